Context: an optimization exercise on an open-source flow, tuned for a short achievable clock period and few clock cycles per item. The choices shown serve that exercise and are no tape-out recipe.
Where RTL was checked, it was by simulation tests only, not by an equivalence proof against the original.
The runs stand in the order in which they began. Some may have run side by side, so a run need not build on the results above it, and the first need not be the original design.
Not every run is shown, and edits may drop behaviour that the tests do not exercise.
Only the layout flow was run in runs 4 to 6 and 13 to 15; the RTL was not checked for function there.
Power is estimated from default activity; no workload was simulated.

**design/flow/config.mk**
```make
export PLATFORM = sky130hd
export DESIGN_NAME = avc_sps_header_parser
export DESIGN_NICKNAME = avc_sps_header_parser
export VERILOG_FILES = /design/flow/design.v
export SDC_FILE = /design/flow/constraint.sdc
export NUM_CORES = 4
export LEC_CHECK = 0
export CAP_MARGIN = 20
export CORE_MARGIN = 2
export CORE_UTILIZATION = 40
export SLEW_MARGIN = 20
```
**design/flow/constraint.sdc**
```tcl
create_clock -name core_clock -period 20.0 [get_ports {clk}]
set_input_delay 4.0000 -clock core_clock [delete_from_list [all_inputs] [get_ports {clk}]]
set_output_delay 4.0000 -clock core_clock [all_outputs]
set_load 0.01 [all_outputs]
```
**design/flow/design.v**
```verilog
package avcsps_pkg;
    localparam logic [2:0] STS_OK          = 3'd0;
    localparam logic [2:0] STS_NO_SPS      = 3'd1;
    localparam logic [2:0] STS_NOT_SPS_NAL = 3'd2;
    localparam logic [2:0] STS_TRUNC       = 3'd3;
    localparam logic [2:0] STS_SCALING     = 3'd4;
    localparam logic [2:0] STS_GOLOMB      = 3'd5;
    localparam logic [2:0] STS_BAD_SIZE    = 3'd6;
    localparam logic [4:0] GOLOMB_MAX_ZEROS = 5'd31;
    localparam logic [5:0] ST_VERSION     = 6'd0;
    localparam logic [5:0] ST_PROFILE     = 6'd1;
    localparam logic [5:0] ST_COMPAT      = 6'd2;
    localparam logic [5:0] ST_LEVEL       = 6'd3;
    localparam logic [5:0] ST_NAL_LEN     = 6'd4;
    localparam logic [5:0] ST_NUM_SPS     = 6'd5;
    localparam logic [5:0] ST_NAL_HDR     = 6'd8;
    localparam logic [5:0] ST_PROFILE_IDC = 6'd9;
    localparam logic [5:0] ST_SPS_ID    = 6'd12;
    localparam logic [5:0] ST_CHROMA    = 6'd13;
    localparam logic [5:0] ST_SEP       = 6'd14;
    localparam logic [5:0] ST_DEPTH_L   = 6'd15;
    localparam logic [5:0] ST_DEPTH_C   = 6'd16;
    localparam logic [5:0] ST_BYPASS    = 6'd17;
    localparam logic [5:0] ST_MATRIX    = 6'd18;
    localparam logic [5:0] ST_LISTS     = 6'd19;
    localparam logic [5:0] ST_LOG2FN    = 6'd20;
    localparam logic [5:0] ST_POC       = 6'd21;
    localparam logic [5:0] ST_MAX_POC   = 6'd22;
    localparam logic [5:0] ST_DELTA0    = 6'd23;
    localparam logic [5:0] ST_OFF_NR    = 6'd24;
    localparam logic [5:0] ST_OFF_TB    = 6'd25;
    localparam logic [5:0] ST_CYCLE     = 6'd26;
    localparam logic [5:0] ST_CYCLE_OFF = 6'd27;
    localparam logic [5:0] ST_NUM_REF   = 6'd28;
    localparam logic [5:0] ST_GAPS      = 6'd29;
    localparam logic [5:0] ST_WIDTH     = 6'd30;
    localparam logic [5:0] ST_HEIGHT    = 6'd31;
    localparam logic [5:0] ST_FMO       = 6'd32;
    localparam logic [5:0] ST_MBAFF     = 6'd33;
    localparam logic [5:0] ST_DIRECT    = 6'd34;
    localparam logic [5:0] ST_CROPF     = 6'd35;
    localparam logic [5:0] ST_CL        = 6'd36;
    localparam logic [5:0] ST_CR        = 6'd37;
    localparam logic [5:0] ST_CT        = 6'd38;
    localparam logic [5:0] ST_CB        = 6'd39;
    localparam logic [5:0] ST_DONE      = 6'd40;
    localparam logic [7:0] SPS_NAL_HDR = 8'h67;
    typedef struct packed {
        logic en;
        logic bin;
        logic clear;
    } golomb_ctl_t;
    typedef struct packed {
        logic        done;
        logic        ovf;
        logic [31:0] value;
    } golomb_res_t;
endpackage
import avcsps_pkg::*;
module avcsps_golomb
(
    input  logic        clk,
    input  logic        rst_n,
    input  avcsps_pkg::golomb_ctl_t ctl,
    output avcsps_pkg::golomb_res_t res
);
    logic        suffix_reg, suffix_next;
    logic [4:0]  zc_reg, zc_next;
    logic [31:0] val_reg, val_next;
    logic [31:0] shifted;
    always_comb
    begin
        suffix_next = suffix_reg;
        zc_next     = zc_reg;
        val_next    = val_reg;
        res         = '0;
        shifted     = {val_reg[30:0], ctl.bin};
        if (ctl.en)
        begin
            if (!suffix_reg)
            begin
                if (!ctl.bin)
                begin
                    if (zc_reg >= GOLOMB_MAX_ZEROS)
                        res.ovf = 1'b1;
                    else
                        zc_next = zc_reg + 5'd1;
                end
                else if (zc_reg == 5'd0)
                begin
                    res.done = 1'b1;
                end
                else
                begin
                    suffix_next = 1'b1;
                    val_next    = 32'd1;
                end
            end
            else
            begin
                zc_next = zc_reg - 5'd1;
                if (zc_next == 5'd0)
                begin
                    res.done    = 1'b1;
                    res.value   = shifted - 32'd1;
                    suffix_next = 1'b0;
                    val_next    = '0;
                end
                else
                begin
                    val_next = shifted;
                end
            end
        end
    end
    always_ff @(posedge clk or negedge rst_n)
    begin
        if (!rst_n)
        begin
            suffix_reg <= 1'b0;
            zc_reg     <= '0;
            val_reg    <= '0;
        end
        else if (ctl.clear)
        begin
            suffix_reg <= 1'b0;
            zc_reg     <= '0;
            val_reg    <= '0;
        end
        else
        begin
            suffix_reg <= suffix_next;
            zc_reg     <= zc_next;
            val_reg    <= val_next;
        end
    end
endmodule
import avcsps_pkg::*;
module avc_sps_header_parser
(
    input  logic          clk,
    input  logic          rst_n,
    input  logic          in_valid,
    output logic          in_ready,
    input  logic [7:0]    in_data_byte,
    input  logic          in_last_byte,
    output logic          out_valid,
    input  logic          out_ready,
    output logic [2:0]    out_status,
    output logic [7:0]    out_profile,
    output logic [7:0]    out_compat,
    output logic [7:0]    out_level,
    output logic [2:0]    out_nal_length_size,
    output logic [7:0]    out_ref_frames,
    output logic [15:0]   out_pixel_width,
    output logic [15:0]   out_pixel_height
);
    logic [5:0]  step_reg, step_next;
    logic [7:0]  shift_reg, shift_next;
    logic [3:0]  cnt_reg, cnt_next;           
    logic        last_reg, last_next;
    logic [31:0] loop_reg, loop_next;
    logic [7:0]  pidc_reg, pidc_next;
    logic [1:0]  chroma_reg, chroma_next;
    logic        sep_reg, sep_next;
    logic [31:0] w_reg, w_next;
    logic [31:0] h_reg, h_next;
    logic        frame_reg, frame_next;
    logic [32:0] crop0_reg, crop0_next;
    logic [32:0] crop1_reg, crop1_next;
    logic [7:0]  prof_reg, prof_next;
    logic [7:0]  compat_reg, compat_next;
    logic [7:0]  level_reg, level_next;
    logic [2:0]  nal_reg, nal_next;
    logic [7:0]  ref_reg, ref_next;
    logic [15:0] width_reg, width_next;
    logic [15:0] height_reg, height_next;
    logic [2:0]  err_reg, err_next;
    logic        out_valid_reg;
    logic [2:0]  o_status_reg;
    logic [7:0]  o_prof_reg, o_compat_reg, o_level_reg, o_ref_reg;
    logic [2:0]  o_nal_reg;
    logic [15:0] o_width_reg, o_height_reg;
    logic        busy, in_fire, emit, bit_in, finish;
    logic [2:0]  status_next;
    avcsps_pkg::golomb_ctl_t g_ctl;
    avcsps_pkg::golomb_res_t g_res;
    function automatic logic high_profile;
        input logic [7:0] p;
        high_profile = (p == 8'd100) || (p == 8'd110) || (p == 8'd122) || (p == 8'd244) ||
               (p == 8'd44) || (p == 8'd83) || (p == 8'd86) || (p == 8'd118);
    endfunction
    function automatic logic is_golomb_step;
        input logic [5:0] s;
        is_golomb_step = (s == ST_SPS_ID) || (s == ST_CHROMA) || (s == ST_DEPTH_L) ||
               (s == ST_DEPTH_C) || (s == ST_LOG2FN) || (s == ST_POC) ||
               (s == ST_MAX_POC) || (s == ST_OFF_NR) || (s == ST_OFF_TB) ||
               (s == ST_CYCLE) || (s == ST_CYCLE_OFF) || (s == ST_NUM_REF) ||
               (s == ST_WIDTH) || (s == ST_HEIGHT) || (s == ST_CL) ||
               (s == ST_CR) || (s == ST_CT) || (s == ST_CB);
    endfunction
    logic [1:0]  ct;
    logic        ux2;
    logic [1:0]  sy;
    logic [32:0] wp1, hp1;
    logic [37:0] fw, fh, cw, ch, dw, dh;
    logic        bad_size;
    assign busy          = (cnt_reg != 4'd0);
    assign in_ready = !busy && (!out_valid_reg || out_ready);
    assign in_fire       = in_valid && in_ready;
    assign bit_in        = shift_reg[7];
    avcsps_golomb u_golomb (
        .clk   (clk),
        .rst_n (rst_n),
        .ctl   (g_ctl),
        .res   (g_res)
    );
    always_comb
    begin
        ct  = sep_reg ? 2'd0 : chroma_reg;
        ux2 = (ct == 2'd1) || (ct == 2'd2);
        if (ct == 2'd1)
            sy = frame_reg ? 2'd1 : 2'd2;
        else
            sy = frame_reg ? 2'd0 : 2'd1;
        wp1 = {1'b0, w_reg} + 33'd1;
        hp1 = {1'b0, h_reg} + 33'd1;
        fw  = {1'b0, wp1, 4'b0000};
        fh  = frame_reg ? {1'b0, hp1, 4'b0000} : {hp1, 5'b00000};
        cw  = ux2 ? {4'b0000, crop0_next, 1'b0} : {5'b00000, crop0_next};
        ch  = {5'b00000, crop1_next} << sy;
        dw  = fw - cw;
        dh  = fh - ch;
        bad_size = (cw >= fw) || (ch >= fh) || (dw[37:16] != 22'd0) ||
                   (dh[37:16] != 22'd0);
    end
    always_comb
    begin
        step_next   = step_reg;
        shift_next  = shift_reg;
        cnt_next    = cnt_reg;
        last_next   = last_reg;
        loop_next   = loop_reg;
        pidc_next   = pidc_reg;
        chroma_next = chroma_reg;
        sep_next    = sep_reg;
        w_next      = w_reg;
        h_next      = h_reg;
        frame_next  = frame_reg;
        crop0_next  = crop0_reg;
        crop1_next  = crop1_reg;
        prof_next   = prof_reg;
        compat_next = compat_reg;
        level_next  = level_reg;
        nal_next    = nal_reg;
        ref_next    = ref_reg;
        width_next  = width_reg;
        height_next = height_reg;
        err_next    = err_reg;
        emit        = 1'b0;
        finish      = 1'b0;
        g_ctl.en    = 1'b0;
        g_ctl.bin   = bit_in;
        if (in_fire)
        begin
            if (step_reg < ST_SPS_ID)
            begin
                step_next = step_reg + 6'd1;
                unique case (step_reg)
                    ST_PROFILE:     prof_next   = in_data_byte;
                    ST_COMPAT:      compat_next = in_data_byte;
                    ST_LEVEL:       level_next  = in_data_byte;
                    ST_NAL_LEN:     nal_next    = {1'b0, in_data_byte[1:0]} + 3'd1;
                    ST_NUM_SPS:
                    begin
                        if (in_data_byte[4:0] == 5'd0)
                        begin
                            err_next  = STS_NO_SPS;
                            step_next = ST_DONE;
                        end
                    end
                    ST_NAL_HDR:
                    begin
                        if (in_data_byte != SPS_NAL_HDR)
                        begin
                            err_next  = STS_NOT_SPS_NAL;
                            step_next = ST_DONE;
                        end
                    end
                    ST_PROFILE_IDC: pidc_next = in_data_byte;
                    default:        ;
                endcase
                emit = in_last_byte;
            end
            else if (step_reg == ST_DONE)
            begin
                emit = in_last_byte;
            end
            else
            begin
                shift_next = in_data_byte;
                cnt_next   = 4'd8;
                last_next  = in_last_byte;
            end
        end
        else if (busy)
        begin
            g_ctl.en = is_golomb_step(step_reg);
            if (g_ctl.en && g_res.ovf)
            begin
                err_next  = STS_GOLOMB;
                step_next = ST_DONE;
            end
            else if (!g_ctl.en || g_res.done)
            begin
                unique case (step_reg)
                    ST_SPS_ID:
                        step_next = high_profile(pidc_reg) ? ST_CHROMA : ST_LOG2FN;
                    ST_CHROMA:
                    begin
                        chroma_next = (g_res.value <= 32'd3) ? g_res.value[1:0] : 2'd1;
                        step_next   = (g_res.value == 32'd3) ? ST_SEP : ST_DEPTH_L;
                    end
                    ST_SEP:
                    begin
                        sep_next  = bit_in;
                        step_next = ST_DEPTH_L;
                    end
                    ST_DEPTH_L: step_next = ST_DEPTH_C;
                    ST_DEPTH_C: step_next = ST_BYPASS;
                    ST_BYPASS:  step_next = ST_MATRIX;
                    ST_MATRIX:
                    begin
                        if (bit_in)
                        begin
                            loop_next = (chroma_reg == 2'd3) ? 32'd12 : 32'd8;
                            step_next = ST_LISTS;
                        end
                        else
                        begin
                            step_next = ST_LOG2FN;
                        end
                    end
                    ST_LISTS:
                    begin
                        if (bit_in)
                        begin
                            err_next  = STS_SCALING;
                            step_next = ST_DONE;
                        end
                        else
                        begin
                            loop_next = loop_reg - 32'd1;
                            if (loop_next == 32'd0)
                                step_next = ST_LOG2FN;
                        end
                    end
                    ST_LOG2FN: step_next = ST_POC;
                    ST_POC:
                    begin
                        if (g_res.value == 32'd0)
                            step_next = ST_MAX_POC;
                        else if (g_res.value == 32'd1)
                            step_next = ST_DELTA0;
                        else
                            step_next = ST_NUM_REF;
                    end
                    ST_MAX_POC: step_next = ST_NUM_REF;
                    ST_DELTA0:  step_next = ST_OFF_NR;
                    ST_OFF_NR:  step_next = ST_OFF_TB;
                    ST_OFF_TB:  step_next = ST_CYCLE;
                    ST_CYCLE:
                    begin
                        loop_next = g_res.value;
                        step_next = (g_res.value == 32'd0) ? ST_NUM_REF : ST_CYCLE_OFF;
                    end
                    ST_CYCLE_OFF:
                    begin
                        loop_next = loop_reg - 32'd1;
                        if (loop_next == 32'd0)
                            step_next = ST_NUM_REF;
                    end
                    ST_NUM_REF:
                    begin
                        ref_next  = (g_res.value > 32'd255) ? 8'd255 : g_res.value[7:0];
                        step_next = ST_GAPS;
                    end
                    ST_GAPS: step_next = ST_WIDTH;
                    ST_WIDTH:
                    begin
                        w_next    = g_res.value;
                        step_next = ST_HEIGHT;
                    end
                    ST_HEIGHT:
                    begin
                        h_next    = g_res.value;
                        step_next = ST_FMO;
                    end
                    ST_FMO:
                    begin
                        frame_next = bit_in;
                        step_next  = bit_in ? ST_DIRECT : ST_MBAFF;
                    end
                    ST_MBAFF:  step_next = ST_DIRECT;
                    ST_DIRECT: step_next = ST_CROPF;
                    ST_CROPF:
                    begin
                        if (bit_in)
                            step_next = ST_CL;
                        else
                            finish = 1'b1;
                    end
                    ST_CL:
                    begin
                        crop0_next = {1'b0, g_res.value};
                        step_next  = ST_CR;
                    end
                    ST_CR:
                    begin
                        crop0_next = crop0_reg + {1'b0, g_res.value};
                        step_next  = ST_CT;
                    end
                    ST_CT:
                    begin
                        crop1_next = {1'b0, g_res.value};
                        step_next  = ST_CB;
                    end
                    ST_CB:
                    begin
                        crop1_next = crop1_reg + {1'b0, g_res.value};
                        finish     = 1'b1;
                    end
                    default: step_next = ST_DONE;
                endcase
            end
            if (finish)
            begin
                step_next = ST_DONE;
                if (bad_size)
                begin
                    err_next = STS_BAD_SIZE;
                end
                else
                begin
                    err_next    = STS_OK;
                    width_next  = dw[15:0];
                    height_next = dh[15:0];
                end
            end
            shift_next = {shift_reg[6:0], 1'b0};
            cnt_next   = (step_next == ST_DONE) ? 4'd0 : cnt_reg - 4'd1;
            emit       = last_reg && (cnt_next == 4'd0);
        end
        g_ctl.clear = emit;
        status_next = (step_next == ST_DONE) ? err_next : STS_TRUNC;
    end
    always_ff @(posedge clk or negedge rst_n)
    begin
        if (!rst_n)
        begin
            step_reg   <= ST_VERSION;
            cnt_reg    <= '0;
            last_reg   <= 1'b0;
            loop_reg   <= '0;
            pidc_reg   <= '0;
            chroma_reg <= 2'd1;
            sep_reg    <= 1'b0;
            w_reg      <= '0;
            h_reg      <= '0;
            frame_reg  <= 1'b0;
            crop0_reg  <= '0;
            crop1_reg  <= '0;
            prof_reg   <= '0;
            compat_reg <= '0;
            level_reg  <= '0;
            nal_reg    <= '0;
            ref_reg    <= '0;
            width_reg  <= '0;
            height_reg <= '0;
            err_reg    <= STS_OK;
        end
        else if (emit)
        begin
            step_reg   <= ST_VERSION;
            cnt_reg    <= '0;
            last_reg   <= 1'b0;
            loop_reg   <= '0;
            pidc_reg   <= '0;
            chroma_reg <= 2'd1;
            sep_reg    <= 1'b0;
            w_reg      <= '0;
            h_reg      <= '0;
            frame_reg  <= 1'b0;
            crop0_reg  <= '0;
            crop1_reg  <= '0;
            prof_reg   <= '0;
            compat_reg <= '0;
            level_reg  <= '0;
            nal_reg    <= '0;
            ref_reg    <= '0;
            width_reg  <= '0;
            height_reg <= '0;
            err_reg    <= STS_OK;
        end
        else
        begin
            step_reg   <= step_next;
            cnt_reg    <= cnt_next;
            last_reg   <= last_next;
            loop_reg   <= loop_next;
            pidc_reg   <= pidc_next;
            chroma_reg <= chroma_next;
            sep_reg    <= sep_next;
            w_reg      <= w_next;
            h_reg      <= h_next;
            frame_reg  <= frame_next;
            crop0_reg  <= crop0_next;
            crop1_reg  <= crop1_next;
            prof_reg   <= prof_next;
            compat_reg <= compat_next;
            level_reg  <= level_next;
            nal_reg    <= nal_next;
            ref_reg    <= ref_next;
            width_reg  <= width_next;
            height_reg <= height_next;
            err_reg    <= err_next;
        end
    end
    always_ff @(posedge clk)
    begin
        shift_reg <= shift_next;
    end
    always_ff @(posedge clk or negedge rst_n)
    begin
        if (!rst_n)
            out_valid_reg <= 1'b0;
        else if (emit)
            out_valid_reg <= 1'b1;
        else if (out_ready)
            out_valid_reg <= 1'b0;
    end
    always_ff @(posedge clk)
    begin
        if (emit)
        begin
            o_status_reg <= status_next;
            o_prof_reg   <= prof_next;
            o_compat_reg <= compat_next;
            o_level_reg  <= level_next;
            o_nal_reg    <= nal_next;
            o_ref_reg    <= (status_next == STS_OK) ? ref_next : 8'd0;
            o_width_reg  <= (status_next == STS_OK) ? width_next : 16'd0;
            o_height_reg <= (status_next == STS_OK) ? height_next : 16'd0;
        end
    end
    assign out_valid           = out_valid_reg;
    assign out_status          = o_status_reg;
    assign out_profile         = o_prof_reg;
    assign out_compat          = o_compat_reg;
    assign out_level           = o_level_reg;
    assign out_nal_length_size = o_nal_reg;
    assign out_ref_frames      = o_ref_reg;
    assign out_pixel_width     = o_width_reg;
    assign out_pixel_height    = o_height_reg;
endmodule
```
**design/flow/run.sh**
```bash
#!/bin/bash
# synth_recipe.tcl (not shown) runs the flow's synth.tcl, then flattens the netlist and writes it again
# the make line also repeats each setting of config.mk as NAME=value (left out here)
make -C /OpenROAD-flow-scripts/flow DESIGN_CONFIG=/design/flow/config.mk WORK_HOME=/design/flow/orfs CLKGATE_MAP_FILE= SYNTH_SCRIPT=/design/flow/synth_recipe.tcl finish
```
==> results of run 1 <==
-- worst max path at each step --
stage	startpoint	to	slack (ns)	cells after the start
after floorplan	step_reg[0]$_DFF_PN0_	o_ref_reg[0]$_SDFFCE_PP0P_	10.70	43
after global placement	step_reg[0]$_DFF_PN0_	width_reg[7]$_DFF_PN0_	7.84	41
after detailed placement	step_reg[0]$_DFF_PN0_	width_reg[7]$_DFF_PN0_	7.63	41
after CTS	step_reg[0]$_DFF_PN0_	width_reg[7]$_DFF_PN0_	7.55	41
after global routing	step_reg[0]$_DFF_PN0_	width_reg[7]$_DFF_PN0_	6.53	41
final	step_reg[0]$_DFF_PN0_	width_reg[7]$_DFF_PN0_	7.23	41
-- cell families after synthesis --
logic type	count (synthesis)	synth area share (%)
XOR/XNOR	181	5.18
AO/OA/AOI/OAI	1099	24.3
multiplexers	139	5.02
adder cells (fa/ha/maj)	148	6.08
flip-flops	371	31.6
buffers and inverters	328	4.34
AND/OR/NAND/NOR	1550	23.4
-- routing by layer --
| layer | up-vias | GRT usage [%] | routed length, um |
|---|---|---|---|
| met5 | - | 0 | 0 |
| met4 | 0 | 7.72 | 3240 |
| met1 | 14600 | 39.9 | 50900 |
| met3 | 174 | 3.58 | 7380 |
| met2 | 1058 | 43.3 | 49800 |
| li1 | 13900 | - | - |
-- power by group through the flow --
stage / Combinational (uW) / Clock (uW) / Sequential [uW]
final: 2650 / 804 / 967
after global routing: 2840 / 847 / 978
after CTS: 2600 / 819 / 966
after detailed placement: 2590 / 0 / 979
after global placement: 2600 / 0 / 979
after floorplan: 1800 / 0 / 956
-- worst register-to-register path, delay by kind of cell, from the launching register on --
family | cells | cell delay [ns]
DFF | 1 | 0.42
and+or+nand+nor | 13 | 4.60
adders and majority gates | 4 | 1.60
buffers and inverters | 5 | 1.03
muxes | 1 | 0.41
AOI/OAI and AO/OA | 18 | 4.59
-- layout by cell type (no fill, tap or decap), drive strengths merged, types with 26 or more instances in the layout --
cell type and instances:
nor2 540, nand2 450, a21oi 301, dfrtp 292
o21ai 193, ha 143, nor3 113, xnor2 108
clkdlybuf4s50 83, inv 82, mux2i 79, edfxtp 78
xor2 73, nand3 72, and2 70, a21o 69
buf 69, nand4 63, a22oi 57, clkbuf 57
a211oi 55, mux2 54, or3 43, a31oi 41
nor4 38, a31o 37, and3 34, o21a 28
o21bai 26, or2 26
-- through the flow --
step | util, % | hold WS (ns) | worst slack [ns] | cell area (um2) | total power (uW)
after CTS | 44.3 | 0.525 | 7.55 | 33600 | 4390
after detailed placement | 42.5 | 0.510 | 7.63 | 32200 | 3560
after global routing | 44.3 | 0.532 | 6.53 | 33600 | 4670
final | 44.3 | 0.520 | 7.23 | 33600 | 4420
after floorplan | - | 0.491 | 10.70 | 30600 | 2760
after global placement | 42.5 | 0.498 | 7.84 | 32200 | 3580
-- final cells by class --
type	instances	area share (%)
inverter	82	0.938
clock buffer	57	3.70
tap	978	3.64
multi-input combinational	3117	58.4
clock inverter	22	0.514
timing repair buffer	152	4.05
sequential	371	28.8
==> run notes, run 1 <==
======================================================================================
RSZ-0062 raised after global routing ....................................           no
Crit Path Class ......................................................... flop to flop
Number of standard-cell rows in the floorplan ...........................          101
Post-Syn Instances ......................................................         3816
Vias per std cell .......................................................         6.22
R2R Setup Slk ...........................................................      7.23 ns
Count of port buffers added during placement ............................           84
List of most frequent post-synthesis cells .............................. 538 x nor2_1, 450 x nand2_1, 299 x a21oi_1
Post-synthesis instance area ............................................    30600 um2
Cell variety after synth ................................................          106
Mean post-synth cell area ...............................................     8.01 um2
Sinks on the clock net ..................................................          371
Final number of max-transition violations ...............................            0
Post-Route Skew .........................................................    0.0444 ns
Average wire per cell in the routed design ..............................      23.3 um
Maximum clock path buffer count .........................................            3
Post-cts sizing count ...................................................            0
Flip-flop and latch area ................................................     9680 um2
Post-synth net total ....................................................         3974
Share of final-layout standard cells stronger than drive strength 1 .....        7.95%
Critical Path End Type ..................................................         flop
Kind of cell adding the most delay to the critical path ................. simple AND/OR/NAND/NOR gates
Total number of yosys warnings ..........................................            2
GP Congestion ...........................................................        0.998
Hold Path End ........................................................... shift_reg[6]$_DFFE_PP_
Crit-path max FO ........................................................           36
Die outline area ........................................................    78700 um2
Number of instances on the worst hold path ..............................            2
DP HPWL .................................................................     81500 um
H-Tree Depth ............................................................            2
Final critical path time including I/O delays and setup .................     12.77 ns
Share of Yosys cell area claimed by the top area cell type ..............        23.9%
Run status .............................................................. finished clean
Power share of the sequential group .....................................        21.9%
DR pass1 iterations .....................................................            6
Buffer type at the clock tree root ......................................    clkbuf_16
Antenna diodes ..........................................................            0
Hold buffers post-CTS ...................................................            0
TritonCTS clock tree ....................................................         done
Summed negative setup slack over all endpoints ..........................         0 ns
Number of top-level design ports ........................................           85
Pwr/cell area ...........................................................   131 nW/um2
DIE WIDTH ...............................................................       280 um
Static power due to leakage .............................................    0.0147 uW
Routed via count ........................................................        29700
Flops & latches, synth ..................................................          371
Vert. Die Dim ...........................................................       280 um
Worst-margin pin slew ...................................................      1.13 ns
Peak supply drop ........................................................  0.0000647 V
First-pass GRT wire length ..............................................    170000 um
Std-Cell Core Area ......................................................    75800 um2
Final hold violation count ..............................................            0
Final setup viols .......................................................            0
Overflow after GRT ......................................................            0
Clock slew at the register clock pins of the worst setup and hold paths .      0.06 ns
Largest net degree at the start of global routing .......................          129
Via count of the first global-routing pass ..............................        27200
Combinational share of power ............................................        59.9%
Drt drc .................................................................            0
Main area contributors after synthesis .................................. dfrtp_1 24%, edfxtp_1 7.7%, nor2_1 6.6%
Top cell type by total area after synthesis .............................      dfrtp_1
Net switching fraction of the power .....................................        48.9%
Number of cells traversed by the worst register-to-register path ........           41
R2r startpoint .......................................................... step_reg[0]$_DFF_PN0_
Placed Instances ........................................................         4700
Endpoint required time on the critical path .............................     20.48 ns
Relative slew slack .....................................................        23.6%
Endpoint of the lowest-slack register-to-register path .................. width_reg[7]$_DFF_PN0_
Most common cell in the netlist .........................................       nor2_1
Primary FF master, synth ................................................      dfrtp_1
Startpoint kind of the worst setup timing path ..........................         flop
Area of the multi-input gates ...........................................    19600 um2
GRT Util Overall ........................................................        27.7%
Clock buffer count from CTS .............................................           46
Maximum clock frequency .................................................     78.3 MHz
Initial core utilization ................................................        40.3%
Remaining antenna violation count after routing .........................            0
Arrival time of data at the critical path endpoint ......................     13.25 ns
Cell-internal power .....................................................      2260 uW
Final wirelength ........................................................    111000 um
Share of the cycle needed by the critical path after routing ............        63.8%
Post-layout nets ........................................................         3928
Max-cap violation count .................................................            0
Post-synthesis sequential area ratio ....................................        31.6%
CP max stage cell .......................................................    a2111oi_0
Growth of design area from synthesis to finish ..........................        9.96%
Kind of path behind the tightest hold check ............................. flop to flop
Buffers and inverters on the worst path .................................            5
Starting DRT DRC Count ..................................................         3242
Number of antenna violations at the first check in global routing .......            0
Post-CTS setup buffer count .............................................            0
Worst skew pair latency .................................................      0.60 ns
Total net switching power ...............................................      2160 uW
Number of enable-type register cells in the synthesized netlist .........           78
HP Start ................................................................ shift_reg[5]$_DFFE_PP_
Peak per-stage delay on the critical path ...............................      0.71 ns
Share of power burned in the clock network ..............................        18.2%
Filler cell count .......................................................         7608
Post-Layout Cell Count ..................................................         4779
Share of synthesized registers carrying an async set or reset ...........        79.0%
======================================================================================
Testbench counts, summed over its fixed seeds: cycles 41,456, items 384.
==> run 2: changes to the inputs <==
==> design/flow/design.v (replaced) <==
package avcsps_pkg;
    localparam logic [2:0] STS_OK          = 3'd0;
    localparam logic [2:0] STS_NO_SPS      = 3'd1;
    localparam logic [2:0] STS_NOT_SPS_NAL = 3'd2;
    localparam logic [2:0] STS_TRUNC       = 3'd3;
    localparam logic [2:0] STS_SCALING     = 3'd4;
    localparam logic [2:0] STS_GOLOMB      = 3'd5;
    localparam logic [2:0] STS_BAD_SIZE    = 3'd6;
    localparam logic [7:0] SPS_NAL_HDR = 8'h67;
    localparam logic [4:0] P_ID     = 5'd0;    
    localparam logic [4:0] P_CHROMA = 5'd1;    
    localparam logic [4:0] P_DL     = 5'd2;    
    localparam logic [4:0] P_DL1    = 5'd3;    
    localparam logic [4:0] P_DC     = 5'd4;    
    localparam logic [4:0] P_BML    = 5'd5;    
    localparam logic [4:0] P_LOG2   = 5'd6;    
    localparam logic [4:0] P_POC    = 5'd7;    
    localparam logic [4:0] P_MAXPOC = 5'd8;    
    localparam logic [4:0] P_ONR1   = 5'd9;    
    localparam logic [4:0] P_OTB    = 5'd10;   
    localparam logic [4:0] P_NCYC   = 5'd11;   
    localparam logic [4:0] P_NCYC2  = 5'd12;   
    localparam logic [4:0] P_COFF   = 5'd13;   
    localparam logic [4:0] P_NREF   = 5'd14;   
    localparam logic [4:0] P_W1     = 5'd15;   
    localparam logic [4:0] P_H      = 5'd16;   
    localparam logic [4:0] P_FDC    = 5'd17;   
    localparam logic [4:0] P_CL     = 5'd18;
    localparam logic [4:0] P_CR     = 5'd19;
    localparam logic [4:0] P_CT     = 5'd20;
    localparam logic [4:0] P_CB     = 5'd21;
    localparam logic [4:0] P_FIN    = 5'd22;
    localparam logic [1:0] SL_NONE   = 2'd0;
    localparam logic [1:0] SL_PREFIX = 2'd1;
    localparam logic [1:0] SL_SUFFIX = 2'd2;
    localparam logic [3:0] D_NONE = 4'd0;
    localparam logic [3:0] D_LOOP = 4'd1;
    localparam logic [3:0] D_REF  = 4'd2;
    localparam logic [3:0] D_W    = 4'd3;
    localparam logic [3:0] D_H    = 4'd4;
    localparam logic [3:0] D_CL   = 4'd5;
    localparam logic [3:0] D_CR   = 4'd6;
    localparam logic [3:0] D_CT   = 4'd7;
    localparam logic [3:0] D_CB   = 4'd8;
endpackage
import avcsps_pkg::*;
module avc_sps_header_parser
(
    input  logic          clk,
    input  logic          rst_n,
    input  logic          in_valid,
    output logic          in_ready,
    input  logic [7:0]    in_data_byte,
    input  logic          in_last_byte,
    output logic          out_valid,
    input  logic          out_ready,
    output logic [2:0]    out_status,
    output logic [7:0]    out_profile,
    output logic [7:0]    out_compat,
    output logic [7:0]    out_level,
    output logic [2:0]    out_nal_length_size,
    output logic [7:0]    out_ref_frames,
    output logic [15:0]   out_pixel_width,
    output logic [15:0]   out_pixel_height
);
    logic [8:0]  iq0, iq1;
    logic        iq_wp, iq_rp;
    logic [1:0]  iq_cnt, iq_cnt_next;
    logic        in_ready_r;
    logic        push, pop;
    logic [8:0]  head;
    logic        head_v, hd_last;
    logic [7:0]  hd;
    assign in_ready = in_ready_r;
    assign push     = in_valid && in_ready_r;
    assign head     = iq_rp ? iq1 : iq0;
    assign head_v   = (iq_cnt != 2'd0);
    assign hd       = head[7:0];
    assign hd_last  = head[8];
    assign iq_cnt_next = iq_cnt + {1'b0, push} - {1'b0, pop};
    always_ff @(posedge clk)
    begin
        if (push && !iq_wp)
            iq0 <= {in_last_byte, in_data_byte};
        if (push && iq_wp)
            iq1 <= {in_last_byte, in_data_byte};
    end
    always_ff @(posedge clk or negedge rst_n)
    begin
        if (!rst_n)
        begin
            iq_wp      <= 1'b0;
            iq_rp      <= 1'b0;
            iq_cnt     <= 2'd0;
            in_ready_r <= 1'b1;
        end
        else
        begin
            iq_wp      <= iq_wp ^ push;
            iq_rp      <= iq_rp ^ pop;
            iq_cnt     <= iq_cnt_next;
            in_ready_r <= (iq_cnt_next != 2'd2);
        end
    end
    logic [3:0]  hidx;                  
    logic [7:0]  prof_r, compat_r, level_r, pidc_r;
    logic [2:0]  nal_r;
    logic        pdone;                 
    logic        res_ready;             
    logic        rec_end;               
    logic [2:0]  st_r;
    logic [7:0]  mem [0:15];
    logic [4:0]  wptr;                  
    logic [7:0]  rptr;                  
    logic [7:0]  avail;
    logic        full16, buf_space;
    logic [4:0]  used_bytes;
    logic [4:0]  pst;
    logic [1:0]  sl_mode;
    logic [1:0]  zch;                   
    logic [4:0]  rem;                   
    logic [31:0] acc;                   
    logic [31:0] loop_r;
    logic [1:0]  chroma_r;
    logic        sep_r, fonly_r;
    logic        chk_r, ok_r;
    logic        vb_v, vb_fast;
    logic [3:0]  vb_dest;
    logic [15:0] vb_win;
    logic [2:0]  vb_lz;
    logic [31:0] vb_acc;
    logic [31:0] codeval;
    logic [7:0]  ref_r;
    logic [31:0] wc_r, hc_r;            
    logic [31:0] cl_r, cr_r, ct_r, cb_r;
    logic        fin1, fin2, fin3, fin4;
    logic [32:0] sw_r, sh_r;
    logic [37:0] fw_r, fh_r;
    logic [38:0] dw_r, dh_r;
    logic [7:0]  ref_o;
    logic [15:0] wid_o, hei_o;
    logic        out_valid_r, ob_v;
    logic [2:0]  ob_status;
    logic [7:0]  ob_prof, ob_compat, ob_level, ob_ref;
    logic [2:0]  ob_nal;
    logic [15:0] ob_w, ob_h;
    logic [2:0]  oa_status;
    logic [7:0]  oa_prof, oa_compat, oa_level, oa_ref;
    logic [2:0]  oa_nal;
    logic [15:0] oa_w, oa_h;
    logic        is_hdr, wr_sps, emit, emit_now, emit_end, a_free;
    function automatic logic high_profile;
        input logic [7:0] p;
        high_profile = (p == 8'd100) || (p == 8'd110) || (p == 8'd122) || (p == 8'd244) ||
               (p == 8'd44) || (p == 8'd83) || (p == 8'd86) || (p == 8'd118);
    endfunction
    function automatic logic [2:0] lzc8;
        input logic [7:0] v;
        if (v[7])      lzc8 = 3'd0;
        else if (v[6]) lzc8 = 3'd1;
        else if (v[5]) lzc8 = 3'd2;
        else if (v[4]) lzc8 = 3'd3;
        else if (v[3]) lzc8 = 3'd4;
        else if (v[2]) lzc8 = 3'd5;
        else if (v[1]) lzc8 = 3'd6;
        else           lzc8 = 3'd7;
    endfunction
    assign avail      = {wptr, 3'b000} - rptr;
    assign full16     = (avail[7:4] != 4'd0);
    assign used_bytes = wptr - rptr[7:3];
    assign buf_space  = !used_bytes[4];
    assign is_hdr   = (hidx != 4'd12);
    assign wr_sps   = !is_hdr && !pdone;
    assign pop      = head_v && !rec_end && (!wr_sps || buf_space);
    assign emit_now = pop && hd_last && res_ready && !ob_v;
    assign emit_end = rec_end && res_ready && !ob_v;
    assign emit     = emit_now || emit_end;
    always_ff @(posedge clk)
    begin
        if (pop && wr_sps)
            mem[wptr[3:0]] <= hd;
    end
    logic [127:0] mflat;
    logic [127:0] rot;
    logic [15:0]  win;
    logic         off;
    logic [15:0]  uwin;
    logic         zero8;
    logic [2:0]   lz;
    logic [4:0]   ue_len;
    logic         is_ue;
    always_comb
    begin
        for (int i = 0; i < 16; i++)
            mflat[127 - 8*i -: 8] = mem[i];
        rot = mflat;
        for (int k = 0; k < 7; k++)
            if (rptr[k])
                rot = (rot << (1 << k)) | (rot >> (128 - (1 << k)));
        win = rot[127:112];
    end
    assign off    = (pst == P_DL1) || (pst == P_ONR1) || (pst == P_W1);
    assign uwin   = off ? {win[14:0], 1'b0} : win;
    assign zero8  = (uwin[15:8] == 8'd0);
    assign lz     = lzc8(uwin[15:8]);
    assign ue_len = {1'b0, lz, 1'b1} + {4'd0, off};
    assign is_ue  = !((pst == P_BML) || (pst == P_FDC) || (pst == P_NCYC2) || (pst == P_FIN));
    logic [4:0]  need;
    logic        el_done;       
    logic        el_fast;       
    logic        sl_start, sl_more;
    logic [1:0]  sl_mode_n;
    logic [1:0]  zch_n;
    logic [4:0]  rem_n;
    logic [31:0] acc_n;
    logic        fail_scl, fail_gol, finish;
    logic [4:0]  pst_el;        
    logic        is3, poc0, poc1, ncyc0;
    logic [1:0]  chroma_fast;
    logic        mat;
    logic [11:0] lists;
    logic [3:0]  nl;
    logic [3:0]  lpos;
    logic        lfound;
    logic [2:0]  pz;
    logic [3:0]  k;
    logic        fdc_crop;
    always_comb
    begin
        need      = 5'd0;
        el_done   = 1'b0;
        el_fast   = 1'b0;
        sl_start  = 1'b0;
        sl_more   = 1'b0;
        sl_mode_n = sl_mode;
        zch_n     = zch;
        rem_n     = rem;
        acc_n     = acc;
        fail_scl  = 1'b0;
        fail_gol  = 1'b0;
        finish    = 1'b0;
        pst_el    = pst;
        pz        = lzc8(win[15:8]);
        k         = (rem > 5'd8) ? 4'd8 : rem[3:0];
        is3   = (sl_mode == SL_NONE) && (uwin[15:11] == 5'b00100);
        poc0  = (sl_mode == SL_NONE) && uwin[15];
        poc1  = (sl_mode == SL_NONE) && (uwin[15:13] == 3'b010);
        ncyc0 = (sl_mode == SL_NONE) && uwin[15];
        if (sl_mode != SL_NONE)
            chroma_fast = 2'd1;
        else if (uwin[15])
            chroma_fast = 2'd0;
        else if (uwin[15:13] == 3'b010)
            chroma_fast = 2'd1;
        else if (uwin[15:13] == 3'b011)
            chroma_fast = 2'd2;
        else if (uwin[15:11] == 5'b00100)
            chroma_fast = 2'd3;
        else
            chroma_fast = 2'd1;
        mat    = win[14];
        lists  = win[13:2];
        nl     = (chroma_r == 2'd3) ? 4'd12 : 4'd8;
        lfound = 1'b0;
        lpos   = 4'd0;
        for (int i = 11; i >= 0; i--)
            if (lists[11 - i] && (4'(i) < nl))
            begin
                lfound = 1'b1;
                lpos   = 4'(i);
            end
        fdc_crop = win[15] ? win[13] : win[12];
        if (sl_mode == SL_PREFIX)
        begin
            if (win[15:8] == 8'd0)
            begin
                need = 5'd8;
                if (zch == 2'd3)
                    fail_gol = 1'b1;
                else
                    zch_n = zch + 2'd1;
            end
            else
            begin
                need      = {2'b00, pz} + 5'd1;
                sl_mode_n = SL_SUFFIX;
                rem_n     = {zch, pz};
                acc_n     = 32'd1;
            end
        end
        else if (sl_mode == SL_SUFFIX)
        begin
            need  = {1'b0, k};
            rem_n = rem - {1'b0, k};
            acc_n = (acc << k) | ({24'd0, win[15:8]} >> (4'd8 - k));
            if (rem_n == 5'd0)
            begin
                el_done   = 1'b1;
                sl_mode_n = SL_NONE;
            end
        end
        else if (is_ue)
        begin
            if (zero8)
            begin
                need      = 5'd8 + {4'd0, off};
                sl_start  = 1'b1;
                sl_mode_n = SL_PREFIX;
                zch_n     = 2'd1;
            end
            else
            begin
                need    = ue_len;
                el_done = 1'b1;
                el_fast = 1'b1;
            end
        end
        else if (pst == P_BML)
        begin
            if (!mat)
            begin
                need    = 5'd2;
                el_done = 1'b1;
            end
            else if (lfound)
            begin
                need     = 5'd3 + {1'b0, lpos};
                fail_scl = 1'b1;
            end
            else
            begin
                need    = 5'd2 + {1'b0, nl};
                el_done = 1'b1;
            end
        end
        else if (pst == P_FDC)
        begin
            need    = win[15] ? 5'd3 : 5'd4;
            el_done = 1'b1;
        end
        else if (pst == P_NCYC2)
        begin
            need    = 5'd0;
            el_done = 1'b1;
        end
        unique case (pst)
            P_ID:     pst_el = high_profile(pidc_r) ? P_CHROMA : P_LOG2;
            P_CHROMA: pst_el = is3 ? P_DL1 : P_DL;
            P_DL:     pst_el = P_DC;
            P_DL1:    pst_el = P_DC;
            P_DC:     pst_el = P_BML;
            P_BML:    pst_el = P_LOG2;
            P_LOG2:   pst_el = P_POC;
            P_POC:    pst_el = poc0 ? P_MAXPOC : (poc1 ? P_ONR1 : P_NREF);
            P_MAXPOC: pst_el = P_NREF;
            P_ONR1:   pst_el = P_OTB;
            P_OTB:    pst_el = P_NCYC;
            P_NCYC:   pst_el = ncyc0 ? P_NREF : P_NCYC2;
            P_NCYC2:  pst_el = P_COFF;
            P_COFF:   pst_el = (loop_r == 32'd2) ? P_NREF : P_COFF;
            P_NREF:   pst_el = P_W1;
            P_W1:     pst_el = P_H;
            P_H:      pst_el = P_FDC;
            P_FDC:    pst_el = fdc_crop ? P_CL : P_FIN;
            P_CL:     pst_el = P_CR;
            P_CR:     pst_el = P_CT;
            P_CT:     pst_el = P_CB;
            P_CB:     pst_el = P_FIN;
            default:  pst_el = P_FIN;
        endcase
        finish = el_done && (pst_el == P_FIN);
    end
    logic active, go, trunc;
    logic [3:0] dest_el;
    assign active = !pdone && (pst != P_FIN);
    assign go     = active && (full16 || (rec_end && chk_r && ok_r));
    assign trunc  = active && rec_end && !full16 && chk_r && !ok_r;
    always_comb
    begin
        unique case (pst)
            P_NCYC:  dest_el = D_LOOP;
            P_NREF:  dest_el = D_REF;
            P_W1:    dest_el = D_W;
            P_H:     dest_el = D_H;
            P_CL:    dest_el = D_CL;
            P_CR:    dest_el = D_CR;
            P_CT:    dest_el = D_CT;
            P_CB:    dest_el = D_CB;
            default: dest_el = D_NONE;
        endcase
    end
    assign codeval = vb_fast ? {16'd0, vb_win >> (4'd15 - {vb_lz, 1'b0})} : vb_acc;
    always_ff @(posedge clk or negedge rst_n)
    begin
        if (!rst_n)
        begin
            hidx      <= 4'd0;
            prof_r    <= 8'd0;
            compat_r  <= 8'd0;
            level_r   <= 8'd0;
            nal_r     <= 3'd0;
            pidc_r    <= 8'd0;
            pdone     <= 1'b0;
            res_ready <= 1'b0;
            rec_end   <= 1'b0;
            st_r      <= STS_OK;
            wptr      <= 5'd0;
            rptr      <= 8'd0;
            pst       <= P_ID;
            sl_mode   <= SL_NONE;
            zch       <= 2'd0;
            rem       <= 5'd0;
            acc       <= 32'd0;
            loop_r    <= 32'd0;
            chroma_r  <= 2'd1;
            sep_r     <= 1'b0;
            fonly_r   <= 1'b0;
            chk_r     <= 1'b0;
            ok_r      <= 1'b0;
            vb_v      <= 1'b0;
            vb_fast   <= 1'b0;
            vb_dest   <= D_NONE;
            vb_win    <= 16'd0;
            vb_lz     <= 3'd0;
            vb_acc    <= 32'd0;
            ref_r     <= 8'd0;
            wc_r      <= 32'd0;
            hc_r      <= 32'd0;
            cl_r      <= 32'd0;
            cr_r      <= 32'd0;
            ct_r      <= 32'd0;
            cb_r      <= 32'd0;
            fin1      <= 1'b0;
            fin2      <= 1'b0;
            fin3      <= 1'b0;
            fin4      <= 1'b0;
            sw_r      <= 33'd0;
            sh_r      <= 33'd0;
            fw_r      <= 38'd0;
            fh_r      <= 38'd0;
            dw_r      <= 39'd0;
            dh_r      <= 39'd0;
            ref_o     <= 8'd0;
            wid_o     <= 16'd0;
            hei_o     <= 16'd0;
        end
        else if (emit)
        begin
            hidx      <= 4'd0;
            prof_r    <= 8'd0;
            compat_r  <= 8'd0;
            level_r   <= 8'd0;
            nal_r     <= 3'd0;
            pidc_r    <= 8'd0;
            pdone     <= 1'b0;
            res_ready <= 1'b0;
            rec_end   <= 1'b0;
            st_r      <= STS_OK;
            wptr      <= 5'd0;
            rptr      <= 8'd0;
            pst       <= P_ID;
            sl_mode   <= SL_NONE;
            zch       <= 2'd0;
            rem       <= 5'd0;
            acc       <= 32'd0;
            loop_r    <= 32'd0;
            chroma_r  <= 2'd1;
            sep_r     <= 1'b0;
            fonly_r   <= 1'b0;
            chk_r     <= 1'b0;
            ok_r      <= 1'b0;
            vb_v      <= 1'b0;
            vb_fast   <= 1'b0;
            vb_dest   <= D_NONE;
            ref_r     <= 8'd0;
            wc_r      <= 32'd0;
            hc_r      <= 32'd0;
            cl_r      <= 32'd0;
            cr_r      <= 32'd0;
            ct_r      <= 32'd0;
            cb_r      <= 32'd0;
            fin1      <= 1'b0;
            fin2      <= 1'b0;
            fin3      <= 1'b0;
            fin4      <= 1'b0;
            ref_o     <= 8'd0;
            wid_o     <= 16'd0;
            hei_o     <= 16'd0;
        end
        else
        begin
            if (pop)
            begin
                if (is_hdr)
                begin
                    hidx <= hidx + 4'd1;
                    unique case (hidx)
                        4'd1: prof_r   <= hd;
                        4'd2: compat_r <= hd;
                        4'd3: level_r  <= hd;
                        4'd4: nal_r    <= {1'b0, hd[1:0]} + 3'd1;
                        4'd5:
                            if (hd[4:0] == 5'd0)
                            begin
                                pdone     <= 1'b1;
                                res_ready <= 1'b1;
                                st_r      <= STS_NO_SPS;
                            end
                        4'd8:
                            if (hd != SPS_NAL_HDR && !pdone)
                            begin
                                pdone     <= 1'b1;
                                res_ready <= 1'b1;
                                st_r      <= STS_NOT_SPS_NAL;
                            end
                        4'd9: pidc_r   <= hd;
                        default: ;
                    endcase
                end
                else if (wr_sps)
                begin
                    wptr <= wptr + 5'd1;
                end
                if (hd_last)
                    rec_end <= 1'b1;
            end
            if (rec_end && active && !full16)
            begin
                chk_r <= !chk_r;
                ok_r  <= (need <= avail[4:0]);
            end
            else
            begin
                chk_r <= 1'b0;
            end
            vb_v <= 1'b0;
            if (trunc)
            begin
                pdone     <= 1'b1;
                res_ready <= 1'b1;
                st_r      <= STS_TRUNC;
            end
            else if (go)
            begin
                rptr    <= rptr + {3'd0, need};
                sl_mode <= sl_mode_n;
                zch     <= zch_n;
                rem     <= rem_n;
                acc     <= acc_n;
                if ((sl_mode == SL_NONE) && (pst == P_DL1))
                    sep_r <= win[15];
                if (fail_gol)
                begin
                    pdone     <= 1'b1;
                    res_ready <= 1'b1;
                    st_r      <= STS_GOLOMB;
                end
                else if (fail_scl)
                begin
                    pdone     <= 1'b1;
                    res_ready <= 1'b1;
                    st_r      <= STS_SCALING;
                end
                else if (el_done)
                begin
                    pst     <= pst_el;
                    vb_v    <= 1'b1;
                    vb_fast <= el_fast;
                    vb_dest <= dest_el;
                    vb_win  <= uwin;
                    vb_lz   <= lz;
                    vb_acc  <= acc_n;
                    if (pst == P_CHROMA)
                        chroma_r <= chroma_fast;
                    if (pst == P_FDC)
                        fonly_r <= win[15];
                    if (pst == P_COFF)
                        loop_r <= loop_r - 32'd1;
                    if (finish)
                    begin
                        pdone <= 1'b1;
                        fin1  <= 1'b1;
                    end
                end
            end
            if (vb_v)
            begin
                unique case (vb_dest)
                    D_LOOP: loop_r <= codeval;
                    D_REF:  ref_r  <= (codeval > 32'd256) ? 8'd255 : 8'(codeval - 32'd1);
                    D_W:    wc_r   <= codeval;
                    D_H:    hc_r   <= codeval;
                    D_CL:   cl_r   <= codeval - 32'd1;
                    D_CR:   cr_r   <= codeval - 32'd1;
                    D_CT:   ct_r   <= codeval - 32'd1;
                    D_CB:   cb_r   <= codeval - 32'd1;
                    default: ;
                endcase
            end
            fin2 <= fin1;
            fin3 <= fin2;
            fin4 <= fin3;
            if (fin2)
            begin
                sw_r <= {1'b0, cl_r} + {1'b0, cr_r};
                sh_r <= {1'b0, ct_r} + {1'b0, cb_r};
                fw_r <= {2'b00, wc_r, 4'b0000};
                fh_r <= fonly_r ? {2'b00, hc_r, 4'b0000} : {1'b0, hc_r, 5'b00000};
            end
            if (fin3)
            begin
                dw_r <= {1'b0, fw_r} - (ux2 ? {5'd0, sw_r, 1'b0} : {6'd0, sw_r});
                dh_r <= {1'b0, fh_r} - ({6'd0, sh_r} << sy);
            end
            if (fin4)
            begin
                res_ready <= 1'b1;
                if (bad_size)
                    st_r <= STS_BAD_SIZE;
                else
                begin
                    st_r  <= STS_OK;
                    ref_o <= ref_r;
                    wid_o <= dw_r[15:0];
                    hei_o <= dh_r[15:0];
                end
            end
        end
    end
    logic [1:0] ct;
    logic       ux2;
    logic [1:0] sy;
    logic       bad_size;
    always_comb
    begin
        ct  = sep_r ? 2'd0 : chroma_r;
        ux2 = (ct == 2'd1) || (ct == 2'd2);
        if (ct == 2'd1)
            sy = fonly_r ? 2'd1 : 2'd2;
        else
            sy = fonly_r ? 2'd0 : 2'd1;
        bad_size = dw_r[38] || (dw_r[37:0] == 38'd0) || (dw_r[37:16] != 22'd0) ||
                   dh_r[38] || (dh_r[37:0] == 38'd0) || (dh_r[37:16] != 22'd0);
    end
    assign a_free = !out_valid_r || out_ready;
    always_ff @(posedge clk or negedge rst_n)
    begin
        if (!rst_n)
        begin
            out_valid_r <= 1'b0;
            ob_v        <= 1'b0;
        end
        else
        begin
            if (a_free)
                out_valid_r <= ob_v || emit;
            if (ob_v)
                ob_v <= !a_free;
            else
                ob_v <= emit && !a_free;
        end
    end
    always_ff @(posedge clk)
    begin
        if (a_free)
        begin
            if (ob_v)
            begin
                oa_status <= ob_status;
                oa_prof   <= ob_prof;
                oa_compat <= ob_compat;
                oa_level  <= ob_level;
                oa_nal    <= ob_nal;
                oa_ref    <= ob_ref;
                oa_w      <= ob_w;
                oa_h      <= ob_h;
            end
            else
            begin
                oa_status <= st_r;
                oa_prof   <= prof_r;
                oa_compat <= compat_r;
                oa_level  <= level_r;
                oa_nal    <= nal_r;
                oa_ref    <= ref_o;
                oa_w      <= wid_o;
                oa_h      <= hei_o;
            end
        end
        if (!ob_v && !a_free)
        begin
            ob_status <= st_r;
            ob_prof   <= prof_r;
            ob_compat <= compat_r;
            ob_level  <= level_r;
            ob_nal    <= nal_r;
            ob_ref    <= ref_o;
            ob_w      <= wid_o;
            ob_h      <= hei_o;
        end
    end
    assign out_valid           = out_valid_r;
    assign out_status          = oa_status;
    assign out_profile         = oa_prof;
    assign out_compat          = oa_compat;
    assign out_level           = oa_level;
    assign out_nal_length_size = oa_nal;
    assign out_ref_frames      = oa_ref;
    assign out_pixel_width     = oa_w;
    assign out_pixel_height    = oa_h;
endmodule
==> run notes, run 2 <==
======================================================================================
Run status .............................................................. finished clean
Cell variety after synth ................................................          100
Final wirelength ........................................................    179000 um
Worst skew pair latency .................................................      0.73 ns
Share of the cycle needed by the critical path after routing ............        38.3%
Net switching fraction of the power .....................................        44.8%
Growth of design area from synthesis to finish ..........................        11.2%
Average wire per cell in the routed design ..............................      24.2 um
Number of flip-flops in the largest register ............................          128
Post-layout nets ........................................................         5627
Post-Syn Instances ......................................................         5486
Largest net degree at the start of global routing .......................          158
Combinational share of power ............................................        54.8%
First-pass GRT wire length ..............................................    273000 um
Pwr/cell area ...........................................................   177 nW/um2
Buffer type at the clock tree root ......................................    clkbuf_16
Starting DRT DRC Count ..................................................         4384
Critical Path End Type ..................................................         flop
Crit-path max FO ........................................................           66
Std-Cell Core Area ......................................................   140000 um2
Die outline area ........................................................   143000 um2
Post-synthesis sequential area ratio ....................................        44.5%
GP Congestion ...........................................................         1.02
DR pass1 iterations .....................................................            6
Post-cts sizing count ...................................................            0
Placed Instances ........................................................         7210
Number of cells traversed by the worst register-to-register path ........           24
Drt drc .................................................................            0
H-Tree Depth ............................................................            3
Overflow after GRT ......................................................            0
Mean post-synth cell area ...............................................     10.2 um2
Commonest cells after routing, fill and taps aside ...................... 750 x nand2_1, 647 x dfrtp_1, 494 x nor2_1, 384 x o21ai_0, 306 x mux2i_1
Hold buffers post-CTS ...................................................            0
Final setup viols .......................................................            0
Number of standard-cell rows in the floorplan ...........................          137
Post-synth net total ....................................................         5675
Peak supply drop ........................................................   0.000102 V
Post-Route Skew .........................................................    0.0671 ns
TritonCTS clock tree ....................................................         done
Clock buffer count from CTS .............................................          102
Number of antenna violations at the first check in global routing .......            4
Vias per std cell .......................................................         5.94
Final number of max-transition violations ...............................            0
Flops & latches, synth ..................................................          942
Routed via count ........................................................        44000
Post-Layout Cell Count ..................................................         7403
Power share of the sequential group .....................................        27.0%
Most common cell in the netlist .........................................      nand2_1
Main area contributors after synthesis .................................. dfrtp_1 29%, edfxtp_1 15%, mux4_2 8.9%
Relative slew slack .....................................................        23.2%
GRT Util Overall ........................................................        24.8%
Primary FF master, synth ................................................      dfrtp_1
Share of final-layout standard cells stronger than drive strength 1 .....        12.5%
Summed negative setup slack over all endpoints ..........................         0 ns
Kind of path behind the tightest hold check ............................. flop to flop
Number of enable-type register cells in the synthesized netlist .........          286
Total number of yosys warnings ..........................................            1
Maximum clock path buffer count .........................................            3
Max-cap violation count .................................................            0
Count of port buffers added during placement ............................           84
Clock slew at the register clock pins of the worst setup and hold paths .      0.06 ns
Final critical path time including I/O delays and setup .................      7.65 ns
Post-CTS setup buffer count .............................................            0
Static power due to leakage .............................................    0.0259 uW
Arrival time of data at the critical path endpoint ......................      8.21 ns
Maximum clock frequency .................................................      131 MHz
Via count of the first global-routing pass ..............................        43100
Share of Yosys cell area claimed by the top area cell type ..............        29.1%
Most common cell after layout, fill and taps aside ......................      nand2_1
List of most frequent post-synthesis cells .............................. 754 x nand2_1, 654 x dfrtp_1, 501 x nor2_1
RSZ-0062 raised after global routing ....................................           no
Share of power burned in the clock network ..............................        18.2%
Initial core utilization ................................................        40.3%
Vert. Die Dim ...........................................................       379 um
DIE WIDTH ...............................................................       379 um
Post-synthesis instance area ............................................    56200 um2
Startpoint kind of the worst setup timing path ..........................         flop
Cell-internal power .....................................................      6120 uW
Share of synthesized registers carrying an async set or reset ...........        69.6%
Number of instances on the worst hold path ..............................            1
Total net switching power ...............................................      4960 uW
DP HPWL .................................................................    128000 um
Final hold violation count ..............................................            0
Endpoint required time on the critical path .............................     20.56 ns
Top cell type by total area after synthesis .............................      dfrtp_1
Number of top-level design ports ........................................           85
Remaining antenna violation count after routing .........................            0
Crit Path Class ......................................................... flop to flop
Sinks on the clock net ..................................................          942
Worst-margin pin slew ...................................................      1.14 ns
======================================================================================
[run 2: changes by cell type in the layout (fill, tap and decap cells not counted), moves of 32 or more]
cell	before	now
clkbuf_16	46	104
mux2_2	52	101
nor2_1	534	494
a31o_2	37	4
edfxtp_1	78	286
a211oi_1	48	153
inv_1	79	128
nand2_1	450	750
dfrtp_1	291	647
buf_4	67	99
mux4_2	6	223
o21ai_0	190	384
mux2i_1	79	306
[run 2: through the flow]
| stage | cell area [um2] | utilization [%] | hold slack, ns | setup slack, ns | power [uW] |
|---|---|---|---|---|---|
| final | 62500 | 44.8 | 0.453 | 12.35 | 11100 |
| after detailed placement | 58800 | 42.2 | 0.444 | 12.40 | 9020 |
| after global routing | 62500 | 44.8 | 0.477 | 11.83 | 11800 |
| after global placement | 58800 | 42.2 | 0.440 | 12.36 | 9000 |
| after CTS | 62500 | 44.8 | 0.456 | 12.36 | 11100 |
| after floorplan | 56200 | - | 0.425 | 10.67 | 7250 |
[run 2: cells by family after synthesis]
logic type	after synthesis	synth area share (%)
AO/OA/AOI/OAI	1290	14.4
XOR/XNOR	192	2.99
adder cells (fa/ha/maj)	177	3.98
buffers and inverters	476	3.53
flip-flops	942	44.5
multiplexers	634	16.5
other	2	0.0134
AND/OR/NAND/NOR	1773	14.0
[run 2: path summary, 6_finish.rpt]
| path | start | endpoint | slack [ns] |
|---|---|---|---|
| worst max-delay path | rptr[1]$_DFFE_PN0P_ | rptr[6]$_DFFE_PN0P_ | 12.35 |
| worst min-delay path | chk_r$_DFF_PN0_ | chk_r$_DFF_PN0_ | 0.45 |
| worst max register to register | rptr[1]$_DFFE_PN0P_ | rptr[6]$_DFFE_PN0P_ | 12.35 |
| worst min register to register | chk_r$_DFF_PN0_ | chk_r$_DFF_PN0_ | 0.45 |
| max in group asynchronous | rst_n | ob_v$_DFF_PN0_ | 13.42 |
| min in group asynchronous | rst_n | dh_r[15]$_DFFE_PN0P_ | 3.33 |
[run 2: final cells by class]
type                    instances  area, um2
clock buffers                 135       2880
inverters                     140        526
repair buffers                184       1610
diodes                          1       2.50
flip-flops and latches        942      25000
fillers                     13200      77100
well taps                    1876       2350
clock inverters                57        741
multi-input cells            4068      29300
[run 2: metal layers]
metal,up-vias,GRT usage [%],part of all wire [%]
met5,-,0,0.021
met1,21800,31.8,41
met3,453,4.80,6.8
li1,20100,-,-
met2,1625,40.7,47
met4,2,11.0,4.9
[run 2: power by group through the flow]
stage          Sequential (uW)  Clock (uW)  Combinational [uW]
6_report                  2990        2020                6070
5_1_grt                   3050        2150                6630
4_1_cts                   2990        2070                6030
3_5_place_dp              3020           0                6000
3_3_place_gp              3010           0                5990
2_1_floorplan             2820           0                4430
[run 2: worst max-delay path: stages, from the launching register on]
cell and delay [ns]:
dfrtp_4 1.05, buf_4 0.87, mux4_2 0.61, a222oi_1 0.26
buf_4 0.22, o22ai_1 0.07, or4_1 0.51, nor3_1 0.55
o41ai_1 0.21, a21oi_1 0.18, nor2_1 0.06, o31ai_1 0.35
ha_1 0.31, nand2_1 0.07, a221oi_1 0.07, a221oi_1 0.51
inv_1 0.13, fa_1 0.46, nor2b_1 0.13, o21ai_0 0.08
nand2b_1 0.12, a21oi_1 0.08, or3_1 0.32, xnor2_1 0.16
nor2_1 0.05
Testbench counts for the RTL of run 2, summed over its fixed seeds: cycles 14,022, items 384.
==> run 3: changes to the inputs <==
--- a/design/flow/config.mk
+++ b/design/flow/config.mk
@@ -7,2 +7,3 @@
 export LEC_CHECK = 0
+export ABC_CLOCK_PERIOD_IN_PS = 3000
 export CAP_MARGIN = 20
==> run notes, run 3 <==
======================================================================================
Run status .............................................................. finished clean
Maximum clock path buffer count .........................................            3
Mean post-synth cell area ...............................................     10.2 um2
Worst-margin pin slew ...................................................      1.14 ns
DR pass1 iterations .....................................................            6
Post-Syn Instances ......................................................         5486
Growth of design area from synthesis to finish ..........................        11.2%
Initial core utilization ................................................        40.3%
Share of final-layout standard cells stronger than drive strength 1 .....        12.5%
Relative slew slack .....................................................        23.2%
Peak supply drop ........................................................   0.000102 V
Startpoint kind of the worst setup timing path ..........................         flop
Static power due to leakage .............................................    0.0259 uW
Count of port buffers added during placement ............................           84
Vias per std cell .......................................................         5.94
Number of instances on the worst hold path ..............................            1
Post-layout nets ........................................................         5627
Post-synth net total ....................................................         5675
GRT Util Overall ........................................................        24.8%
Number of enable-type register cells in the synthesized netlist .........          286
Routed via count ........................................................        44000
Via count of the first global-routing pass ..............................        43100
Hold buffers post-CTS ...................................................            0
Crit Path Class ......................................................... flop to flop
H-Tree Depth ............................................................            3
Share of Yosys cell area claimed by the top area cell type ..............        29.1%
Kind of path behind the tightest hold check ............................. flop to flop
Post-synthesis instance area ............................................    56200 um2
Primary FF master, synth ................................................      dfrtp_1
Main area contributors after synthesis .................................. dfrtp_1 29%, edfxtp_1 15%, mux4_2 8.9%
Largest net degree at the start of global routing .......................          158
Cell variety after synth ................................................          100
Post-layout utilization of the core .....................................        44.8%
Starting DRT DRC Count ..................................................         4384
HP Start ................................................................ chk_r$_DFF_PN0_
Final hold violation count ..............................................            0
R2r startpoint .......................................................... rptr[1]$_DFFE_PN0P_
Top cell type by total area after synthesis .............................      dfrtp_1
Final setup viols .......................................................            0
R2R Setup Slk ...........................................................     12.35 ns
TritonCTS clock tree ....................................................         done
Hold Path End ........................................................... chk_r$_DFF_PN0_
Remaining antenna violation count after routing .........................            0
GR Layer Usage met2 .....................................................        40.7%
Total number of yosys warnings ..........................................            1
Summed negative setup slack over all endpoints ..........................         0 ns
CP max stage cell .......................................................      dfrtp_4
Std-Cell Core Area ......................................................   140000 um2
Final critical path time including I/O delays and setup .................      7.65 ns
Max-cap violation count .................................................            0
DP HPWL .................................................................    128000 um
Met3 demand-to-capacity share in global routing .........................        4.80%
Average wire per cell in the routed design ..............................      24.2 um
Die outline area ........................................................   143000 um2
DIE WIDTH ...............................................................       379 um
Clock slew at the register clock pins of the worst setup and hold paths .      0.06 ns
Vert. Die Dim ...........................................................       379 um
Post-CTS setup buffer count .............................................            0
Endpoint required time on the critical path .............................     20.56 ns
Most common cell in the netlist .........................................      nand2_1
Clock buffer count from CTS .............................................          102
List of most frequent post-synthesis cells .............................. 754 x nand2_1, 654 x dfrtp_1, 501 x nor2_1
Crit-path max FO ........................................................           66
Met1 Track Usage GR .....................................................        31.8%
Number of antenna violations at the first check in global routing .......            4
Sinks on the clock net ..................................................          942
Critical Path End Type ..................................................         flop
Overflow after GRT ......................................................            0
Commonest cells after routing, fill and taps aside ...................... 750 x nand2_1, 647 x dfrtp_1, 494 x nor2_1, 384 x o21ai_0, 306 x mux2i_1
Drt drc .................................................................            0
Most crowded layer after global routing .................................         met2
Final number of max-transition violations ...............................            0
RSZ-0062 raised after global routing ....................................           no
Final wirelength ........................................................    179000 um
Pwr/cell area ...........................................................   177 nW/um2
Number of top-level design ports ........................................           85
Worst skew pair latency .................................................      0.73 ns
Maximum clock frequency .................................................      131 MHz
First-pass GRT wire length ..............................................    273000 um
Number of cells traversed by the worst register-to-register path ........           24
Most common cell after layout, fill and taps aside ......................      nand2_1
Endpoint of the lowest-slack register-to-register path .................. rptr[6]$_DFFE_PN0P_
Post-Route Skew .........................................................    0.0671 ns
Flops & latches, synth ..................................................          942
Number of standard-cell rows in the floorplan ...........................          137
Share of the cycle needed by the critical path after routing ............        38.3%
Number of flip-flops in the largest register ............................          128
Post-cts sizing count ...................................................            0
Ordered cell list for the critical path ................................. buf_4 > mux4_2 > a222oi_1 > buf_4 > o22ai_1 > or4_1 > nor3_1 > o41ai_1 > a21oi_1 > nor2_1 > o31ai_1 > ha_1 > nand2_1 > a221oi_1 > a221oi_1 > inv_1 > fa_1 > nor2b_1 > o21ai_0 > nand2b_1 > a21oi_1 > or3_1 > xnor2_1 > nor2_1
Peak per-stage delay on the critical path ...............................      1.05 ns
Share of synthesized registers carrying an async set or reset ...........        69.6%
Post-synthesis sequential area ratio ....................................        44.5%
GP Congestion ...........................................................         1.02
Arrival time of data at the critical path endpoint ......................      8.21 ns
Buffer type at the clock tree root ......................................    clkbuf_16
======================================================================================
[run 3: cell counts in the layout (fill, tap and decap cells not counted)]
No cell type changed its count.
[run 3: metrics by stage]
| stage | area, um2 | instances | hold slack (ns) | power [uW] | worst slack (ns) |
|---|---|---|---|---|---|
| floorplan | 56200 | 5486 | 0.425 | 7250 | 10.67 |
| global placement | 58800 | 7210 | 0.440 | 9000 | 12.36 |
| detailed placement | 58800 | 7210 | 0.444 | 9020 | 12.40 |
| CTS | 62500 | 7402 | 0.456 | 11100 | 12.36 |
| global route | 62500 | 7402 | 0.477 | 11800 | 11.83 |
| finish | 62500 | 7403 | 0.453 | 11100 | 12.35 |
[run 3: cells by family after synthesis]
logic type      share of synthesized area (%)
flops                                    44.5
other cells                            0.0134
xor+xnor                                 2.99
mux                                      16.5
compound gates                           14.4
simple gates                             14.0
buf+inv                                  3.53
fa+ha+maj                                3.98
[run 3: worst max-delay path by stage]
stage                             endpoint                start  slack [ns]
floorplan           ob_compat[0]$_DFFE_PP_            out_ready       10.67
global placement       rptr[6]$_DFFE_PN0P_  rptr[1]$_DFFE_PN0P_       12.36
detailed placement     rptr[6]$_DFFE_PN0P_  rptr[1]$_DFFE_PN0P_       12.40
CTS                    rptr[6]$_DFFE_PN0P_  rptr[1]$_DFFE_PN0P_       12.36
global route           rptr[6]$_DFFE_PN0P_  rptr[1]$_DFFE_PN0P_       11.83
finish                 rptr[6]$_DFFE_PN0P_  rptr[1]$_DFFE_PN0P_       12.35
[run 3: cell type report]
class	count	area [um2]
fill	13200	77100
multi-input combinational	4068	29300
sequential	942	25000
clock buffer	135	2880
tap	1876	2350
timing repair buffer	184	1610
clock inverter	57	741
inverter	140	526
antenna	1	2.50
[run 3: routing by layer]
layer  vias to the layer above  routed length (um)  share of wire (%)
li1                      20100                   -                  -
met1                     21800               73700                 41
met2                      1625               84500                 47
met3                       453               12100                6.8
met4                         2                8840                4.9
met5                         -                  38              0.021
[run 3: critical path: cells and delay by family, from the launching register on]
kind | cells | cell delay (ns)
simple gates | 8 | 1.81
compound gates | 9 | 1.81
buf+inv | 3 | 1.22
flops | 1 | 1.05
fa+ha+maj | 2 | 0.77
mux | 1 | 0.61
xor+xnor | 1 | 0.16
[run 3: where the power goes]
| part | internal (uW) | switching (uW) | total [uW] | leakage (uW) |
|---|---|---|---|---|
| clock network | 1190 | 832 | 2020 | 0.00177 |
| logic | 2390 | 3680 | 6070 | 0.0126 |
| registers | 2540 | 451 | 2990 | 0.0116 |
| total | 6120 | 4960 | 11100 | 0.0259 |
==> run 4: changes to the inputs <==
--- a/design/flow/design.v
+++ b/design/flow/design.v
@@ -105,3 +105,3 @@
     logic [3:0]  hidx;                  
-    logic [7:0]  prof_r, compat_r, level_r, pidc_r;
+    logic [7:0]  prof_r, compat_r, level_r;
     logic [2:0]  nal_r;
@@ -111,8 +111,10 @@
     logic [2:0]  st_r;
-    logic [7:0]  mem [0:15];
-    logic [4:0]  wptr;                  
-    logic [7:0]  rptr;                  
-    logic [7:0]  avail;
-    logic        full16, buf_space;
-    logic [4:0]  used_bytes;
+    logic [7:0]  buf_q [0:15];
+    logic [7:0]  buf_e [0:17];
+    logic [4:0]  cnt;                   
+    logic [2:0]  off;                   
+    logic [4:0]  avail;                 
+    logic        full16, buf_space, wr;
+    logic [4:0]  pos_n;
+    logic [1:0]  carry;
     logic [4:0]  pst;
@@ -150,3 +152,4 @@
     logic [15:0] oa_w, oa_h;
-    logic        is_hdr, wr_sps, emit, emit_now, emit_end, a_free;
+    logic        is_hdr, wr_sps, emit, emit_now, emit_end, a_free, first;
+    logic        hi_r, loop2_r;
     function automatic logic high_profile;
@@ -167,6 +170,5 @@
     endfunction
-    assign avail      = {wptr, 3'b000} - rptr;
-    assign full16     = (avail[7:4] != 4'd0);
-    assign used_bytes = wptr - rptr[7:3];
-    assign buf_space  = !used_bytes[4];
+    assign avail      = {cnt[1:0], 3'b000} - {2'b00, off};
+    assign full16     = (cnt >= 5'd3) || ((cnt == 5'd2) && (off == 3'd0));
+    assign buf_space  = !cnt[4];
     assign is_hdr   = (hidx != 4'd12);
@@ -177,11 +179,19 @@
     assign emit     = emit_now || emit_end;
+    assign wr       = pop && wr_sps;
+    assign first    = pop && (hidx == 4'd0);
+    always_comb
+    begin
+        for (int j = 0; j < 16; j++)
+            buf_e[j] = (cnt == 5'(j)) ? hd : buf_q[j];
+        buf_e[16] = hd;
+        buf_e[17] = hd;
+    end
     always_ff @(posedge clk)
     begin
-        if (pop && wr_sps)
-            mem[wptr[3:0]] <= hd;
+        for (int i = 0; i < 16; i++)
+            buf_q[i] <= buf_e[i + carry];
     end
-    logic [127:0] mflat;
-    logic [127:0] rot;
+    logic [23:0]  w24;
     logic [15:0]  win;
-    logic         off;
+    logic         uoff;
     logic [15:0]  uwin;
@@ -191,17 +201,9 @@
     logic         is_ue;
-    always_comb
-    begin
-        for (int i = 0; i < 16; i++)
-            mflat[127 - 8*i -: 8] = mem[i];
-        rot = mflat;
-        for (int k = 0; k < 7; k++)
-            if (rptr[k])
-                rot = (rot << (1 << k)) | (rot >> (128 - (1 << k)));
-        win = rot[127:112];
-    end
-    assign off    = (pst == P_DL1) || (pst == P_ONR1) || (pst == P_W1);
-    assign uwin   = off ? {win[14:0], 1'b0} : win;
+    assign w24 = {buf_q[0], buf_q[1], buf_q[2]};
+    assign win = w24[23 - off -: 16];
+    assign uoff   = (pst == P_DL1) || (pst == P_ONR1) || (pst == P_W1);
+    assign uwin   = uoff ? {win[14:0], 1'b0} : win;
     assign zero8  = (uwin[15:8] == 8'd0);
     assign lz     = lzc8(uwin[15:8]);
-    assign ue_len = {1'b0, lz, 1'b1} + {4'd0, off};
+    assign ue_len = {1'b0, lz, 1'b1} + {4'd0, uoff};
     assign is_ue  = !((pst == P_BML) || (pst == P_FDC) || (pst == P_NCYC2) || (pst == P_FIN));
@@ -305,3 +307,3 @@
             begin
-                need      = 5'd8 + {4'd0, off};
+                need      = 5'd8 + {4'd0, uoff};
                 sl_start  = 1'b1;
@@ -346,3 +348,3 @@
         unique case (pst)
-            P_ID:     pst_el = high_profile(pidc_r) ? P_CHROMA : P_LOG2;
+            P_ID:     pst_el = hi_r ? P_CHROMA : P_LOG2;
             P_CHROMA: pst_el = is3 ? P_DL1 : P_DL;
@@ -359,3 +361,3 @@
             P_NCYC2:  pst_el = P_COFF;
-            P_COFF:   pst_el = (loop_r == 32'd2) ? P_NREF : P_COFF;
+            P_COFF:   pst_el = loop2_r ? P_NREF : P_COFF;
             P_NREF:   pst_el = P_W1;
@@ -377,2 +379,4 @@
     assign trunc  = active && rec_end && !full16 && chk_r && !ok_r;
+    assign pos_n  = {2'b00, off} + need;
+    assign carry  = go ? pos_n[4:3] : 2'd0;
     always_comb
@@ -397,7 +401,2 @@
             hidx      <= 4'd0;
-            prof_r    <= 8'd0;
-            compat_r  <= 8'd0;
-            level_r   <= 8'd0;
-            nal_r     <= 3'd0;
-            pidc_r    <= 8'd0;
             pdone     <= 1'b0;
@@ -405,29 +404,8 @@
             rec_end   <= 1'b0;
-            st_r      <= STS_OK;
-            wptr      <= 5'd0;
-            rptr      <= 8'd0;
+            cnt       <= 5'd0;
+            off       <= 3'd0;
             pst       <= P_ID;
             sl_mode   <= SL_NONE;
-            zch       <= 2'd0;
-            rem       <= 5'd0;
-            acc       <= 32'd0;
-            loop_r    <= 32'd0;
-            chroma_r  <= 2'd1;
-            sep_r     <= 1'b0;
-            fonly_r   <= 1'b0;
             chk_r     <= 1'b0;
-            ok_r      <= 1'b0;
             vb_v      <= 1'b0;
-            vb_fast   <= 1'b0;
-            vb_dest   <= D_NONE;
-            vb_win    <= 16'd0;
-            vb_lz     <= 3'd0;
-            vb_acc    <= 32'd0;
-            ref_r     <= 8'd0;
-            wc_r      <= 32'd0;
-            hc_r      <= 32'd0;
-            cl_r      <= 32'd0;
-            cr_r      <= 32'd0;
-            ct_r      <= 32'd0;
-            cb_r      <= 32'd0;
             fin1      <= 1'b0;
@@ -436,11 +414,2 @@
             fin4      <= 1'b0;
-            sw_r      <= 33'd0;
-            sh_r      <= 33'd0;
-            fw_r      <= 38'd0;
-            fh_r      <= 38'd0;
-            dw_r      <= 39'd0;
-            dh_r      <= 39'd0;
-            ref_o     <= 8'd0;
-            wid_o     <= 16'd0;
-            hei_o     <= 16'd0;
         end
@@ -449,7 +418,2 @@
             hidx      <= 4'd0;
-            prof_r    <= 8'd0;
-            compat_r  <= 8'd0;
-            level_r   <= 8'd0;
-            nal_r     <= 3'd0;
-            pidc_r    <= 8'd0;
             pdone     <= 1'b0;
@@ -457,26 +421,8 @@
             rec_end   <= 1'b0;
-            st_r      <= STS_OK;
-            wptr      <= 5'd0;
-            rptr      <= 8'd0;
+            cnt       <= 5'd0;
+            off       <= 3'd0;
             pst       <= P_ID;
             sl_mode   <= SL_NONE;
-            zch       <= 2'd0;
-            rem       <= 5'd0;
-            acc       <= 32'd0;
-            loop_r    <= 32'd0;
-            chroma_r  <= 2'd1;
-            sep_r     <= 1'b0;
-            fonly_r   <= 1'b0;
             chk_r     <= 1'b0;
-            ok_r      <= 1'b0;
             vb_v      <= 1'b0;
-            vb_fast   <= 1'b0;
-            vb_dest   <= D_NONE;
-            ref_r     <= 8'd0;
-            wc_r      <= 32'd0;
-            hc_r      <= 32'd0;
-            cl_r      <= 32'd0;
-            cr_r      <= 32'd0;
-            ct_r      <= 32'd0;
-            cb_r      <= 32'd0;
             fin1      <= 1'b0;
@@ -485,5 +431,2 @@
             fin4      <= 1'b0;
-            ref_o     <= 8'd0;
-            wid_o     <= 16'd0;
-            hei_o     <= 16'd0;
         end
@@ -491,2 +434,3 @@
         begin
+            cnt <= cnt + {4'd0, wr} - {3'd0, carry};
             if (pop)
@@ -496,28 +440,12 @@
                     hidx <= hidx + 4'd1;
-                    unique case (hidx)
-                        4'd1: prof_r   <= hd;
-                        4'd2: compat_r <= hd;
-                        4'd3: level_r  <= hd;
-                        4'd4: nal_r    <= {1'b0, hd[1:0]} + 3'd1;
-                        4'd5:
-                            if (hd[4:0] == 5'd0)
-                            begin
-                                pdone     <= 1'b1;
-                                res_ready <= 1'b1;
-                                st_r      <= STS_NO_SPS;
-                            end
-                        4'd8:
-                            if (hd != SPS_NAL_HDR && !pdone)
-                            begin
-                                pdone     <= 1'b1;
-                                res_ready <= 1'b1;
-                                st_r      <= STS_NOT_SPS_NAL;
-                            end
-                        4'd9: pidc_r   <= hd;
-                        default: ;
-                    endcase
-                end
-                else if (wr_sps)
-                begin
-                    wptr <= wptr + 5'd1;
+                    if ((hidx == 4'd5) && (hd[4:0] == 5'd0))
+                    begin
+                        pdone     <= 1'b1;
+                        res_ready <= 1'b1;
+                    end
+                    if ((hidx == 4'd8) && (hd != SPS_NAL_HDR))
+                    begin
+                        pdone     <= 1'b1;
+                        res_ready <= 1'b1;
+                    end
                 end
@@ -527,10 +455,5 @@
             if (rec_end && active && !full16)
-            begin
                 chk_r <= !chk_r;
-                ok_r  <= (need <= avail[4:0]);
-            end
             else
-            begin
                 chk_r <= 1'b0;
-            end
             vb_v <= 1'b0;
@@ -540,3 +463,2 @@
                 res_ready <= 1'b1;
-                st_r      <= STS_TRUNC;
             end
@@ -544,10 +466,5 @@
             begin
-                rptr    <= rptr + {3'd0, need};
+                off     <= pos_n[2:0];
                 sl_mode <= sl_mode_n;
-                zch     <= zch_n;
-                rem     <= rem_n;
-                acc     <= acc_n;
-                if ((sl_mode == SL_NONE) && (pst == P_DL1))
-                    sep_r <= win[15];
-                if (fail_gol)
+                if (fail_gol || fail_scl)
                 begin
@@ -555,9 +472,2 @@
                     res_ready <= 1'b1;
-                    st_r      <= STS_GOLOMB;
-                end
-                else if (fail_scl)
-                begin
-                    pdone     <= 1'b1;
-                    res_ready <= 1'b1;
-                    st_r      <= STS_SCALING;
                 end
@@ -565,15 +475,4 @@
                 begin
-                    pst     <= pst_el;
-                    vb_v    <= 1'b1;
-                    vb_fast <= el_fast;
-                    vb_dest <= dest_el;
-                    vb_win  <= uwin;
-                    vb_lz   <= lz;
-                    vb_acc  <= acc_n;
-                    if (pst == P_CHROMA)
-                        chroma_r <= chroma_fast;
-                    if (pst == P_FDC)
-                        fonly_r <= win[15];
-                    if (pst == P_COFF)
-                        loop_r <= loop_r - 32'd1;
+                    pst  <= pst_el;
+                    vb_v <= 1'b1;
                     if (finish)
@@ -585,16 +484,2 @@
             end
-            if (vb_v)
-            begin
-                unique case (vb_dest)
-                    D_LOOP: loop_r <= codeval;
-                    D_REF:  ref_r  <= (codeval > 32'd256) ? 8'd255 : 8'(codeval - 32'd1);
-                    D_W:    wc_r   <= codeval;
-                    D_H:    hc_r   <= codeval;
-                    D_CL:   cl_r   <= codeval - 32'd1;
-                    D_CR:   cr_r   <= codeval - 32'd1;
-                    D_CT:   ct_r   <= codeval - 32'd1;
-                    D_CB:   cb_r   <= codeval - 32'd1;
-                    default: ;
-                endcase
-            end
             fin2 <= fin1;
@@ -602,27 +487,117 @@
             fin4 <= fin3;
-            if (fin2)
-            begin
-                sw_r <= {1'b0, cl_r} + {1'b0, cr_r};
-                sh_r <= {1'b0, ct_r} + {1'b0, cb_r};
-                fw_r <= {2'b00, wc_r, 4'b0000};
-                fh_r <= fonly_r ? {2'b00, hc_r, 4'b0000} : {1'b0, hc_r, 5'b00000};
-            end
-            if (fin3)
-            begin
-                dw_r <= {1'b0, fw_r} - (ux2 ? {5'd0, sw_r, 1'b0} : {6'd0, sw_r});
-                dh_r <= {1'b0, fh_r} - ({6'd0, sh_r} << sy);
-            end
             if (fin4)
-            begin
                 res_ready <= 1'b1;
-                if (bad_size)
-                    st_r <= STS_BAD_SIZE;
-                else
+        end
+    end
+    always_ff @(posedge clk)
+    begin
+        if (first)
+        begin
+            prof_r   <= 8'd0;
+            compat_r <= 8'd0;
+            level_r  <= 8'd0;
+            nal_r    <= 3'd0;
+            hi_r     <= 1'b0;
+            chroma_r <= 2'd1;
+            sep_r    <= 1'b0;
+            fonly_r  <= 1'b0;
+            cl_r     <= 32'd0;
+            cr_r     <= 32'd0;
+            ct_r     <= 32'd0;
+            cb_r     <= 32'd0;
+            ref_o    <= 8'd0;
+            wid_o    <= 16'd0;
+            hei_o    <= 16'd0;
+        end
+        if (pop && is_hdr)
+        begin
+            unique case (hidx)
+                4'd1: prof_r   <= hd;
+                4'd2: compat_r <= hd;
+                4'd3: level_r  <= hd;
+                4'd4: nal_r    <= {1'b0, hd[1:0]} + 3'd1;
+                4'd5:
+                    if (hd[4:0] == 5'd0)
+                        st_r <= STS_NO_SPS;
+                4'd8:
+                    if (hd != SPS_NAL_HDR && !pdone)
+                        st_r <= STS_NOT_SPS_NAL;
+                4'd9: hi_r     <= high_profile(hd);
+                default: ;
+            endcase
+        end
+        if (rec_end && active && !full16)
+            ok_r <= (need <= avail);
+        if (trunc)
+            st_r <= STS_TRUNC;
+        else if (go)
+        begin
+            zch <= zch_n;
+            rem <= rem_n;
+            acc <= acc_n;
+            if ((sl_mode == SL_NONE) && (pst == P_DL1))
+                sep_r <= win[15];
+            if (fail_gol)
+                st_r <= STS_GOLOMB;
+            else if (fail_scl)
+                st_r <= STS_SCALING;
+            else if (el_done)
+            begin
+                vb_fast <= el_fast;
+                vb_dest <= dest_el;
+                vb_win  <= uwin;
+                vb_lz   <= lz;
+                vb_acc  <= acc_n;
+                if (pst == P_CHROMA)
+                    chroma_r <= chroma_fast;
+                if (pst == P_FDC)
+                    fonly_r <= win[15];
+                if (pst == P_COFF)
                 begin
-                    st_r  <= STS_OK;
-                    ref_o <= ref_r;
-                    wid_o <= dw_r[15:0];
-                    hei_o <= dh_r[15:0];
+                    loop_r  <= loop_r - 32'd1;
+                    loop2_r <= (loop_r == 32'd3);
                 end
             end
+        end
+        if (vb_v)
+        begin
+            unique case (vb_dest)
+                D_LOOP:
+                begin
+                    loop_r  <= codeval;
+                    loop2_r <= (codeval == 32'd2);
+                end
+                D_REF:  ref_r  <= (codeval > 32'd256) ? 8'd255 : 8'(codeval - 32'd1);
+                D_W:    wc_r   <= codeval;
+                D_H:    hc_r   <= codeval;
+                D_CL:   cl_r   <= codeval - 32'd1;
+                D_CR:   cr_r   <= codeval - 32'd1;
+                D_CT:   ct_r   <= codeval - 32'd1;
+                D_CB:   cb_r   <= codeval - 32'd1;
+                default: ;
+            endcase
+        end
+        if (fin2)
+        begin
+            sw_r <= {1'b0, cl_r} + {1'b0, cr_r};
+            sh_r <= {1'b0, ct_r} + {1'b0, cb_r};
+            fw_r <= {2'b00, wc_r, 4'b0000};
+            fh_r <= fonly_r ? {2'b00, hc_r, 4'b0000} : {1'b0, hc_r, 5'b00000};
+        end
+        if (fin3)
+        begin
+            dw_r <= {1'b0, fw_r} - (ux2 ? {5'd0, sw_r, 1'b0} : {6'd0, sw_r});
+            dh_r <= {1'b0, fh_r} - ({6'd0, sh_r} << sy);
+        end
+        if (fin4)
+        begin
+            if (bad_size)
+                st_r <= STS_BAD_SIZE;
+            else
+            begin
+                st_r  <= STS_OK;
+                ref_o <= ref_r;
+                wid_o <= dw_r[15:0];
+                hei_o <= dh_r[15:0];
+            end
         end
==> run notes, run 4 <==
======================================================================================
DR pass1 iterations .....................................................            7
Max-cap violation count .................................................            0
Post-Route Skew .........................................................    0.0990 ns
Overflow after GRT ......................................................            0
Relative slew slack .....................................................        18.2%
Number of enable-type register cells in the synthesized netlist .........          532
List of most frequent post-synthesis cells .............................. 532 x edfxtp_1, 442 x nand2_1, 388 x nor2_1
R2R Setup Slk ...........................................................     10.55 ns
RSZ-0062 raised after global routing ....................................           no
Timing startpoint of the critical path .................................. off[0]$_DFFE_PN0P_
Final setup viols .......................................................            0
Total number of yosys warnings ..........................................            4
First-pass GRT wire length ..............................................    223000 um
Worst-margin pin slew ...................................................      1.22 ns
GRT Util Overall ........................................................        21.3%
Arrival time of data at the critical path endpoint ......................     10.10 ns
Average wire per cell in the routed design ..............................      21.1 um
H-Tree Depth ............................................................            3
DP HPWL .................................................................     98500 um
Post-synth net total ....................................................         5310
Clock slew at the register clock pins of the worst setup and hold paths .      0.06 ns
Number of cells traversed by the worst register-to-register path ........           27
Startpoint kind of the worst setup timing path ..........................         flop
Post-layout nets ........................................................         5242
Most common cell in the netlist .........................................     edfxtp_1
Hold buffers post-CTS ...................................................            0
Most common cell after layout, fill and taps aside ......................     edfxtp_1
Number of antenna violations at the first check in global routing .......            1
Primary FF master, synth ................................................     edfxtp_1
Share of Yosys cell area claimed by the top area cell type ..............        31.2%
Vias per std cell .......................................................         5.91
Final hold violation count ..............................................            0
Starting DRT DRC Count ..................................................         3525
Worst skew pair latency .................................................      0.76 ns
Endpoint required time on the critical path .............................     20.65 ns
Die outline area ........................................................   131000 um2
R2r startpoint .......................................................... off[0]$_DFFE_PN0P_
Number of flip-flops in the largest register ............................          128
Via count of the first global-routing pass ..............................        38200
Endpoint of the lowest-slack register-to-register path .................. buf_q[6][3]$_DFF_P_
Post-synthesis instance area ............................................    51300 um2
Vert. Die Dim ...........................................................       362 um
Number of standard-cell rows in the floorplan ...........................          131
Sinks on the clock net ..................................................          931
Filler cell count .......................................................        12000
Share of the cycle needed by the critical path after routing ............        47.3%
Std-Cell Core Area ......................................................   127000 um2
Main area contributors after synthesis .................................. edfxtp_1 31%, dfxtp_1 14%, ha_1 4.5%
Post-synthesis sequential area ratio ....................................        47.1%
Flops & latches, synth ..................................................          931
Final wirelength ........................................................    143000 um
Share of final-layout standard cells stronger than drive strength 1 .....        10.5%
Growth of design area from synthesis to finish ..........................        11.8%
Critical Path End Type ..................................................         flop
Number of top-level design ports ........................................           85
Cell variety after synth ................................................          116
Kind of path behind the tightest hold check ............................. flop to flop
TritonCTS clock tree ....................................................         done
Clock buffer count from CTS .............................................          102
Crit Path Class ......................................................... flop to flop
Final critical path time including I/O delays and setup .................      9.45 ns
Crit-path max FO ........................................................           50
Commonest cells after routing, fill and taps aside ...................... 532 x edfxtp_1, 440 x nand2_1, 380 x nor2_1, 369 x a21oi_1, 364 x dfxtp_1
Count of port buffers added during placement ............................           84
Summed negative setup slack over all endpoints ..........................         0 ns
Maximum clock frequency .................................................      106 MHz
DIE WIDTH ...............................................................       362 um
Post-cts sizing count ...................................................            0
Final number of max-transition violations ...............................            0
Largest net degree at the start of global routing .......................           89
Mean post-synth cell area ...............................................     10.0 um2
Share of synthesized registers carrying an async set or reset ...........        3.76%
Run status .............................................................. finished clean
Remaining antenna violation count after routing .........................            0
Buffer type at the clock tree root ......................................    clkbuf_16
Routed via count ........................................................        40200
Capturing instance or port of the critical path ......................... buf_q[6][3]$_DFF_P_
Post-CTS setup buffer count .............................................            0
Drt drc .................................................................            0
Post-Syn Instances ......................................................         5109
Maximum clock path buffer count .........................................            3
Initial core utilization ................................................        40.2%
GP Congestion ...........................................................        0.888
Top cell type by total area after synthesis .............................     edfxtp_1
======================================================================================
## run 4: cell types whose count changed after synthesis, moves of 159 or more
cell | before | now
edfxtp_1 | 286 | 532
nand2_1 | 754 | 442
mux4_2 | 223 | 64
dfrtp_1 | 654 | 34
dfxtp_1 | 0 | 364
nand3_1 | 96 | 284
## run 4: final cells by class
type,instances,area (um2),area share (%)
multi-input cells,3716,25500,44.5
inverters,135,509,0.889
repair buffers,155,1390,2.43
flip-flops and latches,931,24200,42.2
diodes,1,2.50,0.00437
well taps,1662,2080,3.63
clock inverters,63,808,1.41
clock buffers,129,2830,4.94
## run 4: metal layers
layer	GRT usage, %	part of all wire [%]
met4	7.93	3.3
met1	28.4	44
met2	35.0	47
met5	0	0.0091
met3	3.37	6.1
## run 4: stage by stage
stage	setup WS [ns]	instances	area (um2)	utilization, %	hold WS, ns
finish	10.55	6792	57300	45.0	0.379
global route	10.00	6791	57300	45.0	0.397
CTS	10.71	6789	57200	44.9	0.372
detailed placement	10.74	6597	53600	42.1	0.405
global placement	10.84	6597	53600	42.1	0.401
floorplan	10.67	5109	51300	-	0.400
## run 4: worst max-delay path, stage by stage, from the launching register on
cell and delay, ns:
dfrtp_2 0.34, buf_4 0.52, inv_1 0.11, ha_1 0.25, ha_1 0.87, mux4_2 0.61, mux4_2 0.54, a2111oi_2 0.41
a21oi_1 0.22, ha_1 0.34, and2_1 0.14, nor3b_1 0.41, inv_1 0.11, fa_1 0.42, inv_1 0.10, a21oi_1 0.12
o31a_2 0.46, nor2_8 0.61, inv_4 0.25, ha_4 0.40, or2_2 0.41, nor3_1 0.73, buf_4 0.27, nand2_1 0.17
and3_1 0.23, nand2_1 0.07, nor3_1 0.05, a31oi_2 0.15
## run 4: logic make-up after synthesis
kind of cell | Yosys count | synth area share, %
and+or+nand+nor | 1585 | 14.8
xor gates and xnor gates | 160 | 2.73
buffers and inverters | 462 | 3.56
muxes | 357 | 8.85
DFF | 931 | 47.1
adders and majority gates | 188 | 4.65
AOI/OAI and AO/OA | 1425 | 18.3
other | 1 | 0.00732
## run 4: worst min path at each step
stage                        from                 end  slack [ns]  depth (start not counted)
5_1_grt        wc_r[24]$_DFFE_PP_  fw_r[28]$_DFFE_PP_        0.40                          0
6_report       wc_r[25]$_DFFE_PP_  fw_r[29]$_DFFE_PP_        0.38                          0
2_1_floorplan   wc_r[6]$_DFFE_PP_  fw_r[10]$_DFFE_PP_        0.40                          0
4_1_cts        wc_r[25]$_DFFE_PP_  fw_r[29]$_DFFE_PP_        0.37                          0
3_3_place_gp   wc_r[21]$_DFFE_PP_  fw_r[25]$_DFFE_PP_        0.40                          0
3_5_place_dp   wc_r[12]$_DFFE_PP_  fw_r[16]$_DFFE_PP_        0.40                          0
Power of run 4 is not shown: default switching activity piles up to over one toggle a cycle in this logic, so the estimate is an artifact.
==> run 5: changes to the inputs <==
==> design/flow/flow/run.sh (new file) <==
#!/bin/bash
set -euo pipefail
bash standard.sh SETUP_SLACK_MARGIN=14 finish > flow_make.log 2>&1
==> design/flow/standard.sh (new file) <==
#!/bin/bash
# synth_recipe.tcl (not shown) runs the flow's synth.tcl, then flattens the netlist and writes it again
# the make line also repeats each setting of config.mk as NAME=value (left out here)
make -C /OpenROAD-flow-scripts/flow DESIGN_CONFIG=/design/flow/config.mk WORK_HOME=/design/flow/orfs CLKGATE_MAP_FILE= SYNTH_SCRIPT=/design/flow/synth_recipe.tcl "${@:-finish}"
--- a/design/flow/config.mk
+++ b/design/flow/config.mk
@@ -7,3 +7,2 @@
 export LEC_CHECK = 0
-export ABC_CLOCK_PERIOD_IN_PS = 3000
 export CAP_MARGIN = 20
removed: design/flow/run.sh
==> run notes, run 5 <==
==========================================================================================
Run status .................................................................. finished clean
Average wire per cell in the routed design ..................................      22.0 um
Largest family of logic cells by synthesized area ........................... compound AO/OA/AOI/OAI gates
Filler cell count ...........................................................        11600
List of most frequent post-synthesis cells .................................. 532 x edfxtp_1, 442 x nand2_1, 388 x nor2_1
Final hold violation count ..................................................            0
Share of Yosys cell area claimed by the top area cell type ..................        31.2%
Number of standard-cell rows in the floorplan ...............................          131
RSZ-0062 raised after global routing ........................................          yes
Share of synthesized cell area in full adder, half adder and majority cells .        4.65%
Critical Path End Type ......................................................         flop
Crit Path Class ............................................................. flop to flop
Area of the multi-input gates ...............................................    26700 um2
Most common cell after layout, fill and taps aside ..........................     edfxtp_1
Share of synthesized registers carrying an async set or reset ...............        3.76%
Die outline area ............................................................   131000 um2
Number of top-level design ports ............................................           85
Maximum clock frequency .....................................................      163 MHz
Overflow after GRT ..........................................................            0
Final number of max-transition violations ...................................            0
Buffer type at the clock tree root ..........................................    clkbuf_16
DR pass1 iterations .........................................................            9
Area share of xor/xnor cells in the synthesized design ......................        2.73%
Share of final-layout standard cells stronger than drive strength 1 .........        16.3%
Remaining antenna violation count after routing .............................            0
Via count of the first global-routing pass ..................................        39100
Sinks on the clock net ......................................................          931
TritonCTS clock tree ........................................................         done
Mean post-synth cell area ...................................................     10.0 um2
Std-Cell Core Area ..........................................................   127000 um2
Number of flip-flops in the largest register ................................          128
Fraction of the mapped netlist area in compound gates .......................        18.3%
Number of antenna violations at the first check in global routing ...........            2
Total number of yosys warnings ..............................................            4
Clock slew at the register clock pins of the worst setup and hold paths .....      0.06 ns
Peak per-stage delay on the critical path ...................................      0.59 ns
Flops & latches, synth ......................................................          931
Vias per std cell ...........................................................         5.96
Relative slew slack .........................................................        13.9%
Commonest cells after routing, fill and taps aside .......................... 532 x edfxtp_1, 424 x nand2_1, 371 x nor2_1, 364 x dfxtp_1, 353 x a21oi_1
Clock buffer count from CTS .................................................          102
Worst skew pair latency .....................................................      0.73 ns
CP max stage cell ...........................................................       mux4_2
Arrival time of data at the critical path endpoint ..........................      6.78 ns
Max-cap violation count .....................................................            0
First-pass GRT wire length ..................................................    232000 um
Maximum clock path buffer count .............................................            3
Post-synth net total ........................................................         5310
Growth of design area from synthesis to finish ..............................        17.4%
Drt drc .....................................................................            0
Initial core utilization ....................................................        40.2%
Post-synthesis sequential area ratio ........................................        47.1%
Post-layout nets ............................................................         5408
DP HPWL .....................................................................    101000 um
Primary FF master, synth ....................................................     edfxtp_1
Summed negative setup slack over all endpoints ..............................         0 ns
Post-synthesis instance area ................................................    51300 um2
Number of enable-type register cells in the synthesized netlist .............          532
Top cell type by total area after synthesis .................................     edfxtp_1
Worst-margin pin slew .......................................................      1.28 ns
Crit-path max FO ............................................................            6
Kind of path behind the tightest hold check ................................. flop to flop
Main area contributors after synthesis ...................................... edfxtp_1 31%, dfxtp_1 14%, ha_1 4.5%
Endpoint required time on the critical path .................................     20.66 ns
Most common cell in the netlist .............................................     edfxtp_1
Final wirelength ............................................................    153000 um
Multiplexer share of the synthesized area ...................................        8.85%
Flip-flop and latch area ....................................................    24200 um2
Count of port buffers added during placement ................................           84
Vert. Die Dim ...............................................................       362 um
H-Tree Depth ................................................................            3
Startpoint kind of the worst setup timing path ..............................         flop
GP Congestion ...............................................................        0.886
Routed via count ............................................................        41500
Post-synthesis simple-gate area fraction ....................................        14.8%
DIE WIDTH ...................................................................       362 um
Final setup viols ...........................................................            0
Share of the cycle needed by the critical path after routing ................        30.6%
Final critical path time including I/O delays and setup .....................      6.12 ns
GRT Util Overall ............................................................        22.3%
Post-Syn Instances ..........................................................         5109
Post-Route Skew .............................................................    0.0723 ns
Starting DRT DRC Count ......................................................         4534
Cell variety after synth ....................................................          116
Largest net degree at the start of global routing ...........................           83
==========================================================================================
-- run 5: cell types whose count changed in the layout (fill, tap and decap cells not counted), sizes merged --
| cell | before | now |
|---|---|---|
| and2 | 47 | 49 |
| buf | 72 | 219 |
| bufbuf | 0 | 4 |
| bufinv | 13 | 9 |
| clkbuf | 129 | 144 |
| clkinv | 44 | 42 |
| clkinvlp | 4 | 9 |
| diode | 1 | 3 |
| inv | 137 | 135 |
| nor2 | 392 | 393 |
| or2 | 19 | 20 |
| or3 | 23 | 24 |
-- run 5: timing repair --
action,in CTS,in global routing
pin swaps,36,49
setup buffers,83,62
setup endpoints to repair,133,111
gates resized for setup,100,125
hold buffers,0,0
cloned,7,12
-- run 5: path summary, 6_finish.rpt --
kind                               startpoint  slack [ns]  cells after the start                   end
setup reg to reg           off[0]$_DFFE_PN0P_       13.88                     27  buf_q[10][1]$_DFF_P_
max in group asynchronous               rst_n       15.78                      1        fin3$_DFF_PN0_
min in group asynchronous               rst_n        3.43                      1       iq_wp$_DFF_PN0_
setup / recovery           off[0]$_DFFE_PN0P_       13.88                     27  buf_q[10][1]$_DFF_P_
hold reg to reg            wc_r[25]$_DFFE_PP_        0.42                      0    fw_r[29]$_DFFE_PP_
hold / removal             wc_r[25]$_DFFE_PP_        0.42                      0    fw_r[29]$_DFFE_PP_
-- run 5: logic make-up (layout without fill, tap and decap cells) --
| family | Yosys count | in the layout |
|---|---|---|
| compound gates | 1425 | 1425 |
| xor+xnor | 160 | 160 |
| fa+ha+maj | 188 | 188 |
| buf+inv | 462 | 645 |
| flops | 931 | 931 |
| mux | 357 | 357 |
| other cells | 1 | 4 |
| simple gates | 1585 | 1590 |
-- run 5: layer usage --
metal / vias to the layer above / global-route usage (%) / part of all wire (%)
met3: 426 / 4.07 / 8.2
met1: 19900 / 30.2 / 43
met4: 2 / 8.46 / 3.9
li1: 19500 / - / -
met2: 1730 / 35.6 / 45
met5: - / 0 / 0.0085
-- run 5: cell type report --
type	count	area share [%]
Multi-Input combinational cell	3721	44.3
Sequential cell	931	40.2
Timing Repair Buffer	315	5.38
Clock buffer	135	4.70
Tap cell	1662	3.46
Clock inverter	59	1.13
Inverter	135	0.867
Antenna cell	3	0.0125
Timing Repair inverter	1	0.00832
-- run 5: stage by stage --
step	worst slack (ns)	util [%]	hold slack, ns	cells	cell area [um2]
after global routing	13.69	47.2	0.420	6959	60200
after floorplan	13.39	-	0.400	5109	52100
final	13.88	47.2	0.415	6962	60200
after detailed placement	11.83	42.4	0.405	6599	54000
after CTS	14.00	46.2	0.416	6883	58800
after global placement	11.98	42.4	0.402	6599	54000
-- run 5: worst max-delay path, delay by kind of cell, from the launching register on --
kind | cells | cell delay (ns)
muxes | 2 | 1.11
adders and majority gates | 4 | 1.18
AOI/OAI and AO/OA | 7 | 0.91
buffers and inverters | 5 | 0.37
and+or+nand+nor | 9 | 2.04
DFF | 1 | 0.40
Power of run 5 is left out for the same reason.
==> run 6: changes to the inputs <==
--- a/design/flow/design.v
+++ b/design/flow/design.v
@@ -181,2 +181,6 @@
     assign first    = pop && (hidx == 4'd0);
+    logic [4:0] cnt_w, cnt_w1, cnt_w2;
+    assign cnt_w  = cnt + {4'd0, wr};
+    assign cnt_w1 = cnt_w - 5'd1;
+    assign cnt_w2 = cnt_w - 5'd2;
     always_comb
@@ -191,3 +195,9 @@
         for (int i = 0; i < 16; i++)
-            buf_q[i] <= buf_e[i + carry];
+        begin
+            unique case (carry)
+                2'd0:    buf_q[i] <= buf_e[i];
+                2'd1:    buf_q[i] <= buf_e[i + 1];
+                default: buf_q[i] <= buf_e[i + 2];
+            endcase
+        end
     end
@@ -201,4 +211,6 @@
     logic         is_ue;
-    assign w24 = {buf_q[0], buf_q[1], buf_q[2]};
-    assign win = w24[23 - off -: 16];
+    logic [23:0]  w24s;
+    assign w24  = {buf_q[0], buf_q[1], buf_q[2]};
+    assign w24s = w24 << off;
+    assign win  = w24s[23:8];
     assign uoff   = (pst == P_DL1) || (pst == P_ONR1) || (pst == P_W1);
@@ -434,3 +446,7 @@
         begin
-            cnt <= cnt + {4'd0, wr} - {3'd0, carry};
+            unique case (carry)
+                2'd0:    cnt <= cnt_w;
+                2'd1:    cnt <= cnt_w1;
+                default: cnt <= cnt_w2;
+            endcase
             if (pop)
==> design/flow/run.sh (new file) <==
#!/bin/bash
# synth_recipe.tcl (not shown) runs the flow's synth.tcl, then flattens the netlist and writes it again
# the make line also repeats each setting of config.mk as NAME=value (left out here)
make -C /OpenROAD-flow-scripts/flow DESIGN_CONFIG=/design/flow/config.mk WORK_HOME=/design/flow/orfs CLKGATE_MAP_FILE= SYNTH_SCRIPT=/design/flow/synth_recipe.tcl finish
--- a/design/flow/config.mk
+++ b/design/flow/config.mk
@@ -7,5 +7,5 @@
 export LEC_CHECK = 0
-export CAP_MARGIN = 20
+export CAP_MARGIN = 80
 export CORE_MARGIN = 2
 export CORE_UTILIZATION = 40
-export SLEW_MARGIN = 20
+export SLEW_MARGIN = 80
removed: design/flow/flow/run.sh
removed: design/flow/standard.sh
==> run notes, run 6 <==
======================================================================================
Main area contributors after synthesis .................................. edfxtp_1 34%, dfxtp_1 15%, mux2i_1 5.2%
Post-CTS setup buffer count .............................................            0
GP Congestion ...........................................................        0.872
Crit Path Class ......................................................... flop to flop
Number of flip-flops in the largest register ............................          128
Share of the cycle needed by the critical path after routing ............        29.9%
Final setup viols .......................................................            0
Number of cells traversed by the worst register-to-register path ........           24
DIE WIDTH ...............................................................       351 um
Endpoint required time on the critical path .............................     20.41 ns
Most crowded layer after global routing .................................         met2
R2r startpoint .......................................................... off[0]$_DFFE_PN0P_
Buffer type at the clock tree root ......................................    clkbuf_16
Std-Cell Core Area ......................................................   120000 um2
Hold buffers post-CTS ...................................................            0
Via count of the first global-routing pass ..............................        33300
Post-Layout Cell Count ..................................................         6311
Dpl ws ..................................................................     14.03 ns
Number of antenna violations at the first check in global routing .......            0
Kind of path behind the tightest hold check ............................. flop to flop
Number of top-level design ports ........................................           85
Post-cts sizing count ...................................................            0
First-pass GRT wire length ..............................................    185000 um
Die outline area ........................................................   123000 um2
H-Tree Depth ............................................................            3
Share of Yosys cell area claimed by the top area cell type ..............        33.6%
Final critical path time including I/O delays and setup .................      5.98 ns
RSZ-0062 raised after global routing ....................................           no
Worst skew pair latency .................................................      0.70 ns
Flops & latches, synth ..................................................          931
Met3 demand-to-capacity share in global routing .........................        2.37%
Count of port buffers added during placement ............................           84
DP HPWL .................................................................     85500 um
Met1 Track Usage GR .....................................................        24.2%
DR pass1 iterations .....................................................            5
Maximum clock frequency .................................................      167 MHz
Placed Instances ........................................................         6103
Share of synthesized registers carrying an async set or reset ...........        3.76%
Share of final-layout standard cells stronger than drive strength 1 .....        22.0%
Top cell type by total area after synthesis .............................     edfxtp_1
Most common cell after layout, fill and taps aside ......................     edfxtp_1
Cell variety after synth ................................................           97
Filler cell count .......................................................        10600
Drt drc .................................................................            0
Sinks on the clock net ..................................................          931
Summed negative setup slack over all endpoints ..........................         0 ns
Post-layout nets ........................................................         4796
Routed via count ........................................................        34000
Final number of max-transition violations ...............................            0
Number of enable-type register cells in the synthesized netlist .........          540
Remaining antenna violation count after routing .........................            0
HP Start ................................................................ wc_r[29]$_DFFE_PP_
Final wirelength ........................................................    116000 um
Clock slew at the register clock pins of the worst setup and hold paths .      0.06 ns
Arrival time of data at the critical path endpoint ......................      6.40 ns
Largest net degree at the start of global routing .......................           54
Post-synth net total ....................................................         4617
Total number of yosys warnings ..........................................            3
Growth of design area from synthesis to finish ..........................        21.6%
Number of instances on the worst hold path ..............................            0
Maximum clock path buffer count .........................................            3
Number of standard-cell rows in the floorplan ...........................          127
Primary FF master, synth ................................................     edfxtp_1
Critical Path End Type ..................................................         flop
TritonCTS clock tree ....................................................         done
Post-Route Skew .........................................................    0.0558 ns
Vias per std cell .......................................................         5.39
GR Layer Usage met2 .....................................................        32.3%
Average wire per cell in the routed design ..............................      18.4 um
Most common cell in the netlist .........................................     edfxtp_1
Clock buffer count from CTS .............................................          100
Post-Syn Instances ......................................................         4433
Antenna diodes ..........................................................            0
Starting DRT DRC Count ..................................................         2311
List of most frequent post-synthesis cells .............................. 540 x edfxtp_1, 362 x nand2_1, 356 x dfxtp_1
Overflow after GRT ......................................................            0
Crit-path max FO ........................................................           14
Setup slack after layout ................................................     14.02 ns
Run status .............................................................. finished clean
Post-synthesis sequential area ratio ....................................        50.3%
Mean post-synth cell area ...............................................     10.9 um2
Smallest hold slack .....................................................     0.404 ns
Initial core utilization ................................................        40.3%
Startpoint kind of the worst setup timing path ..........................         flop
Endpoint of the lowest-slack register-to-register path .................. buf_q[0][3]$_DFFE_PP_
Vert. Die Dim ...........................................................       351 um
Final hold violation count ..............................................            0
R2R Setup Slk ...........................................................     14.02 ns
GRT Util Overall ........................................................        18.7%
Commonest cells after routing, fill and taps aside ...................... 540 x edfxtp_1, 344 x nand2_1, 343 x dfxtp_1, 264 x nand3_1, 252 x o21ai_0
Hold Path End ........................................................... fw_r[33]$_DFFE_PP_
Max-cap violation count .................................................            0
Post-synthesis instance area ............................................    48200 um2
======================================================================================
## run 6: cell types whose count changed after synthesis, sizes merged, moves of 36 or more
cell and change:
nand2 -81, a31oi -36, clkbuf -91, mux2 +119
a21oi -95, a22oi -162, a222oi -36, a221oi -54
nor2 -133, mux2i +82
## run 6: per-stage QoR
stage               area [um2]  util [%]
floorplan                48200         -
global placement         50400      42.1
detailed placement       54400      45.4
CTS                      57700      48.2
global route             58600      49.0
finish                   58600      49.0
## run 6: cell type report
type / count / area (um2) / area share (%)
clock buffer: 133 / 2750 / 4.70
clock inverter: 56 / 601 / 1.03
inverter: 132 / 512 / 0.874
multi-input combinational: 3126 / 24800 / 42.3
sequential: 931 / 24300 / 41.5
tap: 1612 / 2020 / 3.44
timing repair buffer: 321 / 3620 / 6.18
## run 6: critical path, stage by stage, from the launching register on
cell      delay [ns]
dfrtp_4         0.48
buf_6           0.20
buf_6           0.20
mux4_2          0.61
mux2i_4         0.24
nand4_1         0.12
o32a_1          0.34
nor2_1          0.10
o21ai_0         0.09
ha_1            0.29
nor3b_1         0.14
or3_1           0.35
a221oi_4        0.30
ha_1            0.28
a21o_1          0.17
a21oi_2         0.23
nor3_4          0.07
buf_2           0.16
nor4_4          0.20
buf_1           0.22
buf_1           0.22
buf_1           0.21
buf_1           0.17
mux2i_1         0.19
mux2i_1         0.11
## run 6: cell families after synthesis
| kind of cell | count (synthesis) | synth area share [%] |
|---|---|---|
| mux | 559 | 14.0 |
| compound gates | 960 | 12.1 |
| xor+xnor | 191 | 3.47 |
| buf+inv | 376 | 3.31 |
| simple gates | 1243 | 12.3 |
| flops | 931 | 50.3 |
| other cells | 1 | 0.00778 |
| fa+ha+maj | 172 | 4.51 |
## run 6: worst max path at each step
stage	startpoint	end	depth (start not counted)
final	off[0]$_DFFE_PN0P_	buf_q[0][3]$_DFFE_PP_	24
after global routing	off[0]$_DFFE_PN0P_	buf_q[0][3]$_DFFE_PP_	24
after CTS	off[0]$_DFFE_PN0P_	buf_q[0][3]$_DFFE_PP_	24
after detailed placement	off[0]$_DFFE_PN0P_	buf_q[15][1]$_DFF_P_	22
after global placement	off[0]$_DFFE_PN0P_	buf_q[2][1]$_DFF_P_	19
after floorplan	out_ready	ob_compat[0]$_DFFE_PP_	2
## run 6: routing by layer
metal  wire (um)  vias to the layer above
li1            -                    16800
met3        3940                      171
met5           0                        -
met1       51600                    16500
met4        3250                        0
met2       57100                      562
Power of run 6 is not shown: the default activity estimate is doubtful for this run.
==> run 7: changes to the inputs <==
--- a/design/flow/design.v
+++ b/design/flow/design.v
@@ -110,2 +110,9 @@
     logic        rec_end;               
+    logic        pclr;                  
+    logic [7:0]  prof_n, compat_n, level_n;
+    logic [2:0]  nal_n;
+    logic [7:0]  sn_prof, sn_compat, sn_level;
+    logic [2:0]  sn_nal;
+    logic [7:0]  e_prof, e_compat, e_level;
+    logic [2:0]  e_nal;
     logic [2:0]  st_r;
@@ -175,4 +182,5 @@
     assign wr_sps   = !is_hdr && !pdone;
-    assign pop      = head_v && !rec_end && (!wr_sps || buf_space);
-    assign emit_now = pop && hd_last && res_ready && !ob_v;
+    assign pop      = head_v && !(rec_end && (hd_last || (hidx >= 4'd5))) &&
+                      (!wr_sps || buf_space);
+    assign emit_now = pop && hd_last && res_ready && !ob_v && !rec_end;
     assign emit_end = rec_end && res_ready && !ob_v;
@@ -181,2 +189,20 @@
     assign first    = pop && (hidx == 4'd0);
+    always_comb
+    begin
+        prof_n   = first ? 8'd0 : prof_r;
+        compat_n = first ? 8'd0 : compat_r;
+        level_n  = first ? 8'd0 : level_r;
+        nal_n    = first ? 3'd0 : nal_r;
+        if (pop && is_hdr)
+        begin
+            if (hidx == 4'd1) prof_n   = hd;
+            if (hidx == 4'd2) compat_n = hd;
+            if (hidx == 4'd3) level_n  = hd;
+            if (hidx == 4'd4) nal_n    = {1'b0, hd[1:0]} + 3'd1;
+        end
+    end
+    assign e_prof   = rec_end ? sn_prof   : prof_r;
+    assign e_compat = rec_end ? sn_compat : compat_r;
+    assign e_level  = rec_end ? sn_level  : level_r;
+    assign e_nal    = rec_end ? sn_nal    : nal_r;
     logic [4:0] cnt_w, cnt_w1, cnt_w2;
@@ -412,6 +438,28 @@
         begin
-            hidx      <= 4'd0;
+            hidx    <= 4'd0;
+            rec_end <= 1'b0;
+            pclr    <= 1'b1;
+        end
+        else
+        begin
+            pclr <= 1'b0;
+            if (pop)
+            begin
+                if (hd_last)
+                    hidx <= 4'd0;
+                else if (is_hdr)
+                    hidx <= hidx + 4'd1;
+            end
+            if (pop && hd_last && !emit_now)
+                rec_end <= 1'b1;
+            else if (emit_end)
+                rec_end <= 1'b0;
+        end
+    end
+    always_ff @(posedge clk or negedge rst_n)
+    begin
+        if (!rst_n)
+        begin
             pdone     <= 1'b0;
             res_ready <= 1'b0;
-            rec_end   <= 1'b0;
             cnt       <= 5'd0;
@@ -429,6 +477,4 @@
         begin
-            hidx      <= 4'd0;
             pdone     <= 1'b0;
             res_ready <= 1'b0;
-            rec_end   <= 1'b0;
             cnt       <= 5'd0;
@@ -455,3 +501,2 @@
                 begin
-                    hidx <= hidx + 4'd1;
                     if ((hidx == 4'd5) && (hd[4:0] == 5'd0))
@@ -467,4 +512,2 @@
                 end
-                if (hd_last)
-                    rec_end <= 1'b1;
             end
@@ -509,9 +552,15 @@
     begin
-        if (first)
+        prof_r   <= prof_n;
+        compat_r <= compat_n;
+        level_r  <= level_n;
+        nal_r    <= nal_n;
+        if (pop && hd_last && !emit_now)
+        begin
+            sn_prof   <= prof_n;
+            sn_compat <= compat_n;
+            sn_level  <= level_n;
+            sn_nal    <= nal_n;
+        end
+        if (emit || pclr)
         begin
-            prof_r   <= 8'd0;
-            compat_r <= 8'd0;
-            level_r  <= 8'd0;
-            nal_r    <= 3'd0;
-            hi_r     <= 1'b0;
             chroma_r <= 2'd1;
@@ -530,6 +579,2 @@
             unique case (hidx)
-                4'd1: prof_r   <= hd;
-                4'd2: compat_r <= hd;
-                4'd3: level_r  <= hd;
-                4'd4: nal_r    <= {1'b0, hd[1:0]} + 3'd1;
                 4'd5:
@@ -546,3 +591,5 @@
             ok_r <= (need <= avail);
-        if (trunc)
+        if (emit)
+            ;
+        else if (trunc)
             st_r <= STS_TRUNC;
@@ -577,3 +624,3 @@
         end
-        if (vb_v)
+        if (vb_v && !emit)
         begin
@@ -607,3 +654,3 @@
         end
-        if (fin4)
+        if (fin4 && !emit)
         begin
@@ -671,6 +718,6 @@
                 oa_status <= st_r;
-                oa_prof   <= prof_r;
-                oa_compat <= compat_r;
-                oa_level  <= level_r;
-                oa_nal    <= nal_r;
+                oa_prof   <= e_prof;
+                oa_compat <= e_compat;
+                oa_level  <= e_level;
+                oa_nal    <= e_nal;
                 oa_ref    <= ref_o;
@@ -683,6 +730,6 @@
             ob_status <= st_r;
-            ob_prof   <= prof_r;
-            ob_compat <= compat_r;
-            ob_level  <= level_r;
-            ob_nal    <= nal_r;
+            ob_prof   <= e_prof;
+            ob_compat <= e_compat;
+            ob_level  <= e_level;
+            ob_nal    <= e_nal;
             ob_ref    <= ref_o;
==> run notes, run 7 <==
======================================================================================
Run status .............................................................. finished clean
Antenna diodes ..........................................................            0
Number of antenna violations at the first check in global routing .......            1
Maximum clock frequency .................................................      148 MHz
Arrival time of data at the critical path endpoint ......................      7.37 ns
Kind of path behind the tightest hold check ............................. flop to flop
Share of the cycle needed by the critical path after routing ............        33.7%
Setup slack after layout ................................................     13.25 ns
TritonCTS clock tree ....................................................         done
Flops & latches, synth ..................................................          959
R2R Setup Slk ...........................................................     13.25 ns
Drt drc .................................................................            0
List of most frequent post-synthesis cells .............................. 568 x edfxtp_1, 529 x o21ai_0, 483 x nor2_1
Met1 wire length ........................................................     53600 um
Static power due to leakage .............................................    0.0222 uW
Pwr/cell area ...........................................................   156 nW/um2
Number of top-level design ports ........................................           85
Final number of max-transition violations ...............................            0
Via count of the first global-routing pass ..............................        34700
Final critical path time including I/O delays and setup .................      6.75 ns
Crit-path max FO ........................................................           42
Maximum clock path buffer count .........................................            3
GP Congestion ...........................................................        0.900
Highest Signal Layer ....................................................         met4
Final setup viols .......................................................            0
Number of cells traversed by the worst register-to-register path ........           28
Main area contributors after synthesis .................................. edfxtp_1 35%, dfxtp_1 15%, o21ai_0 5.4%
Post-cts sizing count ...................................................            0
Most common cell after layout, fill and taps aside ......................     edfxtp_1
Worst skew pair latency .................................................      0.72 ns
Growth of design area from synthesis to finish ..........................        23.0%
Sinks on the clock net ..................................................          959
Buffer type at the clock tree root ......................................    clkbuf_16
R2r startpoint .......................................................... off[1]$_DFFE_PN0P_
Overflow after GRT ......................................................            0
Total number of yosys warnings ..........................................            3
Post-layout utilization of the core .....................................        49.4%
H-Tree Depth ............................................................            3
DP HPWL .................................................................     88900 um
Count of port buffers added during placement ............................           84
First-pass GRT wire length ..............................................    194000 um
Endpoint of the lowest-slack register-to-register path .................. buf_q[14][5]$_DFF_P_
Clock buffer count from CTS .............................................          103
GRT Util Overall ........................................................        19.1%
Number of flip-flops in the largest register ............................          128
Number of instances on the worst hold path ..............................            0
Peak per-stage delay on the critical path ...............................      0.63 ns
Top cell type by total area after synthesis .............................     edfxtp_1
Post-synth net total ....................................................         4918
Post-synthesis instance area ............................................    48800 um2
Commonest cells after routing, fill and taps aside ...................... 568 x edfxtp_1, 457 x nor2_1, 445 x o21ai_0, 389 x nand2_1, 343 x dfxtp_1
Area of all placed cells without fillers ................................    60000 um2
Critical Path End Type ..................................................         flop
Post-layout nets ........................................................         5111
Crit Path Class ......................................................... flop to flop
Startpoint kind of the worst setup timing path ..........................         flop
Post-CTS setup buffer count .............................................            0
Vert. Die Dim ...........................................................       353 um
Share of synthesized registers carrying an async set or reset ...........        3.75%
Initial core utilization ................................................        40.2%
Most common cell in the netlist .........................................     edfxtp_1
RSZ-0062 raised after global routing ....................................           no
Remaining antenna violation count after routing .........................            0
Final wirelength ........................................................    122000 um
Starting DRT DRC Count ..................................................         2841
Hold buffers post-CTS ...................................................            0
Final hold violation count ..............................................            0
Dpl ws ..................................................................     13.46 ns
Peak supply drop ........................................................   0.000100 V
Std-Cell Core Area ......................................................   121000 um2
Post-Syn Instances ......................................................         4733
Largest net degree at the start of global routing .......................           43
Area of placed instances ................................................    55600 um2
Summed negative setup slack over all endpoints ..........................         0 ns
Endpoint required time on the critical path .............................     20.62 ns
DIE WIDTH ...............................................................       353 um
Vias per std cell .......................................................         5.41
Number of enable-type register cells in the synthesized netlist .........          568
Post-Route Skew .........................................................    0.0603 ns
DR pass1 iterations .....................................................            7
HP Start ................................................................ wc_r[15]$_DFFE_PP_
Die outline area ........................................................   125000 um2
Number of standard-cell rows in the floorplan ...........................          128
Share of Yosys cell area claimed by the top area cell type ..............        35.0%
Max-cap violation count .................................................            0
Most frequent cell on the critical path .................................       buf_16
Routed via count ........................................................        36000
Average wire per cell in the routed design ..............................      18.3 um
Share of final-layout standard cells stronger than drive strength 1 .....        21.1%
CP max stage cell .......................................................       mux4_2
Cell variety after synth ................................................          104
Hold Path End ........................................................... fw_r[19]$_DFFE_PP_
Primary FF master, synth ................................................     edfxtp_1
Filler cell count .......................................................        10900
Routed length on met3 ...................................................      4720 um
Post-synthesis sequential area ratio ....................................        51.4%
Mean post-synth cell area ...............................................     10.3 um2
Routed wl met2 ..........................................................     60000 um
Clock slew at the register clock pins of the worst setup and hold paths .      0.06 ns
======================================================================================
## run 7: cell type report
| cell class | count | area, um2 | share of cell area [%] |
|---|---|---|---|
| Inverter | 124 | 477 | 0.794 |
| Timing Repair Buffer | 354 | 3780 | 6.29 |
| Clock buffer | 150 | 2980 | 4.96 |
| Clock inverter | 46 | 563 | 0.938 |
| Sequential cell | 959 | 25100 | 41.9 |
| Tap cell | 1625 | 2030 | 3.39 |
| Multi-Input combinational cell | 3384 | 25100 | 41.8 |
## run 7: metrics by stage
stage | hold slack [ns] | total power [uW] | instances
2_1_floorplan | 0.400 | 5500 | 4733
3_3_place_gp | 0.401 | 6510 | 6230
3_5_place_dp | 0.405 | 7310 | 6427
4_1_cts | 0.409 | 9300 | 6623
5_1_grt | 0.422 | 9970 | 6642
6_report | 0.408 | 9390 | 6642
## run 7: worst max-delay path, delay by kind of cell (launching register included)
kind / cells / cell delay, ns
flops: 1 / 0.35
buf+inv: 11 / 2.13
fa+ha+maj: 2 / 0.58
compound gates: 10 / 1.89
simple gates: 2 / 0.44
mux: 2 / 1.05
xor+xnor: 1 / 0.17
## run 7: worst max-delay path by stage
stage	startpoint	end	slack, ns
global route	off[1]$_DFFE_PN0P_	buf_q[14][5]$_DFF_P_	12.93
detailed placement	off[1]$_DFFE_PN0P_	buf_q[14][5]$_DFF_P_	13.46
CTS	off[1]$_DFFE_PN0P_	buf_q[14][5]$_DFF_P_	13.38
global placement	off[0]$_DFFE_PN0P_	buf_q[14][1]$_DFF_P_	12.65
floorplan	out_ready	ob_compat[0]$_DFFE_PP_	10.67
finish	off[1]$_DFFE_PN0P_	buf_q[14][5]$_DFF_P_	13.25
## run 7: cells by family after synthesis
| kind of cell | share of synthesized area [%] |
|---|---|
| AOI/OAI and AO/OA | 13.8 |
| DFF | 51.4 |
| xor gates and xnor gates | 3.57 |
| and+or+nand+nor | 13.8 |
| adders and majority gates | 4.46 |
| buffers and inverters | 3.14 |
| muxes | 9.79 |
| other | 0.0154 |
## run 7: power breakdown
group	leakage, uW	total, uW	internal, uW	switching (uW)
sequential	0.00881	3180	2830	352
clock	0.00172	1960	1140	826
combinational	0.0117	4250	1750	2490
## run 7: per-layer routing
layer	vias up	track usage [%]
met5	-	0
met2	716	32.8
met3	202	2.45
met1	17400	24.9
met4	0	5.97
li1	17700	-
Testbench counts for the RTL of run 7, summed over its fixed seeds: cycles 13,848, items 384.
==> run 8: changes to the inputs <==
--- a/design/flow/design.v
+++ b/design/flow/design.v
@@ -118,7 +118,8 @@
     logic [2:0]  st_r;
-    logic [7:0]  buf_q [0:15];
-    logic [7:0]  buf_e [0:17];
+    logic [7:0]  mem [0:15];
+    logic [3:0]  rp;
+    logic [7:0]  buf_q [0:2];
+    logic [7:0]  buf_e [0:4];
     logic [4:0]  cnt;                   
     logic [2:0]  off;                   
-    logic [4:0]  avail;                 
     logic        full16, buf_space, wr;
@@ -177,3 +178,2 @@
     endfunction
-    assign avail      = {cnt[1:0], 3'b000} - {2'b00, off};
     assign full16     = (cnt >= 5'd3) || ((cnt == 5'd2) && (off == 3'd0));
@@ -213,6 +213,6 @@
     begin
-        for (int j = 0; j < 16; j++)
-            buf_e[j] = (cnt == 5'(j)) ? hd : buf_q[j];
-        buf_e[16] = hd;
-        buf_e[17] = hd;
+        for (int j = 0; j < 3; j++)
+            buf_e[j] = (wr && (cnt == 5'(j))) ? hd : buf_q[j];
+        buf_e[3] = (wr && (cnt == 5'd3)) ? hd : mem[rp + 4'd3];
+        buf_e[4] = (wr && (cnt == 5'd4)) ? hd : mem[rp + 4'd4];
     end
@@ -220,3 +220,5 @@
     begin
-        for (int i = 0; i < 16; i++)
+        if (wr)
+            mem[rp + cnt[3:0]] <= hd;
+        for (int i = 0; i < 3; i++)
         begin
@@ -231,3 +233,3 @@
     logic [15:0]  win;
-    logic         uoff;
+    logic         uoff, uoe;
     logic [15:0]  uwin;
@@ -235,3 +237,2 @@
     logic [2:0]   lz;
-    logic [4:0]   ue_len;
     logic         is_ue;
@@ -242,8 +243,7 @@
     assign uoff   = (pst == P_DL1) || (pst == P_ONR1) || (pst == P_W1);
-    assign uwin   = uoff ? {win[14:0], 1'b0} : win;
+    assign uoe    = uoff && (sl_mode == SL_NONE);
+    assign uwin   = uoe ? w24s[22:7] : win;
     assign zero8  = (uwin[15:8] == 8'd0);
     assign lz     = lzc8(uwin[15:8]);
-    assign ue_len = {1'b0, lz, 1'b1} + {4'd0, uoff};
     assign is_ue  = !((pst == P_BML) || (pst == P_FDC) || (pst == P_NCYC2) || (pst == P_FIN));
-    logic [4:0]  need;
     logic        el_done;       
@@ -269,3 +269,2 @@
     begin
-        need      = 5'd0;
         el_done   = 1'b0;
@@ -316,3 +315,2 @@
             begin
-                need = 5'd8;
                 if (zch == 2'd3)
@@ -324,3 +322,2 @@
             begin
-                need      = {2'b00, pz} + 5'd1;
                 sl_mode_n = SL_SUFFIX;
@@ -332,3 +329,2 @@
         begin
-            need  = {1'b0, k};
             rem_n = rem - {1'b0, k};
@@ -345,3 +341,2 @@
             begin
-                need      = 5'd8 + {4'd0, uoff};
                 sl_start  = 1'b1;
@@ -352,3 +347,2 @@
             begin
-                need    = ue_len;
                 el_done = 1'b1;
@@ -361,3 +355,2 @@
             begin
-                need    = 5'd2;
                 el_done = 1'b1;
@@ -366,3 +359,2 @@
             begin
-                need     = 5'd3 + {1'b0, lpos};
                 fail_scl = 1'b1;
@@ -371,3 +363,2 @@
             begin
-                need    = 5'd2 + {1'b0, nl};
                 el_done = 1'b1;
@@ -377,3 +368,2 @@
         begin
-            need    = win[15] ? 5'd3 : 5'd4;
             el_done = 1'b1;
@@ -382,3 +372,2 @@
         begin
-            need    = 5'd0;
             el_done = 1'b1;
@@ -412,2 +401,43 @@
     end
+    logic [7:0]  oh;            
+    logic [11:0] loh;           
+    logic [4:0]  base, pos_ue, pos_pre, pos_bml;
+    logic        c_ue, c_pre, c_suf, c_bml, c_fdc, c_nc2;
+    always_comb
+    begin
+        for (int i = 0; i < 8; i++)
+            oh[i] = uwin[15 - i] && ((uwin[15:8] >> (8 - i)) == 8'd0);
+        for (int i = 0; i < 12; i++)
+            loh[i] = win[13 - i] && (4'(i) < nl) && ((win[13:2] >> (12 - i)) == 12'd0);
+        base    = {2'b00, off} + {4'd0, uoe};
+        pos_ue  = zero8 ? base + 5'd8 : 5'd0;
+        pos_pre = zero8 ? {2'b00, off} + 5'd8 : 5'd0;
+        for (int i = 0; i < 8; i++)
+        begin
+            pos_ue  = pos_ue  | (oh[i] ? base + 5'(2 * i + 1) : 5'd0);
+            pos_pre = pos_pre | (oh[i] ? {2'b00, off} + 5'(i + 1) : 5'd0);
+        end
+        if (!mat)
+            pos_bml = {2'b00, off} + 5'd2;
+        else if (!lfound)
+            pos_bml = {2'b00, off} + 5'd2 + {1'b0, nl};
+        else
+        begin
+            pos_bml = 5'd0;
+            for (int i = 0; i < 12; i++)
+                pos_bml = pos_bml | (loh[i] ? {2'b00, off} + 5'(3 + i) : 5'd0);
+        end
+        c_ue  = (sl_mode == SL_NONE) && is_ue;
+        c_pre = (sl_mode == SL_PREFIX);
+        c_suf = (sl_mode == SL_SUFFIX);
+        c_bml = (sl_mode == SL_NONE) && (pst == P_BML);
+        c_fdc = (sl_mode == SL_NONE) && (pst == P_FDC);
+        c_nc2 = (sl_mode == SL_NONE) && (pst == P_NCYC2);
+        pos_n = (c_ue  ? pos_ue  : 5'd0) |
+                (c_pre ? pos_pre : 5'd0) |
+                (c_suf ? {2'b00, off} + {1'b0, k} : 5'd0) |
+                (c_bml ? pos_bml : 5'd0) |
+                (c_fdc ? {2'b00, off} + (win[15] ? 5'd3 : 5'd4) : 5'd0) |
+                (c_nc2 ? {2'b00, off} : 5'd0);
+    end
     logic active, go, trunc;
@@ -417,3 +447,2 @@
     assign trunc  = active && rec_end && !full16 && chk_r && !ok_r;
-    assign pos_n  = {2'b00, off} + need;
     assign carry  = go ? pos_n[4:3] : 2'd0;
@@ -465,2 +494,3 @@
             cnt       <= 5'd0;
+            rp        <= 4'd0;
             off       <= 3'd0;
@@ -480,2 +510,3 @@
             cnt       <= 5'd0;
+            rp        <= 4'd0;
             off       <= 3'd0;
@@ -497,2 +528,3 @@
             endcase
+            rp <= rp + {2'd0, carry};
             if (pop)
@@ -590,3 +622,3 @@
         if (rec_end && active && !full16)
-            ok_r <= (need <= avail);
+            ok_r <= (pos_n <= {cnt[1:0], 3'b000});
         if (emit)
==> run notes, run 8 <==
==========================================================================================
Number of top-level design ports ............................................           85
Vert. Die Dim ...............................................................       363 um
Share of the cycle needed by the critical path after routing ................        35.6%
Vias per std cell ...........................................................         5.56
Mean post-synth cell area ...................................................     11.6 um2
Post-CTS setup buffer count .................................................            0
Hold Path End ............................................................... fw_r[17]$_DFFE_PP_
DIE WIDTH ...................................................................       363 um
Startpoint kind of the worst setup timing path ..............................         flop
Most common cell after layout, fill and taps aside ..........................     edfxtp_1
Crit-path max FO ............................................................           34
Share of synthesized registers carrying an async set or reset ...............        4.05%
Final wirelength ............................................................    132000 um
Most frequent cell on the critical path ..................................... clkdlybuf4s50_1
GP Congestion ...............................................................        0.909
Final setup viols ...........................................................            0
Most common cell in the netlist .............................................     edfxtp_1
Final number of max-transition violations ...................................            0
Summed negative setup slack over all endpoints ..............................         0 ns
Post-synth net total ........................................................         4649
Final critical path time including I/O delays and setup .....................      7.11 ns
Clock buffer count from CTS .................................................          105
Area share of xor/xnor cells in the synthesized design ......................        3.59%
HP Start .................................................................... wc_r[13]$_DFFE_PP_
Main area contributors after synthesis ...................................... edfxtp_1 41%, dfxtp_1 9.8%, mux4_2 6.1%
Cell variety after synth ....................................................          107
Fraction of the mapped netlist area in compound gates .......................        12.1%
Post-synthesis simple-gate area fraction ....................................        11.3%
Kind of path behind the tightest hold check ................................. flop to flop
Multiplexer share of the synthesized area ...................................        13.0%
Drt drc .....................................................................            0
Largest net degree at the start of global routing ...........................           40
Initial core utilization ....................................................        40.3%
Pwr/cell area ...............................................................   148 nW/um2
H-Tree Depth ................................................................            3
CP max stage cell ........................................................... clkdlybuf4s50_1
Share of final-layout standard cells stronger than drive strength 1 .........        23.9%
Final hold violation count ..................................................            0
Peak per-stage delay on the critical path ...................................      0.58 ns
Via count of the first global-routing pass ..................................        35800
Post-layout nets ............................................................         4939
Number of antenna violations at the first check in global routing ...........            0
Top cell type by total area after synthesis .................................     edfxtp_1
Number of instances on the worst hold path ..................................            0
Endpoint required time on the critical path .................................     20.46 ns
Commonest cells after routing, fill and taps aside .......................... 696 x edfxtp_1, 370 x nand2_1, 302 x o21ai_0, 241 x dfxtp_1, 233 x nor2_1
Post-Route Skew .............................................................    0.0792 ns
Routed via count ............................................................        36100
Endpoint of the lowest-slack register-to-register path ...................... dh_r[36]$_DFFE_PP_
Share of Yosys cell area claimed by the top area cell type ..................        40.6%
Sum of internal, switching and leakage power ................................      9310 uW
Share of synthesized cell area in full adder, half adder and majority cells .        4.79%
Buffer type at the clock tree root ..........................................    clkbuf_16
List of most frequent post-synthesis cells .................................. 696 x edfxtp_1, 384 x nand2_1, 351 x o21ai_0
First-pass GRT wire length ..................................................    207000 um
Max-cap violation count .....................................................            0
Clock slew at the register clock pins of the worst setup and hold paths .....      0.06 ns
Average wire per cell in the routed design ..................................      20.3 um
Post-synthesis sequential area ratio ........................................        52.3%
Overflow after GRT ..........................................................            0
Maximum clock frequency .....................................................      141 MHz
Static power due to leakage .................................................    0.0227 uW
Hold buffers post-CTS .......................................................            0
Area of placed instances ....................................................    58700 um2
Post-Syn Instances ..........................................................         4444
Worst skew pair latency .....................................................      0.72 ns
Count of port buffers added during placement ................................           84
Std-Cell Core Area ..........................................................   128000 um2
R2R Setup Slk ...............................................................     12.89 ns
Post-cts sizing count .......................................................            0
R2r startpoint .............................................................. fonly_r$_DFF_P_
Number of standard-cell rows in the floorplan ...............................          131
Starting DRT DRC Count ......................................................         2821
RSZ-0062 raised after global routing ........................................           no
Kind of cell adding the most delay to the critical path ..................... buffers and inverters
Growth of design area from synthesis to finish ..............................        22.5%
Flops & latches, synth ......................................................          987
Sinks on the clock net ......................................................          987
Die outline area ............................................................   132000 um2
Buffers and inverters on the worst path .....................................           11
Remaining antenna violation count after routing .............................            0
Total number of yosys warnings ..............................................            3
Maximum clock path buffer count .............................................            3
Critical Path End Type ......................................................         flop
DP HPWL .....................................................................     97600 um
Post-synthesis instance area ................................................    51500 um2
Primary FF master, synth ....................................................     edfxtp_1
Area of all placed cells without fillers ....................................    63000 um2
Largest family of logic cells by synthesized area ........................... multiplexers
Peak supply drop ............................................................  0.0000918 V
TritonCTS clock tree ........................................................         done
Number of enable-type register cells in the synthesized netlist .............          696
Crit Path Class ............................................................. flop to flop
DR pass1 iterations .........................................................            6
Run status .................................................................. finished clean
Arrival time of data at the critical path endpoint ..........................      7.57 ns
Number of flip-flops in the largest register ................................          128
Number of cells traversed by the worst register-to-register path ............           25
GRT Util Overall ............................................................        19.8%
==========================================================================================
## run 8: changes by cell type in the layout (fill, tap and decap cells not counted), sizes merged, moves of 66 or more
cell	delta
a21oi	-66
edfxtp	+128
nor2	-215
mux4	+85
dfxtp	-104
o21ai	-155
## run 8: where the power goes
part,internal [uW],switching [uW],leakage (uW)
combinational,1770,2560,0.0119
clock,1170,821,0.00173
sequential,2730,259,0.00901
total,5680,3630,0.0227
## run 8: worst max-delay path by stage
stage | depth (start not counted) | from | slack [ns] | endpoint
final | 25 | fonly_r$_DFF_P_ | 12.89 | dh_r[36]$_DFFE_PP_
after global routing | 25 | fonly_r$_DFF_P_ | 12.38 | dh_r[36]$_DFFE_PP_
after CTS | 25 | fonly_r$_DFF_P_ | 12.94 | dh_r[36]$_DFFE_PP_
after detailed placement | 25 | fonly_r$_DFF_P_ | 12.99 | dh_r[36]$_DFFE_PP_
after global placement | 19 | pst[1]$_DFFE_PN0P_ | 13.67 | rp[3]$_DFF_PN0_
after floorplan | 2 | out_ready | 10.67 | ob_compat[0]$_DFFE_PP_
## run 8: metal layers
metal / track usage [%] / share of wire, %
met2: 33.5 / 49
met1: 26.3 / 44
met3: 2.55 / 4.3
met5: 0 / 0
met4: 6.61 / 2.8
## run 8: cell families after synthesis
| family | count (synthesis) |
|---|---|
| adder cells (fa/ha/maj) | 193 |
| flip-flops | 987 |
| multiplexers | 472 |
| buffers and inverters | 374 |
| AO/OA/AOI/OAI | 999 |
| AND/OR/NAND/NOR | 1206 |
| XOR/XNOR | 211 |
| other | 2 |
## run 8: area by class of cell
class                      instances  area [um2]
multi-input combinational       3083       25600
tap                             1662        2080
timing repair buffer             406        4170
antenna                            2        5.00
inverter                         151         604
clock inverter                    55         627
clock buffer                     142        2940
fill                           11100       64600
sequential                       987       27000
## run 8: per-stage QoR
step / cells / util (%) / setup WS, ns / hold WS (ns)
after floorplan: 4444 / - / 10.67 / 0.400
after global placement: 6041 / 42.4 / 13.67 / 0.401
after CTS: 6461 / 48.8 / 12.94 / 0.419
final: 6488 / 49.4 / 12.89 / 0.416
after global routing: 6486 / 49.4 / 12.38 / 0.420
after detailed placement: 6264 / 46.0 / 12.99 / 0.405
## run 8: worst reg2reg max path: stages, from the launching register on
cell,delay [ns]
dfxtp_1,0.32
clkbuf_8,0.28
inv_1,0.15
ha_4,0.29
buf_8,0.21
buf_12,0.22
clkinv_1,0.26
a21oi_1,0.20
inv_1,0.05
ha_1,0.21
or4_1,0.55
nor3_4,0.20
a21boi_2,0.29
o221ai_2,0.17
a2111oi_2,0.29
clkdlybuf4s50_1,0.57
clkdlybuf4s50_1,0.52
clkdlybuf4s50_1,0.54
o31ai_4,0.09
o41ai_2,0.21
clkdlybuf4s50_1,0.58
buf_1,0.14
o211ai_1,0.12
o21ai_0,0.16
nand2b_1,0.11
xnor2_1,0.13
Testbench counts for the RTL of run 8, summed over its fixed seeds: cycles 13,848, items 384.
==> run 9: changes to the inputs <==
==> design/flow/flow/run.sh (new file) <==
#!/bin/bash
set -euo pipefail
bash standard.sh SETUP_SLACK_MARGIN=14.5 finish > flow_make.log 2>&1
==> design/flow/standard.sh (new file) <==
#!/bin/bash
# synth_recipe.tcl (not shown) runs the flow's synth.tcl, then flattens the netlist and writes it again
# the make line also repeats each setting of config.mk as NAME=value (left out here)
make -C /OpenROAD-flow-scripts/flow DESIGN_CONFIG=/design/flow/config.mk WORK_HOME=/design/flow/orfs CLKGATE_MAP_FILE= SYNTH_SCRIPT=/design/flow/synth_recipe.tcl "${@:-finish}"
--- a/design/flow/config.mk
+++ b/design/flow/config.mk
@@ -9,3 +9,3 @@
 export CORE_MARGIN = 2
-export CORE_UTILIZATION = 40
+export CORE_UTILIZATION = 35
 export SLEW_MARGIN = 80
removed: design/flow/run.sh
==> run notes, run 9 <==
======================================================================================
Overflow after GRT ......................................................            0
Met1 Track Usage GR .....................................................        23.3%
RSZ-0062 raised after global routing ....................................           no
Remaining antenna violation count after routing .........................            0
Startpoint kind of the worst setup timing path ..........................         flop
Share of Yosys cell area claimed by the top area cell type ..............        40.6%
Ordered cell list for the critical path ................................. clkdlybuf4s15_2
Number of flip-flops in the largest register ............................          128
Sinks on the clock net ..................................................          987
Std-Cell Core Area ......................................................   146000 um2
Vert. Die Dim ...........................................................       387 um
Post-synthesis sequential area ratio ....................................        52.3%
GRT Util Overall ........................................................        17.6%
Via count of the first global-routing pass ..............................        36200
Share of synthesized registers carrying an async set or reset ...........        4.05%
Final hold violation count ..............................................            0
Pwr/cell area ...........................................................   146 nW/um2
Buffers and inverters on the worst path .................................            1
Run status .............................................................. finished clean
Critical Path End Type .................................................. primary output
Number of enable-type register cells in the synthesized netlist .........          696
Starting DRT DRC Count ..................................................         2501
Combinational share of power ............................................        46.8%
Top cell type by total area after synthesis .............................     edfxtp_1
Final critical path time including I/O delays and setup .................      5.43 ns
Share of the cycle needed by the critical path after routing ............        27.2%
Net switching fraction of the power .....................................        39.7%
Cell variety after synth ................................................          107
Most common cell after layout, fill and taps aside ......................     edfxtp_1
Total net switching power ...............................................      3670 uW
Most crowded layer after global routing .................................         met2
Post-synth net total ....................................................         4649
Summed negative setup slack over all endpoints ..........................         0 ns
Count of port buffers added during placement ............................           84
R2R Setup Slk ...........................................................     14.75 ns
Primary FF master, synth ................................................     edfxtp_1
Post-Route Skew .........................................................    0.0779 ns
Average wire per cell in the routed design ..............................      19.9 um
Most common cell in the netlist .........................................     edfxtp_1
DP HPWL .................................................................     99800 um
Final number of max-transition violations ...............................            0
Die outline area ........................................................   150000 um2
Crit-path max FO ........................................................            2
TritonCTS clock tree ....................................................         done
R2r startpoint .......................................................... off[0]$_DFFE_PN0P_
Initial core utilization ................................................        35.3%
Final setup viols .......................................................            0
Commonest cells after routing, fill and taps aside ...................... 696 x edfxtp_1, 366 x nand2_1, 305 x o21ai_0, 239 x dfxtp_1, 230 x nor2_1
Main area contributors after synthesis .................................. edfxtp_1 41%, dfxtp_1 9.8%, mux4_2 6.1%
CP max stage cell .......................................................      dfrtp_2
Post-synthesis instance area ............................................    51500 um2
Static power due to leakage .............................................    0.0229 uW
Peak supply drop ........................................................  0.0000760 V
Number of antenna violations at the first check in global routing .......            2
Flops & latches, synth ..................................................          987
Maximum clock path buffer count .........................................            3
HP Start ................................................................ wc_r[11]$_DFFE_PP_
Worst skew pair latency .................................................      0.75 ns
Post-Syn Instances ......................................................         4444
Crit Path Class ......................................................... flop to primary output
Timing startpoint of the critical path .................................. out_valid_r$_DFFE_PN0N_
Routed via count ........................................................        36700
Final wirelength ........................................................    135000 um
H-Tree Depth ............................................................            3
GR Layer Usage met2 .....................................................        29.3%
Number of standard-cell rows in the floorplan ...........................          140
Sum of internal, switching and leakage power ............................      9230 uW
Number of top-level design ports ........................................           85
Clock slew at the register clock pins of the worst setup and hold paths .      0.06 ns
Cell-internal power .....................................................      5560 uW
Arrival time of data at the critical path endpoint ......................      1.43 ns
Drt drc .................................................................            0
Kind of cell adding the most delay to the critical path .................   flip-flops
Maximum clock frequency .................................................      184 MHz
Share of final-layout standard cells stronger than drive strength 1 .....        24.4%
Met3 demand-to-capacity share in global routing .........................        2.42%
Clock buffer count from CTS .............................................          103
Post-layout nets ........................................................         4957
Max-cap violation count .................................................            0
Mean post-synth cell area ...............................................     11.6 um2
Area of the multi-input gates ...........................................    25600 um2
GP Congestion ...........................................................        0.943
Vias per std cell .......................................................         5.43
List of most frequent post-synthesis cells .............................. 696 x edfxtp_1, 384 x nand2_1, 351 x o21ai_0
Kind of path behind the tightest hold check ............................. flop to flop
Buffer type at the clock tree root ......................................    clkbuf_16
First-pass GRT wire length ..............................................    211000 um
Total number of yosys warnings ..........................................            3
DR pass1 iterations .....................................................            5
Largest net degree at the start of global routing .......................           43
Power share of the sequential group .....................................        32.3%
Filler cell count .......................................................        13400
DIE WIDTH ...............................................................       387 um
Flip-flop and latch area ................................................    27000 um2
Endpoint required time on the critical path .............................     16.00 ns
Share of power burned in the clock network ..............................        20.9%
Peak per-stage delay on the critical path ...............................      0.46 ns
Growth of design area from synthesis to finish ..........................        22.9%
======================================================================================
## run 9: cell counts after synthesis
Identical to the previous run, type by type.
## run 9: metrics by stage
step	std cells	instance area [um2]	setup WS [ns]	hold WS (ns)	util [%]
after floorplan	4444	51500	13.89	0.400	-
after global placement	6305	54500	13.72	0.401	37.4
after detailed placement	6542	59000	14.17	0.405	40.5
after CTS	6739	62400	14.41	0.369	42.8
after global routing	6760	63200	14.50	0.380	43.4
final	6761	63200	14.57	0.374	43.4
## run 9: repair_timing
action                     in CTS  in global routing
cloned                          0                  1
hold buffers                    0                  0
setup buffers                   1                  2
pin swaps                       0                  1
setup endpoints to repair      72                 24
gates resized for setup        83                 15
## run 9: area by class of cell
| class | count | share of cell area [%] |
|---|---|---|
| Inverter | 151 | 0.960 |
| Multi-Input combinational cell | 3083 | 40.5 |
| Sequential cell | 987 | 42.7 |
| Clock buffer | 144 | 4.54 |
| Tap cell | 1917 | 3.79 |
| Timing Repair Buffer | 426 | 6.64 |
| Clock inverter | 52 | 0.877 |
| Antenna cell | 1 | 0.00396 |
## run 9: final timing paths
check	to	cells after the start
min in group asynchronous	rp[0]$_DFF_PN0_	1
worst min-delay path	fw_r[15]$_DFFE_PP_	0
worst max-delay path	out_valid	1
worst min register to register	fw_r[15]$_DFFE_PP_	0
max in group asynchronous	pclr$_DFF_PN1_	3
worst max register to register	buf_q[0][0]$_DFFE_PP_	20
## run 9: kinds of logic after synthesis
| family | synth area share, % |
|---|---|
| simple gates | 11.3 |
| flops | 52.3 |
| mux | 13.0 |
| xor+xnor | 3.59 |
| fa+ha+maj | 4.79 |
| buf+inv | 2.86 |
| other cells | 0.0146 |
| compound gates | 12.1 |
## run 9: routing by layer
| metal | vias up | wire [um] |
|---|---|---|
| met3 | 265 | 6970 |
| met5 | - | 0 |
| met4 | 0 | 4480 |
| met1 | 18100 | 58400 |
| li1 | 17400 | - |
| met2 | 1001 | 64800 |
## run 9: power by group through the flow
stage	combinational, uW	sequential, uW	clock, uW
2_1_floorplan	2360	2940	0
3_3_place_gp	3420	3040	0
3_5_place_dp	4180	3020	0
4_1_cts	4170	2980	1970
5_1_grt	4630	3020	2050
6_report	4320	2980	1930
==> run 10: changes to the inputs <==
==> design/flow/flow/run.sh (replaced) <==
#!/bin/bash
set -euo pipefail
bash standard.sh SETUP_SLACK_MARGIN=15.2 finish > flow_make.log 2>&1
==> run notes, run 10 <==
======================================================================================
Run status .............................................................. finished clean
Drt drc .................................................................            0
Mean post-synth cell area ...............................................     11.6 um2
Buffer type at the clock tree root ......................................    clkbuf_16
Post-synth net total ....................................................         4649
Total net switching power ...............................................      3780 uW
Number of top-level design ports ........................................           85
Clock buffer count from CTS .............................................          105
Starting DRT DRC Count ..................................................         2826
GRT Util Overall ........................................................        18.1%
Share of the cycle needed by the critical path after routing ............        26.9%
Endpoint required time on the critical path .............................     16.00 ns
Most common cell after layout, fill and taps aside ......................     edfxtp_1
Final critical path time including I/O delays and setup .................      5.37 ns
DIE WIDTH ...............................................................       387 um
First-pass GRT wire length ..............................................    216000 um
Number of standard-cell rows in the floorplan ...........................          140
Kind of cell adding the most delay to the critical path .................   flip-flops
Share of Yosys cell area claimed by the top area cell type ..............        40.6%
H-Tree Depth ............................................................            3
RSZ-0062 raised after global routing ....................................          yes
Clock slew at the register clock pins of the worst setup and hold paths .      0.06 ns
Initial core utilization ................................................        35.3%
Via count of the first global-routing pass ..............................        36800
Area of the multi-input gates ...........................................    26100 um2
Post-synthesis sequential area ratio ....................................        52.3%
Overflow after GRT ......................................................            0
Sinks on the clock net ..................................................          987
Average wire per cell in the routed design ..............................      20.3 um
Share of power burned in the clock network ..............................        21.0%
Final setup viols .......................................................            0
Number of antenna violations at the first check in global routing .......            4
Share of final-layout standard cells stronger than drive strength 1 .....        28.2%
Std-Cell Core Area ......................................................   146000 um2
GP Congestion ...........................................................        0.942
Main area contributors after synthesis .................................. edfxtp_1 41%, dfxtp_1 9.8%, mux4_2 6.1%
Crit-path max FO ........................................................            2
Buffers and inverters on the worst path .................................            1
Total number of yosys warnings ..........................................            3
Summed negative setup slack over all endpoints ..........................         0 ns
Hold buffers post-CTS ...................................................            0
Routed via count ........................................................        37300
Flip-flop and latch area ................................................    27000 um2
Ordered cell list for the critical path .................................        buf_6
Primary FF master, synth ................................................     edfxtp_1
DP HPWL .................................................................    101000 um
Most common cell in the netlist .........................................     edfxtp_1
Maximum clock frequency .................................................      186 MHz
Crit Path Class ......................................................... flop to primary output
Number of enable-type register cells in the synthesized netlist .........          696
Post-Syn Instances ......................................................         4444
Pwr/cell area ...........................................................   148 nW/um2
Vert. Die Dim ...........................................................       387 um
Top cell type by total area after synthesis .............................     edfxtp_1
Largest net degree at the start of global routing .......................           43
Peak per-stage delay on the critical path ...............................      0.53 ns
Post-Route Skew .........................................................    0.0837 ns
CP max stage cell .......................................................      dfstp_2
Worst skew pair latency .................................................      0.74 ns
Cell-internal power .....................................................      5760 uW
Growth of design area from synthesis to finish ..........................        25.6%
Net switching fraction of the power .....................................        39.6%
Peak supply drop ........................................................   0.000108 V
Maximum clock path buffer count .........................................            3
Final hold violation count ..............................................            0
Final number of max-transition violations ...............................            0
Vias per std cell .......................................................         5.46
Power share of the sequential group .....................................        31.3%
Kind of path behind the tightest hold check ............................. flop to flop
Max-cap violation count .................................................            0
Die outline area ........................................................   150000 um2
Arrival time of data at the critical path endpoint ......................      1.37 ns
List of most frequent post-synthesis cells .............................. 696 x edfxtp_1, 384 x nand2_1, 351 x o21ai_0
Combinational share of power ............................................        47.7%
Filler cell count .......................................................        13200
Post-layout utilization of the core .....................................        44.3%
Final wirelength ........................................................    139000 um
Commonest cells after routing, fill and taps aside ...................... 696 x edfxtp_1, 363 x nand2_1, 292 x o21ai_0, 237 x dfxtp_1, 232 x nor2_1
Cell variety after synth ................................................          107
Post-synthesis instance area ............................................    51500 um2
Count of port buffers added during placement ............................           84
Flops & latches, synth ..................................................          987
Startpoint kind of the worst setup timing path ..........................         flop
Post-layout nets ........................................................         5037
Static power due to leakage .............................................    0.0234 uW
TritonCTS clock tree ....................................................         done
Number of flip-flops in the largest register ............................          128
DR pass1 iterations .....................................................            6
Share of synthesized registers carrying an async set or reset ...........        4.05%
Critical Path End Type .................................................. primary output
Remaining antenna violation count after routing .........................            0
======================================================================================
[run 10: cell counts after synthesis]
Identical to the previous run, type by type.
[run 10: power by group through the flow]
| stage | Clock (uW) | Sequential [uW] | Combinational [uW] |
|---|---|---|---|
| after detailed placement | 0 | 3030 | 4250 |
| after floorplan | 0 | 2940 | 2370 |
| after global routing | 2130 | 3030 | 4860 |
| final | 2000 | 2990 | 4550 |
| after CTS | 2050 | 2990 | 4270 |
| after global placement | 0 | 3040 | 3470 |
[run 10: per-layer routing]
layer | GRT usage, % | up-vias | share of wire [%] | wire length (um)
met5 | 0 | - | 0.023 | 32
met4 | 6.20 | 4 | 3.4 | 4700
met3 | 2.77 | 284 | 5.5 | 7610
met2 | 30.3 | 1085 | 48 | 67100
met1 | 23.7 | 18400 | 43 | 59600
li1 | - | 17500 | - | -
[run 10: path summary, 6_finish.rpt]
check                                          start                  end  slack, ns  cells past startpoint
worst max-delay path            in_ready_r$_DFF_PN1_             in_ready      14.63                      1
worst min-delay path              wc_r[15]$_DFFE_PP_   fw_r[19]$_DFFE_PP_       0.40                      0
worst max register to register   chroma_r[0]$_DFF_P_   dh_r[36]$_DFFE_PP_      15.30                     23
worst min register to register    wc_r[15]$_DFFE_PP_   fw_r[19]$_DFFE_PP_       0.40                      0
max in group asynchronous                      rst_n       pclr$_DFF_PN1_      16.29                      4
min in group asynchronous                      rst_n  iq_cnt[1]$_DFF_PN0_       3.13                      2
[run 10: metrics by stage]
step / setup WS [ns] / power (uW) / instances / area, um2 / hold WS (ns)
final: 14.63 / 9540 / 6841 / 64600 / 0.395
after CTS: 14.55 / 9310 / 6775 / 63100 / 0.392
after global placement: 13.75 / 6510 / 6300 / 54600 / 0.400
after floorplan: 13.89 / 5310 / 4444 / 51500 / 0.400
after detailed placement: 13.85 / 7280 / 6555 / 59400 / 0.405
after global routing: 14.57 / 10000 / 6840 / 64600 / 0.412
[run 10: timing repair]
item | CTS | global route
setup buffers | 16 | 45
resized for setup | 349 | 92
hold endpoints to repair | 0 | 0
gates cloned | 6 | 5
endpoints found under the setup margin | 185 | 204
pin swaps | 10 | 39
[run 10: cells by family (layout without fill, tap and decap cells)]
logic type	count (synthesis)	after routing	share of synthesized area, %
multiplexers	472	472	13.0
AO/OA/AOI/OAI	999	999	12.1
buffers and inverters	374	852	2.86
flip-flops	987	987	52.3
XOR/XNOR	211	211	3.59
AND/OR/NAND/NOR	1206	1207	11.3
adder cells (fa/ha/maj)	193	193	4.79
other	2	3	0.0146
[run 10: cell type report]
| cell class | instances | share of cell area, % |
|---|---|---|
| Antenna cell | 1 | 0.00387 |
| Clock inverter | 70 | 1.22 |
| Timing Repair Buffer | 503 | 7.55 |
| Tap cell | 1917 | 3.71 |
| Clock buffer | 128 | 4.30 |
| Multi-Input combinational cell | 3084 | 40.4 |
| Sequential cell | 987 | 41.8 |
| Inverter | 151 | 0.994 |
==> run 11: changes to the inputs <==
--- a/design/flow/design.v
+++ b/design/flow/design.v
@@ -74,3 +74,3 @@
     assign in_ready = in_ready_r;
-    assign push     = in_valid && in_ready_r;
+    assign push     = in_valid && (iq_cnt != 2'd2);
     assign head     = iq_rp ? iq1 : iq0;
@@ -146,4 +146,4 @@
     logic        fin1, fin2, fin3, fin4;
-    logic [32:0] sw_r, sh_r;
-    logic [37:0] fw_r, fh_r;
+    logic [37:0] sw_r, sh_r;            
+    logic [37:0] fw_r, fh_r;            
     logic [38:0] dw_r, dh_r;
@@ -160,3 +160,3 @@
     logic [15:0] oa_w, oa_h;
-    logic        is_hdr, wr_sps, emit, emit_now, emit_end, a_free, first;
+    logic        is_hdr, wr_sps, emit, emit_now, emit_end, first;
     logic        hi_r, loop2_r;
@@ -600,6 +600,6 @@
             fonly_r  <= 1'b0;
-            cl_r     <= 32'd0;
-            cr_r     <= 32'd0;
-            ct_r     <= 32'd0;
-            cb_r     <= 32'd0;
+            cl_r     <= 32'd1;
+            cr_r     <= 32'd1;
+            ct_r     <= 32'd1;
+            cb_r     <= 32'd1;
             ref_o    <= 8'd0;
@@ -667,6 +667,6 @@
                 D_H:    hc_r   <= codeval;
-                D_CL:   cl_r   <= codeval - 32'd1;
-                D_CR:   cr_r   <= codeval - 32'd1;
-                D_CT:   ct_r   <= codeval - 32'd1;
-                D_CB:   cb_r   <= codeval - 32'd1;
+                D_CL:   cl_r   <= codeval;
+                D_CR:   cr_r   <= codeval;
+                D_CT:   ct_r   <= codeval;
+                D_CB:   cb_r   <= codeval;
                 default: ;
@@ -676,6 +676,6 @@
         begin
-            sw_r <= {1'b0, cl_r} + {1'b0, cr_r};
-            sh_r <= {1'b0, ct_r} + {1'b0, cb_r};
-            fw_r <= {2'b00, wc_r, 4'b0000};
-            fh_r <= fonly_r ? {2'b00, hc_r, 4'b0000} : {1'b0, hc_r, 5'b00000};
+            sw_r <= ({5'd0, cl_r + {1'b0, cr_r}}) << ux2;
+            sh_r <= ({5'd0, ct_r + {1'b0, cb_r}}) << sy;
+            fw_r <= {2'b00, wc_r, (ux2 ? 4'b0100 : 4'b0010)};
+            fh_r <= fonly_r ? {2'b00, hc_r, 4'b0010 << sy} : {1'b0, hc_r, 1'b0, 4'b0010 << sy};
         end
@@ -683,4 +683,4 @@
         begin
-            dw_r <= {1'b0, fw_r} - (ux2 ? {5'd0, sw_r, 1'b0} : {6'd0, sw_r});
-            dh_r <= {1'b0, fh_r} - ({6'd0, sh_r} << sy);
+            dw_r <= {1'b0, fw_r} - {1'b0, sw_r};
+            dh_r <= {1'b0, fh_r} - {1'b0, sh_r};
         end
@@ -714,3 +714,2 @@
     end
-    assign a_free = !out_valid_r || out_ready;
     always_ff @(posedge clk or negedge rst_n)
@@ -724,8 +723,13 @@
         begin
-            if (a_free)
+            if (out_valid_r)
+            begin
+                if (out_ready)
+                    out_valid_r <= 1'b0;
+            end
+            else
                 out_valid_r <= ob_v || emit;
             if (ob_v)
-                ob_v <= !a_free;
+                ob_v <= out_valid_r;
             else
-                ob_v <= emit && !a_free;
+                ob_v <= emit && out_valid_r;
         end
@@ -734,3 +738,3 @@
     begin
-        if (a_free)
+        if (!out_valid_r)
         begin
@@ -759,3 +763,3 @@
         end
-        if (!ob_v && !a_free)
+        if (!ob_v && out_valid_r)
         begin
==> design/flow/flow/run.sh (replaced) <==
#!/bin/bash
set -euo pipefail
bash standard.sh SETUP_SLACK_MARGIN=15.6 finish > flow_make.log 2>&1
==> run notes, run 11 <==
======================================================================================
Run status .............................................................. finished clean
Antenna diodes ..........................................................            0
Post-Syn Instances ......................................................         4781
Routed via count ........................................................        39000
Crit Path Class ......................................................... flop to primary output
Post-synth net total ....................................................         4992
Final setup viols .......................................................            0
Arrival time of data at the critical path endpoint ......................      1.33 ns
GP Congestion ...........................................................        0.871
Most common cell after layout, fill and taps aside ......................     edfxtp_1
Share of final-layout standard cells stronger than drive strength 1 .....        27.4%
Post-layout nets ........................................................         5360
Post-synthesis sequential area ratio ....................................        51.3%
Final critical path time including I/O delays and setup .................      5.33 ns
Maximum clock path buffer count .........................................            3
Via count of the first global-routing pass ..............................        38200
Number of flip-flops in the largest register ............................          128
Average wire per cell in the routed design ..............................      20.0 um
Buffer type at the clock tree root ......................................    clkbuf_16
Overflow after GRT ......................................................            0
TritonCTS clock tree ....................................................         done
DP HPWL .................................................................    107000 um
Area of the multi-input gates ...........................................    27100 um2
Flops & latches, synth ..................................................          998
Startpoint kind of the worst setup timing path ..........................         flop
Hold buffers post-CTS ...................................................            0
Final number of max-transition violations ...............................            0
GRT Util Overall ........................................................        18.1%
Clock slew at the register clock pins of the worst setup and hold paths .      0.06 ns
DIE WIDTH ...............................................................       394 um
Number of enable-type register cells in the synthesized netlist .........          707
Maximum clock frequency .................................................      188 MHz
Share of Yosys cell area claimed by the top area cell type ..............        40.0%
Post-Route Skew .........................................................     0.103 ns
Critical Path End Type .................................................. primary output
Share of synthesized registers carrying an async set or reset ...........        4.01%
Initial core utilization ................................................        35.3%
Growth of design area from synthesis to finish ..........................        25.0%
List of most frequent post-synthesis cells .............................. 707 x edfxtp_1, 427 x nand2_1, 400 x o21ai_0
Post-synthesis instance area ............................................    53100 um2
Primary FF master, synth ................................................     edfxtp_1
Top cell type by total area after synthesis .............................     edfxtp_1
Remaining antenna violation count after routing .........................            0
First-pass GRT wire length ..............................................    224000 um
Crit-path max FO ........................................................            1
Dpl ws ..................................................................     14.41 ns
Mean post-synth cell area ...............................................     11.1 um2
Number of top-level design ports ........................................           85
Setup slack after layout ................................................     14.67 ns
Commonest cells after routing, fill and taps aside ...................... 707 x edfxtp_1, 397 x nand2_1, 314 x o21ai_0, 265 x nor2_1, 242 x dfxtp_1
Final hold violation count ..............................................            0
Std-Cell Core Area ......................................................   150000 um2
Max-cap violation count .................................................            0
Final wirelength ........................................................    145000 um
Area of placed instances ................................................    60900 um2
Number of antenna violations at the first check in global routing .......            3
Worst skew pair latency .................................................      0.73 ns
Number of standard-cell rows in the floorplan ...........................          142
Count of port buffers added during placement ............................           84
Cell variety after synth ................................................          116
Share of the cycle needed by the critical path after routing ............        26.6%
Kind of cell adding the most delay to the critical path .................   flip-flops
Largest net degree at the start of global routing .......................           42
Drt drc .................................................................            0
Sinks on the clock net ..................................................          998
Peak per-stage delay on the critical path ...............................      0.53 ns
Area of all placed cells without fillers ................................    66400 um2
Vias per std cell .......................................................         5.37
Flip-flop and latch area ................................................    27300 um2
Total number of yosys warnings ..........................................            3
Ordered cell list for the critical path .................................        buf_6
Filler cell count .......................................................        13800
Kind of path behind the tightest hold check ............................. flop to flop
Buffers and inverters on the worst path .................................            1
Die outline area ........................................................   155000 um2
DR pass1 iterations .....................................................            5
Starting DRT DRC Count ..................................................         2690
Summed negative setup slack over all endpoints ..........................         0 ns
Main area contributors after synthesis .................................. edfxtp_1 40%, dfxtp_1 9.5%, mux4_2 4.7%
CP max stage cell .......................................................      dfstp_2
Most common cell in the netlist .........................................     edfxtp_1
Clock buffer count from CTS .............................................          105
Smallest hold slack .....................................................     0.417 ns
RSZ-0062 raised after global routing ....................................          yes
Endpoint required time on the critical path .............................     16.00 ns
Vert. Die Dim ...........................................................       394 um
H-Tree Depth ............................................................            3
======================================================================================
==> run 11: cell count changes in the layout (fill, tap and decap cells not counted), sizes merged, moves of 19 or more <==
cell	previous run	this run
inv	152	235
a21oi	211	241
nand3	162	197
nor2	269	308
a31oi	29	49
nand2	387	428
mux4	139	110
mux2i	170	211
xnor2	151	101
buf	431	450
==> run 11: cell families after synthesis <==
group           after synthesis  share of synthesized area (%)
simple gates               1334                           12.0
buf+inv                     484                           3.70
fa+ha+maj                   198                           4.79
flops                       998                           51.3
xor+xnor                    155                           2.56
compound gates             1122                           13.3
other cells                   2                         0.0141
mux                         488                           12.3
==> run 11: layout make-up <==
type | count | share of cell area [%]
clock inverters | 67 | 1.07
well taps | 2016 | 3.80
clock buffers | 132 | 4.34
inverters | 234 | 1.46
multi-input cells | 3299 | 40.9
repair buffers | 510 | 7.28
repair inverters | 1 | 0.0132
flip-flops and latches | 998 | 41.2
==> run 11: per-stage QoR <==
stage                     cells  utilization, %
after floorplan            4781               -
after global placement     6707            37.4
after detailed placement   6937            40.5
after CTS                  7184            43.1
after global routing       7257            44.2
final                      7257            44.2
==> run 11: metal layers <==
metal	GRT usage [%]	vias up	wire, um
li1	-	18700	-
met1	23.7	19100	62600
met2	31.2	993	70900
met3	2.49	247	6730
met4	5.38	2	4770
met5	0	-	12
==> run 11: timing repair <==
item / CTS / global route
gates cloned: 3 / 0
gates resized for setup: 372 / 60
endpoints found under the setup margin: 204 / 135
pin swaps: 16 / 43
setup buffers: 45 / 50
==> run 11: path summary, 6_finish.rpt <==
path / start / endpoint / slack (ns) / cells past startpoint
min: wc_r[2]$_DFFE_PP_ / fw_r[6]$_DFFE_PP_ / 0.42 / 0
max in group asynchronous: rst_n / fin3$_DFF_PN0_ / 16.21 / 4
max reg2reg: off[0]$_DFFE_PN0P_ / rp[1]$_DFF_PN0_ / 15.65 / 18
min in group asynchronous: rst_n / iq_wp$_DFF_PN0_ / 3.16 / 2
max: in_ready_r$_DFF_PN1_ / in_ready / 14.67 / 1
min reg2reg: wc_r[2]$_DFFE_PP_ / fw_r[6]$_DFFE_PP_ / 0.42 / 0
Testbench counts for the RTL of run 11, summed over its fixed seeds: cycles 13,848, items 384.
Power of run 11 is not shown: the default activity estimate is doubtful for this run.
==> run 12: changes to the inputs <==
==> design/flow/flow/run.sh (replaced) <==
#!/bin/bash
set -euo pipefail
bash standard.sh SETUP_SLACK_MARGIN=15.2 finish > flow_make.log 2>&1
==> run notes, run 12 <==
==========================================================================================
TritonCTS clock tree ........................................................         done
Number of flip-flops in the largest register ................................          128
Remaining antenna violation count after routing .............................            0
Most common cell after layout, fill and taps aside ..........................     edfxtp_1
Peak per-stage delay on the critical path ...................................      0.53 ns
Run status .................................................................. finished clean
Filler cell count ...........................................................        13900
Most common cell in the netlist .............................................     edfxtp_1
DP HPWL .....................................................................    106000 um
Top cell type by total area after synthesis .................................     edfxtp_1
Total number of yosys warnings ..............................................            3
Overflow after GRT ..........................................................            0
Maximum clock frequency .....................................................      189 MHz
Arrival time of data at the critical path endpoint ..........................      1.30 ns
Post-Syn Instances ..........................................................         4781
Final wirelength ............................................................    144000 um
Final critical path time including I/O delays and setup .....................      5.30 ns
Post-synth net total ........................................................         4992
Area share of xor/xnor cells in the synthesized design ......................        2.56%
Std-Cell Core Area ..........................................................   150000 um2
Endpoint required time on the critical path .................................     16.00 ns
Met3 demand-to-capacity share in global routing .............................        2.39%
Commonest cells after routing, fill and taps aside .......................... 707 x edfxtp_1, 393 x nand2_1, 322 x o21ai_0, 267 x nor2_1, 243 x dfxtp_1
H-Tree Depth ................................................................            3
Post-synthesis instance area ................................................    53100 um2
Critical Path End Type ...................................................... primary output
Starting DRT DRC Count ......................................................         2795
Via count of the first global-routing pass ..................................        38000
Met1 Track Usage GR .........................................................        23.6%
Flip-flop and latch area ....................................................    27300 um2
Share of the cycle needed by the critical path after routing ................        26.5%
Final number of max-transition violations ...................................            0
Clock buffer count from CTS .................................................          106
Share of Yosys cell area claimed by the top area cell type ..................        40.0%
Cell variety after synth ....................................................          116
Flops & latches, synth ......................................................          998
Crit Path Class ............................................................. flop to primary output
Number of antenna violations at the first check in global routing ...........            0
Primary FF master, synth ....................................................     edfxtp_1
Growth of design area from synthesis to finish ..............................        23.6%
GRT Util Overall ............................................................        18.0%
Initial core utilization ....................................................        35.3%
Share of synthesized cell area in full adder, half adder and majority cells .        4.79%
Final setup viols ...........................................................            0
Number of standard-cell rows in the floorplan ...............................          142
Average wire per cell in the routed design ..................................      20.0 um
DIE WIDTH ...................................................................       394 um
Crit-path max FO ............................................................            1
Ordered cell list for the critical path .....................................        buf_6
Number of top-level design ports ............................................           85
First-pass GRT wire length ..................................................    222000 um
GP Congestion ...............................................................        0.875
CP max stage cell ...........................................................      dfstp_2
Largest net degree at the start of global routing ...........................           43
Smallest hold slack .........................................................     0.400 ns
Worst skew pair latency .....................................................      0.72 ns
Fraction of the mapped netlist area in compound gates .......................        13.3%
Max-cap violation count .....................................................            0
Summed negative setup slack over all endpoints ..............................         0 ns
Post-Route Skew .............................................................    0.0501 ns
RSZ-0062 raised after global routing ........................................          yes
Routed via count ............................................................        38700
Number of enable-type register cells in the synthesized netlist .............          707
Count of port buffers added during placement ................................           84
Post-synthesis simple-gate area fraction ....................................        12.0%
Share of final-layout standard cells stronger than drive strength 1 .........        25.7%
Post-layout nets ............................................................         5316
Post-synthesis sequential area ratio ........................................        51.3%
Area of the multi-input gates ...............................................    26800 um2
Final hold violation count ..................................................            0
DR pass1 iterations .........................................................            7
Most crowded layer after global routing .....................................         met2
Multiplexer share of the synthesized area ...................................        12.3%
Main area contributors after synthesis ...................................... edfxtp_1 40%, dfxtp_1 9.5%, mux4_2 4.7%
Kind of path behind the tightest hold check ................................. flop to flop
Hold buffers post-CTS .......................................................            0
Sinks on the clock net ......................................................          998
Buffer type at the clock tree root ..........................................    clkbuf_16
Maximum clock path buffer count .............................................            3
Kind of cell adding the most delay to the critical path .....................   flip-flops
Die outline area ............................................................   155000 um2
List of most frequent post-synthesis cells .................................. 707 x edfxtp_1, 427 x nand2_1, 400 x o21ai_0
Startpoint kind of the worst setup timing path ..............................         flop
Mean post-synth cell area ...................................................     11.1 um2
Share of synthesized registers carrying an async set or reset ...............        4.01%
Vias per std cell ...........................................................         5.37
Vert. Die Dim ...............................................................       394 um
Largest family of logic cells by synthesized area ........................... compound AO/OA/AOI/OAI gates
Drt drc .....................................................................            0
Buffers and inverters on the worst path .....................................            1
Clock slew at the register clock pins of the worst setup and hold paths .....      0.06 ns
GR Layer Usage met2 .........................................................        30.4%
==========================================================================================
-- run 12: cell count changes in the layout (fill, tap and decap cells not counted), moves of 6 or more --
| cell | before | now |
|---|---|---|
| clkbuf_1 | 16 | 27 |
| buf_6 | 41 | 24 |
| o21ai_0 | 314 | 322 |
| buf_4 | 128 | 84 |
| buf_1 | 49 | 66 |
| ha_4 | 17 | 5 |
| a21oi_1 | 193 | 199 |
| ha_1 | 157 | 165 |
| clkinv_1 | 15 | 7 |
-- run 12: per-stage QoR --
stage,utilization (%),setup WS [ns],instance area (um2),cells
after floorplan,-,15.05,53200,4781
after global placement,37.3,13.49,56100,6702
after detailed placement,40.5,14.41,60900,6949
after CTS,42.8,14.64,64400,7167
after global routing,43.7,14.64,65700,7212
final,43.7,14.70,65700,7213
-- run 12: cell type report --
cell class | count | area share [%]
Timing Repair Buffer | 466 | 6.72
Tap cell | 2016 | 3.84
Multi-Input combinational cell | 3299 | 40.9
Clock inverter | 55 | 1.15
Inverter | 234 | 1.41
Clock buffer | 144 | 4.40
Sequential cell | 998 | 41.6
Antenna cell | 1 | 0.00381
-- run 12: timing repair --
item	in CTS	in global routing
setup buffers	17	22
gates cloned	2	2
resized for setup	312	30
setup endpoints to repair	80	90
pin swaps	6	5
-- run 12: logic make-up (layout without fill, tap and decap cells) --
logic type / Yosys count / after routing
other: 2 / 3
XOR/XNOR: 155 / 155
AND/OR/NAND/NOR: 1334 / 1334
flip-flops: 998 / 998
multiplexers: 488 / 488
adder cells (fa/ha/maj): 198 / 198
AO/OA/AOI/OAI: 1122 / 1122
buffers and inverters: 484 / 899
-- run 12: per-layer routing --
metal | wire length (um) | up-vias
met3 | 6860 | 248
met2 | 70200 | 995
met5 | 0 | -
met4 | 4540 | 0
met1 | 62400 | 18900
li1 | - | 18500
-- run 12: path summary, 6_finish.rpt --
kind	cells after the start	to	slack [ns]	startpoint
max in group asynchronous	4	pclr$_DFF_PN1_	16.20	rst_n
min in group asynchronous	2	iq_wp$_DFF_PN0_	3.19	rst_n
hold / removal	0	fw_r[15]$_DFFE_PP_	0.40	wc_r[11]$_DFFE_PP_
setup / recovery	1	in_ready	14.70	in_ready_r$_DFF_PN1_
hold reg to reg	0	fw_r[15]$_DFFE_PP_	0.40	wc_r[11]$_DFFE_PP_
setup reg to reg	17	ok_r$_DFFE_PP_	15.28	off[0]$_DFFE_PN0P_
Power of run 12 is not shown: the default activity estimate is doubtful for this run.
==> run 13: changes to the inputs <==
--- a/design/flow/design.v
+++ b/design/flow/design.v
@@ -91,6 +91,5 @@
         begin
-            iq_wp      <= 1'b0;
-            iq_rp      <= 1'b0;
-            iq_cnt     <= 2'd0;
-            in_ready_r <= 1'b1;
+            iq_wp  <= 1'b0;
+            iq_rp  <= 1'b0;
+            iq_cnt <= 2'd0;
         end
@@ -98,8 +97,9 @@
         begin
-            iq_wp      <= iq_wp ^ push;
-            iq_rp      <= iq_rp ^ pop;
-            iq_cnt     <= iq_cnt_next;
-            in_ready_r <= (iq_cnt_next != 2'd2);
+            iq_wp  <= iq_wp ^ push;
+            iq_rp  <= iq_rp ^ pop;
+            iq_cnt <= iq_cnt_next;
         end
     end
+    always_ff @(posedge clk)
+        in_ready_r <= (iq_cnt_next != 2'd2);
     logic [3:0]  hidx;                  
==> design/flow/flow/run.sh (replaced) <==
#!/bin/bash
set -euo pipefail
bash standard.sh SETUP_SLACK_MARGIN=15.4 finish > flow_make.log 2>&1
==> run notes, run 13 <==
======================================================================================
Post-layout nets ........................................................         5158
Clock slew at the register clock pins of the worst setup and hold paths .      0.06 ns
Filler cell count .......................................................        13400
Via count of the first global-routing pass ..............................        36800
Number of standard-cell rows in the floorplan ...........................          141
Cell variety after synth ................................................          103
First-pass GRT wire length ..............................................    214000 um
Number of antenna violations at the first check in global routing .......            2
Vias per std cell .......................................................         5.39
Worst skew pair latency .................................................      0.76 ns
List of most frequent post-synthesis cells .............................. 707 x edfxtp_1, 389 x o21ai_0, 348 x nand2_1
Drt drc .................................................................            0
Combinational share of power ............................................        45.4%
Summed negative setup slack over all endpoints ..........................         0 ns
Share of final-layout standard cells stronger than drive strength 1 .....        25.5%
Ordered cell list for the critical path .................................        buf_2
Most common cell in the netlist .........................................     edfxtp_1
Clock buffer count from CTS .............................................          106
Buffers and inverters on the worst path .................................            1
Critical Path End Type .................................................. primary output
Endpoint required time on the critical path .............................     16.00 ns
Most common cell after layout, fill and taps aside ......................     edfxtp_1
Growth of design area from synthesis to finish ..........................        23.5%
Run status .............................................................. finished clean
Main area contributors after synthesis .................................. edfxtp_1 41%, dfxtp_1 9.7%, mux4_2 4.9%
Buffer type at the clock tree root ......................................    clkbuf_16
Number of enable-type register cells in the synthesized netlist .........          707
Post-synth net total ....................................................         4839
Final hold violation count ..............................................            0
Kind of cell adding the most delay to the critical path .................   flip-flops
Overflow after GRT ......................................................            0
Maximum clock frequency .................................................      188 MHz
Final wirelength ........................................................    137000 um
Sinks on the clock net ..................................................          998
Post-Route Skew .........................................................    0.0692 ns
Setup slack after layout ................................................     14.67 ns
Startpoint kind of the worst setup timing path ..........................         flop
H-Tree Depth ............................................................            3
Starting DRT DRC Count ..................................................         2961
Top cell type by total area after synthesis .............................     edfxtp_1
Commonest cells after routing, fill and taps aside ...................... 707 x edfxtp_1, 321 x o21ai_0, 317 x nand2_1, 279 x nor2_1, 239 x dfxtp_1
Total net switching power ...............................................      3620 uW
Peak per-stage delay on the critical path ...............................      0.41 ns
Maximum clock path buffer count .........................................            3
RSZ-0062 raised after global routing ....................................          yes
GRT Util Overall ........................................................        17.7%
Kind of path behind the tightest hold check ............................. flop to flop
Final setup viols .......................................................            0
Crit-path max FO ........................................................            1
Number of flip-flops in the largest register ............................          128
TritonCTS clock tree ....................................................         done
Vert. Die Dim ...........................................................       390 um
GP Congestion ...........................................................        0.909
Count of port buffers added during placement ............................           84
Final number of max-transition violations ...............................            0
Die outline area ........................................................   152000 um2
Largest net degree at the start of global routing .......................           51
DP HPWL .................................................................     99300 um
Share of synthesized registers carrying an async set or reset ...........        3.91%
Post-synthesis sequential area ratio ....................................        52.4%
Flops & latches, synth ..................................................          998
Mean post-synth cell area ...............................................     11.2 um2
CP max stage cell .......................................................     edfxtp_1
Pwr/cell area ...........................................................   145 nW/um2
DR pass1 iterations .....................................................            5
Arrival time of data at the critical path endpoint ......................      1.33 ns
DIE WIDTH ...............................................................       390 um
Routed via count ........................................................        37600
Max-cap violation count .................................................            0
Dpl ws ..................................................................     14.38 ns
Post-Syn Instances ......................................................         4629
Number of top-level design ports ........................................           85
Primary FF master, synth ................................................     edfxtp_1
Total number of yosys warnings ..........................................            3
Average wire per cell in the routed design ..............................      19.7 um
Remaining antenna violation count after routing .........................            0
Peak supply drop ........................................................  0.0000935 V
Initial core utilization ................................................        35.3%
Final critical path time including I/O delays and setup .................      5.33 ns
Std-Cell Core Area ......................................................   148000 um2
Share of power burned in the clock network ..............................        21.2%
Net switching fraction of the power .....................................        39.0%
Cell-internal power .....................................................      5670 uW
Share of the cycle needed by the critical path after routing ............        26.6%
Power share of the sequential group .....................................        33.4%
Share of Yosys cell area claimed by the top area cell type ..............        40.8%
Hold buffers post-CTS ...................................................            0
Post-synthesis instance area ............................................    52100 um2
Crit Path Class ......................................................... flop to primary output
Static power due to leakage .............................................    0.0240 uW
======================================================================================
[run 13: layout make-up]
type / instances / area [um2] / area share (%)
sequential: 998 / 27300 / 42.5
multi-input combinational: 3169 / 25700 / 40.0
timing repair buffer: 456 / 4420 / 6.88
clock buffer: 152 / 2970 / 4.62
tap: 1930 / 2410 / 3.76
inverter: 217 / 877 / 1.36
clock inverter: 50 / 556 / 0.864
antenna: 1 / 2.50 / 0.00389
[run 13: final timing paths]
check                                 endpoint  depth (start not counted)  slack [ns]              startpoint
min reg2reg                  fw_r[8]$_DFFE_PP_                          0        0.40       wc_r[4]$_DFFE_PP_
max in group asynchronous       pclr$_DFF_PN1_                          4       16.26                   rst_n
max reg2reg                     ok_r$_DFFE_PP_                         22       15.34      pst[1]$_DFFE_PN0P_
max                              out_status[0]                          1       14.67  oa_status[0]$_DFFE_PN_
min                          fw_r[8]$_DFFE_PP_                          0        0.40       wc_r[4]$_DFFE_PP_
min in group asynchronous  iq_cnt[0]$_DFF_PN0_                          2        3.12                   rst_n
[run 13: power groups by stage]
stage | logic [uW] | registers (uW) | clock network [uW]
2_1_floorplan | 2270 | 3060 | 0
3_3_place_gp | 3300 | 3150 | 0
3_5_place_dp | 3890 | 3140 | 0
4_1_cts | 3920 | 3100 | 2010
5_1_grt | 4520 | 3140 | 2090
6_report | 4220 | 3100 | 1970
[run 13: cell families after synthesis]
group,after synthesis,share of synthesized area [%]
and+or+nand+nor,1276,11.6
AOI/OAI and AO/OA,1052,12.5
DFF,998,52.4
muxes,464,12.3
buffers and inverters,462,3.44
adders and majority gates,197,4.87
xor gates and xnor gates,178,2.99
other,2,0.0144
[run 13: per-stage QoR]
stage	utilization, %	hold slack (ns)	instance area [um2]	instances	power (uW)
2_1_floorplan	-	0.400	52300	4629	5320
3_3_place_gp	37.3	0.401	55100	6469	6450
3_5_place_dp	40.1	0.405	59300	6671	7030
4_1_cts	42.4	0.400	62600	6890	9030
5_1_grt	43.5	0.398	64300	6972	9760
6_report	43.5	0.395	64300	6973	9290
[run 13: what timing repair did]
item	in CTS	in global routing
setup buffers	15	54
endpoints found under the setup margin	150	193
cloned	2	3
pin swaps	6	29
gates resized for setup	309	86
[run 13: metal layers]
| layer | GRT usage (%) | vias to the layer above | wire length, um |
|---|---|---|---|
| met5 | 0 | - | 0 |
| met4 | 6.62 | 0 | 4730 |
| met3 | 2.44 | 278 | 6980 |
| met2 | 29.9 | 1048 | 66400 |
| met1 | 23.1 | 18300 | 59000 |
| li1 | - | 18000 | - |
==> run 14: changes to the inputs <==
--- a/design/flow/design.v
+++ b/design/flow/design.v
@@ -160,2 +160,10 @@
     logic [15:0] oa_w, oa_h;
+    logic [2:0]  oq_status;
+    logic [7:0]  oq_prof, oq_compat, oq_level, oq_ref;
+    logic [2:0]  oq_nal;
+    logic [15:0] oq_w, oq_h;
+    logic [2:0]  on_status;
+    logic [7:0]  on_prof, on_compat, on_level, on_ref;
+    logic [2:0]  on_nal;
+    logic [15:0] on_w, on_h;
     logic        is_hdr, wr_sps, emit, emit_now, emit_end, first;
@@ -736,4 +744,12 @@
     end
-    always_ff @(posedge clk)
+    always_comb
     begin
+        on_status = ~oa_status;
+        on_prof   = ~oa_prof;
+        on_compat = ~oa_compat;
+        on_level  = ~oa_level;
+        on_nal    = ~oa_nal;
+        on_ref    = ~oa_ref;
+        on_w      = ~oa_w;
+        on_h      = ~oa_h;
         if (!out_valid_r)
@@ -742,10 +758,10 @@
             begin
-                oa_status <= ob_status;
-                oa_prof   <= ob_prof;
-                oa_compat <= ob_compat;
-                oa_level  <= ob_level;
-                oa_nal    <= ob_nal;
-                oa_ref    <= ob_ref;
-                oa_w      <= ob_w;
-                oa_h      <= ob_h;
+                on_status = ob_status;
+                on_prof   = ob_prof;
+                on_compat = ob_compat;
+                on_level  = ob_level;
+                on_nal    = ob_nal;
+                on_ref    = ob_ref;
+                on_w      = ob_w;
+                on_h      = ob_h;
             end
@@ -753,12 +769,34 @@
             begin
-                oa_status <= st_r;
-                oa_prof   <= e_prof;
-                oa_compat <= e_compat;
-                oa_level  <= e_level;
-                oa_nal    <= e_nal;
-                oa_ref    <= ref_o;
-                oa_w      <= wid_o;
-                oa_h      <= hei_o;
+                on_status = st_r;
+                on_prof   = e_prof;
+                on_compat = e_compat;
+                on_level  = e_level;
+                on_nal    = e_nal;
+                on_ref    = ref_o;
+                on_w      = wid_o;
+                on_h      = hei_o;
             end
         end
+    end
+    always_ff @(posedge clk)
+    begin
+        if (!out_valid_r)
+        begin
+            oa_status <= ~on_status;
+            oa_prof   <= ~on_prof;
+            oa_compat <= ~on_compat;
+            oa_level  <= ~on_level;
+            oa_nal    <= ~on_nal;
+            oa_ref    <= ~on_ref;
+            oa_w      <= ~on_w;
+            oa_h      <= ~on_h;
+        end
+        oq_status <= on_status;
+        oq_prof   <= on_prof;
+        oq_compat <= on_compat;
+        oq_level  <= on_level;
+        oq_nal    <= on_nal;
+        oq_ref    <= on_ref;
+        oq_w      <= on_w;
+        oq_h      <= on_h;
         if (!ob_v && out_valid_r)
@@ -776,10 +814,10 @@
     assign out_valid           = out_valid_r;
-    assign out_status          = oa_status;
-    assign out_profile         = oa_prof;
-    assign out_compat          = oa_compat;
-    assign out_level           = oa_level;
-    assign out_nal_length_size = oa_nal;
-    assign out_ref_frames      = oa_ref;
-    assign out_pixel_width     = oa_w;
-    assign out_pixel_height    = oa_h;
+    assign out_status          = oq_status;
+    assign out_profile         = oq_prof;
+    assign out_compat          = oq_compat;
+    assign out_level           = oq_level;
+    assign out_nal_length_size = oq_nal;
+    assign out_ref_frames      = oq_ref;
+    assign out_pixel_width     = oq_w;
+    assign out_pixel_height    = oq_h;
 endmodule
==> run notes, run 14 <==
======================================================================================
Overflow after GRT ......................................................            0
Pwr/cell area ...........................................................   158 nW/um2
Number of top-level design ports ........................................           85
Growth of design area from synthesis to finish ..........................        25.9%
Vert. Die Dim ...........................................................       397 um
Post-synthesis instance area ............................................    54100 um2
First-pass GRT wire length ..............................................    225000 um
Maximum clock path buffer count .........................................            3
Post-layout nets ........................................................         5480
Routed via count ........................................................        39600
GRT Util Overall ........................................................        17.9%
Mean post-synth cell area ...............................................     11.0 um2
Commonest cells after routing, fill and taps aside ...................... 707 x edfxtp_1, 425 x nand2_1, 300 x o21ai_0, 271 x dfxtp_1, 259 x inv_1
Via count of the first global-routing pass ..............................        39300
Final number of max-transition violations ...............................            0
Average wire per cell in the routed design ..............................      19.6 um
TritonCTS clock tree ....................................................         done
Final critical path time including I/O delays and setup .................      5.65 ns
Final setup viols .......................................................            0
Post-synth net total ....................................................         5120
DP HPWL .................................................................    105000 um
Peak supply drop ........................................................   0.000140 V
Flops & latches, synth ..................................................         1068
Vias per std cell .......................................................         5.34
DIE WIDTH ...............................................................       397 um
Post-Syn Instances ......................................................         4910
Drt drc .................................................................            0
Std-Cell Core Area ......................................................   154000 um2
DR pass1 iterations .....................................................            5
List of most frequent post-synthesis cells .............................. 707 x edfxtp_1, 460 x nand2_1, 373 x o21ai_0
Most common cell after layout, fill and taps aside ......................     edfxtp_1
Remaining antenna violation count after routing .........................            0
Count of port buffers added during placement ............................           84
Clock slew at the register clock pins of the worst setup and hold paths .      0.06 ns
Final wirelength ........................................................    146000 um
Run status .............................................................. finished clean
H-Tree Depth ............................................................            3
Peak per-stage delay on the critical path ...............................      0.52 ns
Area of placed instances ................................................    61900 um2
RSZ-0062 raised after global routing ....................................          yes
Clock buffer count from CTS .............................................          113
Critical Path End Type .................................................. primary output
Ordered cell list for the critical path ................................. buf_12 > buf_12 > buf_6
Buffer type at the clock tree root ......................................    clkbuf_16
Share of synthesized registers carrying an async set or reset ...........        3.65%
Largest net degree at the start of global routing .......................           41
Number of standard-cell rows in the floorplan ...........................          144
Final hold violation count ..............................................            0
Initial core utilization ................................................        35.2%
Dpl ws ..................................................................     14.13 ns
Share of the cycle needed by the critical path after routing ............        28.3%
Most frequent cell on the critical path .................................       buf_12
Sinks on the clock net ..................................................         1068
Post-synthesis sequential area ratio ....................................        53.0%
Area of all placed cells without fillers ................................    68100 um2
Share of Yosys cell area claimed by the top area cell type ..............        39.2%
Share of final-layout standard cells stronger than drive strength 1 .....        26.2%
CP max stage cell .......................................................      dfrtp_4
Static power due to leakage .............................................    0.0253 uW
Primary FF master, synth ................................................     edfxtp_1
Number of flip-flops in the largest register ............................          128
Setup slack after layout ................................................     14.35 ns
Starting DRT DRC Count ..................................................         3169
Total number of yosys warnings ..........................................            3
Endpoint required time on the critical path .............................     16.00 ns
Number of enable-type register cells in the synthesized netlist .........          707
GP Congestion ...........................................................        0.881
Worst skew pair latency .................................................      0.78 ns
Maximum clock frequency .................................................      177 MHz
Kind of path behind the tightest hold check ............................. flop to flop
Number of antenna violations at the first check in global routing .......            4
Cell variety after synth ................................................          111
Crit-path max FO ........................................................            2
Summed negative setup slack over all endpoints ..........................         0 ns
Crit Path Class ......................................................... flop to primary output
Top cell type by total area after synthesis .............................     edfxtp_1
Most common cell in the netlist .........................................     edfxtp_1
Die outline area ........................................................   158000 um2
Max-cap violation count .................................................            0
Startpoint kind of the worst setup timing path ..........................         flop
Post-Route Skew .........................................................     0.116 ns
Arrival time of data at the critical path endpoint ......................      1.65 ns
Main area contributors after synthesis .................................. edfxtp_1 39%, dfxtp_1 12%, ha_1 4.3%
======================================================================================
[run 14: layout make-up]
| cell class | instances | area [um2] |
|---|---|---|
| fill | 14000 | 85800 |
| sequential | 1068 | 28800 |
| multi-input combinational | 3311 | 26500 |
| timing repair buffer | 491 | 5280 |
| clock buffer | 144 | 3020 |
| tap | 2044 | 2560 |
| inverter | 284 | 1140 |
| clock inverter | 69 | 855 |
| timing repair inverter | 1 | 11.3 |
| antenna | 3 | 7.51 |
[run 14: metal layers]
metal	GRT usage [%]	routed length, um	vias up
li1	-	-	18900
met1	23.2	62500	19300
met2	30.6	70900	1073
met3	2.49	7710	292
met4	6.10	4430	6
met5	0	35	-
[run 14: final timing paths]
kind | from | end | slack [ns] | cells after the start
setup / recovery | out_valid_r$_DFF_PN0_ | out_valid | 14.35 | 3
setup reg to reg | off[0]$_DFFE_PN0P_ | rp[1]$_DFF_PN0_ | 15.23 | 22
max in group asynchronous | rst_n | pclr$_DFF_PN1_ | 16.35 | 3
min in group asynchronous | rst_n | iq_cnt[0]$_DFF_PN0_ | 3.02 | 1
hold / removal | wc_r[29]$_DFFE_PP_ | fw_r[33]$_DFFE_PP_ | 0.35 | 0
hold reg to reg | wc_r[29]$_DFFE_PP_ | fw_r[33]$_DFFE_PP_ | 0.35 | 0
[run 14: stage by stage]
| step | cells | total power [uW] | util, % | hold WS, ns |
|---|---|---|---|---|
| global route | 7412 | 11300 | 44.3 | 0.346 |
| detailed placement | 7070 | 7880 | 40.2 | 0.405 |
| CTS | 7348 | 10300 | 43.1 | 0.341 |
| global placement | 6863 | 7100 | 37.2 | 0.401 |
| finish | 7415 | 10800 | 44.3 | 0.350 |
| floorplan | 4910 | 5830 | - | 0.400 |
[run 14: repair_timing]
item / in CTS / in global routing
cloned: 3 / 2
setup buffers: 62 / 40
endpoints found under the setup margin: 116 / 118
pin swaps: 9 / 27
resized for setup: 413 / 135
endpoints found under the hold margin: 0 / 0
hold buffers: 0 / 0
[run 14: critical path, delay by kind of cell, from the launching register on]
family	cells	cell delay, ns
DFF	1	0.52
buffers and inverters	3	0.37
[run 14: cell families after synthesis]
group / count (synthesis) / share of synthesized area, %
AND/OR/NAND/NOR: 1361 / 11.9
AO/OA/AOI/OAI: 1121 / 12.7
flip-flops: 1068 / 53.0
buffers and inverters: 531 / 3.82
multiplexers: 443 / 10.9
adder cells (fa/ha/maj): 197 / 4.68
XOR/XNOR: 187 / 3.03
other: 2 / 0.0139
[run 14: power breakdown]
part / total (uW) / switching [uW] / internal [uW]
Sequential: 3370 / 305 / 3060
Clock: 2170 / 916 / 1260
Combinational: 5250 / 3030 / 2220
==> run 15: changes to the inputs <==
==> design/flow/flow/run.sh (replaced) <==
#!/bin/bash
set -euo pipefail
bash standard.sh SETUP_SLACK_MARGIN=15.8 finish > flow_make.log 2>&1
==> run notes, run 15 <==
======================================================================================
Share of final-layout standard cells stronger than drive strength 1 .....        27.6%
Clock slew at the register clock pins of the worst setup and hold paths .      0.06 ns
Overflow after GRT ......................................................            0
Post-synth net total ....................................................         5120
Number of top-level design ports ........................................           85
Number of enable-type register cells in the synthesized netlist .........          707
Vias per std cell .......................................................         5.30
Number of standard-cell rows in the floorplan ...........................          144
Kind of cell adding the most delay to the critical path .................   flip-flops
Dpl ws ..................................................................     14.37 ns
Maximum clock frequency .................................................      187 MHz
Crit. path cell count ...................................................            1
Flops & latches, synth ..................................................         1068
Peak supply drop ........................................................   0.000102 V
Primary FF master, synth ................................................     edfxtp_1
DIE WIDTH ...............................................................       397 um
Drt drc .................................................................            0
Average wire per cell in the routed design ..............................      19.7 um
Peak per-stage delay on the critical path ...............................      0.47 ns
Post-Layout Cell Count ..................................................         7443
Endpoint of the lowest-slack register-to-register path .................. rp[2]$_DFF_PN0_
DR pass1 iterations .....................................................            5
Net switching fraction of the power .....................................        38.9%
Capturing instance or port of the critical path .........................    out_valid
Via count of the first global-routing pass ..............................        38900
Total number of yosys warnings ..........................................            3
Arrival time of data at the critical path endpoint ......................      1.35 ns
Max-cap violation count .................................................            0
Setup slack after layout ................................................     14.65 ns
Most common cell after layout, fill and taps aside ......................     edfxtp_1
Post-synthesis sequential area ratio ....................................        53.0%
Final number of max-transition violations ...............................            0
H-Tree Depth ............................................................            3
Power share of the sequential group .....................................        30.9%
Initial core utilization ................................................        35.2%
Run status .............................................................. finished clean
Number of antenna violations at the first check in global routing .......            1
Count of port buffers added during placement ............................           84
Post-layout nets ........................................................         5510
Crit Path Class ......................................................... flop to primary output
Growth of design area from synthesis to finish ..........................        27.0%
Share of Yosys cell area claimed by the top area cell type ..............        39.2%
Clock buffer count from CTS .............................................          112
Placed Instances ........................................................         7068
Mean post-synth cell area ...............................................     11.0 um2
DP HPWL .................................................................    105000 um
First-pass GRT wire length ..............................................    225000 um
Post-synthesis instance area ............................................    54100 um2
Cell variety after synth ................................................          111
Post-Route Skew .........................................................    0.0921 ns
Static power due to leakage .............................................    0.0255 uW
Final setup viols .......................................................            0
Sinks on the clock net ..................................................         1068
Worst skew pair latency .................................................      0.76 ns
GRT Util Overall ........................................................        18.0%
Share of power burned in the clock network ..............................        20.4%
Crit-path max FO ........................................................            2
Total net switching power ...............................................      4250 uW
Combinational share of power ............................................        48.7%
R2R Setup Slk ...........................................................     15.69 ns
Smallest hold slack .....................................................     0.394 ns
Main area contributors after synthesis .................................. edfxtp_1 39%, dfxtp_1 12%, ha_1 4.3%
Ordered cell list for the critical path .................................        buf_6
Final wirelength ........................................................    146000 um
CP max stage cell .......................................................      dfrtp_4
Timing startpoint of the critical path .................................. out_valid_r$_DFF_PN0_
List of most frequent post-synthesis cells .............................. 707 x edfxtp_1, 460 x nand2_1, 373 x o21ai_0
Vert. Die Dim ...........................................................       397 um
Post-Syn Instances ......................................................         4910
Final critical path time including I/O delays and setup .................      5.35 ns
Share of synthesized registers carrying an async set or reset ...........        3.65%
Share of the cycle needed by the critical path after routing ............        26.8%
Maximum clock path buffer count .........................................            3
Cell-internal power .....................................................      6680 uW
Antenna diodes ..........................................................            0
Hold buffers post-CTS ...................................................            0
Starting DRT DRC Count ..................................................         2890
Number of cells traversed by the worst register-to-register path ........           20
GP Congestion ...........................................................        0.879
Remaining antenna violation count after routing .........................            0
Critical Path End Type .................................................. primary output
Startpoint kind of the worst setup timing path ..........................         flop
Std-Cell Core Area ......................................................   154000 um2
Commonest cells after routing, fill and taps aside ...................... 707 x edfxtp_1, 427 x nand2_1, 295 x o21ai_0, 258 x inv_1, 244 x dfxtp_1
R2r startpoint .......................................................... off[0]$_DFFE_PN0P_
Buffers and inverters on the worst path .................................            1
RSZ-0062 raised after global routing ....................................          yes
Buffer type at the clock tree root ......................................    clkbuf_16
Die outline area ........................................................   158000 um2
Routed via count ........................................................        39500
Top cell type by total area after synthesis .............................     edfxtp_1
Final hold violation count ..............................................            0
TritonCTS clock tree ....................................................         done
Area of placed instances ................................................    61800 um2
Largest net degree at the start of global routing .......................           41
Kind of path behind the tightest hold check ............................. flop to flop
Number of flip-flops in the largest register ............................          128
Summed negative setup slack over all endpoints ..........................         0 ns
Area of all placed cells without fillers ................................    68700 um2
Most common cell in the netlist .........................................     edfxtp_1
Endpoint required time on the critical path .............................     16.00 ns
Pwr/cell area ...........................................................   159 nW/um2
======================================================================================
## run 15: metrics by stage
stage,total power (uW),util [%]
2_1_floorplan,5870,-
3_3_place_gp,7120,37.3
3_5_place_dp,7880,40.2
4_1_cts,10500,43.6
5_1_grt,11500,44.7
6_report,10900,44.7
## run 15: repair_timing
action	CTS	global route
gates resized for setup	503	74
pin swaps	45	45
cloned	7	4
setup endpoints to repair	209	167
setup buffers	72	54
## run 15: final cells by class
| cell class | count | area, um2 |
|---|---|---|
| timing repair buffer | 522 | 5640 |
| tap | 2044 | 2560 |
| clock buffer | 145 | 3100 |
| inverter | 284 | 1130 |
| timing repair inverter | 1 | 8.76 |
| multi-input combinational | 3311 | 26600 |
| fill | 14000 | 85100 |
| clock inverter | 68 | 912 |
| sequential | 1068 | 28800 |
## run 15: power by group through the flow
stage / clock (uW) / sequential [uW] / combinational [uW]
2_1_floorplan: 0 / 3310 / 2560
3_3_place_gp: 0 / 3420 / 3700
3_5_place_dp: 0 / 3410 / 4470
4_1_cts: 2270 / 3380 / 4850
5_1_grt: 2360 / 3430 / 5680
6_report: 2230 / 3380 / 5320
## run 15: worst min path at each step
stage	start	end	slack, ns	depth (start not counted)
final	wc_r[24]$_DFFE_PP_	fw_r[28]$_DFFE_PP_	0.39	0
after global routing	wc_r[29]$_DFFE_PP_	fw_r[33]$_DFFE_PP_	0.40	0
after CTS	wc_r[29]$_DFFE_PP_	fw_r[33]$_DFFE_PP_	0.39	0
after detailed placement	wc_r[18]$_DFFE_PP_	fw_r[22]$_DFFE_PP_	0.40	0
after global placement	wc_r[7]$_DFFE_PP_	fw_r[11]$_DFFE_PP_	0.40	0
after floorplan	wc_r[6]$_DFFE_PP_	fw_r[10]$_DFFE_PP_	0.40	0
## run 15: cells by family (layout without fill, tap and decap cells)
logic type | Yosys count | count (layout) | synth area share [%]
fa+ha+maj | 197 | 197 | 4.68
simple gates | 1361 | 1361 | 11.9
xor+xnor | 187 | 187 | 3.03
compound gates | 1121 | 1121 | 12.7
flops | 1068 | 1068 | 53.0
mux | 443 | 443 | 10.9
other cells | 2 | 2 | 0.0139
buf+inv | 531 | 1020 | 3.82
## run 15: routing by layer
metal,global-route usage (%),vias to the layer above,share of wire [%]
met5,0,-,0.0075
met4,5.65,2,3.1
met3,2.58,279,5.3
met2,30.7,1049,49
met1,23.5,19200,43
li1,-,18900,-
==> run 16: changes to the inputs <==
--- a/design/flow/design.v
+++ b/design/flow/design.v
@@ -744,2 +744,6 @@
     end
+    logic out_valid_q, out_valid_n;
+    assign out_valid_n = out_valid_r ? !out_ready : (ob_v || emit);
+    always_ff @(posedge clk)
+        out_valid_q <= out_valid_n;
     always_comb
@@ -813,3 +817,3 @@
     end
-    assign out_valid           = out_valid_r;
+    assign out_valid           = out_valid_q;
     assign out_status          = oq_status;
==> run notes, run 16 <==
======================================================================================
Kind of cell adding the most delay to the critical path .................   flip-flops
GRT Util Overall ........................................................        18.0%
First-pass GRT wire length ..............................................    227000 um
Maximum clock frequency .................................................      192 MHz
Final number of max-transition violations ...............................            0
R2r startpoint .......................................................... sl_mode[0]$_DFFE_PN0P_
Sinks on the clock net ..................................................         1069
Hold buffers post-CTS ...................................................            0
Final wirelength ........................................................    149000 um
Average wire per cell in the routed design ..............................      19.6 um
Summed negative setup slack over all endpoints ..........................         0 ns
Flip-flop and latch area ................................................    28800 um2
Antenna diodes ..........................................................            0
Std-Cell Core Area ......................................................   156000 um2
Crit Path Class ......................................................... flop to primary output
Peak supply drop ........................................................   0.000125 V
Post-synth net total ....................................................         5183
Main area contributors after synthesis .................................. edfxtp_1 39%, dfxtp_1 12%, mux4_2 4.9%
Share of final-layout standard cells stronger than drive strength 1 .....        27.8%
TritonCTS clock tree ....................................................         done
Max-cap violation count .................................................            0
Static power due to leakage .............................................    0.0264 uW
Filler cell count .......................................................        14100
Maximum clock path buffer count .........................................            3
Number of standard-cell rows in the floorplan ...........................          145
Growth of design area from synthesis to finish ..........................        26.6%
Crit. path cell count ...................................................            1
Ordered cell list for the critical path .................................        buf_2
Number of enable-type register cells in the synthesized netlist .........          707
RSZ-0062 raised after global routing ....................................          yes
Number of flip-flops in the largest register ............................          128
DIE WIDTH ...............................................................       400 um
Vias per std cell .......................................................         5.34
Flops & latches, synth ..................................................         1069
Share of the cycle needed by the critical path after routing ............        26.0%
Final critical path time including I/O delays and setup .................      5.20 ns
Dpl ws ..................................................................     14.18 ns
Post-Syn Instances ......................................................         4973
H-Tree Depth ............................................................            3
Capturing instance or port of the critical path .........................     in_ready
Mean post-synth cell area ...............................................     11.0 um2
Timing startpoint of the critical path .................................. in_ready_r$_DFF_P_
Peak per-stage delay on the critical path ...............................      0.31 ns
Final setup viols .......................................................            0
Cell variety after synth ................................................          111
Die outline area ........................................................   160000 um2
Routed via count ........................................................        40400
Via count of the first global-routing pass ..............................        39400
List of most frequent post-synthesis cells .............................. 707 x edfxtp_1, 485 x nand2_1, 384 x o21ai_0
Post-Route Skew .........................................................    0.0873 ns
Starting DRT DRC Count ..................................................         3022
Pwr/cell area ...........................................................   151 nW/um2
DR pass1 iterations .....................................................            6
Top cell type by total area after synthesis .............................     edfxtp_1
Count of port buffers added during placement ............................           84
Endpoint required time on the critical path .............................     16.00 ns
Setup slack after layout ................................................     14.80 ns
Worst skew pair latency .................................................      0.76 ns
Total number of yosys warnings ..........................................            3
Primary FF master, synth ................................................     edfxtp_1
Post-layout nets ........................................................         5611
Post-Layout Cell Count ..................................................         7560
Kind of path behind the tightest hold check ............................. flop to flop
Endpoint of the lowest-slack register-to-register path .................. buf_q[0][6]$_DFFE_PP_
Crit-path max FO ........................................................            1
Area of the multi-input gates ...........................................    27100 um2
Startpoint kind of the worst setup timing path ..........................         flop
Placed Instances ........................................................         7182
Drt drc .................................................................            0
Number of top-level design ports ........................................           85
Most common cell after layout, fill and taps aside ......................     edfxtp_1
Overflow after GRT ......................................................            0
Post-synthesis sequential area ratio ....................................        52.4%
Initial core utilization ................................................        35.1%
Final hold violation count ..............................................            0
R2R Setup Slk ...........................................................     15.42 ns
Remaining antenna violation count after routing .........................            0
CP max stage cell .......................................................      dfxtp_1
Critical Path End Type .................................................. primary output
Most common cell in the netlist .........................................     edfxtp_1
Commonest cells after routing, fill and taps aside ...................... 707 x edfxtp_1, 455 x nand2_1, 292 x o21ai_0, 261 x inv_1, 240 x dfxtp_1
DP HPWL .................................................................    105000 um
Buffer type at the clock tree root ......................................    clkbuf_16
Post-synthesis instance area ............................................    54800 um2
Share of Yosys cell area claimed by the top area cell type ..............        38.8%
Number of antenna violations at the first check in global routing .......            2
Share of synthesized registers carrying an async set or reset ...........        3.65%
Largest net degree at the start of global routing .......................           47
Clock buffer count from CTS .............................................          115
Smallest hold slack .....................................................     0.417 ns
Arrival time of data at the critical path endpoint ......................      1.20 ns
Vert. Die Dim ...........................................................       400 um
Clock slew at the register clock pins of the worst setup and hold paths .      0.06 ns
Number of cells traversed by the worst register-to-register path ........           27
Buffers and inverters on the worst path .................................            1
GP Congestion ...........................................................        0.912
Run status .............................................................. finished clean
======================================================================================
==> run 16: how the worst min path moves through the flow <==
stage | from | to | slack [ns] | cells after the start
2_1_floorplan | wc_r[6]$_DFFE_PP_ | fw_r[10]$_DFFE_PP_ | 0.40 | 0
3_3_place_gp | wc_r[29]$_DFFE_PP_ | fw_r[33]$_DFFE_PP_ | 0.40 | 0
3_5_place_dp | wc_r[23]$_DFFE_PP_ | fw_r[27]$_DFFE_PP_ | 0.40 | 0
4_1_cts | wc_r[22]$_DFFE_PP_ | fw_r[26]$_DFFE_PP_ | 0.42 | 0
5_1_grt | wc_r[23]$_DFFE_PP_ | fw_r[27]$_DFFE_PP_ | 0.42 | 0
6_report | wc_r[23]$_DFFE_PP_ | fw_r[27]$_DFFE_PP_ | 0.42 | 0
==> run 16: timing repair <==
item,4_1_cts,5_1_grt
pin swaps,40,29
resized for setup,508,117
setup buffers,68,65
endpoints found under the setup margin,197,151
gates cloned,6,4
==> run 16: routing by layer <==
metal | track usage [%] | part of all wire, %
met1 | 23.5 | 43
met5 | 0 | 0.011
met3 | 2.71 | 5.4
met4 | 6.02 | 3.6
met2 | 30.5 | 48
==> run 16: metrics by stage <==
stage	power, uW	area [um2]	util (%)
after floorplan	5740	55200	-
after global placement	6890	58100	37.3
after detailed placement	7600	62300	40.0
after CTS	10100	67400	43.2
after global routing	11000	69300	44.5
final	10500	69300	44.5
==> run 16: kinds of logic (layout without fill, tap and decap cells) <==
kind of cell    Yosys count  in the layout  share of synthesized area, %
mux                     418            418                          10.7
fa+ha+maj               197            197                          4.63
compound gates         1209           1209                          13.8
other cells               2              2                        0.0137
buf+inv                 550           1078                          3.99
flops                  1069           1069                          52.4
simple gates           1349           1350                          11.6
xor+xnor                179            179                          2.86
==> run 16: layout make-up <==
type                       count  area share [%]
sequential                  1069            41.6
multi-input combinational   3355            39.0
timing repair buffer         562            8.23
clock buffer                 147            4.52
tap                         2058            3.71
inverter                     297            1.82
clock inverter                71            1.06
timing repair inverter         1          0.0126
==> run 16: power breakdown <==
part / total, uW / internal [uW] / switching (uW)
Sequential: 3320 / 3040 / 284
Clock: 2150 / 1230 / 915
Combinational: 5010 / 2170 / 2840
Total: 10500 / 6440 / 4040
Testbench counts for the RTL of run 16, summed over its fixed seeds: cycles 13,848, items 384.
==> run 17: changes to the inputs <==
--- a/design/flow/design.v
+++ b/design/flow/design.v
@@ -74,3 +74,3 @@
     assign in_ready = in_ready_r;
-    assign push     = in_valid && (iq_cnt != 2'd2);
+    assign push     = in_valid && in_ready_r;
     assign head     = iq_rp ? iq1 : iq0;
@@ -744,6 +744,12 @@
     end
-    logic out_valid_q, out_valid_n;
-    assign out_valid_n = out_valid_r ? !out_ready : (ob_v || emit);
-    always_ff @(posedge clk)
-        out_valid_q <= out_valid_n;
+    logic out_valid_q;
+    always_ff @(posedge clk or negedge rst_n)
+    begin
+        if (!rst_n)
+            out_valid_q <= 1'b0;
+        else if (out_valid_q)
+            out_valid_q <= !out_ready;
+        else
+            out_valid_q <= ob_v || emit;
+    end
     always_comb
==> run notes, run 17 <==
======================================================================================
Clock slew at the register clock pins of the worst setup and hold paths .      0.06 ns
Net switching fraction of the power .....................................        39.7%
TritonCTS clock tree ....................................................         done
Most common cell after layout, fill and taps aside ......................     edfxtp_1
Static power due to leakage .............................................    0.0263 uW
Peak supply drop ........................................................  0.0000944 V
Final number of max-transition violations ...............................            0
Pwr/cell area ...........................................................   174 nW/um2
Routed via count ........................................................        40800
Number of antenna violations at the first check in global routing .......            1
Crit-path max FO ........................................................            2
Die outline area ........................................................   160000 um2
Post-synth net total ....................................................         5192
Post-synthesis sequential area ratio ....................................        52.3%
Starting DRT DRC Count ..................................................         3415
Filler cell count .......................................................        14200
Sinks on the clock net ..................................................         1069
Antenna diodes ..........................................................            0
Endpoint required time on the critical path .............................     16.00 ns
Post-Syn Instances ......................................................         4982
Area of the multi-input gates ...........................................    27400 um2
Remaining antenna violation count after routing .........................            0
Final setup viols .......................................................            0
Share of power burned in the clock network ..............................        17.3%
Combinational share of power ............................................        52.2%
Post-synthesis instance area ............................................    54900 um2
Final critical path time including I/O delays and setup .................      5.28 ns
Area of placed instances ................................................    62800 um2
GP Congestion ...........................................................        0.889
Vert. Die Dim ...........................................................       400 um
Post-Route Skew .........................................................    0.0877 ns
Maximum clock path buffer count .........................................            3
Cell variety after synth ................................................          111
Overflow after GRT ......................................................            0
Number of standard-cell rows in the floorplan ...........................          145
Buffer type at the clock tree root ......................................    clkbuf_16
Run status .............................................................. finished clean
Flip-flop and latch area ................................................    28900 um2
Clock buffer count from CTS .............................................          109
Cell-internal power .....................................................      7330 uW
Vias per std cell .......................................................         5.39
Critical Path End Type .................................................. primary output
Total number of yosys warnings ..........................................            3
Maximum clock frequency .................................................      189 MHz
Arrival time of data at the critical path endpoint ......................      1.28 ns
GRT Util Overall ........................................................        18.4%
Kind of cell adding the most delay to the critical path .................   flip-flops
Post-Layout Cell Count ..................................................         7573
DP HPWL .................................................................    108000 um
Final wirelength ........................................................    151000 um
First-pass GRT wire length ..............................................    232000 um
Final hold violation count ..............................................            0
Power share of the sequential group .....................................        30.5%
Count of port buffers added during placement ............................           84
Share of the cycle needed by the critical path after routing ............        26.4%
Number of flip-flops in the largest register ............................          128
DR pass1 iterations .....................................................            6
Sum of internal, switching and leakage power ............................     12200 uW
Flops & latches, synth ..................................................         1069
Max-cap violation count .................................................            0
Total net switching power ...............................................      4840 uW
Summed negative setup slack over all endpoints ..........................         0 ns
Largest net degree at the start of global routing .......................           49
Kind of path behind the tightest hold check ............................. flop to flop
Post-layout nets ........................................................         5629
DIE WIDTH ...............................................................       400 um
Ordered cell list for the critical path .................................        buf_2
Placed Instances ........................................................         7168
RSZ-0062 raised after global routing ....................................          yes
Startpoint kind of the worst setup timing path ..........................         flop
Share of Yosys cell area claimed by the top area cell type ..............        38.7%
Worst skew pair latency .................................................      0.77 ns
Peak per-stage delay on the critical path ...............................      0.40 ns
R2R Setup Slk ...........................................................     15.60 ns
Crit Path Class ......................................................... flop to primary output
Share of synthesized registers carrying an async set or reset ...........        3.74%
Most common cell in the netlist .........................................     edfxtp_1
Average wire per cell in the routed design ..............................      20.0 um
Drt drc .................................................................            0
CP max stage cell .......................................................      dfrtp_1
Buffers and inverters on the worst path .................................            1
Std-Cell Core Area ......................................................   156000 um2
Initial core utilization ................................................        35.2%
Area of all placed cells without fillers ................................    70100 um2
Number of top-level design ports ........................................           85
Commonest cells after routing, fill and taps aside ...................... 707 x edfxtp_1, 419 x nand2_1, 276 x o21ai_0, 253 x nor2_1, 245 x inv_1
H-Tree Depth ............................................................            3
Top cell type by total area after synthesis .............................     edfxtp_1
Primary FF master, synth ................................................     edfxtp_1
Share of final-layout standard cells stronger than drive strength 1 .....        28.8%
Number of enable-type register cells in the synthesized netlist .........          707
Hold buffers post-CTS ...................................................            0
Main area contributors after synthesis .................................. edfxtp_1 39%, dfxtp_1 12%, mux4_2 4.8%
Mean post-synth cell area ...............................................     11.0 um2
Smallest hold slack .....................................................     0.418 ns
List of most frequent post-synthesis cells .............................. 707 x edfxtp_1, 447 x nand2_1, 358 x o21ai_0
Via count of the first global-routing pass ..............................        40000
Growth of design area from synthesis to finish ..........................        27.6%
======================================================================================
==> run 17: cell types whose count changed after synthesis, sizes merged, moves of 11 or more <==
cell    before  now
nand3      205  233
inv        296  281
nand2      486  448
or3         16   29
o21ai      403  373
a21o        88   60
a21boi      23    6
nor2       277  297
o211ai      36   25
==> run 17: through the flow <==
step / util (%) / setup WS [ns]
after global routing: 44.9 / 14.65
after CTS: 43.5 / 14.66
final: 44.9 / 14.72
after global placement: 37.3 / 13.96
after floorplan: - / 15.05
after detailed placement: 40.2 / 14.40
==> run 17: logic make-up after synthesis <==
logic type	Yosys count	synth area share, %
multiplexers	414	10.6
AO/OA/AOI/OAI	1145	13.2
other	2	0.0137
flip-flops	1069	52.3
AND/OR/NAND/NOR	1439	12.7
buffers and inverters	533	3.76
adder cells (fa/ha/maj)	198	4.63
XOR/XNOR	182	2.90
==> run 17: cell type report <==
cell class,count,share of cell area [%]
clock inverters,68,1.11
clock buffers,139,4.25
repair buffers,576,9.08
well taps,2058,3.68
multi-input cells,3380,39.1
flip-flops and latches,1069,41.2
inverters,283,1.64
==> run 17: routing by layer <==
layer | vias to the layer above | track usage (%) | wire length [um]
li1 | 19300 | - | -
met1 | 20000 | 24.1 | 65100
met2 | 1136 | 31.2 | 73100
met3 | 274 | 2.36 | 7420
met4 | 0 | 6.85 | 5520
met5 | - | 0 | 0
==> run 17: power by group through the flow <==
| stage | Sequential, uW | Clock [uW] | Combinational (uW) |
|---|---|---|---|
| after floorplan | 3640 | 0 | 3170 |
| after global placement | 3760 | 0 | 4530 |
| after detailed placement | 3740 | 0 | 5410 |
| after CTS | 3700 | 2150 | 5750 |
| after global routing | 3770 | 2240 | 6790 |
| final | 3710 | 2110 | 6350 |
==> run 17: path summary, 6_finish.rpt <==
path / from / to / depth (start not counted)
worst min-delay path: wc_r[4]$_DFFE_PP_ / fw_r[8]$_DFFE_PP_ / 0
min in group asynchronous: rst_n / iq_cnt[0]$_DFF_PN0_ / 3
max in group asynchronous: rst_n / pclr$_DFF_PN1_ / 5
worst max register to register: buf_q[0][4]$_DFFE_PP_ / rp[1]$_DFF_PN0_ / 20
worst max-delay path: out_valid_q$_DFF_PN0_ / out_valid / 1
worst min register to register: wc_r[4]$_DFFE_PP_ / fw_r[8]$_DFFE_PP_ / 0
==> run 17: what timing repair did <==
item,4_1_cts,5_1_grt
endpoints found under the hold margin,0,0
setup buffers,93,72
pin swaps,39,71
gates resized for setup,491,180
setup endpoints to repair,171,135
cloned,6,6
Testbench counts for the RTL of run 17, summed over its fixed seeds: cycles 13,848, items 384.

[static timing again, ports no longer ideal]
The flow's constraints put no driver on any port. The routed layouts listed below were extracted and timed again, unchanged, in two steps.
Step 1: set_driving_cell puts a clkbuf_16 on clk and a buf_2 on each other input, an assumption about the parent block.
Step 2, shift: input delay + t, output delay - t, t = (earliest + latest rising clock arrival at the registers) / 2. This alone moves slack from input paths to output paths.
Three values: no drivers, after step 1, after step 2; two values: the first two.
run	t, ns	setup WS [ns]	worst setup path after step 2	clock arrival spread, ns	slew at the worst register clock pin (ns)
run 1	0.651	7.230 / 7.230 / 7.230	register to register	0.048 / 0.048	0.07 / 0.07
run 2	0.772	12.349 / 12.349 / 12.349	register to register	0.072 / 0.072	0.07 / 0.07
run 3	0.772	12.349 / 12.349 / 12.349	register to register	0.072 / 0.072	0.07 / 0.07
run 4	0.787	10.547 / 10.547 / 10.547	register to register	0.099 / 0.100	0.07 / 0.07
run 5	0.768	13.881 / 13.881 / 13.752	input to register	0.072 / 0.072	0.07 / 0.07
run 6	0.743	14.016 / 14.016 / 14.016	register to register	0.056 / 0.056	0.06 / 0.06
run 7	0.763	13.251 / 13.251 / 13.251	register to register	0.061 / 0.062	0.07 / 0.07
run 8	0.746	12.888 / 12.888 / 12.888	register to register	0.081 / 0.081	0.07 / 0.07
run 9	0.784	14.568 / 14.492 / 14.193	input to register	0.078 / 0.078	0.07 / 0.07
run 10	0.781	14.630 / 14.551 / 14.489	input to register	0.090 / 0.090	0.07 / 0.07
run 11	0.760	14.673 / 14.593 / 14.928	input to register	0.103 / 0.103	0.07 / 0.07
run 12	0.772	14.697 / 14.618 / 14.711	input to register	0.051 / 0.051	0.06 / 0.06
run 13	0.800	14.671 / 14.600 / 14.713	input to register	0.075 / 0.075	0.07 / 0.07
run 14	0.803	14.347 / 14.272 / 14.767	input to register	0.118 / 0.118	0.07 / 0.07
run 15	0.796	14.648 / 14.566 / 14.943	input to register	0.094 / 0.095	0.07 / 0.07
run 16	0.795	14.804 / 14.729 / 14.922	input to register	0.092 / 0.092	0.07 / 0.07
run 17	0.802	14.715 / 14.642 / 14.950	input to register	0.088 / 0.089	0.07 / 0.07
After both steps setup and hold are still met in every run listed. For run 9, which loses most, drivers alone change the setup slack by -0.076 ns; drivers and shift together by -0.375 ns.
